Background: an optimization exercise with open tools, aiming at small area, a short achievable clock period and few clock cycles per item. Do not read the settings as production practice.
Where RTL was checked, it was by simulation tests only, not by an equivalence proof against the original.
Runs are listed by start time; runs that overlapped did not see each other's results, and the first one shown may already differ from the original design.
Some runs may be left out. An edit can pass the tests and still lose a function that they never use.
No functional check of the RTL was part of runs 2 to 9, 13 and 14.
Power is estimated from default activity; no workload was simulated.

==> flow/design.v <==
package awsa_pkg;
    localparam int COORD_W     = 11;   
    localparam int COEF_W      = 32;   
    localparam int DIM_W       = 13;   
    localparam int SRC_COORD_W = 12;   
    localparam int IDX_W       = 24;   
    localparam int CFG_IDX_W   = 3;    
    localparam int CFG_DATA_W  = 32;   
    localparam int PROD_W     = COEF_W + COORD_W + 1;
    localparam int ACC_W      = PROD_W + 2;
    localparam int PIX_PROD_W = SRC_COORD_W + DIM_W;
    localparam int FRAME_W    = 14;    
    localparam int OUT_WIDTH_DEF  = 2048;
    localparam int OUT_HEIGHT_DEF = 2048;
    localparam int FRAC_BITS_DEF  = 16;
    localparam logic [DIM_W-1:0] SRC_DIM_MAX = 13'd4096;
    localparam logic [CFG_IDX_W-1:0] REG_COEF_XX    = 3'd0;
    localparam logic [CFG_IDX_W-1:0] REG_COEF_XY    = 3'd1;
    localparam logic [CFG_IDX_W-1:0] REG_OFFSET_X   = 3'd2;
    localparam logic [CFG_IDX_W-1:0] REG_COEF_YX    = 3'd3;
    localparam logic [CFG_IDX_W-1:0] REG_COEF_YY    = 3'd4;
    localparam logic [CFG_IDX_W-1:0] REG_OFFSET_Y   = 3'd5;
    localparam logic [CFG_IDX_W-1:0] REG_SRC_WIDTH  = 3'd6;
    localparam logic [CFG_IDX_W-1:0] REG_SRC_HEIGHT = 3'd7;
    localparam logic [COEF_W-1:0] COEF_ONE  = 32'd65536;
    localparam logic [COEF_W-1:0] COEF_ZERO = 32'd0;
    localparam logic [DIM_W-1:0]  DIM_RST   = 13'd1;
    typedef struct packed {
        logic                     in_frame;
        logic signed [PROD_W-1:0] prod_xx;
        logic signed [PROD_W-1:0] prod_xy;
        logic signed [PROD_W-1:0] prod_yx;
        logic signed [PROD_W-1:0] prod_yy;
    } mul_t;
    typedef struct packed {
        logic                    in_frame;
        logic signed [ACC_W-1:0] sx;
        logic signed [ACC_W-1:0] sy;
    } sum_t;
    typedef struct packed {
        logic                   hit;
        logic [SRC_COORD_W-1:0] px;
        logic [SRC_COORD_W-1:0] py;
    } bound_t;
endpackage
import awsa_pkg::*;
module awsa_mul_stage
#(
    parameter int OUT_WIDTH  = OUT_WIDTH_DEF,
    parameter int OUT_HEIGHT = OUT_HEIGHT_DEF
)
(
    input  logic                     clk,
    input  logic                     rst_n,
    input  logic                     up_valid,
    output logic                     up_ready,
    input  logic [COORD_W-1:0]       out_x,
    input  logic [COORD_W-1:0]       out_y,
    input  logic signed [COEF_W-1:0] coef_xx,
    input  logic signed [COEF_W-1:0] coef_xy,
    input  logic signed [COEF_W-1:0] coef_yx,
    input  logic signed [COEF_W-1:0] coef_yy,
    output logic                     down_valid,
    input  logic                     down_ready,
    output awsa_pkg::mul_t                     down_data
);
    localparam logic [FRAME_W-1:0] OUT_W_LIM = FRAME_W'(OUT_WIDTH);
    localparam logic [FRAME_W-1:0] OUT_H_LIM = FRAME_W'(OUT_HEIGHT);
    logic                       valid_reg;
    awsa_pkg::mul_t                       data_reg;
    awsa_pkg::mul_t                       data_next;
    logic signed [COORD_W:0]    x_s;
    logic signed [COORD_W:0]    y_s;
    assign x_s = $signed({1'b0, out_x});
    assign y_s = $signed({1'b0, out_y});
    always_comb
    begin
        data_next.in_frame = ({{(FRAME_W-COORD_W){1'b0}}, out_x} < OUT_W_LIM) &&
                             ({{(FRAME_W-COORD_W){1'b0}}, out_y} < OUT_H_LIM);
        data_next.prod_xx  = PROD_W'(coef_xx) * PROD_W'(x_s);
        data_next.prod_xy  = PROD_W'(coef_xy) * PROD_W'(y_s);
        data_next.prod_yx  = PROD_W'(coef_yx) * PROD_W'(x_s);
        data_next.prod_yy  = PROD_W'(coef_yy) * PROD_W'(y_s);
    end
    assign up_ready = !valid_reg || down_ready;
    always_ff @(posedge clk or negedge rst_n)
    begin
        if (!rst_n)
        begin
            valid_reg <= 1'b0;
        end
        else if (up_ready)
        begin
            valid_reg <= up_valid;
        end
    end
    always_ff @(posedge clk)
    begin
        if (up_valid && up_ready)
        begin
            data_reg <= data_next;
        end
    end
    assign down_valid = valid_reg;
    assign down_data  = data_reg;
endmodule
import awsa_pkg::*;
module awsa_sum_stage
(
    input  logic                     clk,
    input  logic                     rst_n,
    input  logic                     up_valid,
    output logic                     up_ready,
    input  awsa_pkg::mul_t                     up_data,
    input  logic signed [COEF_W-1:0] offset_x,
    input  logic signed [COEF_W-1:0] offset_y,
    output logic                     down_valid,
    input  logic                     down_ready,
    output awsa_pkg::sum_t                     down_data
);
    logic valid_reg;
    awsa_pkg::sum_t data_reg;
    awsa_pkg::sum_t data_next;
    always_comb
    begin
        data_next.in_frame = up_data.in_frame;
        data_next.sx = ACC_W'(up_data.prod_xx) + ACC_W'(up_data.prod_xy) + ACC_W'(offset_x);
        data_next.sy = ACC_W'(up_data.prod_yx) + ACC_W'(up_data.prod_yy) + ACC_W'(offset_y);
    end
    assign up_ready = !valid_reg || down_ready;
    always_ff @(posedge clk or negedge rst_n)
    begin
        if (!rst_n)
        begin
            valid_reg <= 1'b0;
        end
        else if (up_ready)
        begin
            valid_reg <= up_valid;
        end
    end
    always_ff @(posedge clk)
    begin
        if (up_valid && up_ready)
        begin
            data_reg <= data_next;
        end
    end
    assign down_valid = valid_reg;
    assign down_data  = data_reg;
endmodule
import awsa_pkg::*;
module awsa_bound_stage
#(
    parameter int FRAC_BITS = FRAC_BITS_DEF
)
(
    input  logic             clk,
    input  logic             rst_n,
    input  logic             up_valid,
    output logic             up_ready,
    input  awsa_pkg::sum_t             up_data,
    input  logic [DIM_W-1:0] src_w,
    input  logic [DIM_W-1:0] src_h,
    output logic             down_valid,
    input  logic             down_ready,
    output awsa_pkg::bound_t           down_data
);
    localparam int PAD_W = ACC_W - DIM_W - FRAC_BITS;
    logic                    valid_reg;
    awsa_pkg::bound_t                  data_reg;
    awsa_pkg::bound_t                  data_next;
    logic signed [ACC_W-1:0] wlim;
    logic signed [ACC_W-1:0] hlim;
    logic                    in_rect;
    assign wlim = $signed({{PAD_W{1'b0}}, src_w, {FRAC_BITS{1'b0}}});
    assign hlim = $signed({{PAD_W{1'b0}}, src_h, {FRAC_BITS{1'b0}}});
    always_comb
    begin
        in_rect = up_data.in_frame &&
                  (up_data.sx > 0) && (up_data.sx < wlim) &&
                  (up_data.sy > 0) && (up_data.sy < hlim);
        data_next.hit = in_rect;
        data_next.px  = in_rect ? up_data.sx[FRAC_BITS +: SRC_COORD_W] : '0;
        data_next.py  = in_rect ? up_data.sy[FRAC_BITS +: SRC_COORD_W] : '0;
    end
    assign up_ready = !valid_reg || down_ready;
    always_ff @(posedge clk or negedge rst_n)
    begin
        if (!rst_n)
        begin
            valid_reg <= 1'b0;
        end
        else if (up_ready)
        begin
            valid_reg <= up_valid;
        end
    end
    always_ff @(posedge clk)
    begin
        if (up_valid && up_ready)
        begin
            data_reg <= data_next;
        end
    end
    assign down_valid = valid_reg;
    assign down_data  = data_reg;
endmodule
import awsa_pkg::*;
module awsa_index_stage
(
    input  logic                   clk,
    input  logic                   rst_n,
    input  logic                   up_valid,
    output logic                   up_ready,
    input  awsa_pkg::bound_t                 up_data,
    input  logic [DIM_W-1:0]       src_w,
    output logic                   down_valid,
    input  logic                   down_ready,
    output logic                   hit,
    output logic [SRC_COORD_W-1:0] src_x,
    output logic [SRC_COORD_W-1:0] src_y,
    output logic [IDX_W-1:0]       src_index
);
    logic                   valid_reg;
    logic                   hit_reg;
    logic [SRC_COORD_W-1:0] src_x_reg;
    logic [SRC_COORD_W-1:0] src_y_reg;
    logic [IDX_W-1:0]       src_index_reg;
    logic [PIX_PROD_W-1:0]  idx_full;
    logic [IDX_W-1:0]       src_index_next;
    assign idx_full = PIX_PROD_W'(up_data.py) * PIX_PROD_W'(src_w) + PIX_PROD_W'(up_data.px);
    assign src_index_next = idx_full[IDX_W-1:0];
    assign up_ready = !valid_reg || down_ready;
    always_ff @(posedge clk or negedge rst_n)
    begin
        if (!rst_n)
        begin
            valid_reg <= 1'b0;
        end
        else if (up_ready)
        begin
            valid_reg <= up_valid;
        end
    end
    always_ff @(posedge clk)
    begin
        if (up_valid && up_ready)
        begin
            hit_reg       <= up_data.hit;
            src_x_reg     <= up_data.px;
            src_y_reg     <= up_data.py;
            src_index_reg <= src_index_next;
        end
    end
    assign down_valid = valid_reg;
    assign hit        = hit_reg;
    assign src_x      = src_x_reg;
    assign src_y      = src_y_reg;
    assign src_index  = src_index_reg;
endmodule
import awsa_pkg::*;
module affine_warp_source_address
#(
    parameter int OUT_WIDTH  = OUT_WIDTH_DEF,
    parameter int OUT_HEIGHT = OUT_HEIGHT_DEF,
    parameter int FRAC_BITS  = FRAC_BITS_DEF
)
(
    input  logic                   clk,
    input  logic                   rst_n,
    input  logic                   in_valid,
    output logic                   in_ready,
    input  logic [COORD_W-1:0]     out_x,
    input  logic [COORD_W-1:0]     out_y,
    output logic                   out_valid,
    input  logic                   out_ready,
    output logic                   hit,
    output logic [SRC_COORD_W-1:0] src_x,
    output logic [SRC_COORD_W-1:0] src_y,
    output logic [IDX_W-1:0]       src_index,
    input  logic                   cfg_wr_en,
    input  logic [CFG_IDX_W-1:0]   cfg_index,
    input  logic [CFG_DATA_W-1:0]  cfg_data
);
    logic signed [COEF_W-1:0] coef_xx_reg;
    logic signed [COEF_W-1:0] coef_xy_reg;
    logic signed [COEF_W-1:0] offset_x_reg;
    logic signed [COEF_W-1:0] coef_yx_reg;
    logic signed [COEF_W-1:0] coef_yy_reg;
    logic signed [COEF_W-1:0] offset_y_reg;
    logic [DIM_W-1:0]         src_width_reg;
    logic [DIM_W-1:0]         src_height_reg;
    logic [DIM_W-1:0] src_w;
    logic [DIM_W-1:0] src_h;
    logic   s1_valid;
    logic   s1_ready;
    awsa_pkg::mul_t   s1_data;
    logic   s2_valid;
    logic   s2_ready;
    awsa_pkg::sum_t   s2_data;
    logic   s3_valid;
    logic   s3_ready;
    awsa_pkg::bound_t s3_data;
    always_ff @(posedge clk or negedge rst_n)
    begin
        if (!rst_n)
        begin
            coef_xx_reg    <= COEF_ONE;
            coef_xy_reg    <= COEF_ZERO;
            offset_x_reg   <= COEF_ZERO;
            coef_yx_reg    <= COEF_ZERO;
            coef_yy_reg    <= COEF_ONE;
            offset_y_reg   <= COEF_ZERO;
            src_width_reg  <= DIM_RST;
            src_height_reg <= DIM_RST;
        end
        else if (cfg_wr_en)
        begin
            case (cfg_index)
                REG_COEF_XX:    coef_xx_reg    <= cfg_data[COEF_W-1:0];
                REG_COEF_XY:    coef_xy_reg    <= cfg_data[COEF_W-1:0];
                REG_OFFSET_X:   offset_x_reg   <= cfg_data[COEF_W-1:0];
                REG_COEF_YX:    coef_yx_reg    <= cfg_data[COEF_W-1:0];
                REG_COEF_YY:    coef_yy_reg    <= cfg_data[COEF_W-1:0];
                REG_OFFSET_Y:   offset_y_reg   <= cfg_data[COEF_W-1:0];
                REG_SRC_WIDTH:  src_width_reg  <= cfg_data[DIM_W-1:0];
                REG_SRC_HEIGHT: src_height_reg <= cfg_data[DIM_W-1:0];
                default:        ;
            endcase
        end
    end
    assign src_w = (src_width_reg  > SRC_DIM_MAX) ? SRC_DIM_MAX : src_width_reg;
    assign src_h = (src_height_reg > SRC_DIM_MAX) ? SRC_DIM_MAX : src_height_reg;
    awsa_mul_stage #(
        .OUT_WIDTH  (OUT_WIDTH),
        .OUT_HEIGHT (OUT_HEIGHT)
    ) u_mul (
        .clk        (clk),
        .rst_n      (rst_n),
        .up_valid   (in_valid),
        .up_ready   (in_ready),
        .out_x      (out_x),
        .out_y      (out_y),
        .coef_xx    (coef_xx_reg),
        .coef_xy    (coef_xy_reg),
        .coef_yx    (coef_yx_reg),
        .coef_yy    (coef_yy_reg),
        .down_valid (s1_valid),
        .down_ready (s1_ready),
        .down_data  (s1_data)
    );
    awsa_sum_stage u_sum (
        .clk        (clk),
        .rst_n      (rst_n),
        .up_valid   (s1_valid),
        .up_ready   (s1_ready),
        .up_data    (s1_data),
        .offset_x   (offset_x_reg),
        .offset_y   (offset_y_reg),
        .down_valid (s2_valid),
        .down_ready (s2_ready),
        .down_data  (s2_data)
    );
    awsa_bound_stage #(
        .FRAC_BITS  (FRAC_BITS)
    ) u_bound (
        .clk        (clk),
        .rst_n      (rst_n),
        .up_valid   (s2_valid),
        .up_ready   (s2_ready),
        .up_data    (s2_data),
        .src_w      (src_w),
        .src_h      (src_h),
        .down_valid (s3_valid),
        .down_ready (s3_ready),
        .down_data  (s3_data)
    );
    awsa_index_stage u_index (
        .clk        (clk),
        .rst_n      (rst_n),
        .up_valid   (s3_valid),
        .up_ready   (s3_ready),
        .up_data    (s3_data),
        .src_w      (src_w),
        .down_valid (out_valid),
        .down_ready (out_ready),
        .hit        (hit),
        .src_x      (src_x),
        .src_y      (src_y),
        .src_index  (src_index)
    );
endmodule
==> flow/run.sh <==
#!/bin/bash
# synth_recipe.tcl (not shown) runs the flow's synth.tcl, then flattens the netlist and writes it again
# the make line also repeats each setting of config.mk as NAME=value (left out here)
make -C /OpenROAD-flow-scripts/flow DESIGN_CONFIG=/design/flow/config.mk WORK_HOME=/design/flow/orfs CLKGATE_MAP_FILE= SYNTH_SCRIPT=/design/flow/synth_recipe.tcl finish
==> flow/config.mk <==
export PLATFORM = sky130hd
export DESIGN_NAME = affine_warp_source_address
export DESIGN_NICKNAME = affine_warp_source_address
export VERILOG_FILES = /design/flow/design.v
export SDC_FILE = /design/flow/constraint.sdc
export NUM_CORES = 4
export LEC_CHECK = 0
export CAP_MARGIN = 20
export CORE_MARGIN = 2
export CORE_UTILIZATION = 40
export SLEW_MARGIN = 20
==> flow/constraint.sdc <==
create_clock -name core_clock -period 7.2 [get_ports {clk}]
set_input_delay 1.4400 -clock core_clock [delete_from_list [all_inputs] [get_ports {clk}]]
set_output_delay 1.4400 -clock core_clock [all_outputs]
set_load 0.01 [all_outputs]
==> results of run 1 <==
layer usage:
metal / track usage / routed length (microns) / vias up
met5: 0 / 0 / -
met4: 0.0547 / 6310 / 0
met3: 0.0239 / 8480 / 239
met2: 0.363 / 102000 / 1126
met1: 0.272 / 85900 / 28700
li1: - / - / 25100
cell usage in the layout, fill, tap and decap left out, types with 34 or more instances in the layout:
cell                n
xnor2_1           202
nand4_1            43
o21a_1             34
clkbuf_16          71
o21ai_0           120
a21oi_1           255
ha_1              556
o21bai_1           36
a21o_1            165
and2_1            781
mux2_2            217
buf_4             329
dfrtp_1           218
inv_1            1604
xor2_1             68
nor2_1            125
nand2_1           942
nor2b_1            52
edfxtp_1          342
nand3_1            53
fa_1             1430
nand2b_1           41
clkdlybuf4s50_1    87
stage by stage:
stage	hold WS [ns]	cells
finish	0.462	10900
global route	0.490	10900
CTS	0.464	10900
detailed placement	0.450	10800
global placement	0.443	10800
floorplan	0.400	8010
worst max-delay path, stage by stage:
cell	delay, ns
buf_2	0.26
buf_4	0.22
and2_1	0.15
fa_1	0.45
fa_1	0.55
inv_1	0.05
fa_1	0.45
fa_1	0.50
inv_1	0.05
fa_1	0.43
ha_1	0.31
nand4_1	0.16
nor3_1	0.30
o211ai_1	0.25
a31oi_1	0.38
nand3_1	0.19
a31oi_1	0.28
nand2_1	0.17
o31ai_1	0.25
a21oi_1	0.12
xnor2_1	0.13
buf_4	0.13
area by class of cell:
cell class / instances / area [sq um]
fill: 19100 / 111000
multi-input combinational: 5461 / 56600
sequential: 564 / 15800
inverter: 1604 / 6020
timing repair buffer: 472 / 4100
tap: 2656 / 3320
clock buffer: 87 / 1860
clock inverter: 43 / 568
antenna: 5 / 12.5
worst min-delay path by stage:
stage | start | to | slack [ns] | depth (start not counted)
floorplan | u_bound.data_reg[24]$_DFFE_PP_ | u_index.hit_reg$_DFFE_PP_ | 0.40 | 0
global placement | u_bound.data_reg[14]$_SDFFCE_PN0P_ | u_index.src_x_reg[2]$_DFFE_PP_ | 0.44 | 0
detailed placement | u_bound.data_reg[14]$_SDFFCE_PN0P_ | u_index.src_x_reg[2]$_DFFE_PP_ | 0.45 | 0
CTS | u_bound.data_reg[14]$_SDFFCE_PN0P_ | u_index.src_x_reg[2]$_DFFE_PP_ | 0.46 | 0
global route | u_bound.data_reg[14]$_SDFFCE_PN0P_ | u_index.src_x_reg[2]$_DFFE_PP_ | 0.49 | 0
finish | u_bound.data_reg[14]$_SDFFCE_PN0P_ | u_index.src_x_reg[2]$_DFFE_PP_ | 0.46 | 0
logic make-up (layout without fill, tap and decap cells):
group,after synthesis,after routing,synth area share
AOI/OAI and AO/OA,805,805,0.0657
xor gates and xnor gates,270,270,0.0296
adders and majority gates,1986,1986,0.445
buffers and inverters,1985,2206,0.0933
DFF,564,564,0.198
muxes,218,218,0.0307
other,0,5,0
and+or+nand+nor,2182,2182,0.137
==> notes.md, run 1 <==
* # resized after CTS at 0
* Yosys top cell by area: fa_1
* Leading post-synthesis cells by instance count: 1604 x inv_1, 1430 x fa_1, 942 x nand2_1
* CTS Root Cell: clkbuf_16
* Reg-to-reg setup timing slack at 0.60 ns
* Maximum clock frequency at 0.146 GHz
* TNS Setup at 0 ns
* Synthesis-to-layout area growth at 10.6%
* Yosys top cell area share at 0.358
* Worst Setup EP: u_mul.data_reg[172]$_DFFE_PP_
* Number of synthesized flops with an enable pin at 342
* CP Max Fanout at 10
* WP data arrival at ~7.2 ns
* DR WL/cell at 18.6 microns
* Rel. slew slack at 0.160
* Placed cell area at 85900 sq um
* RR Endpoint: u_index.src_index_reg[23]$_DFFE_PP_
* Starting Density at 0.401
* Share of layout cells above drive strength 1 at 0.0927
* GRT overflow at 0
* #FFs+latches synth at around 560
* Top-count cell post-synth: inv_1
* Initial antenna violation count at 9
* TritonCTS Buffers at 70
* Synthesized area at 79900 sq um
* Worst r2r path cells at 21
* Final Util at 0.444
* Routed Antenna Nets at 0
* DR pass1 iterations at 5
* Initial DRC Count at 3259
* Vias in the first global route at approximately 59k
* Die X at around 450 microns
* Vias per std cell at 5.06
* Overall routing resource usage at 0.207
* IO Port Bufs at 112
* Chip height at 451 microns
* Asr flop ratio synth at 0.394
* Final Max Slew Viols at 0
* DIE AREA at slightly above 200000 sq um
* Fin crit period at 6.84 ns
* Seq/Total Area, Yosys at 0.198
* Crit path from: out_x[8]
* Critical setup path kind: input pin to flip-flop
* DRC Markers at 0
* Dpl ws at -0.247 ns
* Setup crit end kind: flip-flop
* Core Footprint at 199000 sq um
* RR Startpoint: src_width_reg[12]$_DFFE_PN0P_
* Detail Placement HPWL at about 170000 microns
* Layout Skew at roughly 0.073 ns
* Most common flop cell mapped by yosys: edfxtp_1
* Clock Tree Buf Depth at 3
* Total length of routed wires at 203000 microns
* Status: complete, no violations
* Final Hold Fails at 0
* Total Nets Final at 10.2k
* Period utilization at 0.949
* CTS Hold Bufs at 0
* HP Class: flip-flop to flip-flop
* Setup WS post-layout at 0.364 ns
* Final setup violation count at 0
* Gpl congestion at 0.891
* Worst Tran Pin Value at 1.26 ns
* CP Launch Type: input pin
* CTS tree: done
* FP Rows at 164
* First-pass GRT wire length at 331000 microns
* Largest net degree at the start of global routing at around 140
* I/O pin cnt at 113
* Synth cell types at 85
* RSZ-0062 raised after global routing: false
* Cells after synthesis at 8010
* Skew-Pair Late Insertion Delay at 0.71 ns
* Max reg flops at between 150 and 200
* Mapped Avg Cell Area at between 9 and 10 sq um
* Synthesis Warnings at 5
* Total clock sinks at 564
* Critical Path RT at 7.60 ns
* CTS H-tree depth at 3
* Ranking of synthesized cells by area: fa_1 36%, edfxtp_1 13%, ha_1 8.7%, inv_1 7.5%, dfrtp_1 6.8%
* Design Area, Final at 88300 sq um
* Setup Fix Bufs, Post-CTS at 0
* Vias at 55.1k
* Max-cap violation count at 0
* Reg clk slew, reported paths at roughly 0.060 ns
Testbench counts, summed over its fixed seeds: cycles 24,288, items 24,000.
Power of run 1 is left out: the tool's default activity adds up to more than one toggle a clock period on the data nets, which glitch-free logic cannot reach.
## Run 2: large edit since run 1, in outline
flow/design.v: 393 -> 2779 lines; modules unchanged: 0
  affine_warp_source_address: edited, 131 -> 2765 lines, shown in part
  awsa_fa: new, 4 lines
  awsa_ha: new, 4 lines
  awsa_bsel: new, 3 lines
  awsa_bsel0: new, 3 lines
  removed: awsa_mul_stage, awsa_sum_stage, awsa_bound_stage, awsa_index_stage
  code outside the modules changed too, not shown
==> module affine_warp_source_address, changes in run 2, first 48 of 2883 lines <==
@@ -1,131 +1,2765 @@
 module affine_warp_source_address
-#(
-    parameter int OUT_WIDTH  = OUT_WIDTH_DEF,
-    parameter int OUT_HEIGHT = OUT_HEIGHT_DEF,
-    parameter int FRAC_BITS  = FRAC_BITS_DEF
-)
 (
-    input  logic                   clk,
-    input  logic                   rst_n,
-    input  logic                   in_valid,
-    output logic                   in_ready,
-    input  logic [COORD_W-1:0]     out_x,
-    input  logic [COORD_W-1:0]     out_y,
-    output logic                   out_valid,
-    input  logic                   out_ready,
-    output logic                   hit,
-    output logic [SRC_COORD_W-1:0] src_x,
-    output logic [SRC_COORD_W-1:0] src_y,
-    output logic [IDX_W-1:0]       src_index,
-    input  logic                   cfg_wr_en,
-    input  logic [CFG_IDX_W-1:0]   cfg_index,
-    input  logic [CFG_DATA_W-1:0]  cfg_data
+    input  logic        clk,
+    input  logic        rst_n,
+    input  logic        in_valid,
+    output logic        in_ready,
+    input  logic [10:0] out_x,
+    input  logic [10:0] out_y,
+    output logic        out_valid,
+    input  logic        out_ready,
+    output logic        hit,
+    output logic [11:0] src_x,
+    output logic [11:0] src_y,
+    output logic [23:0] src_index,
+    input  logic        cfg_wr_en,
+    input  logic [2:0]  cfg_index,
+    input  logic [31:0] cfg_data
 );
-    logic signed [COEF_W-1:0] coef_xx_reg;
-    logic signed [COEF_W-1:0] coef_xy_reg;
-    logic signed [COEF_W-1:0] offset_x_reg;
-    logic signed [COEF_W-1:0] coef_yx_reg;
-    logic signed [COEF_W-1:0] coef_yy_reg;
-    logic signed [COEF_W-1:0] offset_y_reg;
-    logic [DIM_W-1:0]         src_width_reg;
-    logic [DIM_W-1:0]         src_height_reg;
-    logic [DIM_W-1:0] src_w;
==> module awsa_fa as of run 2 <==
module awsa_fa (input logic a, input logic b, input logic c, output logic s, output logic co);
    assign s  = a ^ b ^ c;
    assign co = (a & b) | (c & (a ^ b));
endmodule
==> module awsa_ha as of run 2 <==
module awsa_ha (input logic a, input logic b, output logic s, output logic co);
    assign s  = a ^ b;
    assign co = a & b;
endmodule
==> module awsa_bsel as of run 2 <==
module awsa_bsel (input logic one, input logic two, input logic neg, input logic a, input logic b, output logic p);
    assign p = ((one & a) | (two & b)) ^ neg;
endmodule
==> module awsa_bsel0 as of run 2 <==
module awsa_bsel0 (input logic one, input logic two, input logic a, input logic b, output logic p);
    assign p = (one & a) | (two & b);
endmodule
--- a/flow/config.mk
+++ b/flow/config.mk
@@ -9,3 +9,4 @@
 export CORE_MARGIN = 2
 export CORE_UTILIZATION = 40
 export SLEW_MARGIN = 20
+export SYNTH_HIERARCHICAL = 1
==> run 2 against run 1 <==
Effect of this change:
- still clean
- core utilization increased by 0.72 points
- via count decreased by 30%
- die area decreased by 34%
- worst hold slack improved by 0.0033 ns
- clock-buffer cell count decreased by 14
- synthesized cell count decreased by 44%
- maximum frequency increased by 15%
- critical endpoint is now src_index[20]
==> notes.md, run 2 <==
* Combinational Power Share at 0.747
* Core Footprint at 130000 sq um (-35%)
* Final Max Slew Viols at 0 (unchanged)
* Placed Cells at 6439 (-40%)
* Sw Ratio at 0.487
* Clock Tree Buf Depth at 3 (unchanged)
* CTS Root Cell: clkbuf_16
* Initial DRC Count at 2931 (-10%)
* Setup Fix Bufs, Post-CTS at 0 (unchanged)
* Total length of routed wires at 175000 microns (-14%)
* Leak at 20.3 nW
* CP Launch Type: flip-flop
* Die X at 365 microns (-19%)
* Top-count cell post-synth: fa_1
* Maximum clock frequency at 0.168 GHz (+15%)
* Chip height at 365 microns (-19%)
* Routed Antenna Nets at 0 (unchanged)
* Most frequent cells in the layout: 829 x fa_1, 689 x xnor2_1, 660 x a22oi_2
* RSZ-0062 raised after global routing: false
* Synth cell types at 67 (-21%)
* CTS Hold Bufs at 0 (unchanged)
* Clock Power Share at 0.114
* Critical Path RT at 5.76 ns (-1.84 ns)
* Total Nets Final at 5849 (-43%)
* DR WL/cell at 26.8 microns (+44%)
* FP Rows at 132 (-20%)
* Synthesized area at 52300 sq um (-35%)
* Layout Skew at 0.0261 ns (-0.0467 ns)
* Final setup violation count at 0 (unchanged)
* Cells after synthesis at 4512 (-44%)
* Period utilization at 0.826 (-0.123)
* Share of layout cells above drive strength 1 at 0.191 (+0.0978)
* Vias in the first global route at 40.9k (-31%)
* P_int at 12.2 mW
* Power Dens Cells at slightly above 400 nW/um^2
* Mapped Avg Cell Area at 11.6 sq um (+16%)
* Finished Layout Cells at 6535 (-40%)
* HP Class: flip-flop to flip-flop
* GRT overflow at 0 (unchanged)
* Leading cell type in the layout, fill and taps excluded: fa_1
* CP Max Fanout at 4 (-6)
* CTS tree: done
* TNS Setup at 0 ns (unchanged)
* Synthesis-to-layout area growth at 11.9%
* # resized after CTS at 0 (unchanged)
* DRC Markers at 0 (unchanged)
* Gpl congestion at 0.899 (+0.88%)
* Detail Placement HPWL at 124000 microns (-25%)
* IO Port Bufs at 112 (unchanged)
* I/O pin cnt at 113 (unchanged)
* Leading post-synthesis cells by instance count: 829 x fa_1, 689 x xnor2_1, 660 x a22oi_2
* Fin crit period at 5.95 ns (-0.886 ns)
* DR pass1 iterations at 5 (unchanged)
* Overall routing resource usage at 0.265 (+0.0576)
* First-pass GRT wire length at 266000 microns (-20%)
* WP data arrival at 4.51 ns (-2.73 ns)
* Status: complete, no violations
* Worst Tran Pin Value at 1.18 ns (-0.0783 ns)
* Number of synthesized flops with an enable pin at 162 (-53%)
* CTS H-tree depth at 2 (-1)
* TritonCTS Buffers at 51 (-27%)
* Psw at 11.6 mW
* Most common flop cell mapped by yosys: dfxtp_1
* Initial antenna violation count at 3 (-6)
* Seq/Total Area, Yosys at 0.178 (-0.0201)
* VDD IR-drop max at 0.000313 V
* Vias per std cell at 5.87 (+16%)
* Yosys top cell by area: fa_1
* Skew-Pair Late Insertion Delay at 0.65 ns (-0.06 ns)
* Asr flop ratio synth at 0.00783 (-0.386)
* Final Hold Fails at 0 (unchanged)
* Yosys top cell area share at 0.318 (-0.0407)
* Total clock sinks at 383 (-32%)
* Rel. slew slack at 0.214 (+0.0543)
* Seq pwr share at 0.139
* Starting Density at 0.403 (+0.00163)
* WHS at 0.465 ns (+0.00334 ns)
* Synthesis Warnings at 7 (+2)
* Reg clk slew, reported paths at 0.06 ns (about the same)
* DIE AREA at 134000 sq um (-34%)
* Setup crit end kind: output pin
* Ranking of synthesized cells by area: fa_1 32%, a22oi_2 16%, xnor2_1 12%, edfxtp_1 9.3%, dfxtp_1 8.4%
* Critical setup path kind: flip-flop to output pin
* #FFs+latches synth at 383 (-32%)
* Largest net degree at the start of global routing at 82 (-41%)
* Max-cap violation count at 0 (unchanged)
* Vias at 38.3k (-30%)
[run 2: through the flow]
| step | setup WS, ns | power, mW | cell area (sq um) | util |
|---|---|---|---|---|
| finish | 1.25 | 23.9 | 58500 | 0.451 |
| global route | 0.988 | 26.1 | 58500 | 0.451 |
| global placement | 1.73 | 20.9 | 56700 | 0.437 |
| floorplan | 0.803 | 15.3 | 52400 | - |
| CTS | 1.19 | 23.9 | 58500 | 0.451 |
| detailed placement | 1.71 | 21.1 | 56700 | 0.437 |
[run 2: cell type report]
class	instances	area (sq um)
fill	12100	71200
tap	1742	2180
timing repair buffer	250	2480
clock buffer	73	1580
sequential	383	9300
multi-input combinational	3855	41900
antenna	1	2.50
inverter	209	785
clock inverter	22	211
[run 2: worst paths after layout]
| check | end | start | depth (start not counted) | slack (ns) |
|---|---|---|---|---|
| max reg2reg | sx_hz1$_DFFE_PP_ | x_one1_a$_DFFE_PP_ | 15 | 1.60 |
| min reg2reg | src_h_reg[7]$_SDFFE_PN0P_ | src_h_reg[7]$_SDFFE_PN0P_ | 2 | 0.47 |
| max in group asynchronous | v0$_DFFE_PN0N_ | rst_n | 1 | 5.96 |
| min in group asynchronous | v2$_DFFE_PN0P_ | rst_n | 1 | 0.79 |
| max | src_index[20] | ixs_q[0]$_DFFE_PP_ | 12 | 1.25 |
| min | src_h_reg[7]$_SDFFE_PN0P_ | src_h_reg[7]$_SDFFE_PN0P_ | 2 | 0.47 |
[run 2: cell families after synthesis]
logic type / after synthesis / share of synthesized area
buf+inv: 306 / 0.0221
fa+ha+maj: 1037 / 0.367
compound gates: 1201 / 0.236
other cells: 2 / 0.000144
simple gates: 825 / 0.0692
xor+xnor: 752 / 0.126
mux: 6 / 0.00115
flops: 383 / 0.178
[run 2: metal layers]
layer	track usage	vias to the layer above	wire (microns)
li1	-	16400	-
met3	0.0557	333	14400
met4	0.0888	4	6250
met5	0	-	13
met1	0.356	20000	74200
met2	0.425	1635	80100
[run 2: power groups by stage]
stage	Clock [mW]	Sequential [mW]	Combinational, mW
3_5_place_dp	0	3.36	17.7
2_1_floorplan	0	3.57	11.8
5_1_grt	2.86	3.34	19.9
4_1_cts	2.80	3.31	17.8
3_3_place_gp	0	3.34	17.5
6_report	2.73	3.31	17.8
[run 2: critical path, stage by stage (launching register included)]
cell	delay [ns]
edfxtp_1	0.37
ha_1	0.25
fa_1	0.41
a21oi_1	0.21
o311ai_0	0.15
buf_4	0.17
and3_1	0.19
o41a_1	0.46
o21ai_0	0.28
a21boi_0	0.21
o41ai_1	0.41
mux2i_1	0.23
clkdlybuf4s50_1	0.55
[run 2: per-module statistics from Yosys, one instance, submodules excluded]
module / cells / flip-flops and latches
affine_warp_source_address: 2191 / 383
awsa_bsel: 2 / 0
awsa_bsel0: 1 / 0
awsa_fa: 1 / 0
awsa_ha: 1 / 0
==> run 3: too many edits to list; what changed since run 2 <==
flow/design.v: 2779 -> 2813 lines; modules unchanged: 4
  affine_warp_source_address: edited, 2765 -> 2799 lines, shown in part
==> module affine_warp_source_address, changes in run 3, first 23 of 932 lines <==
@@ -104,7 +104,7 @@
     wire y_neg4_d = out_y[9];
     wire y_one5_d = out_y[10] ^ out_y[9];
     wire y_two5_d = (1'b0 & ~out_y[10] & ~out_y[9]) | (~1'b0 & out_y[10] & out_y[9]);
-    logic x_one0_a, x_two0_a, x_neg0_a, x_one1_a, x_two1_a, x_neg1_a, x_one2_a, x_two2_a, x_neg2_a, x_one3_a, x_two3_a, x_neg3_a, x_one4_a, x_two4_a, x_neg4_a, x_one5_a, x_two5_a, y_one0_a, y_two0_a, y_neg0_a, y_one1_a, y_two1_a, y_neg1_a, y_one2_a, y_two2_a, y_neg2_a, y_one3_a, y_two3_a, y_neg3_a, y_one4_a, y_two4_a, y_neg4_a, y_one5_a, y_two5_a;
+    logic x_one0_a, x_two0_a, x_neg0_a, x_one1_a, x_two1_a, x_neg1_a, x_one2_a, x_two2_a, x_neg2_a, x_one3_a, x_two3_a, x_neg3_a, x_one4_a, x_two4_a, x_neg4_a, x_one5_a, x_two5_a, y_one0_a, y_two0_a, y_neg0_a, y_one1_a, y_two1_a, y_neg1_a, y_one2_a, y_two2_a, y_neg2_a, y_one3_a, y_two3_a, y_neg3_a, y_one4_a, y_two4_a, y_neg4_a, y_one5_a, y_two5_a, x_one0_b, x_two0_b, x_neg0_b, x_one1_b, x_two1_b, x_neg1_b, x_one2_b, x_two2_b, x_neg2_b, x_one3_b, x_two3_b, x_neg3_b, x_one4_b, x_two4_b, x_neg4_b, x_one5_b, x_two5_b, y_one0_b, y_two0_b, y_neg0_b, y_one1_b, y_two1_b, y_neg1_b, y_one2_b, y_two2_b, y_neg2_b, y_one3_b, y_two3_b, y_neg3_b, y_one4_b, y_two4_b, y_neg4_b, y_one5_b, y_two5_b;
     always_ff @(posedge clk)
     begin
         if (in_valid && r0)
@@ -143,6 +143,40 @@
             y_neg4_a <= y_neg4_d;
             y_one5_a <= y_one5_d;
             y_two5_a <= y_two5_d;
+            x_one0_b <= x_one0_d;
+            x_two0_b <= x_two0_d;
+            x_neg0_b <= x_neg0_d;
+            x_one1_b <= x_one1_d;
+            x_two1_b <= x_two1_d;
+            x_neg1_b <= x_neg1_d;
+            x_one2_b <= x_one2_d;
+            x_two2_b <= x_two2_d;
+            x_neg2_b <= x_neg2_d;
+            x_one3_b <= x_one3_d;
==> run 3 against run 2 <==
Effect of this change:
- first-iteration DRC count is 13% higher
- wire length decreased by 1.2%
- sequential cell count is the same
- global-route usage down 0.18 points
- combinational power hardly changed
- worst hold slack got worse by 0.0052 ns
- via count is 0.23% lower
- clock power decreased by 3%
- non-clock buffer count rose by 17
- largest cell class unchanged
- highest routed layer unchanged
==> notes.md, run 3 <==
* TritonCTS Buffers at 49 (-3.9%)
* Skew-Pair Late Insertion Delay at 0.66 ns (about the same)
* Leading post-synthesis cells by instance count: 829 x fa_1, 699 x xnor2_1, 660 x a22oi_2
* VDD IR-drop max at 0.000336 V (+7.5%)
* WP buf/inv at 1 (-1)
* Initial DRC Count at 3303 (+13%)
* Max-cap violation count at 0 (unchanged)
* Mapped Avg Cell Area at 11.6 sq um (about the same)
* Most frequent cells in the layout: 829 x fa_1, 699 x xnor2_1, 660 x a22oi_2
* Vias at 38.3k (-0.23%)
* # resized after CTS at 0 (unchanged)
* First-pass GRT wire length at 263000 microns (-1.0%)
* Gpl congestion at 0.940 (+4.7%)
* Setup WS post-layout at 1.45 ns (+0.200 ns)
* Synthesis Warnings at 7 (unchanged)
* CTS Root Cell: clkbuf_16
* FP Rows at 132 (unchanged)
* IO Port Bufs at 112 (unchanged)
* Final Max Slew Viols at 0 (unchanged)
* Setup Fix Bufs, Post-CTS at 0 (unchanged)
* Most common flop cell mapped by yosys: dfxtp_1
* Top-count cell post-synth: fa_1
* Largest net degree at the start of global routing at 116 (+41%)
* Yosys top cell area share at 0.319 (+0.00103)
* DRC Markers at 0 (unchanged)
* Initial antenna violation count at 10 (+7)
* Detail Placement HPWL at 124000 microns (-0.17%)
* Seq/Total Area, Yosys at 0.179 (+0.000578)
* Ranking of synthesized cells by area: fa_1 32%, a22oi_2 16%, xnor2_1 12%, edfxtp_1 9.3%, dfxtp_1 8.4%
* Final Hold Fails at 0 (unchanged)
* Asr flop ratio synth at 0.00783 (unchanged)
* Core Footprint at 129000 sq um (-0.25%)
* Critical Path RT at 5.76 ns (about the same)
* GRT overflow at 0 (unchanged)
* Overall routing resource usage at 0.263 (-0.00177)
* Clock Tree Buf Depth at 3 (unchanged)
* Share of layout cells above drive strength 1 at 0.192 (+0.00142)
* Starting Density at 0.403 (about the same)
* TNS Setup at 0 ns (unchanged)
* #FFs+latches synth at 383 (unchanged)
* Chip height at 365 microns (-0.16%)
* Period utilization at 0.799 (-0.0277)
* Synthesized area at 52100 sq um (-0.32%)
* DR WL/cell at 26.4 microns (-1.2%)
* Routed Antenna Nets at 0 (unchanged)
* DR pass1 iterations at 6 (+1)
* Dpl ws at 1.65 ns (-0.0567 ns)
* Worst Tran Pin Value at 1.22 ns (+0.0442 ns)
* Status: complete, no violations
* CTS tree: done
* WP data arrival at 4.31 ns (-0.20 ns)
* Slowest Stage Delay on Critical Path at 0.53 ns (-0.02 ns)
* Synth cell types at 65 (-3.0%)
* Yosys top cell by area: fa_1
* DIE AREA at 133000 sq um (-0.32%)
* Vias per std cell at 5.85 (-0.28%)
* Die X at 365 microns (-0.16%)
* Total length of routed wires at 173000 microns (-1.2%)
* Vias in the first global route at 40.5k (-1.1%)
* Power Dens Cells at 412 nW/um^2 (+0.99%)
* CP Max Fanout at 3 (-1)
* Layout Skew at 0.0430 ns (+0.0170 ns)
* Leak at 20.3 nW (about the same)
* CTS H-tree depth at 2 (unchanged)
* CTS Hold Bufs at 0 (unchanged)
* Leading cell type in the layout, fill and taps excluded: fa_1
* Cells after synthesis at 4499 (-0.29%)
* Total clock sinks at 383 (unchanged)
* Final setup violation count at 0 (unchanged)
* Setup crit end kind: output pin
* HP Class: flip-flop to flip-flop
* CP Launch Type: flip-flop
* Synthesis-to-layout area growth at 12.4%
* Total Nets Final at 5851 (+0.034%)
* RSZ-0062 raised after global routing: false
* Critical setup path kind: flip-flop to output pin
* Crit-path slowest cell: clkdlybuf4s50_1
* CP top delay family: compound AO/OA/AOI/OAI gates
* I/O pin cnt at 113 (unchanged)
* Reg clk slew, reported paths at 0.07 ns (about the same)
* Fin crit period at 5.75 ns (-0.200 ns)
* Worst path cell trace: ha_1, fa_1, a211oi_1, o21bai_1, o21ai_0, a31oi_1, a41oi_1, o211ai_1, a21oi_1, o21a_1, clkdlybuf4s50_1
* Number of synthesized flops with an enable pin at 162 (unchanged)
* Rel. slew slack at 0.185 (-0.0294)
* Maximum clock frequency at 0.174 GHz (+3.5%)
run 3: layout make-up:
| class | count | area [sq um] |
|---|---|---|
| Inverter | 208 | 781 |
| Antenna cell | 3 | 7.51 |
| Timing Repair Buffer | 267 | 2780 |
| Clock buffer | 67 | 1410 |
| Multi-Input combinational cell | 3843 | 41800 |
| Sequential cell | 383 | 9300 |
| Tap cell | 1742 | 2180 |
| Fill cell | 12100 | 70800 |
| Clock inverter | 25 | 285 |
run 3: final timing paths:
path                                                start                   endpoint  slack (ns)  depth (start not counted)
worst min register to register  src_w_reg[7]$_SDFFE_PN0P_  src_w_reg[7]$_SDFFE_PN0P_        0.46                          2
worst max register to register         x_one0_a$_DFFE_PP_           sy_hz1$_DFFE_PP_        1.58                         14
worst min-delay path            src_w_reg[7]$_SDFFE_PN0P_  src_w_reg[7]$_SDFFE_PN0P_        0.46                          2
max in group asynchronous                           rst_n             v1$_DFFE_PN0P_        5.72                          1
worst max-delay path                   ixs_q[0]$_DFFE_PP_              src_index[22]        1.45                         11
min in group asynchronous                           rst_n             v0$_DFFE_PN0N_        0.88                          1
run 3: where the power goes:
group	internal, mW	switching (mW)	total (mW)
Clock	1.53	1.11	2.64
Sequential	3.08	0.280	3.36
Combinational	7.61	10.5	18.1
run 3: worst reg2reg max path: cells and delay by family (launching register included):
kind,cells,cell delay [ns]
AOI/OAI and AO/OA,1,0.12
xor gates and xnor gates,2,0.33
adders and majority gates,6,2.78
buffers and inverters,2,0.48
DFF,1,1.14
and+or+nand+nor,3,0.61
run 3: metal layers:
metal	global-route usage	vias to the layer above	wire, microns	part of all wire
met5	0	-	55	0.00032
met4	0.0984	8	6790	0.039
met3	0.0461	313	13700	0.080
met2	0.421	1705	79400	0.46
met1	0.356	19900	72800	0.42
li1	-	16300	-	-
run 3: through the flow:
stage	std cells	instance area, sq um	power, mW	hold WS [ns]	utilization
floorplan	4531	52200	15.3	0.443	-
global placement	6437	56700	21.0	0.451	0.439
detailed placement	6442	56800	21.3	0.458	0.439
CTS	6534	58500	24.1	0.466	0.452
global route	6535	58500	26.3	0.493	0.453
finish	6538	58500	24.1	0.460	0.453
run 3: modules after synthesis (local to each module, per instance):
| module | flops+latches | cell area [sq um] |
|---|---|---|
| awsa_bsel | 0 | 21.3 |
| awsa_bsel0 | 0 | 8.76 |
| awsa_fa | 0 | 20.0 |
| affine_warp_source_address | 383 | 19800 |
| awsa_ha | 0 | 12.5 |
run 3: logic make-up (layout without fill, tap and decap cells):
kind of cell / Yosys count / after routing / share of synthesized area
xor+xnor: 758 / 758 / 0.127
simple gates: 825 / 825 / 0.0681
buf+inv: 305 / 567 / 0.0220
compound gates: 1189 / 1189 / 0.235
flops: 383 / 383 / 0.179
other cells: 2 / 37 / 0.000144
fa+ha+maj: 1037 / 1037 / 0.369
==> run 4, diff against run 3 <==
--- a/flow/config.mk
+++ b/flow/config.mk
@@ -8,5 +8,6 @@
 export CAP_MARGIN = 20
 export CORE_MARGIN = 2
 export CORE_UTILIZATION = 40
+export SETUP_SLACK_MARGIN = 2
 export SLEW_MARGIN = 20
 export SYNTH_HIERARCHICAL = 1
==> run 4 against run 3 <==
Effect of this change:
- still clean
- register-to-register slack better by 0.51 ns
- synthesized cell count is the same
- area after synthesis unchanged
- first-iteration DRC count decreased by 1.1%
- clock skew is 0.0045 ns lower
- clock-buffer cell count shrank 8
- critical path depth rose by 4
- setup slack improved by 0.64 ns
- sequential share of layout area decreased by 0.39 points
- core utilization grew 1.3 points
- die area unchanged
- critical path type is now flip-flop to flip-flop
==> notes.md, run 4 <==
* #FFs+latches synth at 383 (unchanged)
* Final Max Slew Viols at 0 (unchanged)
* Yosys top cell by area: fa_1
* Leading cell type in the layout, fill and taps excluded: xnor2_1
* TritonCTS Buffers at 50 (+2.0%)
* Mapped Avg Cell Area at 11.6 sq um (unchanged)
* Cells after synthesis at 4499 (unchanged)
* Status: complete, no violations
* VDD IR-drop max at 0.000525 V (+56%)
* Final Util at 0.466 (+0.0130)
* DRC Markers at 0 (unchanged)
* Critical setup path kind: flip-flop to flip-flop
* Final Hold Fails at 0 (unchanged)
* Seq/Total Area, Yosys at 0.179 (unchanged)
* Max-cap violation count at 0 (unchanged)
* Clock Tree Buf Depth at 3 (unchanged)
* Slowest Stage Delay on Critical Path at 0.58 ns (+0.05 ns)
* Power Dens Cells at 414 nW/um^2 (+0.51%)
* Vias in the first global route at 41.3k (+2.1%)
* DIE AREA at 133000 sq um (unchanged)
* Maximum clock frequency at 0.196 GHz (+13%)
* Met1 WL at 74700 microns (+2.6%)
* Crit-path slowest cell: or4_1
* IO Port Bufs at 112 (unchanged)
* Clock Power Share at 0.112 (+0.003)
* Synthesis Warnings at 7 (unchanged)
* Asr flop ratio synth at 0.00783 (unchanged)
* WP data arrival at 5.56 ns (+1.25 ns)
* Most frequent cells in the layout: 693 x xnor2_1, 660 x a22oi_2, 624 x fa_1
* Rel. slew slack at 0.238 (+0.0534)
* Initial DRC Count at 3266 (-1.1%)
* DR WL/cell at 27.7 microns (+4.8%)
* Total clock sinks at 383 (unchanged)
* Leading post-synthesis cells by instance count: 829 x fa_1, 699 x xnor2_1, 660 x a22oi_2
* Share of layout cells above drive strength 1 at 0.257 (+0.0652)
* CTS tree: done
* Die X at 365 microns (unchanged)
* Design Area, Final at 60200 sq um (+2.9%)
* CP Launch Type: flip-flop
* I/O pin cnt at 113 (unchanged)
* Chip height at 365 microns (unchanged)
* P_int at 12.9 mW (+6.0%)
* Worst Tran Pin Value at 1.14 ns (-0.0816 ns)
* Highest routed metal layer: met5
* DR pass1 iterations at 5 (-1)
* CTS Root Cell: clkbuf_16
* Total Nets Final at 5906 (+0.94%)
* HP Class: flip-flop to flip-flop
* Yosys top cell area share at 0.319 (unchanged)
* Synthesized area at 52100 sq um (unchanged)
* TNS Setup at 0 ns (unchanged)
* Total length of routed wires at 183000 microns (+5.7%)
* Core Footprint at 129000 sq um (unchanged)
* GRT overflow at 0 (unchanged)
* Leak at 20.6 nW (+1.5%)
* Layout Skew at 0.0385 ns (-0.00450 ns)
* Period utilization at 0.710 (-0.0888)
* Largest net degree at the start of global routing at 106 (-8.6%)
* Top-count cell post-synth: fa_1
* Overall routing resource usage at 0.270 (+0.00684)
* Met2 wire len at 84700 microns (+6.7%)
* Reg clk slew, reported paths at 0.06 ns (about the same)
* Worst path cell trace: buf_12, buf_4, buf_4, a22oi_2, xnor2_1, fa_2, fa_1, fa_2, fa_1, fa_1, inv_1, ha_4, xnor2_1, or4_1, nor4_2
* Most common flop cell mapped by yosys: dfxtp_1
* Skew-Pair Late Insertion Delay at 0.66 ns (about the same)
* Psw at 12.0 mW (+0.75%)
* Starting Density at 0.403 (unchanged)
* Vias at 38.9k (+1.7%)
* Fin crit period at 5.11 ns (-0.639 ns)
* CTS H-tree depth at 2 (unchanged)
* Worst path most repeated cell: fa_1
* Gpl congestion at 0.879 (-6.6%)
* Met3 routed WL at 14000 microns (+2.1%)
* Critical Path RT at 7.65 ns (+1.89 ns)
* Detail Placement HPWL at 121000 microns (-2.7%)
* Sw Ratio at 0.481 (-0.0127)
* Setup crit end kind: flip-flop
* Initial antenna violation count at 2 (-8)
* CTS Hold Bufs at 0 (unchanged)
* Final setup violation count at 0 (unchanged)
* Synth cell types at 65 (unchanged)
* Seq pwr share at 0.132 (-0.007)
* Placed cell area at 57200 sq um (+0.61%)
* RSZ-0062 raised after global routing: true
* Routed Antenna Nets at 0 (unchanged)
* Vias per std cell at 5.90 (+0.84%)
* First-pass GRT wire length at 270000 microns (+2.3%)
* CP Max Fanout at 8 (+5)
* Synthesis-to-layout area growth at 15.6%
* Ranking of synthesized cells by area: fa_1 32%, a22oi_2 16%, xnor2_1 12%, edfxtp_1 9.3%, dfxtp_1 8.4%
* # diodes at 0 (-3)
* Combinational Power Share at 0.756 (+0.005)
* Number of synthesized flops with an enable pin at 162 (unchanged)
* FP Rows at 132 (unchanged)
run 4: cell counts after synthesis:
Identical to the previous run, type by type.
run 4: logic make-up (layout without fill, tap and decap cells):
| family | after synthesis | after routing | share of synthesized area |
|---|---|---|---|
| other cells | 2 | 34 | 0.000144 |
| flops | 383 | 383 | 0.179 |
| simple gates | 825 | 825 | 0.0681 |
| fa+ha+maj | 1037 | 1037 | 0.369 |
| xor+xnor | 758 | 758 | 0.127 |
| buf+inv | 305 | 623 | 0.0220 |
| compound gates | 1189 | 1189 | 0.235 |
run 4: power by group through the flow:
| stage | clock [mW] | combinational (mW) | sequential (mW) |
|---|---|---|---|
| finish | 2.80 | 18.8 | 3.30 |
| global route | 2.93 | 20.9 | 3.34 |
| CTS | 2.85 | 18.3 | 3.31 |
| detailed placement | 0 | 18.0 | 3.38 |
| global placement | 0 | 17.7 | 3.38 |
| floorplan | 0 | 12.1 | 3.58 |
run 4: worst max-delay path, delay by kind of cell (launching register included):
family,cells,cell delay (ns)
XOR/XNOR,2,0.27
buffers and inverters,4,0.56
AND/OR/NAND/NOR,2,0.81
adder cells (fa/ha/maj),6,2.68
flip-flops,1,0.41
AO/OA/AOI/OAI,1,0.17
run 4: final cells by class:
type	count	area (sq um)
multi-input combinational	3843	42600
fill	11900	69100
inverter	208	792
clock inverter	35	462
timing repair buffer	321	3540
sequential	383	9340
tap	1742	2180
clock buffer	59	1340
run 4: what timing repair did:
action	in CTS	in global routing
gates cloned	7	7
setup buffers	44	25
pin swaps	0	14
gates resized for setup	18	61
endpoints found under the setup margin	22	31
run 4: path summary, 6_finish.rpt:
kind | from | to | slack [ns] | cells past startpoint
max | x_two3_a$_DFFE_PP_ | sy_lz1$_DFFE_PP_ | 2.09 | 15
min | src_h_reg[4]$_SDFFE_PN0P_ | src_h_reg[4]$_SDFFE_PN0P_ | 0.47 | 2
max reg2reg | x_two3_a$_DFFE_PP_ | sy_lz1$_DFFE_PP_ | 2.09 | 15
min reg2reg | src_h_reg[4]$_SDFFE_PN0P_ | src_h_reg[4]$_SDFFE_PN0P_ | 0.47 | 2
max in group asynchronous | rst_n | v1$_DFFE_PN0P_ | 5.85 | 1
min in group asynchronous | rst_n | v0$_DFFE_PN0N_ | 0.83 | 1
run 4: layer usage:
layer,vias up,GRT usage
li1,16400,-
met1,20200,0.355
met2,1834,0.442
met4,4,0.110
met5,-,0
met3,457,0.0450
run 4: per-stage QoR:
stage	total power, mW	setup slack, ns	std cells	hold slack, ns
finish	24.9	2.09	6591	0.466
global placement	21.1	1.47	6411	0.453
global route	27.1	1.96	6591	0.483
CTS	24.5	1.94	6559	0.468
floorplan	15.7	0.979	4531	0.443
detailed placement	21.4	1.42	6414	0.460
run 4: modules after synthesis, one instance, submodules excluded:
module	cells	cell area, sq um	times used
awsa_bsel0	1	8.76	132
awsa_bsel	2	21.3	660
awsa_fa	1	20.0	824
affine_warp_source_address	2178	19800	1
awsa_ha	1	12.5	45
==> run 5, diff against run 4 <==
--- a/flow/config.mk
+++ b/flow/config.mk
@@ -8,6 +8,6 @@
 export CAP_MARGIN = 20
 export CORE_MARGIN = 2
 export CORE_UTILIZATION = 40
-export SETUP_SLACK_MARGIN = 2
+export SETUP_SLACK_MARGIN = 3
 export SLEW_MARGIN = 20
 export SYNTH_HIERARCHICAL = 1
==> run 5 against run 4 <==
Effect of this change:
- critical path depth increased by 1
- power increased by 14%
- design area increased by 7.2%
- global-route usage increased by 4.6 points
- die area unchanged
- core utilization increased by 3.3 points
- sequential cell count unchanged
- clock power decreased by 3%
- register-to-register slack improved by 0.21 ns
- largest power group unchanged
- non-clock buffer count increased by 175
==> notes.md, run 5 <==
* Status: complete, no violations
* Total clock sinks at 383 (unchanged)
* Reg-to-reg setup timing slack at 2.30 ns (+0.21 ns)
* Critical Path RT at 7.60 ns (-0.05 ns)
* Maximum clock frequency at 0.204 GHz (+4.3%)
* Gpl congestion at 0.903 (+2.8%)
* CP Launch Type: flip-flop
* Most frequent cells in the layout: 660 x a22oi_2, 603 x xnor2_1, 492 x fa_1
* Top-count cell post-synth: fa_1
* Reg clk slew, reported paths at 0.06 ns (about the same)
* TritonCTS Buffers at 52 (+4.0%)
* Total length of routed wires at 214000 microns (+17%)
* Worst path most repeated cell: fa_2
* Final Max Slew Viols at 0 (unchanged)
* Chip height at 365 microns (unchanged)
* Vias in the first global route at 42.8k (+3.5%)
* Worst path cell trace: fa_2, inv_2, fa_2, nor2b_4, o21a_1, o21a_1, nor2_2, xnor2_2, clkinvlp_4, buf_6, nor2_4, fa_2, fa_1, fa_2, fa_2, fa_2
* Final Util at 0.499 (+0.0334)
* Skew-Pair Late Insertion Delay at 0.68 ns (+0.02 ns)
* Crit path from: sy_ci1$_DFFE_PP_
* Starting Density at 0.403 (unchanged)
* Max-cap violation count at 0 (unchanged)
* First-pass GRT wire length at 305000 microns (+13%)
* Detail Placement HPWL at 123000 microns (+1.9%)
* Rel. slew slack at 0.124 (-0.114)
* Overall routing resource usage at 0.316 (+0.0462)
* Routed Antenna Nets at 0 (unchanged)
* IO Port Bufs at 112 (unchanged)
* Initial antenna violation count at 9 (+7)
* Fin crit period at 4.90 ns (-0.209 ns)
* Number of synthesized flops with an enable pin at 162 (unchanged)
* #FFs+latches synth at 383 (unchanged)
* Share of layout cells above drive strength 1 at 0.361 (+0.104)
* Leading post-synthesis cells by instance count: 829 x fa_1, 699 x xnor2_1, 660 x a22oi_2
* Mapped Avg Cell Area at 11.6 sq um (unchanged)
* Core Footprint at 129000 sq um (unchanged)
* TNS Setup at 0 ns (unchanged)
* Initial DRC Count at 4467 (+37%)
* Leak at 22.5 nW (+9.1%)
* RR Startpoint: sy_ci1$_DFFE_PP_
* Fill count at 11.3k (-4.7%)
* Period utilization at 0.681 (-0.0290)
* GRT overflow at 0 (unchanged)
* Synthesized area at 52100 sq um (unchanged)
* Leading cell type in the layout, fill and taps excluded: a22oi_2
* Worst Tran Pin Value at 1.30 ns (+0.161 ns)
* CTS tree: done
* Total Nets Final at 6084 (+3.0%)
* Final setup violation count at 0 (unchanged)
* Slowest Stage Delay on Critical Path at 0.54 ns (-0.04 ns)
* Synthesis-to-layout area growth at 23.9%
* Final Hold Fails at 0 (unchanged)
* CP Max Fanout at 5 (-3)
* WP data arrival at 5.31 ns (-0.25 ns)
* Sequential cell area at 9390 sq um (+0.56%)
* Yosys top cell by area: fa_1
* Vias per std cell at 6.14 (+4.0%)
* Power Dens Cells at 439 nW/um^2 (+6.0%)
* Die X at 365 microns (unchanged)
* Ranking of synthesized cells by area: fa_1 32%, a22oi_2 16%, xnor2_1 12%, edfxtp_1 9.3%, dfxtp_1 8.4%
* Placed cell area at 57300 sq um (+0.20%)
* Yosys top cell area share at 0.319 (unchanged)
* Worst r2r path cells at 16 (+1)
* Cells after synthesis at 4499 (unchanged)
* Seq/Total Area, Yosys at 0.179 (unchanged)
* DR WL/cell at 31.5 microns (+14%)
* Layout Skew at 0.0386 ns (+0.0000893 ns)
* Vias at 41.6k (+6.8%)
* VDD IR-drop max at 0.000464 V (-12%)
* Synth cell types at 65 (unchanged)
* Crit-path slowest cell: fa_2
* CTS H-tree depth at 2 (unchanged)
* Synthesis Warnings at 7 (unchanged)
* FP Rows at 132 (unchanged)
* CTS Root Cell: clkbuf_16
* Worst Setup EP: ixc_q[14]$_DFFE_PP_
* DIE AREA at 133000 sq um (unchanged)
* DR pass1 iterations at 6 (+1)
* Design Area, Final at 64500 sq um (+7.2%)
* RSZ-0062 raised after global routing: true
* Critical setup path kind: flip-flop to flip-flop
* Asr flop ratio synth at 0.00783 (unchanged)
* Area occupied by multi-input gates at 44400 sq um (+4.3%)
* DRC Markers at 0 (unchanged)
* Largest net degree at the start of global routing at 96 (-9.4%)
* CTS Hold Bufs at 0 (unchanged)
* Setup crit end kind: flip-flop
* RR Endpoint: ixc_q[14]$_DFFE_PP_
* Clock Tree Buf Depth at 3 (unchanged)
* Most common flop cell mapped by yosys: dfxtp_1
* HP Class: flip-flop to flip-flop
* I/O pin cnt at 113 (unchanged)
-- run 5: cell counts after synthesis --
Identical to the previous run, type by type.
-- run 5: area by class of cell --
type / instances / share of cell area
Inverter: 208 / 0.0125
Clock inverter: 28 / 0.00436
Timing Repair Buffer: 496 / 0.0932
Clock buffer: 68 / 0.0228
Multi-Input combinational cell: 3844 / 0.688
Sequential cell: 383 / 0.146
Antenna cell: 5 / 0.000194
Tap cell: 1742 / 0.0338
-- run 5: per-module statistics from Yosys (local to each module, per instance) --
module                      area (sq um)  flip-flops and latches  times used
affine_warp_source_address         19800                     383           1
awsa_bsel0                          8.76                       0         132
awsa_ha                             12.5                       0          45
awsa_bsel                           21.3                       0         660
awsa_fa                             20.0                       0         824
-- run 5: cells by family (layout without fill, tap and decap cells) --
logic type | count (synthesis) | in the layout | share of synthesized area
other | 2 | 39 | 0.000144
buffers and inverters | 305 | 800 | 0.0220
DFF | 383 | 383 | 0.179
xor gates and xnor gates | 758 | 758 | 0.127
and+or+nand+nor | 825 | 825 | 0.0681
adders and majority gates | 1037 | 1037 | 0.369
AOI/OAI and AO/OA | 1189 | 1190 | 0.235
-- run 5: stage by stage --
stage / std cells / hold WS (ns) / power [mW] / setup slack, ns
4_1_cts: 6733 / 0.467 / 26.5 / 2.35
3_3_place_gp: 6411 / 0.452 / 21.3 / 1.70
3_5_place_dp: 6413 / 0.459 / 21.6 / 1.69
2_1_floorplan: 4531 / 0.443 / 16.0 / 0.982
6_report: 6774 / 0.465 / 28.3 / 2.30
5_1_grt: 6769 / 0.487 / 30.3 / 2.21
-- run 5: repair_timing --
item,4_1_cts,5_1_grt
cloned,43,5
endpoints found under the setup margin,130,105
gates resized for setup,385,220
setup buffers,181,30
pin swaps,180,163
-- run 5: critical path: cells and delay by family, from the launching register on --
| kind | cells | cell delay [ns] |
|---|---|---|
| adders and majority gates | 7 | 2.93 |
| DFF | 1 | 0.49 |
| buffers and inverters | 3 | 0.42 |
| AOI/OAI and AO/OA | 2 | 0.36 |
| and+or+nand+nor | 3 | 0.26 |
| xor gates and xnor gates | 1 | 0.18 |
-- run 5: worst min path at each step --
stage          slack (ns)                    startpoint                           end  cells past startpoint
2_1_floorplan        0.44    src_h_reg[10]$_SDFFE_PN0P_    src_h_reg[10]$_SDFFE_PN0P_                      2
3_3_place_gp         0.45     src_h_reg[1]$_SDFFE_PN0P_     src_h_reg[1]$_SDFFE_PN0P_                      2
3_5_place_dp         0.46     src_h_reg[1]$_SDFFE_PN0P_     src_h_reg[1]$_SDFFE_PN0P_                      2
4_1_cts              0.47     src_h_reg[1]$_SDFFE_PN0P_     src_h_reg[1]$_SDFFE_PN0P_                      2
5_1_grt              0.49  coef_xy_reg[31]$_SDFFE_PN0P_  coef_xy_reg[31]$_SDFFE_PN0P_                      2
6_report             0.46     src_w_reg[6]$_SDFFE_PN0P_     src_w_reg[6]$_SDFFE_PN0P_                      2
-- run 5: power breakdown --
| group | internal (mW) | total [mW] | switching [mW] | leakage [nW] |
|---|---|---|---|---|
| registers | 3.08 | 3.34 | 0.258 | 3.43 |
| logic | 10.2 | 22.3 | 12.1 | 18.2 |
| clock network | 1.56 | 2.73 | 1.17 | 0.857 |
| total | 14.8 | 28.3 | 13.5 | 22.5 |
-- run 5: metal layers --
metal  up-vias  global-route usage  part of all wire
met5         -                   0           0.00024
met4         8               0.203             0.077
met3       713              0.0885              0.11
met2      2553               0.484              0.44
met1     21500               0.392              0.38
li1      16800                   -                 -
==> run 6, diff against run 5 <==
--- a/flow/config.mk
+++ b/flow/config.mk
@@ -5,9 +5,10 @@
 export SDC_FILE = /design/flow/constraint.sdc
 export NUM_CORES = 4
 export LEC_CHECK = 0
+export ABC_AREA = 1
 export CAP_MARGIN = 20
 export CORE_MARGIN = 2
 export CORE_UTILIZATION = 40
-export SETUP_SLACK_MARGIN = 3
+export SETUP_SLACK_MARGIN = 2
 export SLEW_MARGIN = 20
 export SYNTH_HIERARCHICAL = 1
==> run 6 against run 5 <==
Effect of this change:
- critical path depth is 4 lower
- cell count is 56% higher
- power fell by 0.23%
- via count is 38% higher
- sequential share of layout area barely moved
- non-clock buffer count fell by 215
- clock-buffer cell count decreased by 6
- sequential cell count unchanged
- combinational power is essentially flat
- design area shrank 0.98%
- area after synthesis up 9.1%
- critical endpoint is now ixc_q[15]$_DFFE_PP_
- highest routed layer is now met4
==> notes.md, run 6 <==
* Overall routing resource usage at 0.300 (-0.0167)
* Crit path from: sy_ci1$_DFFE_PP_
* Vias in the first global route at 55.7k (+30%)
* Clock Tree Buf Depth at 3 (unchanged)
* Most common flop cell mapped by yosys: dfxtp_1
* Met1 Resource Use GR at 0.383 (-0.00978)
* Maximum clock frequency at 0.197 GHz (-3.3%)
* Chip height at 381 microns (+4.4%)
* Seq pwr share at 0.126 (+0.008)
* FP Rows at 138 (+4.5%)
* Area occupied by multi-input gates at 43700 sq um (-1.6%)
* Top-count cell post-synth: nand2_1
* Hold Startpoint: src_h_reg[0]$_SDFFE_PN1P_
* HP Class: flip-flop to flip-flop
* Starting Density at 0.402 (-0.000498)
* Critical Path RT at 7.59 ns (about the same)
* Synthesis Warnings at 7 (unchanged)
* Sequential cell area at 9310 sq um (-0.84%)
* DR pass1 iterations at 9 (+3)
* Sw Ratio at 0.519 (+0.0428)
* DRC Markers at 0 (unchanged)
* Gpl congestion at 0.921 (+1.9%)
* Setup crit end kind: flip-flop
* CTS H-tree depth at 2 (unchanged)
* TNS Setup at 0 ns (unchanged)
* Met3 Use GR at 0.0393 (-0.0493)
* Seq/Total Area, Yosys at 0.164 (-0.0149)
* Final Util at 0.452 (-0.0466)
* Initial DRC Count at 5649 (+26%)
* Largest net degree at the start of global routing at 135 (+41%)
* RR Startpoint: sy_ci1$_DFFE_PP_
* Yosys top cell by area: fa_1
* RR Endpoint: ixc_q[15]$_DFFE_PP_
* Vias per std cell at 5.41 (-12%)
* Total clock sinks at 383 (unchanged)
* Rel. slew slack at 0.329 (+0.205)
* Cells after synthesis at 8367 (+86%)
* CTS tree: done
* Ranking of synthesized cells by area: fa_1 29%, nand2_1 26%, edfxtp_1 8.6%, dfxtp_1 7.7%, inv_1 6.7%
* CP Max Fanout at 15 (+10)
* Psw at 14.7 mW (+8.7%)
* Total Nets Final at 9728 (+60%)
* Synth cell types at 52 (-20%)
* Asr flop ratio synth at 0.00783 (unchanged)
* Leading post-synthesis cells by instance count: 3970 x nand2_1, 1014 x inv_1, 829 x fa_1
* Core Footprint at 141000 sq um (+9.2%)
* GRT overflow at 0 (unchanged)
* Met2 Track Usage GR at 0.494 (+0.0106)
* Clock Power Share at 0.097 (about the same)
* Worst Tran Pin Value at 1.01 ns (-0.296 ns)
* Leading cell type in the layout, fill and taps excluded: nand2_1
* Status: complete, no violations
* Skew-Pair Late Insertion Delay at 0.66 ns (-0.02 ns)
* Die X at 381 microns (+4.4%)
* CTS Hold Bufs at 0 (unchanged)
* Yosys top cell area share at 0.292 (-0.0265)
* Reg-to-reg setup timing slack at 2.13 ns (-0.17 ns)
* Vias at 57.2k (+38%)
* Critical setup path kind: flip-flop to flip-flop
* Period utilization at 0.704 (+0.0232)
* Max-cap violation count at 0 (unchanged)
* Leak at 34.4 nW (+53%)
* DR WL/cell at 21.1 microns (-33%)
* Reg clk slew, reported paths at 0.07 ns (about the same)
* Mapped Avg Cell Area at 6.79 sq um (-41%)
* TritonCTS Buffers at 51 (-1.9%)
* Combinational Power Share at 0.777 (-0.009)
* Hold EP: src_h_reg[0]$_SDFFE_PN1P_
* VDD IR-drop max at 0.000378 V (-19%)
* CP Launch Type: flip-flop
* Worst r2r path cells at 12 (-4)
* Fill count at 14.5k (+28%)
* Fin crit period at 5.07 ns (+0.167 ns)
* Total length of routed wires at 223000 microns (+4.4%)
* Share of layout cells above drive strength 1 at 0.0477 (-0.313)
* WP data arrival at 5.46 ns (+0.15 ns)
* Detail Placement HPWL at 153000 microns (+25%)
* CTS Root Cell: clkbuf_16
* Busiest grt layer: met2
* Final Hold Fails at 0 (unchanged)
* First-pass GRT wire length at 333000 microns (+9.4%)
* Final setup violation count at 0 (unchanged)
* Hold path cells at 2 (unchanged)
* Most frequent cells in the layout: 3970 x nand2_1, 1010 x inv_1, 761 x fa_1
* Final Max Slew Viols at 0 (unchanged)
* Initial antenna violation count at 4 (-5)
* DIE AREA at 145000 sq um (+9.0%)
* RSZ-0062 raised after global routing: true
* I/O pin cnt at 113 (unchanged)
* P_int at 13.6 mW (-8.4%)
* Synthesized area at 56800 sq um (+9.1%)
* Synthesis-to-layout area growth at 12.5%
* Power Dens Cells at 442 nW/um^2 (+0.76%)
* Routed Antenna Nets at 0 (unchanged)
* Number of synthesized flops with an enable pin at 162 (unchanged)
* #FFs+latches synth at 383 (unchanged)
* IO Port Bufs at 112 (unchanged)
* Layout Skew at 0.0326 ns (-0.00605 ns)
## run 6: area by class of cell
type / instances / area share
Inverter: 1023 / 0.0601
Clock inverter: 33 / 0.00564
Multi-Input combinational cell: 6889 / 0.683
Antenna cell: 7 / 0.000274
Tap cell: 1890 / 0.0370
Timing Repair Buffer: 281 / 0.0462
Clock buffer: 62 / 0.0216
Sequential cell: 383 / 0.146
## run 6: worst max-delay path, cell delays in order (launching register included)
cell and delay, ns:
edfxtp_1 0.54, fa_2 0.32, inv_1 0.06, fa_1 0.38
inv_1 0.16, nand2_1 0.09, nand2_1 0.64, o22ai_1 0.21
fa_1 0.49, fa_1 0.53, fa_1 0.45, fa_1 0.52
fa_1 0.40
## run 6: logic make-up after synthesis
kind of cell             share of synthesized area
buffers and inverters                       0.0756
flip-flops                                   0.164
XOR/XNOR                                   0.00291
AO/OA/AOI/OAI                               0.0451
multiplexers                               0.00159
AND/OR/NAND/NOR                              0.373
adder cells (fa/ha/maj)                      0.338
other                                     0.000132
## run 6: per-module statistics from Yosys, one instance, submodules excluded
module                      copies in the design  cells  cell area, sq um
awsa_ha                                       45      1              12.5
awsa_bsel0                                   132      3              11.3
awsa_fa                                      824      1              20.0
awsa_bsel                                    660      7              27.5
affine_warp_source_address                     1   2482             20100
## run 6: what timing repair did
action | CTS | global route
resized for setup | 4 | 34
setup buffers | 41 | 17
gates cloned | 0 | 6
setup endpoints to repair | 7 | 19
## run 6: stage by stage
step,area (sq um),instances,setup WS (ns),hold slack [ns],power (mW)
after floorplan,57200,8399,1.06,0.442,18.4
after global placement,61400,10400,1.75,0.460,24.9
after detailed placement,61400,10400,1.75,0.467,25.2
after CTS,63600,10500,1.94,0.484,28.1
after global routing,63900,10600,1.93,0.523,31.0
final,63900,10600,2.13,0.487,28.3
## run 6: routing by layer
layer  part of all wire  up-vias
li1                   -    26400
met1               0.39    27300
met2               0.46     2798
met3              0.087      656
met4              0.062        0
met5                  0        -
## run 6: how the worst max path moves through the flow
stage,endpoint,slack [ns]
floorplan,sy_hz1$_DFFE_PP_,1.06
global placement,sy_hz1$_DFFE_PP_,1.75
detailed placement,sx_hz1$_DFFE_PP_,1.75
CTS,sx_lz1$_DFFE_PP_,1.94
global route,sy_hz1$_DFFE_PP_,1.93
finish,ixc_q[15]$_DFFE_PP_,2.13
## run 6: power by group through the flow
stage                     logic [mW]  clock network (mW)  registers (mW)
after floorplan                 14.6                   0            3.72
after global placement          21.3                   0            3.63
after detailed placement        21.6                   0            3.64
after CTS                       21.8                2.79            3.55
after global routing            24.6                2.86            3.59
final                           22.0                2.75            3.55
==> run 7, diff against run 6 <==
--- a/flow/config.mk
+++ b/flow/config.mk
@@ -9,6 +9,7 @@
 export CAP_MARGIN = 20
 export CORE_MARGIN = 2
 export CORE_UTILIZATION = 40
+export CTS_BUF_LIST = sky130_fd_sc_hd__clkbuf_4 sky130_fd_sc_hd__clkbuf_8
 export SETUP_SLACK_MARGIN = 2
 export SLEW_MARGIN = 20
 export SYNTH_HIERARCHICAL = 1
==> run 7 against run 6 <==
Effect of this change:
- sequential power about the same
- worst hold slack better by 0.0039 ns
- non-clock buffer count is 11 lower
- cell count is 0.34% higher
- clock skew grew 0.022 ns
- power about the same
- die area stayed put
- combinational power barely moved
- register-to-register slack lost 0.02 ns
- sequential share of layout area barely moved
- setup slack worse by 0.015 ns
- synthesized cell count stayed put
- critical path type unchanged
==> notes.md, run 7 <==
* Worst r2r path cells at 12 (unchanged)
* Reg clk slew, reported paths at 0.06 ns (about the same)
* Rel. slew slack at 0.306 (-0.0228)
* Gpl congestion at 0.921 (unchanged)
* Met2 wire len at 101000 microns (-0.76%)
* I/O pin cnt at 113 (unchanged)
* Clock Tree Buf Depth at 3 (unchanged)
* FP Rows at 138 (unchanged)
* Fin crit period at 5.09 ns (+0.0153 ns)
* Setup crit end kind: flip-flop
* Design Area, Final at 63800 sq um (-0.16%)
* Critical setup path kind: flip-flop to flip-flop
* Highest routed metal layer: met5
* Vias in the first global route at 55.8k (+0.19%)
* Skew-Pair Late Insertion Delay at 0.83 ns (+0.17 ns)
* Maximum clock frequency at 0.197 GHz (-0.30%)
* DRC Markers at 0 (unchanged)
* Mapped Avg Cell Area at 6.79 sq um (unchanged)
* Yosys top cell area share at 0.292 (unchanged)
* Met3 routed WL at 17800 microns (-8.1%)
* Number of synthesized flops with an enable pin at 162 (unchanged)
* Largest net degree at the start of global routing at 135 (unchanged)
* Crit path from: sy_ci1$_DFFE_PP_
* RR Endpoint: ixc_q[15]$_DFFE_PP_
* TNS Setup at 0 ns (unchanged)
* DR pass1 iterations at 8 (-1)
* Finished Layout Cells at 10.6k (+0.34%)
* Chip height at 381 microns (unchanged)
* Total clock sinks at 383 (unchanged)
* Met1 WL at 87600 microns (about the same)
* Worst Tran Pin Value at 1.04 ns (+0.0342 ns)
* Overall power at 28.2 mW (about the same)
* HP Class: flip-flop to flip-flop
* Status: complete, no violations
* Share of layout cells above drive strength 1 at 0.0528 (+0.00506)
* Ranking of synthesized cells by area: fa_1 29%, nand2_1 26%, edfxtp_1 8.6%, dfxtp_1 7.7%, inv_1 6.7%
* First-pass GRT wire length at 334000 microns (+0.30%)
* #FFs+latches synth at 383 (unchanged)
* Seq/Total Area, Yosys at 0.164 (unchanged)
* Final Hold Fails at 0 (unchanged)
* Final Max Slew Viols at 0 (unchanged)
* Initial antenna violation count at 5 (+1)
* Reg-to-reg setup timing slack at 2.11 ns (-0.02 ns)
* CTS tree: done
* Synth cell types at 52 (unchanged)
* Yosys top cell by area: fa_1
* CTS Root Cell: clkbuf_8
* DIE AREA at 145000 sq um (unchanged)
* CP Launch Type: flip-flop
* Most common flop cell mapped by yosys: dfxtp_1
* GRT overflow at 0 (unchanged)
* Leading cell type in the layout, fill and taps excluded: nand2_1
* Total length of routed wires at 221000 microns (-1.1%)
* CP Max Fanout at 15 (unchanged)
* Placed Cells at 10.4k (unchanged)
* Synthesis-to-layout area growth at 12.3%
* TritonCTS Buffers at 79 (+55%)
* Vias per std cell at 5.40 (-0.22%)
* Vias at 57.3k (+0.12%)
* Initial DRC Count at 5604 (-0.80%)
* Most frequent cells in the layout: 3970 x nand2_1, 1010 x inv_1, 762 x fa_1
* Starting Density at 0.402 (unchanged)
* Top-count cell post-synth: nand2_1
* Total Nets Final at 9745 (+0.17%)
* Routed Antenna Nets at 0 (unchanged)
* Period utilization at 0.706 (+0.00212)
* IO Port Bufs at 112 (unchanged)
* RR Startpoint: sy_ci1$_DFFE_PP_
* Asr flop ratio synth at 0.00783 (unchanged)
* Detail Placement HPWL at 153000 microns (unchanged)
* Cells after synthesis at 8367 (unchanged)
* Power Dens Cells at 443 nW/um^2 (about the same)
* RSZ-0062 raised after global routing: true
* CTS H-tree depth at 3 (+1)
* Leak at 34.4 nW (about the same)
* Leading post-synthesis cells by instance count: 3970 x nand2_1, 1014 x inv_1, 829 x fa_1
* Overall routing resource usage at 0.301 (+0.00181)
* VDD IR-drop max at 0.000388 V (+2.8%)
* Critical Path RT at 7.75 ns (+0.16 ns)
* Synthesis Warnings at 7 (unchanged)
* Hold Startpoint: src_h_reg[12]$_SDFFE_PN0P_
* Worst Setup EP: ixc_q[15]$_DFFE_PP_
* CTS Hold Bufs at 0 (unchanged)
* Final setup violation count at 0 (unchanged)
* Placed cell area at 61400 sq um (unchanged)
* Max-cap violation count at 0 (unchanged)
* Die X at 381 microns (unchanged)
* Core Footprint at 141000 sq um (unchanged)
* WP data arrival at 5.63 ns (+0.17 ns)
* Layout Skew at 0.0545 ns (+0.0220 ns)
* Synthesized area at 56800 sq um (unchanged)
* DR WL/cell at 20.8 microns (-1.4%)
-- run 7: cell counts after synthesis --
No cell type changed its count.
-- run 7: per-module statistics from Yosys (local to each module, per instance) --
module	flip-flops and latches	copies in the design
affine_warp_source_address	383	1
awsa_bsel	0	660
awsa_fa	0	824
awsa_ha	0	45
awsa_bsel0	0	132
-- run 7: report_power, final --
| group | internal [mW] | switching (mW) |
|---|---|---|
| logic | 8.77 | 13.2 |
| registers | 3.23 | 0.315 |
| clock network | 1.51 | 1.21 |
| total | 13.5 | 14.7 |
-- run 7: worst max-delay path: stages (launching register included) --
cell      delay, ns
edfxtp_1       0.53
fa_1           0.33
inv_1          0.07
fa_1           0.38
inv_1          0.15
nand2_1        0.09
nand2_1        0.64
o22ai_1        0.21
fa_1           0.49
fa_1           0.53
fa_1           0.46
fa_1           0.52
fa_1           0.40
-- run 7: worst min-delay path by stage --
stage                                       endpoint  slack, ns  depth (start not counted)
final                     src_h_reg[12]$_SDFFE_PN0P_       0.49                          2
after detailed placement   src_h_reg[0]$_SDFFE_PN1P_       0.47                          2
after global routing       src_h_reg[0]$_SDFFE_PN1P_       0.52                          2
after CTS                  src_h_reg[0]$_SDFFE_PN1P_       0.48                          2
after floorplan            src_h_reg[0]$_SDFFE_PN1P_       0.44                          2
after global placement     src_h_reg[0]$_SDFFE_PN1P_       0.46                          2
-- run 7: per-layer routing --
| layer | global-route usage | up-vias |
|---|---|---|
| li1 | - | 26500 |
| met1 | 0.383 | 27400 |
| met2 | 0.492 | 2748 |
| met4 | 0.165 | 2 |
| met5 | 0 | - |
| met3 | 0.0452 | 652 |
-- run 7: cell type report --
| type | count | area (sq um) |
|---|---|---|
| clock buffers | 113 | 1440 |
| clock inverters | 34 | 360 |
| repair buffers | 270 | 2820 |
| diodes | 2 | 5.00 |
| fillers | 14600 | 77400 |
| multi-input cells | 6889 | 43700 |
| flip-flops and latches | 383 | 9310 |
| inverters | 1023 | 3840 |
| well taps | 1890 | 2360 |
-- run 7: through the flow --
stage          hold WS, ns  setup slack, ns  utilization
2_1_floorplan        0.442             1.06            -
3_3_place_gp         0.460             1.75        0.434
3_5_place_dp         0.467             1.75        0.435
4_1_cts              0.484             2.01        0.451
5_1_grt              0.523             1.84        0.452
6_report             0.490             2.11        0.452
-- run 7: what timing repair did --
| item | 4_1_cts | 5_1_grt |
|---|---|---|
| cloned | 0 | 2 |
| gates resized for setup | 4 | 14 |
| setup buffers | 44 | 7 |
| setup endpoints to repair | 7 | 17 |
-- run 7: cells by family (layout without fill, tap and decap cells) --
family | after synthesis | in the layout | share of synthesized area
xor gates and xnor gates | 18 | 18 | 0.00291
buffers and inverters | 1127 | 1440 | 0.0756
muxes | 8 | 8 | 0.00159
adders and majority gates | 1037 | 1037 | 0.338
DFF | 383 | 383 | 0.164
and+or+nand+nor | 5311 | 5311 | 0.373
other | 2 | 36 | 0.000132
AOI/OAI and AO/OA | 481 | 481 | 0.0451
==> run 8, diff against run 7 <==
==> flow/design.v: back to that of run 2 <==
--- a/flow/config.mk
+++ b/flow/config.mk
@@ -5,11 +5,9 @@
 export SDC_FILE = /design/flow/constraint.sdc
 export NUM_CORES = 4
 export LEC_CHECK = 0
-export ABC_AREA = 1
 export CAP_MARGIN = 20
 export CORE_MARGIN = 2
 export CORE_UTILIZATION = 40
-export CTS_BUF_LIST = sky130_fd_sc_hd__clkbuf_4 sky130_fd_sc_hd__clkbuf_8
 export SETUP_SLACK_MARGIN = 2
 export SLEW_MARGIN = 20
 export SYNTH_HIERARCHICAL = 1
==> run 8 against run 7 <==
Effect of this change:
- power decreased by 10%
- still clean
- highest routed layer unchanged
- cell count is 37% lower
- maximum frequency shrank 1.6%
- clock-buffer cell count shrank 42
- combinational power shrank 12%
- area after synthesis down 8.0%
- die area shrank 7.9%
- via count is 32% lower
- clock skew down 0.026 ns
- critical endpoint is now sy_ci1$_DFFE_PP_
- first-iteration DRC count is 45% lower
- worst hold slack worse by 0.025 ns
- synthesized cell count down 46%
==> notes.md, run 8 <==
* Fill count at 11.9k (-18%)
* Number of synthesized flops with an enable pin at 162 (unchanged)
* CTS tree: done
* TNS Setup at 0 ns (unchanged)
* Initial DRC Count at 3091 (-45%)
* CTS Root Cell: clkbuf_16
* Fin crit period at 5.17 ns (+0.0805 ns)
* WHS at 0.465 ns (-0.0253 ns)
* Yosys top cell by area: fa_1
* Routed Antenna Nets at 0 (unchanged)
* IO Port Bufs at 112 (unchanged)
* Synthesized area at 52300 sq um (-8.0%)
* Period utilization at 0.717 (+0.0112)
* Leak at 20.8 nW (-40%)
* DRC Markers at 0 (unchanged)
* Largest net degree at the start of global routing at 129 (-4.4%)
* Starting Density at 0.403 (+0.000775)
* Placed cell area at 57500 sq um (-6.3%)
* Overall routing resource usage at 0.272 (-0.0296)
* CTS H-tree depth at 2 (-1)
* Detail Placement HPWL at 128000 microns (-17%)
* RSZ-0062 raised after global routing: true
* Rel. slew slack at 0.284 (-0.0222)
* Setup crit end kind: flip-flop
* WP data arrival at 5.54 ns (-0.09 ns)
* Vias in the first global route at 40.8k (-27%)
* Die X at 365 microns (-4.1%)
* Chip height at 365 microns (-4.1%)
* Clock Tree Buf Depth at 3 (unchanged)
* Worst Tran Pin Value at 1.07 ns (+0.0333 ns)
* Design Area, Final at 60500 sq um (-5.2%)
* #FFs+latches synth at 383 (unchanged)
* Synthesis Warnings at 7 (unchanged)
* Most frequent cells in the layout: 688 x xnor2_1, 660 x a22oi_2, 612 x fa_1
* I/O pin cnt at 113 (unchanged)
* Leading post-synthesis cells by instance count: 829 x fa_1, 689 x xnor2_1, 660 x a22oi_2
* DR pass1 iterations at 5 (-3)
* Vias at 39.1k (-32%)
* Reg clk slew, reported paths at 0.07 ns (about the same)
* Critical setup path kind: flip-flop to flip-flop
* Cells after synthesis at 4512 (-46%)
* VDD IR-drop max at 0.000371 V (-4.4%)
* Seq/Total Area, Yosys at 0.178 (+0.0143)
* GRT overflow at 0 (unchanged)
* DR WL/cell at 27.5 microns (+32%)
* Initial antenna violation count at 4 (-1)
* Core Footprint at 130000 sq um (-8.2%)
* DIE AREA at 134000 sq um (-7.9%)
* CP Max Fanout at 13 (-2)
* Synth cell types at 67 (+29%)
* Skew-Pair Late Insertion Delay at 0.69 ns (-0.14 ns)
* FP Rows at 132 (-4.3%)
* Vias per std cell at 5.89 (+9.1%)
* TritonCTS Buffers at 50 (-37%)
* Top-count cell post-synth: fa_1
* Yosys top cell area share at 0.318 (+0.0255)
* First-pass GRT wire length at 271000 microns (-19%)
* CP Launch Type: flip-flop
* Synthesis-to-layout area growth at 15.7%
* Gpl congestion at 0.901 (-2.2%)
* Final Max Slew Viols at 0 (unchanged)
* Share of layout cells above drive strength 1 at 0.264 (+0.211)
* Max-cap violation count at 0 (unchanged)
* Total length of routed wires at 183000 microns (-17%)
* Total clock sinks at 383 (unchanged)
* Critical Path RT at 7.58 ns (-0.17 ns)
* Most common flop cell mapped by yosys: dfxtp_1
* Asr flop ratio synth at 0.00783 (unchanged)
* Leading cell type in the layout, fill and taps excluded: xnor2_1
* Overall power at 25.4 mW (-10%)
* Final Hold Fails at 0 (unchanged)
* HP Class: flip-flop to flip-flop
* Mapped Avg Cell Area at 11.6 sq um (+71%)
* Total Nets Final at 5955 (-39%)
* Maximum clock frequency at 0.194 GHz (-1.6%)
* Layout Skew at 0.0284 ns (-0.0261 ns)
* Power Dens Cells at 420 nW/um^2 (-5.1%)
* Final setup violation count at 0 (unchanged)
* Status: complete, no violations
* Ranking of synthesized cells by area: fa_1 32%, a22oi_2 16%, xnor2_1 12%, edfxtp_1 9.3%, dfxtp_1 8.4%
run 8: area by class of cell:
type / count / area (sq um) / share of cell area
Timing Repair Buffer: 357 / 3600 / 0.0596
Sequential cell: 383 / 9330 / 0.154
Multi-Input combinational cell: 3855 / 42700 / 0.707
Clock buffer: 71 / 1510 / 0.0249
Antenna cell: 1 / 2.50 / 0.0000414
Tap cell: 1742 / 2180 / 0.0360
Inverter: 209 / 791 / 0.0131
Clock inverter: 23 / 327 / 0.00540
run 8: final timing paths:
| check | cells past startpoint | to | from | slack, ns |
|---|---|---|---|---|
| hold reg to reg | 2 | src_h_reg[6]$_SDFFE_PN0P_ | src_h_reg[6]$_SDFFE_PN0P_ | 0.47 |
| min in group asynchronous | 1 | v2$_DFFE_PN0P_ | rst_n | 0.84 |
| setup reg to reg | 14 | sy_ci1$_DFFE_PP_ | coef_yx_reg[2]$_SDFFE_PN0P_ | 2.03 |
| max in group asynchronous | 1 | v1$_DFFE_PN0P_ | rst_n | 5.75 |
| hold / removal | 2 | src_h_reg[6]$_SDFFE_PN0P_ | src_h_reg[6]$_SDFFE_PN0P_ | 0.47 |
| setup / recovery | 14 | sy_ci1$_DFFE_PP_ | coef_yx_reg[2]$_SDFFE_PN0P_ | 2.03 |
run 8: routing by layer:
metal,track usage,share of wire
met5,0,0.00015
met2,0.441,0.46
met1,0.363,0.41
met3,0.0462,0.077
met4,0.101,0.043
run 8: where the power goes:
part           total [mW]  internal, mW  leakage [nW]  switching, mW
logic                19.3          8.24          16.5           11.0
clock network        2.82          1.69         0.901           1.14
registers            3.28          3.06          3.40          0.219
run 8: logic make-up after synthesis:
family,Yosys count,share of synthesized area
compound gates,1201,0.236
other cells,2,0.000144
mux,6,0.00115
simple gates,825,0.0692
buf+inv,306,0.0221
flops,383,0.178
fa+ha+maj,1037,0.367
xor+xnor,752,0.126
run 8: through the flow:
stage	worst slack [ns]	utilization	instances
2_1_floorplan	1.01	-	4544
3_3_place_gp	1.66	0.443	6461
3_5_place_dp	1.60	0.444	6463
4_1_cts	1.99	0.463	6618
5_1_grt	1.90	0.466	6640
6_report	2.03	0.466	6641
run 8: Yosys stat by module, one instance, submodules excluded:
module                      area, sq um  cells inside  flip-flops and latches  times used
affine_warp_source_address        20000          2191                     383           1
awsa_bsel                          21.3             2                       0         660
awsa_fa                            20.0             1                       0         824
awsa_ha                            12.5             1                       0          45
awsa_bsel0                         8.76             1                       0         132
run 8: repair_timing:
action,in CTS,in global routing
setup buffers,61,18
setup endpoints to repair,20,48
hold buffers,0,0
cloned,0,4
pin swaps,4,7
gates resized for setup,30,63
run 8: worst max-delay path, stage by stage (launching register included):
cell       delay, ns
dfxtp_1         0.91
a22oi_2         0.18
xnor2_1         0.19
fa_2            0.45
fa_1            0.48
fa_2            0.36
fa_1            0.46
fa_1            0.51
inv_1           0.05
ha_1            0.31
a21o_1          0.19
a2111oi_2       0.29
o21ai_1         0.14
o2111ai_1       0.14
a21oi_1         0.19
==> run 9, diff against run 8 <==
==> flow/design.v: back to that of run 3 <==
--- a/flow/config.mk
+++ b/flow/config.mk
@@ -7,7 +7,7 @@
 export LEC_CHECK = 0
 export CAP_MARGIN = 20
 export CORE_MARGIN = 2
-export CORE_UTILIZATION = 40
+export CORE_UTILIZATION = 60
 export SETUP_SLACK_MARGIN = 2
 export SLEW_MARGIN = 20
 export SYNTH_HIERARCHICAL = 1
==> run 9 against run 8 <==
Effect of this change:
- still clean on timing, DRC and antenna
- synthesized cell count down 0.29%
- via count rose by 1.8%
- sequential share of layout area grew 0.28 points
- area after synthesis down 0.32%
- worst hold slack gained 0.0019 ns
- critical path depth is 3 lower
- power shrank 3.6%
- critical endpoint is now sy_lz1$_DFFE_PP_
- largest cell class unchanged
==> notes.md, run 9 <==
* Worst r2r path cells at 11 (-3)
* Critical Path RT at 7.69 ns (+0.11 ns)
* Overall power at 24.5 mW (-3.6%)
* Slowest Stage Delay on Critical Path at 0.66 ns (-0.25 ns)
* DRC Markers at 0 (unchanged)
* Worst Tran Pin Value at 1.18 ns (+0.108 ns)
* Max-cap violation count at 0 (unchanged)
* Worst Setup EP: sy_lz1$_DFFE_PP_
* Seq/Total Area, Yosys at 0.179 (+0.000578)
* Synth cell types at 65 (-3.0%)
* CTS H-tree depth at 2 (unchanged)
* TNS Setup at 0 ns (unchanged)
* Vias in the first global route at 41.9k (+2.5%)
* Largest family of logic cells by synthesized area: adder cells
* Initial antenna violation count at 6 (+2)
* Total Nets Final at 5934 (-0.35%)
* WP buf/inv at 1 (unchanged)
* Share of layout cells above drive strength 1 at 0.256 (-0.00834)
* IO Port Bufs at 112 (unchanged)
* Number of synthesized flops with an enable pin at 162 (unchanged)
* Asr flop ratio synth at 0.00783 (unchanged)
* Most common flop cell mapped by yosys: dfxtp_1
* I/O pin cnt at 113 (unchanged)
* Initial DRC Count at 3892 (+26%)
* FP Rows at 108 (-18%)
* DR WL/cell at 29.4 microns (+6.9%)
* Power Dens Cells at 412 nW/um^2 (-1.8%)
* Synthesized area at 52100 sq um (-0.32%)
* Fin crit period at 5.15 ns (-0.0163 ns)
* Detail Placement HPWL at 120000 microns (-5.9%)
* Clock Tree Buf Depth at 3 (unchanged)
* CP Max Fanout at 21 (+8)
* Rel. slew slack at 0.211 (-0.0728)
* CTS tree: done
* Crit-path slowest cell: edfxtp_1
* Final setup violation count at 0 (unchanged)
* Post-synthesis compound-gate area fraction at 0.235 (-0.000461)
* Leading cell type in the layout, fill and taps excluded: xnor2_1
* Overall routing resource usage at 0.393 (+0.122)
* Total clock sinks at 383 (unchanged)
* Crit path from: y_neg1_a$_DFFE_PP_
* CTS Root Cell: clkbuf_16
* Vias per std cell at 6.60 (+12%)
* Reg clk slew, reported paths at 0.06 ns (about the same)
* RR Endpoint: sy_lz1$_DFFE_PP_
* Synthesis-to-layout area growth at 14.0%
* Worst path cell trace: buf_4, xnor2_1, fa_2, fa_1, fa_1, fa_1, fa_1, ha_1, xor2_1, nand4_1, nor4_1
* Routed Antenna Nets at 0 (unchanged)
* Post-synthesis adder-cell area fraction at 0.369 (+0.00119)
* Layout Skew at 0.0481 ns (+0.0197 ns)
* Starting Density at 0.603 (+0.200)
* Worst path most repeated cell: fa_1
* Mapped Avg Cell Area at 11.6 sq um (about the same)
* Leak at 20.6 nW (-1.0%)
* Period utilization at 0.715 (-0.00226)
* GRT overflow at 0 (unchanged)
* CP top delay family: adder cells
* Ranking of synthesized cells by area: fa_1 32%, a22oi_2 16%, xnor2_1 12%, edfxtp_1 9.3%, dfxtp_1 8.4%
* Skew-Pair Late Insertion Delay at 0.66 ns (-0.03 ns)
* Die X at 299 microns (-18%)
* Top-count cell post-synth: fa_1
* Vias at 39.8k (+1.8%)
* Final Hold Fails at 0 (unchanged)
* Final Max Slew Viols at 0 (unchanged)
* WP data arrival at 5.64 ns (+0.10 ns)
* Mux share of post-synthesis cell area at 0 (-0.00115)
* Dpl ws at 1.71 ns (+0.108 ns)
* Setup WS post-layout at 2.05 ns (+0.0163 ns)
* Yosys top cell by area: fa_1
* HP Class: flip-flop to flip-flop
* DIE AREA at 89200 sq um (-33%)
* Reg-to-reg setup timing slack at 2.05 ns (+0.02 ns)
* First-pass GRT wire length at 264000 microns (-2.8%)
* Largest net degree at the start of global routing at 115 (-11%)
* Yosys top cell area share at 0.319 (+0.00103)
* Chip height at 299 microns (-18%)
* RSZ-0062 raised after global routing: true
* Synthesis Warnings at 7 (unchanged)
* Critical setup path kind: flip-flop to flip-flop
* RR Startpoint: y_neg1_a$_DFFE_PP_
* VDD IR-drop max at 0.000598 V (+61%)
* Most frequent cells in the layout: 697 x xnor2_1, 660 x a22oi_2, 624 x fa_1
* Core Footprint at 86300 sq um (-33%)
* Area share of xor/xnor cells in the synthesized design at 0.127 (+0.00106)
* Simple-Gate Fraction of Synth Area at 0.0681 (-0.00110)
* Status: complete, no violations
* CP Launch Type: flip-flop
* #FFs+latches synth at 383 (unchanged)
* Cells after synthesis at 4499 (-0.29%)
* Leading post-synthesis cells by instance count: 829 x fa_1, 699 x xnor2_1, 660 x a22oi_2
* Setup crit end kind: flip-flop
* Cell count along the critical path at 11 (-3)
* Maximum clock frequency at 0.194 GHz (+0.32%)
* DR pass1 iterations at 5 (unchanged)
* Gpl congestion at 0.927 (+2.9%)
* Total length of routed wires at 177000 microns (-2.9%)
* TritonCTS Buffers at 48 (-4.0%)
## run 9: area by class of cell
cell class,count,area [sq um]
repair buffers,351,3640
clock buffers,60,1300
well taps,1155,1450
fillers,6563,27000
clock inverters,29,337
flip-flops and latches,383,9320
inverters,208,792
multi-input cells,3843,42500
diodes,2,5.00
## run 9: worst min path at each step
| stage | startpoint | to | slack [ns] | cells past startpoint |
|---|---|---|---|---|
| 2_1_floorplan | src_h_reg[10]$_SDFFE_PN0P_ | src_h_reg[10]$_SDFFE_PN0P_ | 0.44 | 2 |
| 3_3_place_gp | src_h_reg[3]$_SDFFE_PN0P_ | src_h_reg[3]$_SDFFE_PN0P_ | 0.45 | 2 |
| 3_5_place_dp | src_w_reg[10]$_SDFFE_PN0P_ | src_w_reg[10]$_SDFFE_PN0P_ | 0.46 | 2 |
| 4_1_cts | src_w_reg[10]$_SDFFE_PN0P_ | src_w_reg[10]$_SDFFE_PN0P_ | 0.47 | 2 |
| 5_1_grt | src_h_reg[7]$_SDFFE_PN0P_ | src_h_reg[7]$_SDFFE_PN0P_ | 0.49 | 2 |
| 6_report | src_w_reg[9]$_SDFFE_PN0P_ | src_w_reg[9]$_SDFFE_PN0P_ | 0.47 | 2 |
## run 9: tightest hold or removal path: cells and delay by family, from the launching register on
kind,cells,cell delay [ns]
simple gates,1,0.05
compound gates,1,0.06
flops,1,0.31
## run 9: timing repair
action	in CTS	in global routing
setup buffers	52	34
gates cloned	0	8
pin swaps	4	8
hold buffers	0	0
setup endpoints to repair	22	25
resized for setup	16	45
endpoints found under the hold margin	0	0
## run 9: routing by layer
layer,vias to the layer above,share of wire,GRT usage
li1,16500,-,-
met5,-,0.00017,0
met3,571,0.094,0.0731
met1,20400,0.39,0.526
met4,6,0.061,0.199
met2,2325,0.45,0.617
## run 9: metrics by stage
step,cells,hold WS [ns],utilization,area [sq um]
floorplan,4531,0.443,-,52800
global placement,5843,0.452,0.653,56400
detailed placement,5846,0.460,0.654,56500
CTS,5987,0.468,0.681,58800
global route,6029,0.489,0.687,59400
finish,6031,0.467,0.688,59400
## run 9: cells by family after synthesis
kind of cell | count (synthesis)
buffers and inverters | 305
xor gates and xnor gates | 758
DFF | 383
other | 2
and+or+nand+nor | 825
AOI/OAI and AO/OA | 1189
adders and majority gates | 1037
## run 9: power by group
group	switching, mW	internal, mW	leakage, nW
combinational	10.4	8.15	16.4
sequential	0.244	3.08	3.40
clock	1.09	1.48	0.794
## run 9: Yosys stat by module (local to each module, per instance)
module                      cell area (sq um)  flip-flops and latches  times used  cells inside
awsa_ha                                  12.5                       0          45             1
affine_warp_source_address              19800                     383           1          2178
awsa_bsel                                21.3                       0         660             2
awsa_fa                                  20.0                       0         824             1
awsa_bsel0                               8.76                       0         132             1
==> run 10, diff against run 9 <==
--- a/flow/design.v
+++ b/flow/design.v
@@ -2806,7 +2806,12 @@
     assign co = a & b;
 endmodule
 module awsa_bsel (input logic one, input logic two, input logic neg, input logic a, input logic b, output logic p);
-    assign p = ((one & a) | (two & b)) ^ neg;
+    logic q;
+    awsa_bsel0 u_sel (.one(one), .two(two), .a(a), .b(b), .p(q));
+    awsa_xor u_sgn (.q(q), .neg(neg), .p(p));
+endmodule
+module awsa_xor (input logic q, input logic neg, output logic p);
+    assign p = q ^ neg;
 endmodule
 module awsa_bsel0 (input logic one, input logic two, input logic a, input logic b, output logic p);
     assign p = (one & a) | (two & b);
--- a/flow/config.mk
+++ b/flow/config.mk
@@ -7,7 +7,7 @@
 export LEC_CHECK = 0
 export CAP_MARGIN = 20
 export CORE_MARGIN = 2
-export CORE_UTILIZATION = 60
-export SETUP_SLACK_MARGIN = 2
+export CORE_UTILIZATION = 40
+export SETUP_SLACK_MARGIN = 2.5
 export SLEW_MARGIN = 20
 export SYNTH_HIERARCHICAL = 1
==> run 10 against run 9 <==
Effect of this change:
- still clean
- power rose by 11%
- register-to-register slack barely moved
- worst hold slack got worse by 0.0010 ns
- combinational power rose by 15%
- non-clock buffer count rose by 34
- area after synthesis fell by 4.8%
- sequential share of layout area rose by 0.059 points
- core utilization fell by 21 points
==> notes.md, run 10 <==
* Number of synthesized flops with an enable pin at 162 (unchanged)
* Starting Density at 0.402 (-0.201)
* Seq/Total Area, Yosys at 0.188 (+0.00892)
* Synthesis Warnings at 7 (unchanged)
* Reg clk slew, reported paths at 0.06 ns (about the same)
* First-pass GRT wire length at 272000 microns (+3.1%)
* VDD IR-drop max at 0.000412 V (-31%)
* Yosys top cell area share at 0.335 (+0.0159)
* Sw Ratio at 0.476 (-0.00491)
* WHS at 0.466 ns (-0.00101 ns)
* Total Nets Final at 5971 (+0.62%)
* Initial DRC Count at 3851 (-1.1%)
* Cells after synthesis at 4499 (unchanged)
* Vias at 39.6k (-0.55%)
* CP Max Fanout at 8 (-62%)
* DRC Markers at 0 (unchanged)
* Fin crit period at 5.14 ns (-0.00912 ns)
* IO Port Bufs at 112 (unchanged)
* Maximum clock frequency at 0.195 GHz (+0.18%)
* Sequential cell area at 9330 sq um (about the same)
* Gpl congestion at 0.914 (-1.4%)
* CTS H-tree depth at 2 (unchanged)
* Initial antenna violation count at 2 (-4)
* Largest net degree at the start of global routing at 132 (+15%)
* #FFs+latches synth at 383 (unchanged)
* CTS Root Cell: clkbuf_16
* DIE AREA at 127000 sq um (+42%)
* Core Footprint at 123000 sq um (+43%)
* Synthesized area at 49600 sq um (-4.8%)
* Period utilization at 0.714 (-0.00127)
* TNS Setup at 0 ns (unchanged)
* Most frequent cells in the layout: 792 x a22o_1, 694 x xor2_1, 601 x fa_1
* P_int at 14.3 mW (+13%)
* Yosys top cell by area: fa_1
* Final Max Slew Viols at 0 (unchanged)
* FP Rows at 129 (+19%)
* Clock Tree Buf Depth at 3 (unchanged)
* Vias per std cell at 6.04 (-8.5%)
* Leading post-synthesis cells by instance count: 829 x fa_1, 792 x a22o_1, 719 x xor2_1
* Ranking of synthesized cells by area: fa_1 33%, a22o_1 14%, xor2_1 13%, edfxtp_1 9.8%, dfxtp_1 8.8%
* Critical Path RT at 7.67 ns (-0.02 ns)
* Total clock sinks at 383 (unchanged)
* CTS Hold Bufs at 0 (unchanged)
* Power Dens Cells at 461 nW/um^2 (+12%)
* Chip height at 356 microns (+19%)
* Synth cell types at 64 (-1.5%)
* Top-count cell post-synth: fa_1
* TritonCTS Buffers at 51 (+6.3%)
* Synthesis-to-layout area growth at 19.2%
* Setup crit end kind: flip-flop
* RSZ-0062 raised after global routing: true
* Overall routing resource usage at 0.287 (-0.106)
* Seq pwr share at 0.121 (-0.015)
* Detail Placement HPWL at 120000 microns (+0.15%)
* Rel. slew slack at 0.265 (+0.0544)
* Final setup violation count at 0 (unchanged)
* Worst Tran Pin Value at 1.10 ns (-0.0863 ns)
* Critical setup path kind: flip-flop to flip-flop
* CTS tree: done
* DR WL/cell at 28.4 microns (-3.5%)
* Asr flop ratio synth at 0.00783 (unchanged)
* Die X at 356 microns (+19%)
* Layout Skew at 0.0333 ns (-0.0148 ns)
* Max-cap violation count at 0 (unchanged)
* Vias in the first global route at 40.6k (-3.1%)
* Area occupied by multi-input gates at 40900 sq um (-3.8%)
* Leading cell type in the layout, fill and taps excluded: a22o_1
* I/O pin cnt at 113 (unchanged)
* GRT overflow at 0 (unchanged)
* Routed Antenna Nets at 0 (unchanged)
* CP Launch Type: flip-flop
* Psw at 13.0 mW (+10%)
* HP Class: flip-flop to flip-flop
* Status: complete, no violations
* Share of layout cells above drive strength 1 at 0.157 (-0.0987)
* Clock Power Share at 0.099 (-0.006)
* Combinational Power Share at 0.780 (+0.021)
* WP data arrival at 5.61 ns (-0.03 ns)
* Mapped Avg Cell Area at 11.0 sq um (-4.8%)
* Most common flop cell mapped by yosys: dfxtp_1
* Fill count at 11.3k (+73%)
* Final Hold Fails at 0 (unchanged)
* Total length of routed wires at 186000 microns (+4.9%)
* Skew-Pair Late Insertion Delay at 0.66 ns (about the same)
* Leak at 24.5 nW (+19%)
* DR pass1 iterations at 5 (unchanged)
[run 10: power groups by stage]
stage	combinational, mW	clock, mW	sequential [mW]
after floorplan	12.2	0	3.47
after global placement	17.7	0	3.38
after detailed placement	18.1	0	3.38
after CTS	19.8	2.74	3.31
after global routing	23.2	2.81	3.35
final	21.3	2.69	3.31
[run 10: Yosys stat by module, one instance, submodules excluded, excerpt]
module                      copies in the design  cells  flip-flops and latches  cell area (sq um)
awsa_bsel0                                   792      1                       0               8.76
awsa_xor                                     660      1                       0               8.76
awsa_ha                                       45      1                       0               12.5
affine_warp_source_address                     1   2178                     383              19800
awsa_fa                                      824      1                       0               20.0
[run 10: what timing repair did]
| item | 4_1_cts | 5_1_grt |
|---|---|---|
| gates cloned | 18 | 7 |
| setup endpoints to repair | 87 | 55 |
| gates resized for setup | 219 | 140 |
| pin swaps | 109 | 91 |
| setup buffers | 96 | 28 |
[run 10: stage by stage]
stage                     utilization  std cells  total power, mW  area, sq um  setup WS [ns]
after floorplan                     -       4531             15.7        50200           1.07
after global placement          0.440       6300             21.1        54200           1.08
after detailed placement        0.441       6307             21.5        54400          0.991
after CTS                       0.472       6515             25.9        58200           2.10
after global routing            0.480       6550             29.4        59100           1.98
final                           0.480       6553             27.3        59200           2.06
[run 10: critical path: stages, from the launching register on]
cell and delay (ns):
edfxtp_1 0.48, buf_8 0.21, buf_12 0.15, buf_4 0.13, a22o_1 0.25, xor2_2 0.16, fa_1 0.53, fa_1 0.44
fa_2 0.38, fa_1 0.48, fa_1 0.57, inv_1 0.09, ha_4 0.28, o21a_1 0.16, nand4_1 0.11, o21ai_2 0.21
o21ai_2 0.09, a21oi_2 0.23
[run 10: final timing paths]
check | startpoint | endpoint | slack, ns | cells past startpoint
min in group asynchronous | rst_n | v2$_DFFE_PN0P_ | 0.91 | 1
max reg2reg | y_one1_a$_DFFE_PP_ | sx_ci1$_DFFE_PP_ | 2.06 | 17
max in group asynchronous | rst_n | v1$_DFFE_PN0P_ | 5.67 | 1
min reg2reg | src_w_reg[11]$_SDFFE_PN0P_ | src_w_reg[11]$_SDFFE_PN0P_ | 0.47 | 2
min | src_w_reg[11]$_SDFFE_PN0P_ | src_w_reg[11]$_SDFFE_PN0P_ | 0.47 | 2
max | y_one1_a$_DFFE_PP_ | sx_ci1$_DFFE_PP_ | 2.06 | 17
[run 10: layout make-up]
class | instances | area share
well taps | 1637 | 0.0346
multi-input cells | 3843 | 0.692
clock inverters | 26 | 0.00512
inverters | 208 | 0.0137
diodes | 3 | 0.000127
clock buffers | 68 | 0.0238
flip-flops and latches | 383 | 0.158
repair buffers | 385 | 0.0732
[run 10: logic make-up (layout without fill, tap and decap cells)]
kind of cell               Yosys count  count (layout)  synth area share
AOI/OAI and AO/OA                 1189            1189             0.197
and+or+nand+nor                    825             825            0.0715
adders and majority gates         1037            1037             0.387
DFF                                383             383             0.188
buffers and inverters              305             687            0.0231
xor gates and xnor gates           758             758             0.134
other                                2              37          0.000151
[run 10: metal layers]
| metal | vias to the layer above | wire length, microns | global-route usage |
|---|---|---|---|
| li1 | 16600 | - | - |
| met3 | 399 | 16300 | 0.0486 |
| met5 | - | 0 | 0 |
| met1 | 20500 | 75000 | 0.383 |
| met4 | 0 | 9490 | 0.130 |
| met2 | 2165 | 85200 | 0.458 |
Testbench counts for the RTL of run 10, summed over its fixed seeds: cycles 24,264, items 24,000.
==> run 11, diff against run 10 <==
--- a/flow/config.mk
+++ b/flow/config.mk
@@ -8,6 +8,6 @@
 export CAP_MARGIN = 20
 export CORE_MARGIN = 2
 export CORE_UTILIZATION = 40
-export SETUP_SLACK_MARGIN = 2.5
+export SETUP_SLACK_MARGIN = 2
 export SLEW_MARGIN = 20
 export SYNTH_HIERARCHICAL = 1
==> run 11 against run 10 <==
Effect of this change:
- maximum frequency fell by 1.7%
- via count shrank 2.6%
- largest cell class unchanged
- clock-buffer cell count shrank 2
- first-iteration DRC count hardly changed
- sequential power barely moved
- still clean on timing, DRC and antenna
- synthesized cell count is the same
- design area is 5.2% lower
- combinational power shrank 14%
==> notes.md, run 11 <==
* Psw at 11.8 mW (-9.0%)
* Seq/Total Area, Yosys at 0.188 (unchanged)
* Overall routing resource usage at 0.271 (-0.0160)
* Fin crit period at 5.23 ns (+0.0898 ns)
* Total clock sinks at 383 (unchanged)
* Initial DRC Count at 3849 (-0.052%)
* Initial antenna violation count at 5 (+3)
* CTS H-tree depth at 2 (unchanged)
* CP Max Fanout at 32 (+24)
* Most common flop cell mapped by yosys: dfxtp_1
* Period utilization at 0.726 (+0.0125)
* Leading post-synthesis cells by instance count: 829 x fa_1, 792 x a22o_1, 719 x xor2_1
* Setup WS post-layout at 1.97 ns (-0.0898 ns)
* CTS Root Cell: clkbuf_16
* Status: complete, no violations
* Leak at 23.5 nW (-3.8%)
* I/O pin cnt at 113 (unchanged)
* Critical setup path kind: flip-flop to flip-flop
* Total Nets Final at 5838 (-2.2%)
* Routed Antenna Nets at 0 (unchanged)
* WHS at 0.466 ns (+0.0000980 ns)
* Final Hold Fails at 0 (unchanged)
* Vias per std cell at 6.01 (-0.56%)
* Synthesis Warnings at 7 (unchanged)
* DRC Markers at 0 (unchanged)
* Cells after synthesis at 4499 (unchanged)
* Share of layout cells above drive strength 1 at 0.0705 (-0.0866)
* Total length of routed wires at 175000 microns (-6.1%)
* Yosys top cell area share at 0.335 (unchanged)
* Starting Density at 0.402 (unchanged)
* Yosys top cell by area: fa_1
* TritonCTS Buffers at 49 (-3.9%)
* Reg clk slew, reported paths at 0.07 ns (about the same)
* CP Launch Type: flip-flop
* Seq pwr share at 0.136 (+0.015)
* Vias in the first global route at 39.8k (-2.0%)
* Max-cap violation count at 0 (unchanged)
* Leading cell type in the layout, fill and taps excluded: a22o_1
* Sw Ratio at 0.486 (+0.00981)
* HP Class: flip-flop to flip-flop
* CTS tree: done
* FP Rows at 129 (unchanged)
* Maximum clock frequency at 0.191 GHz (-1.7%)
* Layout Skew at 0.0365 ns (+0.00317 ns)
* Core Footprint at 123000 sq um (unchanged)
* Rel. slew slack at 0.264 (-0.00118)
* Most frequent cells in the layout: 792 x a22o_1, 773 x fa_1, 717 x xor2_1
* P_int at 12.5 mW (-13%)
* Synth cell types at 64 (unchanged)
* Detail Placement HPWL at 118000 microns (-2.3%)
* Vias at 38.6k (-2.6%)
* Critical Path RT at 7.60 ns (-0.07 ns)
* IO Port Bufs at 112 (unchanged)
* Placed cell area at 53900 sq um (-0.93%)
* WP data arrival at 5.63 ns (+0.02 ns)
* Design Area, Final at 56100 sq um (-5.2%)
* Clock Tree Buf Depth at 3 (unchanged)
* Mapped Avg Cell Area at 11.0 sq um (unchanged)
* Skew-Pair Late Insertion Delay at 0.65 ns (about the same)
* Setup crit end kind: flip-flop
* RSZ-0062 raised after global routing: true
* GRT overflow at 0 (unchanged)
* #FFs+latches synth at 383 (unchanged)
* Synthesized area at 49600 sq um (unchanged)
* CTS Hold Bufs at 0 (unchanged)
* Dpl ws at 1.37 ns (+0.378 ns)
* Combinational Power Share at 0.758 (-0.022)
* Final setup violation count at 0 (unchanged)
* Asr flop ratio synth at 0.00783 (unchanged)
* Final Util at 0.455 (-0.0247)
* Chip height at 356 microns (unchanged)
* Largest net degree at the start of global routing at 123 (-6.8%)
* Ranking of synthesized cells by area: fa_1 33%, a22o_1 14%, xor2_1 13%, edfxtp_1 9.8%, dfxtp_1 8.8%
* Clock Power Share at 0.106 (+0.007)
* Gpl congestion at 0.921 (+0.75%)
* DR WL/cell at 27.2 microns (-4.2%)
* Synthesis-to-layout area growth at 13.1%
* DR pass1 iterations at 7 (+2)
* Die X at 356 microns (unchanged)
* VDD IR-drop max at 0.000497 V (+21%)
* Power Dens Cells at 434 nW/um^2 (-6.0%)
* Number of synthesized flops with an enable pin at 162 (unchanged)
* Final Max Slew Viols at 0 (unchanged)
* Top-count cell post-synth: fa_1
* First-pass GRT wire length at 260000 microns (-4.4%)
* Worst Tran Pin Value at 1.10 ns (+0.00775 ns)
* TNS Setup at 0 ns (unchanged)
* DIE AREA at 127000 sq um (unchanged)
run 11: cell types whose count changed in the layout (fill, tap and decap cells not counted), sizes merged, moves of 7 or more:
cell | previous run | this run
buf | 260 | 139
bufbuf | 10 | 0
clkbuf | 78 | 70
clkdlybuf4s50 | 97 | 108
clkinvlp | 10 | 3
inv | 204 | 213
run 11: modules after synthesis, one instance, submodules excluded, excerpt:
| module | cell area (sq um) | cells | flip-flops and latches |
|---|---|---|---|
| awsa_ha | 12.5 | 1 | 0 |
| awsa_bsel0 | 8.76 | 1 | 0 |
| awsa_xor | 8.76 | 1 | 0 |
| affine_warp_source_address | 19800 | 2178 | 383 |
| awsa_fa | 20.0 | 1 | 0 |
run 11: timing repair:
action	4_1_cts	5_1_grt
gates resized for setup	20	29
cloned	0	4
setup endpoints to repair	14	30
setup buffers	24	16
pin swaps	5	3
run 11: stage by stage:
stage	cells	total power, mW
after CTS	6395	24.1
final	6418	24.3
after detailed placement	6281	21.3
after floorplan	4531	15.5
after global placement	6279	21.0
after global routing	6415	26.5
run 11: area by class of cell:
type / count / area [sq um]
diodes: 3 / 7.51
clock buffers: 66 / 1380
clock inverters: 24 / 269
fillers: 11600 / 67200
inverters: 208 / 785
multi-input cells: 3843 / 39700
flip-flops and latches: 383 / 9310
well taps: 1637 / 2050
repair buffers: 254 / 2580
run 11: path summary, 6_finish.rpt:
check	from	to	slack, ns	depth (start not counted)
max	y_two0_b$_DFFE_PP_	sy_hz1$_DFFE_PP_	1.97	13
min	src_h_reg[4]$_SDFFE_PN0P_	src_h_reg[4]$_SDFFE_PN0P_	0.47	2
max reg2reg	y_two0_b$_DFFE_PP_	sy_hz1$_DFFE_PP_	1.97	13
min reg2reg	src_h_reg[4]$_SDFFE_PN0P_	src_h_reg[4]$_SDFFE_PN0P_	0.47	2
max in group asynchronous	rst_n	v1$_DFFE_PN0P_	5.76	1
min in group asynchronous	rst_n	v2$_DFFE_PN0P_	0.88	1
run 11: cell families after synthesis:
kind of cell | after synthesis | share of synthesized area
AO/OA/AOI/OAI | 1189 | 0.197
XOR/XNOR | 758 | 0.134
adder cells (fa/ha/maj) | 1037 | 0.387
buffers and inverters | 305 | 0.0231
flip-flops | 383 | 0.188
other | 2 | 0.000151
AND/OR/NAND/NOR | 825 | 0.0715
run 11: worst max-delay path, stage by stage, from the launching register on:
cell and delay [ns]:
edfxtp_1 0.56, buf_4 0.49, a22o_1 0.22, xor2_1 0.21, fa_1 0.47, fa_1 0.51, fa_1 0.41, fa_1 0.43
fa_1 0.52, inv_1 0.04, ha_1 0.34, nor3_1 0.25, nand4_1 0.13, nor3_1 0.37
run 11: power by group through the flow:
stage | logic (mW) | clock network [mW] | registers (mW)
6_report | 18.4 | 2.58 | 3.30
3_3_place_gp | 17.6 | 0 | 3.36
5_1_grt | 20.4 | 2.72 | 3.34
3_5_place_dp | 17.9 | 0 | 3.37
4_1_cts | 18.1 | 2.65 | 3.30
2_1_floorplan | 12.1 | 0 | 3.47
run 11: routing by layer:
layer	wire, microns	vias to the layer above	track usage
li1	-	16300	-
met1	71400	19600	0.368
met2	77900	2215	0.418
met3	17700	393	0.0640
met4	7600	6	0.109
met5	34	-	0
==> run 12, diff against run 11 <==
--- a/flow/config.mk
+++ b/flow/config.mk
@@ -8,6 +8,6 @@
 export CAP_MARGIN = 20
 export CORE_MARGIN = 2
 export CORE_UTILIZATION = 40
-export SETUP_SLACK_MARGIN = 2
+export SETUP_SLACK_MARGIN = 1.5
 export SLEW_MARGIN = 20
 export SYNTH_HIERARCHICAL = 1
==> run 12 against run 11 <==
Effect of this change:
- global-route usage down 0.092 points
- non-clock buffer count down 34
- largest power group unchanged
- critical endpoint is now sx_lz1$_DFFE_PP_
- core utilization shrank 0.39 points
==> notes.md, run 12 <==
* CTS Root Cell: clkbuf_16
* Synthesized area at 49600 sq um (unchanged)
* Top-count cell post-synth: fa_1
* Final setup violation count at 0 (unchanged)
* Seq/Total Area, Yosys at 0.188 (unchanged)
* Period utilization at 0.779 (+0.0527)
* Area occupied by multi-input gates at 39600 sq um (-0.30%)
* DIE AREA at 127000 sq um (unchanged)
* Yosys top cell area share at 0.335 (unchanged)
* Detail Placement HPWL at 118000 microns (unchanged)
* #FFs+latches synth at 383 (unchanged)
* Reg-to-reg setup timing slack at 1.59 ns (-0.38 ns)
* Final Hold Fails at 0 (unchanged)
* Gpl congestion at 0.921 (unchanged)
* Fill count at 11.6k (+0.36%)
* Mapped Avg Cell Area at 11.0 sq um (unchanged)
* Synth cell types at 64 (unchanged)
* Max-cap violation count at 0 (unchanged)
* Area share of xor/xnor cells in the synthesized design at 0.134 (unchanged)
* TritonCTS Buffers at 49 (unchanged)
* Synthesis Warnings at 7 (unchanged)
* Vias at 38.4k (-0.45%)
* Total length of routed wires at 172000 microns (-1.4%)
* Core Footprint at 123000 sq um (unchanged)
* Ranking of synthesized cells by area: fa_1 33%, a22o_1 14%, xor2_1 13%, edfxtp_1 9.8%, dfxtp_1 8.8%
* CP Max Fanout at 52 (+63%)
* Critical Path RT at 7.58 ns (-0.02 ns)
* Most common flop cell mapped by yosys: dfxtp_1
* Skew-Pair Late Insertion Delay at 0.65 ns (about the same)
* Cell count along the critical path at 13 (unchanged)
* Routed Antenna Nets at 0 (unchanged)
* VDD IR-drop max at 0.000497 V (about the same)
* CP top delay family: adder cells
* Share of layout cells above drive strength 1 at 0.0590 (-0.0115)
* Largest family of logic cells by synthesized area: adder cells
* TNS Setup at 0 ns (unchanged)
* Sequential cell area at 9300 sq um (about the same)
* Worst Tran Pin Value at 1.10 ns (-0.00290 ns)
* WP data arrival at 5.99 ns (+0.36 ns)
* Leading post-synthesis cells by instance count: 829 x fa_1, 792 x a22o_1, 719 x xor2_1
* Number of synthesized flops with an enable pin at 162 (unchanged)
* Post-synthesis compound-gate area fraction at 0.197 (unchanged)
* Vias per std cell at 6.01 (about the same)
* DR WL/cell at 27.0 microns (-0.89%)
* Status: complete, no violations
* Overall power at 24.0 mW (-1.4%)
* Total Nets Final at 5804 (-0.58%)
* Power Dens Cells at 431 nW/um^2 (-0.60%)
* Initial DRC Count at 3924 (+1.9%)
* Total clock sinks at 383 (unchanged)
* Chip height at 356 microns (unchanged)
* Initial antenna violation count at 7 (+2)
* CTS tree: done
* Largest net degree at the start of global routing at 123 (unchanged)
* Simple-Gate Fraction of Synth Area at 0.0715 (unchanged)
* Setup crit end kind: flip-flop
* Leak at 23.3 nW (-1.1%)
* CP Launch Type: flip-flop
* CTS H-tree depth at 2 (unchanged)
* Yosys top cell by area: fa_1
* WP buf/inv at 2 (unchanged)
* DR pass1 iterations at 5 (-2)
* Slowest Stage Delay on Critical Path at 0.83 ns (+0.27 ns)
* Mux share of post-synthesis cell area at 0 (unchanged)
* Rel. slew slack at 0.266 (+0.00194)
* Critical setup path kind: flip-flop to flip-flop
* HP Class: flip-flop to flip-flop
* Leading cell type in the layout, fill and taps excluded: a22o_1
* RSZ-0062 raised after global routing: false
* Cells after synthesis at 4499 (unchanged)
* Final Max Slew Viols at 0 (unchanged)
* FP Rows at 129 (unchanged)
* IO Port Bufs at 112 (unchanged)
* Post-synthesis adder-cell area fraction at 0.387 (unchanged)
* Maximum clock frequency at 0.178 GHz (-6.8%)
* GRT overflow at 0 (unchanged)
* Asr flop ratio synth at 0.00783 (unchanged)
* Vias in the first global route at 39.6k (-0.31%)
* Fin crit period at 5.61 ns (+0.379 ns)
* CTS Hold Bufs at 0 (unchanged)
* DRC Markers at 0 (unchanged)
* Worst path cell trace: buf_12, a22o_1, xor2_1, fa_2, fa_1, fa_1, fa_1, fa_1, inv_2, ha_4, xnor2_1, or4_1, nor4_1
* Hold path cells at 2 (unchanged)
* Reg clk slew, reported paths at 0.06 ns (about the same)
* Most frequent cells in the layout: 792 x a22o_1, 775 x fa_1, 719 x xor2_1
* Overall routing resource usage at 0.270 (-0.000917)
* Layout Skew at 0.0383 ns (+0.00182 ns)
* Die X at 356 microns (unchanged)
* Clock Tree Buf Depth at 3 (unchanged)
* Worst path most repeated cell: fa_1
* I/O pin cnt at 113 (unchanged)
* First-pass GRT wire length at 259000 microns (-0.33%)
* Synthesis-to-layout area growth at 12.1%
* Starting Density at 0.402 (unchanged)
* Worst r2r path cells at 13 (unchanged)
* Crit-path slowest cell: edfxtp_1
==> run 12: changes by cell type in the layout (fill, tap and decap cells not counted), moves of 3 or more <==
cell and delta:
inv_2 -4, buf_4 -19, clkbuf_16 -3, inv_1 +5, dfxtp_2 -3, clkdlybuf4s50_1 +3, buf_6 -10, dfxtp_1 +3
==> run 12: worst paths after layout <==
path | start | endpoint
hold / removal | src_h_reg[4]$_SDFFE_PN0P_ | src_h_reg[4]$_SDFFE_PN0P_
setup reg to reg | x_two0_a$_DFFE_PP_ | sx_lz1$_DFFE_PP_
min in group asynchronous | rst_n | v2$_DFFE_PN0P_
setup / recovery | x_two0_a$_DFFE_PP_ | sx_lz1$_DFFE_PP_
max in group asynchronous | rst_n | v1$_DFFE_PN0P_
hold reg to reg | src_h_reg[4]$_SDFFE_PN0P_ | src_h_reg[4]$_SDFFE_PN0P_
==> run 12: final cells by class <==
cell class	count	area share
multi-input combinational	3843	0.712
clock buffer	66	0.0248
clock inverter	24	0.00484
timing repair buffer	220	0.0400
sequential	383	0.167
inverter	208	0.0140
antenna	3	0.000135
tap	1637	0.0368
==> run 12: Yosys stat by module (local to each module, per instance), a selection <==
module / cell area, sq um / cells inside
awsa_xor: 8.76 / 1
awsa_bsel0: 8.76 / 1
affine_warp_source_address: 19800 / 2178
awsa_ha: 12.5 / 1
awsa_fa: 20.0 / 1
==> run 12: kinds of logic (layout without fill, tap and decap cells) <==
family,count (synthesis),after routing
simple gates,825,825
fa+ha+maj,1037,1037
other cells,2,37
buf+inv,305,518
xor+xnor,758,758
compound gates,1189,1189
flops,383,383
==> run 12: routing by layer <==
layer / vias up / track usage / part of all wire
met1: 19600 / 0.367 / 0.41
met4: 10 / 0.104 / 0.040
met2: 2146 / 0.418 / 0.45
met3: 397 / 0.0647 / 0.099
li1: 16200 / - / -
met5: - / 0 / 0.00039
==> run 12: through the flow <==
stage	utilization	setup slack (ns)	hold WS [ns]	instances	instance area, sq um
5_1_grt	0.451	1.51	0.486	6381	55600
6_report	0.451	1.59	0.466	6384	55600
2_1_floorplan	-	1.06	0.443	4531	50000
3_3_place_gp	0.436	1.36	0.454	6279	53800
4_1_cts	0.451	1.48	0.470	6376	55600
3_5_place_dp	0.437	1.37	0.462	6281	53900
==> run 12: where the power goes <==
part           leakage (nW)  internal, mW  switching, mW  total (mW)
registers              3.39          3.08          0.236        3.31
clock network         0.812          1.50           1.09        2.58
logic                  19.1          7.76           10.3        18.1
==> run 12: worst register-to-register path: stages, from the launching register on <==
cell and delay [ns]:
edfxtp_1 0.83, buf_12 0.35, a22o_1 0.26, xor2_1 0.23
fa_2 0.50, fa_1 0.39, fa_1 0.46, fa_1 0.51
fa_1 0.59, inv_2 0.06, ha_4 0.22, xnor2_1 0.15
or4_1 0.51, nor4_1 0.31
==> run 12: what timing repair did <==
action / CTS / global route
endpoints found under the setup margin: 4 / 8
resized for setup: 2 / 2
setup buffers: 5 / 5
==> run 13: too many edits to list; what changed since run 12 <==
flow/design.v: 2818 -> 3543 lines; modules unchanged: 5
  affine_warp_source_address: edited, 2799 -> 3515 lines, shown in part
  awsa_sel3: new, 3 lines
  awsa_ao21: new, 3 lines
  awsa_and2: new, 3 lines
==> module affine_warp_source_address, changes in run 13, first 47 of 2638 lines <==
@@ -19,34 +19,36 @@
     logic [31:0] coef_xx_reg, coef_xy_reg, offset_x_reg;
     logic [31:0] coef_yx_reg, coef_yy_reg, offset_y_reg;
     logic [12:0] src_w_reg, src_h_reg;
+    logic [13:0] src_w3_reg;   
     logic [12:0] dim_wr;
     assign dim_wr = (cfg_data[12:0] > 13'd4096) ? 13'd4096 : cfg_data[12:0];
+    logic [31:0] cfg_d0, cfg_d1;
+    logic [12:0] dim_d;
+    logic [13:0] dim3_d;
+    logic [7:0]  cfg_we;
+    assign cfg_d0 = rst_n ? cfg_data : 32'h0;
+    assign cfg_d1 = rst_n ? cfg_data : 32'h0001_0000;
+    assign dim_d  = rst_n ? dim_wr : 13'd1;
+    assign dim3_d = rst_n ? ({1'b0, dim_wr} + {dim_wr, 1'b0}) : 14'd3;
+    always_comb
+    begin
+        for (int k = 0; k < 8; k++)
+            cfg_we[k] = !rst_n || (cfg_wr_en && (cfg_index == 3'(k)));
+    end
     always_ff @(posedge clk)
     begin
-        if (!rst_n)
-        begin
-            coef_xx_reg  <= 32'h0001_0000;
-            coef_xy_reg  <= 32'h0;
-            offset_x_reg <= 32'h0;
-            coef_yx_reg  <= 32'h0;
-            coef_yy_reg  <= 32'h0001_0000;
-            offset_y_reg <= 32'h0;
-            src_w_reg    <= 13'd1;
-            src_h_reg    <= 13'd1;
-        end
-        else if (cfg_wr_en)
+        if (cfg_we[0]) coef_xx_reg  <= cfg_d1;
+        if (cfg_we[1]) coef_xy_reg  <= cfg_d0;
+        if (cfg_we[2]) offset_x_reg <= cfg_d0;
+        if (cfg_we[3]) coef_yx_reg  <= cfg_d0;
+        if (cfg_we[4]) coef_yy_reg  <= cfg_d1;
+        if (cfg_we[5]) offset_y_reg <= cfg_d0;
+        if (cfg_we[6])
         begin
-            case (cfg_index)
-                3'd0: coef_xx_reg  <= cfg_data;
-                3'd1: coef_xy_reg  <= cfg_data;
-                3'd2: offset_x_reg <= cfg_data;
-                3'd3: coef_yx_reg  <= cfg_data;
==> module awsa_sel3 as of run 13 <==
module awsa_sel3 (input logic s1, input logic s2, input logic s3, input logic a, input logic b, input logic c, output logic p);
    assign p = (s1 & a) | (s2 & b) | (s3 & c);
endmodule
==> module awsa_ao21 as of run 13 <==
module awsa_ao21 (input logic a, input logic b, input logic c, output logic q);
    assign q = a | (b & c);
endmodule
==> module awsa_and2 as of run 13 <==
module awsa_and2 (input logic a, input logic b, output logic q);
    assign q = a & b;
endmodule
--- a/flow/config.mk
+++ b/flow/config.mk
@@ -8,6 +8,6 @@
 export CAP_MARGIN = 20
 export CORE_MARGIN = 2
 export CORE_UTILIZATION = 40
-export SETUP_SLACK_MARGIN = 1.5
+export SETUP_SLACK_MARGIN = 2.5
 export SLEW_MARGIN = 20
 export SYNTH_HIERARCHICAL = 1
==> run 13 against run 12 <==
Effect of this change:
- sequential share of layout area rose by 4.9 points
- largest cell class unchanged
- global-route usage fell by 0.90 points
- register-to-register slack improved by 0.89 ns
- critical path depth did not move
- still clean on timing, DRC and antenna
==> notes.md, run 13 <==
* I/O pin cnt at 113 (unchanged)
* Starting Density at 0.403 (+0.000770)
* Crit path from: x_one1_a$_DFFE_PP_
* Fin crit period at 4.72 ns (-0.891 ns)
* Fill count at 11.2k (-3.3%)
* Reg-to-reg setup timing slack at 2.48 ns (+0.89 ns)
* Worst Tran Pin Value at 1.05 ns (-0.0475 ns)
* Cells after synthesis at 3920 (-13%)
* Initial DRC Count at 3835 (-2.3%)
* Dpl ws at 1.90 ns (+0.532 ns)
* Synth cell types at 56 (-13%)
* Final Util at 0.473 (+0.0224)
* Number of synthesized flops with an enable pin at 425 (+160%)
* Placed cell area at 56100 sq um (+4.1%)
* Share of layout cells above drive strength 1 at 0.154 (+0.0951)
* Leading post-synthesis cells by instance count: 792 x a22o_1, 768 x fa_1, 722 x xor2_1
* Synthesized area at 50600 sq um (+2.0%)
* Critical Path RT at 7.65 ns (+0.07 ns)
* CTS Root Cell: clkbuf_16
* Mapped Avg Cell Area at 12.9 sq um (+17%)
* Status: complete, no violations
* Reg clk slew, reported paths at 0.07 ns (about the same)
* TNS Setup at 0 ns (unchanged)
* Leading cell type in the layout, fill and taps excluded: a22o_1
* Vias in the first global route at 39.1k (-1.4%)
* Die X at 360 microns (+1.0%)
* Overall routing resource usage at 0.261 (-0.00903)
* Top-count cell post-synth: a22o_1
* Total length of routed wires at 172000 microns (+0.19%)
* RSZ-0062 raised after global routing: true
* Seq/Total Area, Yosys at 0.254 (+0.0661)
* Final Max Slew Viols at 0 (unchanged)
* CTS Hold Bufs at 0 (unchanged)
* Most frequent cells in the layout: 791 x a22o_1, 696 x xor2_1, 526 x fa_1
* HP Class: flip-flop to flip-flop
* Slowest Stage Delay on Critical Path at 0.57 ns (-0.26 ns)
* Crit-path slowest cell: fa_1
* Hold Startpoint: v0$_DFFE_PN0N_
* Design Area, Final at 59500 sq um (+6.9%)
* WP data arrival at 5.17 ns (-0.82 ns)
* Period utilization at 0.655 (-0.124)
* Vias per std cell at 6.06 (+0.73%)
* Gpl congestion at 0.941 (+2.1%)
* #FFs+latches synth at 428 (+12%)
* DRC Markers at 0 (unchanged)
* CTS tree: done
* Largest net degree at the start of global routing at 72 (-41%)
* Max-cap violation count at 0 (unchanged)
* Worst path cell trace: buf_6, buf_16, a22o_1, xor2_1, fa_1, fa_1, fa_2, fa_1, fa_1, inv_1, ha_4, xnor2_1, nor4_1
* Layout Skew at 0.0415 ns (+0.00320 ns)
* WP buf/inv at 3 (+1)
* CP Max Fanout at 17 (-67%)
* CP Launch Type: flip-flop
* IO Port Bufs at 112 (unchanged)
* Core Footprint at 126000 sq um (+1.8%)
* TritonCTS Buffers at 53 (+8.2%)
* Total clock sinks at 428 (+12%)
* Maximum clock frequency at 0.212 GHz (+19%)
* FP Rows at 130 (+0.78%)
* Yosys top cell area share at 0.304 (-0.0308)
* Detail Placement HPWL at 118000 microns (+0.21%)
* Yosys top cell by area: fa_1
* Synthesis Warnings at 7 (unchanged)
* Vias at 36.5k (-4.9%)
* Initial antenna violation count at 3 (-4)
* Setup WS post-layout at 2.48 ns (+0.891 ns)
* Ranking of synthesized cells by area: fa_1 30%, edfxtp_1 25%, a22o_1 14%, xor2_1 12%, ha_1 5.5%
* CTS H-tree depth at 2 (unchanged)
* First-pass GRT wire length at 256000 microns (-1.3%)
* Clock Tree Buf Depth at 3 (unchanged)
* RR Startpoint: x_one1_a$_DFFE_PP_
* Total Nets Final at 5383 (-7.3%)
* Worst path most repeated cell: fa_1
* DIE AREA at 129000 sq um (+2.0%)
* DR pass1 iterations at 11 (+6)
* Chip height at 360 microns (+1.0%)
* Synthesis-to-layout area growth at 17.5%
* Final setup violation count at 0 (unchanged)
* Setup crit end kind: flip-flop
* Most common flop cell mapped by yosys: edfxtp_1
* Asr flop ratio synth at 0.00701 (-0.000824)
* Final Hold Fails at 0 (unchanged)
* Skew-Pair Late Insertion Delay at 0.68 ns (+0.03 ns)
* CP top delay family: adder cells
* Critical setup path kind: flip-flop to flip-flop
* Routed Antenna Nets at 0 (unchanged)
* Rel. slew slack at 0.298 (+0.0317)
* GRT overflow at 0 (unchanged)
* DR WL/cell at 28.6 microns (+6.1%)
==> run 13: cell types whose count changed in the layout (fill, tap and decap cells not counted), sizes merged, moves of 89 or more <==
cell | previous run | this run
a21boi | 216 | 4
a21o | 20 | 120
a222oi | 0 | 89
and2 | 30 | 137
dfxtp | 218 | 0
edfxtp | 162 | 425
nand2 | 469 | 21
nor2 | 174 | 11
==> run 13: final timing paths <==
kind                                             to  cells after the start
worst max-delay path            sx_lz1[2]$_DFFE_PP_                     13
worst min-delay path                 v1$_DFFE_PN0P_                      1
worst max register to register  sx_lz1[2]$_DFFE_PP_                     13
worst min register to register       v1$_DFFE_PN0P_                      1
max in group asynchronous            v0$_DFFE_PN0N_                      1
min in group asynchronous            v2$_DFFE_PN0P_                      1
==> run 13: cell type report <==
cell class | instances | area (sq um) | share of cell area
multi-input combinational | 3292 | 38600 | 0.649
sequential | 428 | 12800 | 0.216
timing repair buffer | 291 | 3140 | 0.0528
tap | 1650 | 2060 | 0.0347
clock buffer | 63 | 1390 | 0.0233
inverter | 266 | 998 | 0.0168
clock inverter | 34 | 462 | 0.00777
antenna | 3 | 7.51 | 0.000126
==> run 13: repair_timing <==
item                       4_1_cts  5_1_grt
setup buffers                   43       33
setup endpoints to repair       63       40
gates resized for setup         54      111
pin swaps                        3       59
gates cloned                     0        6
==> run 13: cell families after synthesis <==
| family | Yosys count | synth area share |
|---|---|---|
| AOI/OAI and AO/OA | 1077 | 0.182 |
| adders and majority gates | 989 | 0.358 |
| xor gates and xnor gates | 780 | 0.135 |
| DFF | 428 | 0.254 |
| and+or+nand+nor | 352 | 0.0475 |
| buffers and inverters | 287 | 0.0224 |
| muxes | 5 | 0.00104 |
| other | 2 | 0.000148 |
==> run 13: stage by stage <==
step	hold slack, ns	instances
after floorplan	0.449	4006
after global placement	0.467	5845
after detailed placement	0.478	5845
after CTS	0.471	5985
after global routing	0.495	6024
final	0.479	6027
==> run 13: worst reg2reg max path: cells and delay by family (launching register included) <==
family,cells,cell delay (ns)
buffers and inverters,3,0.44
flip-flops,1,0.51
AO/OA/AOI/OAI,1,0.25
adder cells (fa/ha/maj),6,2.72
AND/OR/NAND/NOR,1,0.31
XOR/XNOR,2,0.27
==> run 13: modules after synthesis, one instance, submodules excluded, a selection <==
module,cell area [sq um],flops+latches,cells inside
awsa_bsel0,8.76,0,1
awsa_sel3,13.8,0,2
awsa_ao21,7.51,0,1
awsa_and2,6.26,0,1
awsa_ha,12.5,0,1
awsa_xor,8.76,0,1
affine_warp_source_address,18500,428,1204
awsa_fa,20.0,0,1
==> run 13: metal layers <==
layer	GRT usage	vias to the layer above	routed length, microns
li1	-	15300	-
met1	0.332	18900	68100
met2	0.433	1980	82200
met3	0.0493	413	14000
met4	0.117	4	8170
met5	0	-	27
Power of run 13 is left out: the tool's default activity adds up to more than one toggle a clock period on the data nets, which glitch-free logic cannot reach.
==> run 14, diff against run 13 <==
--- a/flow/config.mk
+++ b/flow/config.mk
@@ -8,6 +8,6 @@
 export CAP_MARGIN = 20
 export CORE_MARGIN = 2
 export CORE_UTILIZATION = 40
-export SETUP_SLACK_MARGIN = 2.5
+export SETUP_SLACK_MARGIN = 2.8
 export SLEW_MARGIN = 20
 export SYNTH_HIERARCHICAL = 1
==> run 14 against run 13 <==
Effect of this change:
- global-route usage grew 0.95 points
- clock skew fell by 0.0071 ns
- highest routed layer is now met4
- maximum frequency is 1.1% higher
- area after synthesis is the same
- non-clock buffer count increased by 165
- setup slack gained 0.053 ns
- core utilization grew 2.0 points
- register-to-register slack gained 0.05 ns
==> notes.md, run 14 <==
* Total length of routed wires at 179000 microns (+3.8%)
* DRC Markers at 0 (unchanged)
* Clock Tree Buf Depth at 3 (unchanged)
* IO Port Bufs at 112 (unchanged)
* Critical setup path kind: flip-flop to flip-flop
* Starting Density at 0.403 (unchanged)
* Synthesized area at 50600 sq um (unchanged)
* FP Rows at 130 (unchanged)
* Most frequent cells in the layout: 792 x a22o_1, 672 x xor2_1, 487 x fa_1
* Routed Antenna Nets at 0 (unchanged)
* CTS Root Cell: clkbuf_16
* Final Hold Fails at 0 (unchanged)
* Core Footprint at 126000 sq um (unchanged)
* HP Class: flip-flop to flip-flop
* Vias at 37.8k (+3.6%)
* Leading post-synthesis cells by instance count: 792 x a22o_1, 768 x fa_1, 722 x xor2_1
* Total Nets Final at 5552 (+3.1%)
* Mapped Avg Cell Area at 12.9 sq um (unchanged)
* Total clock sinks at 428 (unchanged)
* Ranking of synthesized cells by area: fa_1 30%, edfxtp_1 25%, a22o_1 14%, xor2_1 12%, ha_1 5.5%
* Hold path cells at 1 (unchanged)
* Final Max Slew Viols at 0 (unchanged)
* Top-count cell post-synth: a22o_1
* DR pass1 iterations at 14 (+3)
* Die X at 360 microns (unchanged)
* Overall routing resource usage at 0.271 (+0.00950)
* CTS tree: done
* Initial DRC Count at 3834 (-0.026%)
* Share of layout cells above drive strength 1 at 0.209 (+0.0547)
* Asr flop ratio synth at 0.00701 (unchanged)
* CP Max Fanout at 6 (-11)
* Gpl congestion at 0.921 (-2.1%)
* CTS H-tree depth at 2 (unchanged)
* WP data arrival at 5.06 ns (-0.11 ns)
* Yosys top cell area share at 0.304 (unchanged)
* Cells after synthesis at 3920 (unchanged)
* Max-cap violation count at 0 (unchanged)
* Largest net degree at the start of global routing at 69 (-4.2%)
* CP Launch Type: flip-flop
* DIE AREA at 129000 sq um (unchanged)
* Skew-Pair Late Insertion Delay at 0.68 ns (about the same)
* Synthesis-to-layout area growth at 22.3%
* Reg clk slew, reported paths at 0.07 ns (about the same)
* GRT overflow at 0 (unchanged)
* CTS Hold Bufs at 0 (unchanged)
* Final setup violation count at 0 (unchanged)
* Placed Cells at 5848 (+0.051%)
* First-pass GRT wire length at 263000 microns (+2.8%)
* Area occupied by multi-input gates at 39200 sq um (+1.8%)
* Worst Tran Pin Value at 1.12 ns (+0.0712 ns)
* Synthesis Warnings at 7 (unchanged)
* Number of synthesized flops with an enable pin at 425 (unchanged)
* Final Util at 0.493 (+0.0195)
* Yosys top cell by area: fa_1
* Synth cell types at 56 (unchanged)
* Setup crit end kind: flip-flop
* Worst r2r path cells at 13 (unchanged)
* Finished Layout Cells at 6198 (+2.8%)
* Vias in the first global route at 39.5k (+0.96%)
* Seq/Total Area, Yosys at 0.254 (unchanged)
* Status: complete, no violations
* Initial antenna violation count at 2 (-1)
* RSZ-0062 raised after global routing: true
* #FFs+latches synth at 428 (unchanged)
* DR WL/cell at 28.9 microns (+0.96%)
* TNS Setup at 0 ns (unchanged)
* TritonCTS Buffers at 55 (+3.8%)
* Fill count at 11.1k (-1.2%)
* Sequential cell area at 12800 sq um (unchanged)
* Rel. slew slack at 0.250 (-0.0475)
* I/O pin cnt at 113 (unchanged)
* Critical Path RT at 7.59 ns (-0.06 ns)
* Detail Placement HPWL at 118000 microns (+0.22%)
* Period utilization at 0.648 (-0.00741)
* Leading cell type in the layout, fill and taps excluded: a22o_1
* Layout Skew at 0.0344 ns (-0.00711 ns)
* Fin crit period at 4.66 ns (-0.0534 ns)
* Chip height at 360 microns (unchanged)
* Maximum clock frequency at 0.214 GHz (+1.1%)
* Most common flop cell mapped by yosys: edfxtp_1
* Vias per std cell at 6.11 (+0.78%)
==> run 14: timing repair <==
| action | 4_1_cts | 5_1_grt |
|---|---|---|
| setup endpoints to repair | 143 | 69 |
| resized for setup | 252 | 115 |
| pin swaps | 151 | 121 |
| setup buffers | 180 | 46 |
| gates cloned | 14 | 6 |
==> run 14: final cells by class <==
cell class | count | area share
Timing Repair Buffer | 456 | 0.0799
Clock inverter | 42 | 0.00691
Multi-Input combinational cell | 3294 | 0.634
Antenna cell | 2 | 0.0000808
Inverter | 266 | 0.0161
Sequential cell | 428 | 0.207
Tap cell | 1650 | 0.0333
Clock buffer | 60 | 0.0225
==> run 14: layer usage <==
metal	routed length (microns)	up-vias	global-route usage	share of wire
met4	11000	0	0.138	0.061
li1	-	15600	-	-
met3	15000	565	0.0518	0.084
met2	84800	2144	0.447	0.47
met5	0	-	0	0
met1	68300	19500	0.339	0.38
==> run 14: worst paths after layout <==
| kind | start | end | slack, ns |
|---|---|---|---|
| worst min-delay path | v0$_DFFE_PN0N_ | v1$_DFFE_PN0P_ | 0.49 |
| min in group asynchronous | rst_n | v2$_DFFE_PN0P_ | 0.77 |
| worst min register to register | v0$_DFFE_PN0N_ | v1$_DFFE_PN0P_ | 0.49 |
| worst max-delay path | sy_s1[1]$_DFFE_PP_ | ixc_q[11]$_DFFE_PP_ | 2.54 |
| max in group asynchronous | rst_n | v1$_DFFE_PN0P_ | 6.03 |
| worst max register to register | sy_s1[1]$_DFFE_PP_ | ixc_q[11]$_DFFE_PP_ | 2.54 |
==> run 14: critical path: stages (launching register included) <==
cell and delay [ns]:
edfxtp_1 0.42, ha_4 0.26, a21o_1 0.19, a21o_1 0.22
a21o_1 0.24, a21o_1 0.18, a21o_1 0.21, xor2_4 0.21
nor2b_4 0.18, a222oi_1 0.73, inv_1 0.16, fa_2 0.41
fa_2 0.55, fa_1 0.42
==> run 14: logic make-up (layout without fill, tap and decap cells) <==
group	after synthesis	count (layout)	synth area share
XOR/XNOR	780	780	0.135
AO/OA/AOI/OAI	1077	1077	0.182
flip-flops	428	428	0.254
buffers and inverters	287	824	0.0224
multiplexers	5	5	0.00104
adder cells (fa/ha/maj)	989	989	0.358
AND/OR/NAND/NOR	352	355	0.0475
other	2	90	0.000148
==> run 14: modules after synthesis, one instance, submodules excluded, excerpt <==
module,cell area (sq um),cells inside,times used,flip-flops and latches
awsa_and2,6.26,1,66,0
awsa_xor,8.76,1,707,0
awsa_ha,12.5,1,94,0
awsa_bsel0,8.76,1,792,0
awsa_sel3,13.8,2,89,0
awsa_ao21,7.51,1,112,0
affine_warp_source_address,18500,1204,1,428
awsa_fa,20.0,1,767,0
==> run 14: stage by stage <==
stage / hold slack [ns] / cell area (sq um) / setup WS (ns)
2_1_floorplan: 0.449 / 51900 / 1.38
3_3_place_gp: 0.468 / 56000 / 1.90
3_5_place_dp: 0.472 / 56000 / 1.81
4_1_cts: 0.491 / 60800 / 2.67
5_1_grt: 0.505 / 61900 / 2.44
6_report: 0.489 / 61900 / 2.54
Power of run 14 is left out for the same reason.
==> run 15, diff against run 14 <==
--- a/flow/design.v
+++ b/flow/design.v
@@ -22,33 +22,37 @@
     logic [13:0] src_w3_reg;   
     logic [12:0] dim_wr;
     assign dim_wr = (cfg_data[12:0] > 13'd4096) ? 13'd4096 : cfg_data[12:0];
-    logic [31:0] cfg_d0, cfg_d1;
-    logic [12:0] dim_d;
-    logic [13:0] dim3_d;
-    logic [7:0]  cfg_we;
-    assign cfg_d0 = rst_n ? cfg_data : 32'h0;
-    assign cfg_d1 = rst_n ? cfg_data : 32'h0001_0000;
-    assign dim_d  = rst_n ? dim_wr : 13'd1;
-    assign dim3_d = rst_n ? ({1'b0, dim_wr} + {dim_wr, 1'b0}) : 14'd3;
-    always_comb
-    begin
-        for (int k = 0; k < 8; k++)
-            cfg_we[k] = !rst_n || (cfg_wr_en && (cfg_index == 3'(k)));
-    end
     always_ff @(posedge clk)
     begin
-        if (cfg_we[0]) coef_xx_reg  <= cfg_d1;
-        if (cfg_we[1]) coef_xy_reg  <= cfg_d0;
-        if (cfg_we[2]) offset_x_reg <= cfg_d0;
-        if (cfg_we[3]) coef_yx_reg  <= cfg_d0;
-        if (cfg_we[4]) coef_yy_reg  <= cfg_d1;
-        if (cfg_we[5]) offset_y_reg <= cfg_d0;
-        if (cfg_we[6])
+        if (!rst_n)
+        begin
+            coef_xx_reg  <= 32'h0001_0000;
+            coef_xy_reg  <= 32'h0;
+            offset_x_reg <= 32'h0;
+            coef_yx_reg  <= 32'h0;
+            coef_yy_reg  <= 32'h0001_0000;
+            offset_y_reg <= 32'h0;
+            src_w_reg    <= 13'd1;
+            src_w3_reg   <= 14'd3;
+            src_h_reg    <= 13'd1;
+        end
+        else if (cfg_wr_en)
         begin
-            src_w_reg  <= dim_d;
-            src_w3_reg <= dim3_d;
+            case (cfg_index)
+                3'd0: coef_xx_reg  <= cfg_data;
+                3'd1: coef_xy_reg  <= cfg_data;
+                3'd2: offset_x_reg <= cfg_data;
+                3'd3: coef_yx_reg  <= cfg_data;
+                3'd4: coef_yy_reg  <= cfg_data;
+                3'd5: offset_y_reg <= cfg_data;
+                3'd6:
+                begin
+                    src_w_reg  <= dim_wr;
+                    src_w3_reg <= {1'b0, dim_wr} + {dim_wr, 1'b0};
+                end
+                default: src_h_reg <= dim_wr;
+            endcase
         end
-        if (cfg_we[7]) src_h_reg <= dim_d;
     end
     logic v0, v1, v2;
     logic r0, r1, r2;
--- a/flow/config.mk
+++ b/flow/config.mk
@@ -8,6 +8,6 @@
 export CAP_MARGIN = 20
 export CORE_MARGIN = 2
 export CORE_UTILIZATION = 40
-export SETUP_SLACK_MARGIN = 2.8
+export SETUP_SLACK_MARGIN = 2.5
 export SLEW_MARGIN = 20
 export SYNTH_HIERARCHICAL = 1
==> run 15 against run 14 <==
Effect of this change:
- worst hold slack worse by 0.027 ns
- sequential share of layout area decreased by 3.0 points
- non-clock buffer count is 212 lower
- still clean
- cell count up 7.0%
- clock skew decreased by 0.0024 ns
- wire length is 1.9% higher
- register-to-register slack better by 0.04 ns
- clock-buffer cell count up 24
- critical path depth is 2 higher
- highest routed layer is now met5
- maximum frequency up 0.87%
==> notes.md, run 15 <==
* Status: complete, no violations
* Cells after synthesis at 4624 (+18%)
* Starting Density at 0.403 (about the same)
* Chip height at 363 microns (+0.83%)
* Reg clk slew, reported paths at 0.07 ns (about the same)
* CP Max Fanout at 6 (unchanged)
* Final Util at 0.465 (-0.0281)
* Die X at 363 microns (+0.83%)
* CP top delay family: adder cells
* Vias at 40.4k (+6.7%)
* Met1 Resource Use GR at 0.346 (+0.00693)
* Design Area, Final at 59400 sq um (-4.1%)
* Maximum clock frequency at 0.216 GHz (+0.87%)
* IO Port Bufs at 112 (unchanged)
* Leading post-synthesis cells by instance count: 794 x a22o_1, 768 x fa_1, 722 x xor2_1
* Hold Startpoint: offset_x_reg[0]$_SDFFE_PN0P_
* Met3 Use GR at 0.0469 (-0.00483)
* CTS tree: done
* Dpl ws at 2.21 ns (+0.402 ns)
* Skew-Pair Late Insertion Delay at 0.68 ns (about the same)
* Most frequent cells in the layout: 794 x a22o_1, 713 x xor2_1, 548 x fa_1
* DR pass1 iterations at 13 (-1)
* FP Rows at 131 (+0.77%)
* Critical setup path kind: flip-flop to flip-flop
* TNS Setup at 0 ns (unchanged)
* WP data arrival at 5.04 ns (-0.02 ns)
* I/O pin cnt at 113 (unchanged)
* GRT overflow at 0 (unchanged)
* First-pass GRT wire length at 266000 microns (+1.3%)
* Crit-path slowest cell: fa_2
* Core Footprint at 128000 sq um (+1.7%)
* Setup WS post-layout at 2.58 ns (+0.0402 ns)
* Slowest Stage Delay on Critical Path at 0.62 ns (-0.11 ns)
* Power Dens Cells at 461 nW/um^2
* Initial antenna violation count at 11 (+9)
* DIE AREA at 132000 sq um (+1.7%)
* Number of synthesized flops with an enable pin at 193 (-55%)
* Period utilization at 0.642 (-0.00559)
* Final Hold Fails at 0 (unchanged)
* Ranking of synthesized cells by area: fa_1 30%, a22o_1 14%, xor2_1 12%, edfxtp_1 11%, dfxtp_1 9.0%
* Leading cell type in the layout, fill and taps excluded: a22o_1
* Clock Tree Buf Depth at 3 (unchanged)
* WP buf/inv at 3 (+2)
* DR WL/cell at 27.5 microns (-4.8%)
* Most common flop cell mapped by yosys: dfxtp_1
* Detail Placement HPWL at 116000 microns (-2.0%)
* Final Max Slew Viols at 0 (unchanged)
* Crit path from: x_one3_a$_DFFE_PP_
* Worst Tran Pin Value at 1.05 ns (-0.0771 ns)
* RSZ-0062 raised after global routing: true
* RR Startpoint: x_one3_a$_DFFE_PP_
* HP Class: flip-flop to flip-flop
* #FFs+latches synth at 427 (-0.23%)
* Met2 Track Usage GR at 0.434 (-0.0124)
* Routed Antenna Nets at 0 (unchanged)
* Placed cell area at 56800 sq um (+1.3%)
* Overall routing resource usage at 0.266 (-0.00503)
* Synthesis Warnings at 7 (unchanged)
* Critical Path RT at 7.62 ns (+0.03 ns)
* Final setup violation count at 0 (unchanged)
* CP Launch Type: flip-flop
* Mapped Avg Cell Area at 11.1 sq um (-14%)
* Share of layout cells above drive strength 1 at 0.116 (-0.0928)
* Largest net degree at the start of global routing at 159 (+130%)
* Synthesized area at 51500 sq um (+1.7%)
* Setup crit end kind: flip-flop
* Asr flop ratio synth at 0.00703 (+0.0000164)
* VDD IR-drop max at 0.000518 V
* Worst path cell trace: buf_12, clkbuf_16, a22o_1, xor2_1, fa_2, fa_1, fa_2, fa_1, fa_1, inv_1, ha_4, a21oi_2, nor2b_1, o21ai_0, nand2b_1
* Vias in the first global route at 41.9k (+6.3%)
* Leak at 25.1 nW
* Yosys top cell by area: fa_1
* Synthesis-to-layout area growth at 15.3%
* Layout Skew at 0.0320 ns (-0.00237 ns)
* TritonCTS Buffers at 53 (-3.6%)
* CTS Hold Bufs at 0 (unchanged)
* WHS at 0.462 ns (-0.0274 ns)
* Synth cell types at 59 (+5.4%)
* Max-cap violation count at 0 (unchanged)
* Total clock sinks at 427 (-0.23%)
* Busiest grt layer: met2
* Rel. slew slack at 0.282 (+0.0314)
* DRC Markers at 0 (unchanged)
* Initial DRC Count at 4346 (+13%)
* Seq/Total Area, Yosys at 0.204 (-0.0497)
* CTS Root Cell: clkbuf_16
* Top-count cell post-synth: a22o_1
* Gpl congestion at 0.894 (-3.0%)
* Vias per std cell at 6.09 (-0.32%)
* Total length of routed wires at 182000 microns (+1.9%)
* Yosys top cell area share at 0.299 (-0.00503)
* Worst path most repeated cell: fa_1
* Fin crit period at 4.62 ns (-0.0402 ns)
* CTS H-tree depth at 2 (unchanged)
* Total Nets Final at 5974 (+7.6%)
run 15: cell types whose count changed in the layout (fill, tap and decap cells not counted), sizes merged, moves of 19 or more:
| cell | change |
|---|---|
| a21boi | +213 |
| and2 | -34 |
| buf | -219 |
| clkbuf | +28 |
| clkinv | -19 |
| dfxtp | +231 |
| edfxtp | -232 |
| nand2 | +431 |
| nor3b | +22 |
| nor4b | -23 |
run 15: modules after synthesis (local to each module, per instance), a selection:
| module | cells | area [sq um] | flip-flops and latches |
|---|---|---|---|
| affine_warp_source_address | 1908 | 19300 | 427 |
| awsa_fa | 1 | 20.0 | 0 |
| awsa_sel3 | 2 | 13.8 | 0 |
| awsa_ha | 1 | 12.5 | 0 |
| awsa_bsel0 | 1 | 8.76 | 0 |
| awsa_xor | 1 | 8.76 | 0 |
| awsa_ao21 | 1 | 7.51 | 0 |
| awsa_and2 | 1 | 6.26 | 0 |
run 15: cell families after synthesis:
group / Yosys count / synth area share
DFF: 427 / 0.204
muxes: 6 / 0.00119
AOI/OAI and AO/OA: 1307 / 0.212
buffers and inverters: 354 / 0.0258
and+or+nand+nor: 756 / 0.0707
other: 2 / 0.000146
adders and majority gates: 989 / 0.353
xor gates and xnor gates: 783 / 0.133
run 15: path summary, 6_finish.rpt:
check / to / slack, ns / cells past startpoint
max: sy_g1[2]$_DFFE_PP_ / 2.58 / 15
min: offset_x_reg[0]$_SDFFE_PN0P_ / 0.46 / 2
max reg2reg: sy_g1[2]$_DFFE_PP_ / 2.58 / 15
min reg2reg: offset_x_reg[0]$_SDFFE_PN0P_ / 0.46 / 2
max in group asynchronous: v1$_DFFE_PN0P_ / 6.01 / 1
min in group asynchronous: v2$_DFFE_PN0P_ / 0.77 / 1
run 15: routing by layer:
layer | vias up | wire length [microns] | share of wire
met2 | 2256 | 84000 | 0.46
met3 | 467 | 16700 | 0.092
met1 | 20500 | 73000 | 0.40
li1 | 17100 | - | -
met4 | 10 | 8710 | 0.048
met5 | - | 69 | 0.00038
run 15: area by class of cell:
cell class	count	area, sq um
clock buffer	84	1670
antenna	2	5.00
clock inverter	16	215
multi-input combinational	3930	41200
fill	11900	68300
tap	1662	2080
timing repair buffer	244	2680
inverter	267	1000
sequential	427	10500
run 15: worst min-delay path, cell delays in order (launching register included):
cell and delay (ns):
dfxtp_1 0.31, nand2_1 0.05, a21boi_1 0.05
run 15: timing repair:
| item | in CTS | in global routing |
|---|---|---|
| cloned | 0 | 12 |
| gates resized for setup | 28 | 80 |
| pin swaps | 0 | 21 |
| endpoints found under the setup margin | 42 | 34 |
| setup buffers | 7 | 15 |
run 15: per-stage QoR:
step / instances / total power [mW]
5_1_grt: 6630 / 29.8
3_5_place_dp: 6496 / 23.7
2_1_floorplan: 4710 / 17.7
3_3_place_gp: 6496 / 23.3
4_1_cts: 6603 / 26.8
6_report: 6632 / 27.4
run 15: power breakdown:
| group | internal (mW) | switching [mW] |
|---|---|---|
| registers | 3.61 | 0.258 |
| clock network | 1.74 | 1.19 |
| logic | 9.38 | 11.2 |
| total | 14.7 | 12.7 |
Testbench counts for the RTL of run 15, summed over its fixed seeds: cycles 24,264, items 24,000.
==> run 16, diff against run 15 <==
--- a/flow/config.mk
+++ b/flow/config.mk
@@ -8,6 +8,6 @@
 export CAP_MARGIN = 20
 export CORE_MARGIN = 2
 export CORE_UTILIZATION = 40
-export SETUP_SLACK_MARGIN = 2.5
+export SETUP_SLACK_MARGIN = 2.7
 export SLEW_MARGIN = 20
 export SYNTH_HIERARCHICAL = 1
==> run 16 against run 15 <==
Effect of this change:
- highest routed layer unchanged
- core utilization rose by 1.5 points
- via count rose by 2.1%
- area after synthesis did not move
- clock power barely moved
- non-clock buffer count rose by 91
- power rose by 3.4%
- worst hold slack improved by 0.0036 ns
- clock-buffer cell count fell by 13
- clock skew fell by 0.0040 ns
- wire length rose by 5.6%
- synthesized cell count did not move
==> notes.md, run 16 <==
* DIE AREA at 132000 sq um (unchanged)
* Yosys top cell by area: fa_1
* Final Max Slew Viols at 0 (unchanged)
* Starting Density at 0.403 (unchanged)
* Initial antenna violation count at 11 (unchanged)
* Vias in the first global route at 42.8k (+2.1%)
* Largest net degree at the start of global routing at 96 (-40%)
* CTS H-tree depth at 2 (unchanged)
* Gpl congestion at 0.893 (-0.10%)
* Rel. slew slack at 0.262 (-0.0200)
* Slowest Stage Delay on Critical Path at 0.55 ns (-0.07 ns)
* Detail Placement HPWL at 117000 microns (+0.71%)
* Max-cap violation count at 0 (unchanged)
* VDD IR-drop max at 0.000545 V (+5.2%)
* DR WL/cell at 28.6 microns (+4.1%)
* Setup crit end kind: flip-flop
* Mapped Avg Cell Area at 11.1 sq um (unchanged)
* CTS Hold Bufs at 0 (unchanged)
* Top-count cell post-synth: a22o_1
* Ranking of synthesized cells by area: fa_1 30%, a22o_1 14%, xor2_1 12%, edfxtp_1 11%, dfxtp_1 9.0%
* Seq/Total Area, Yosys at 0.204 (unchanged)
* Total length of routed wires at 193000 microns (+5.6%)
* #FFs+latches synth at 427 (unchanged)
* Synthesis Warnings at 7 (unchanged)
* I/O pin cnt at 113 (unchanged)
* Synthesized area at 51500 sq um (unchanged)
* Vias at 41.2k (+2.1%)
* Fin crit period at 4.65 ns (+0.0222 ns)
* Vias per std cell at 6.12 (+0.64%)
* Number of synthesized flops with an enable pin at 193 (unchanged)
* FP Rows at 131 (unchanged)
* HP Class: flip-flop to flip-flop
* Leak at 25.9 nW (+3.3%)
* CTS tree: done
* GRT overflow at 0 (unchanged)
* Worst path cell trace: buf_12, buf_4, a22o_1, xor2_2, fa_2, fa_2, fa_1, fa_1, fa_1, ha_1, xnor2_1, nor4_1
* TritonCTS Buffers at 54 (+1.9%)
* Synthesis-to-layout area growth at 19.1%
* CP top delay family: adder cells
* Leading post-synthesis cells by instance count: 794 x a22o_1, 768 x fa_1, 722 x xor2_1
* DRC Markers at 0 (unchanged)
* Period utilization at 0.645 (+0.00308)
* Overall power at 28.3 mW (+3.4%)
* Die X at 363 microns (unchanged)
* First-pass GRT wire length at 284000 microns (+6.6%)
* Synth cell types at 59 (unchanged)
* Chip height at 363 microns (unchanged)
* IO Port Bufs at 112 (unchanged)
* Final Hold Fails at 0 (unchanged)
* Total clock sinks at 427 (unchanged)
* CP Max Fanout at 6 (unchanged)
* Final setup violation count at 0 (unchanged)
* WP data arrival at 5.11 ns (+0.07 ns)
* Critical Path RT at 7.66 ns (+0.04 ns)
* Core Footprint at 128000 sq um (unchanged)
* Worst Tran Pin Value at 1.08 ns (+0.0291 ns)
* Leading cell type in the layout, fill and taps excluded: a22o_1
* Asr flop ratio synth at 0.00703 (unchanged)
* Cells after synthesis at 4624 (unchanged)
* Most common flop cell mapped by yosys: dfxtp_1
* DR pass1 iterations at 14 (+1)
* Skew-Pair Late Insertion Delay at 0.68 ns (about the same)
* Power Dens Cells at 462 nW/um^2 (+0.10%)
* Total Nets Final at 6068 (+1.6%)
* Worst path most repeated cell: fa_1
* TNS Setup at 0 ns (unchanged)
* Maximum clock frequency at 0.215 GHz (-0.48%)
* Overall routing resource usage at 0.289 (+0.0232)
* Critical setup path kind: flip-flop to flip-flop
* Routed Antenna Nets at 0 (unchanged)
* Status: complete, no violations
* Most frequent cells in the layout: 792 x a22o_1, 681 x xor2_1, 504 x fa_1
* WP buf/inv at 2 (-1)
* Crit-path slowest cell: fa_1
* RSZ-0062 raised after global routing: true
* CTS Root Cell: clkbuf_16
* Layout Skew at 0.0280 ns (-0.00400 ns)
* Reg clk slew, reported paths at 0.06 ns (about the same)
* CP Launch Type: flip-flop
* Initial DRC Count at 4777 (+9.9%)
* Clock Tree Buf Depth at 3 (unchanged)
* Share of layout cells above drive strength 1 at 0.157 (+0.0407)
* Yosys top cell area share at 0.299 (unchanged)
run 16: cell counts after synthesis:
Identical to the previous run, type by type.
run 16: what timing repair did:
item	4_1_cts	5_1_grt
cloned	26	3
endpoints found under the setup margin	109	58
pin swaps	99	61
gates resized for setup	170	116
setup buffers	67	29
run 16: Yosys stat by module, one instance, submodules excluded, excerpt:
| module | flip-flops and latches | times used | cells | area (sq um) |
|---|---|---|---|---|
| affine_warp_source_address | 427 | 1 | 1908 | 19300 |
| awsa_fa | 0 | 767 | 1 | 20.0 |
| awsa_sel3 | 0 | 89 | 2 | 13.8 |
| awsa_ha | 0 | 94 | 1 | 12.5 |
| awsa_bsel0 | 0 | 792 | 1 | 8.76 |
| awsa_xor | 0 | 707 | 1 | 8.76 |
| awsa_ao21 | 0 | 112 | 1 | 7.51 |
| awsa_and2 | 0 | 66 | 1 | 6.26 |
run 16: report_power, final:
part | total, mW | internal, mW | leakage (nW) | switching [mW]
logic | 21.5 | 10.0 | 21.2 | 11.5
clock network | 2.92 | 1.71 | 0.907 | 1.22
registers | 3.91 | 3.62 | 3.83 | 0.289
total | 28.3 | 15.3 | 25.9 | 13.0
run 16: layer usage:
metal,vias up,track usage,wire length (microns)
met1,21000,0.370,75500
met3,566,0.0630,18000
met4,12,0.163,12300
li1,17300,-,-
met5,-,0,96
met2,2343,0.453,86700
run 16: final timing paths:
kind	start	to	slack, ns	depth (start not counted)
min in group asynchronous	rst_n	v1$_DFFE_PN0P_	0.77	1
max in group asynchronous	rst_n	v0$_DFFE_PN0N_	5.96	1
hold / removal	src_h_reg[2]$_SDFFE_PN0P_	src_h_reg[2]$_SDFFE_PN0P_	0.47	2
setup / recovery	x_two0_a$_DFFE_PP_	sx_lz1[3]$_DFFE_PP_	2.55	12
setup reg to reg	x_two0_a$_DFFE_PP_	sx_lz1[3]$_DFFE_PP_	2.55	12
hold reg to reg	src_h_reg[2]$_SDFFE_PN0P_	src_h_reg[2]$_SDFFE_PN0P_	0.47	2
run 16: stage by stage:
stage | instances | util | setup slack (ns) | hold slack (ns) | area, sq um
floorplan | 4710 | - | 1.38 | 0.439 | 52700
global placement | 6498 | 0.445 | 1.99 | 0.455 | 56800
detailed placement | 6498 | 0.445 | 2.00 | 0.461 | 56800
CTS | 6692 | 0.474 | 2.61 | 0.470 | 60600
global route | 6724 | 0.480 | 2.49 | 0.489 | 61300
finish | 6727 | 0.480 | 2.55 | 0.466 | 61300
run 16: layout make-up:
cell class / count / area (sq um)
Multi-Input combinational cell: 3932 / 41800
Clock buffer: 71 / 1550
Tap cell: 1662 / 2080
Inverter: 267 / 1000
Antenna cell: 3 / 7.51
Fill cell: 11600 / 66400
Timing Repair Buffer: 335 / 4010
Sequential cell: 427 / 10500
Clock inverter: 30 / 325
run 16: worst reg2reg max path, cell delays in order, from the launching register on:
cell and delay [ns]:
edfxtp_1 0.46, buf_12 0.19, buf_4 0.16, a22o_1 0.22
xor2_2 0.21, fa_2 0.55, fa_2 0.40, fa_1 0.51
fa_1 0.55, fa_1 0.43, ha_1 0.34, xnor2_1 0.15
nor4_1 0.28
run 16: cell families after synthesis:
| family | count (synthesis) | share of synthesized area |
|---|---|---|
| AOI/OAI and AO/OA | 1307 | 0.212 |
| muxes | 6 | 0.00119 |
| adders and majority gates | 989 | 0.353 |
| xor gates and xnor gates | 783 | 0.133 |
| other | 2 | 0.000146 |
| and+or+nand+nor | 756 | 0.0707 |
| buffers and inverters | 354 | 0.0258 |
| DFF | 427 | 0.204 |
--- run 17: outline of the changes from run 16 ---
flow/design.v: 3547 -> 3479 lines; modules unchanged: 8
  affine_warp_source_address: edited, 3519 -> 3451 lines, shown in part
==> module affine_warp_source_address, changes in run 17, first 5 of 1434 lines <==
@@ -110,7 +110,7 @@
     wire y_neg4_d = out_y[9];
     wire y_one5_d = out_y[10] ^ out_y[9];
     wire y_two5_d = (1'b0 & ~out_y[10] & ~out_y[9]) | (~1'b0 & out_y[10] & out_y[9]);
-    logic x_one0_a, x_two0_a, x_neg0_a, x_one1_a, x_two1_a, x_neg1_a, x_one2_a, x_two2_a, x_neg2_a, x_one3_a, x_two3_a, x_neg3_a, x_one4_a, x_two4_a, x_neg4_a, x_one5_a, x_two5_a, y_one0_a, y_two0_a, y_neg0_a, y_one1_a, y_two1_a, y_neg1_a, y_one2_a, y_two2_a, y_neg2_a, y_one3_a, y_two3_a, y_neg3_a, y_one4_a, y_two4_a, y_neg4_a, y_one5_a, y_two5_a, x_one0_b, x_two0_b, x_neg0_b, x_one1_b, x_two1_b, x_neg1_b, x_one2_b, x_two2_b, x_neg2_b, x_one3_b, x_two3_b, x_neg3_b, x_one4_b, x_two4_b, x_neg4_b, x_one5_b, x_two5_b, y_one0_b, y_two0_b, y_neg0_b, y_one1_b, y_two1_b, y_neg1_b, y_one2_b, y_two2_b, y_neg2_b, y_one3_b, y_two3_b, y_neg3_b, y_one4_b, y_two4_b, y_neg4_b, y_one5_b, y_two5_b, x_one0_e, x_two0_e, x_neg0_e, x_one1_e, x_two1_e, x_neg1_e, x_one2_e, x_two2_e, x_neg2_e, x_one3_e, x_two3_e, x_neg3_e, x_one4_e, x_two4_e, x_neg4_e, x_one5_e, x_two5_e, y_one0_e, y_two0_e, y_neg0_e, y_one1_e, y_two1_e, y_neg1_e, y_one2_e, y_two2_e, y_neg2_e, y_one3_e, y_two3_e, y_neg3_e, y_one4_e, y_two4_e, y_neg4_e, y_one5_e, y_two5_e, x_one0_f, x_two0_f, x_neg0_f, x_one1_f, x_two1_f, x_neg1_f, x_one2_f, x_two2_f, x_neg2_f, x_one3_f, x_two3_f, x_neg3_f, x_one4_f, x_two4_f, x_neg4_f, x_one5_f, x_two5_f, y_one0_f, y_two0_f, y_neg0_f, y_one1_f, y_two1_f, y_neg1_f, y_one2_f, y_two2_f, y_neg2_f, y_one3_f, y_two3_f, y_neg3_f, y_one4_f, y_two4_f, y_neg4_f, y_one5_f, y_two5_f;
--- a/flow/config.mk
+++ b/flow/config.mk
@@ -8,6 +8,6 @@
 export CAP_MARGIN = 20
 export CORE_MARGIN = 2
 export CORE_UTILIZATION = 40
-export SETUP_SLACK_MARGIN = 2.7
+export SETUP_SLACK_MARGIN = 2.5
 export SLEW_MARGIN = 20
 export SYNTH_HIERARCHICAL = 1
==> run 17 against run 16 <==
Effect of this change:
- critical path depth grew 1
- critical endpoint is now sx_g1[3]$_DFFE_PP_
- first-iteration DRC count shrank 15%
- sequential share of layout area up 0.32 points
- die area about the same
- via count shrank 2.3%
- power is 0.97% lower
- clock power fell by 2%
- clock skew is 0.0015 ns higher
- core utilization shrank 1.0 points
- wire length down 5.9%
- largest cell class unchanged
- global-route usage shrank 1.9 points
- sequential power is 2% lower
==> notes.md, run 17 <==
* CTS Root Cell: clkbuf_16
* DR WL/cell at 27.1 microns (-5.2%)
* Worst path cell trace: buf_12, xor2_1, fa_2, fa_1, fa_1, fa_1, fa_1, inv_2, ha_4, a21oi_2, nor2b_1, o21ai_1, nand2b_1
* I/O pin cnt at 113 (unchanged)
* Crit-path slowest cell: fa_1
* WP data arrival at 5.14 ns (+0.03 ns)
* Clock Tree Buf Depth at 3 (unchanged)
* Layout Skew at 0.0295 ns (+0.00154 ns)
* Vias at 40.2k (-2.3%)
* Synthesis-to-layout area growth at 16.5%
* DR pass1 iterations at 11 (-3)
* CTS H-tree depth at 2 (unchanged)
* CTS tree: done
* GRT overflow at 0 (unchanged)
* #FFs+latches synth at 427 (unchanged)
* Final Hold Fails at 0 (unchanged)
* Sw Ratio at 0.466 (+0.00821)
* Worst path most repeated cell: fa_1
* Synth cell types at 59 (unchanged)
* First-pass GRT wire length at 270000 microns (-5.0%)
* Setup crit end kind: flip-flop
* Critical Path RT at 7.61 ns (-0.05 ns)
* Ranking of synthesized cells by area: fa_1 30%, a22o_1 13%, xor2_1 12%, edfxtp_1 11%, dfxtp_1 9.0%
* FP Rows at 131 (unchanged)
* Yosys top cell by area: fa_1
* Final Util at 0.470 (-0.0102)
* Skew-Pair Late Insertion Delay at 0.67 ns (about the same)
* Power Dens Cells at 467 nW/um^2 (+1.2%)
* Hold path cells at 2 (unchanged)
* Seq/Total Area, Yosys at 0.204 (about the same)
* Leading cell type in the layout, fill and taps excluded: a22o_1
* Initial antenna violation count at 9 (-2)
* Reg clk slew, reported paths at 0.06 ns (about the same)
* DRC Markers at 0 (unchanged)
* VDD IR-drop max at 0.000537 V (-1.5%)
* Initial DRC Count at 4066 (-15%)
* Combinational Power Share at 0.761 (+0.002)
* Critical setup path kind: flip-flop to flip-flop
* Largest net degree at the start of global routing at 119 (+24%)
* Seq pwr share at 0.137 (about the same)
* Vias in the first global route at 42.0k (-2.0%)
* HP Class: flip-flop to flip-flop
* Final setup violation count at 0 (unchanged)
* Synthesis Warnings at 7 (unchanged)
* Asr flop ratio synth at 0.00703 (unchanged)
* Placed cell area at 56800 sq um (about the same)
* Overall routing resource usage at 0.270 (-0.0186)
* Finished Layout Cells at 6679 (-0.71%)
* Status: complete, no violations
* Overall power at 28.0 mW (-0.97%)
* Clock Power Share at 0.102 (about the same)
* Most common flop cell mapped by yosys: dfxtp_1
* Fin crit period at 4.72 ns (+0.0767 ns)
* Dpl ws at 2.08 ns (+0.0721 ns)
* TNS Setup at 0 ns (unchanged)
* Detail Placement HPWL at 123000 microns (+5.7%)
* Vias per std cell at 6.03 (-1.6%)
* Maximum clock frequency at 0.212 GHz (-1.6%)
* Number of synthesized flops with an enable pin at 193 (unchanged)
* TritonCTS Buffers at 52 (-3.7%)
* Rel. slew slack at 0.259 (-0.00285)
* Yosys top cell area share at 0.298 (-0.000628)
* Setup WS post-layout at 2.48 ns (-0.0767 ns)
* WHS at 0.462 ns (-0.00352 ns)
* Share of layout cells above drive strength 1 at 0.137 (-0.0192)
* Routed Antenna Nets at 0 (unchanged)
* Synthesized area at 51500 sq um (about the same)
* Total length of routed wires at 181000 microns (-5.9%)
* Max-cap violation count at 0 (unchanged)
* Worst Tran Pin Value at 1.08 ns (+0.00416 ns)
* Core Footprint at 128000 sq um (unchanged)
* Most frequent cells in the layout: 792 x a22o_1, 699 x xor2_1, 523 x fa_1
* Die X at 363 microns (about the same)
* Design Area, Final at 60000 sq um (-2.1%)
* IO Port Bufs at 112 (unchanged)
* Gpl congestion at 0.927 (+3.9%)
* Period utilization at 0.656 (+0.0107)
* RSZ-0062 raised after global routing: true
* Placed Cells at 6505 (+0.11%)
* Leak at 25.3 nW (-2.3%)
* Final Max Slew Viols at 0 (unchanged)
* Total Nets Final at 6017 (-0.84%)
* DIE AREA at 132000 sq um (about the same)
* Starting Density at 0.403 (about the same)
* CP Max Fanout at 68 (+62)
* Psw at 13.1 mW (+0.80%)
* P_int at 15.0 mW (-2.5%)
* Chip height at 363 microns (about the same)
* Worst r2r path cells at 13 (+1)
* Total clock sinks at 427 (unchanged)
* Slowest Stage Delay on Critical Path at 0.56 ns (about the same)
* CP Launch Type: flip-flop
* Mapped Avg Cell Area at 11.1 sq um (+0.10%)
* Cells after synthesis at 4623 (-0.022%)
* Leading post-synthesis cells by instance count: 793 x a22o_1, 767 x fa_1, 726 x xor2_1
* Top-count cell post-synth: a22o_1
[run 17: critical path, delay by kind of cell, from the launching register on]
family / cells / cell delay (ns)
xor+xnor: 1 / 0.49
simple gates: 2 / 0.11
compound gates: 2 / 0.23
flops: 1 / 0.41
buf+inv: 2 / 0.25
fa+ha+maj: 6 / 2.67
[run 17: what timing repair did]
item,4_1_cts,5_1_grt
cloned,1,6
endpoints found under the setup margin,50,34
hold buffers,0,0
pin swaps,21,45
setup buffers,49,17
resized for setup,53,111
[run 17: power by group through the flow]
stage	clock network, mW	logic (mW)	registers (mW)
finish	2.86	21.3	3.84
CTS	2.93	20.6	3.84
detailed placement	0	20.2	3.93
global route	3.01	23.7	3.88
global placement	0	19.8	3.92
floorplan	0	13.7	4.00
[run 17: per-module statistics from Yosys (local to each module, per instance), a selection]
module	area (sq um)	cells inside	flops+latches	times used
awsa_bsel0	8.76	1	0	792
awsa_sel3	13.8	2	0	89
awsa_xor	8.76	1	0	707
affine_warp_source_address	19400	1907	427	1
awsa_ha	12.5	1	0	94
awsa_ao21	7.51	1	0	112
awsa_and2	6.26	1	0	66
awsa_fa	20.0	1	0	767
[run 17: area by class of cell]
class	instances	area [sq um]
Inverter	266	998
Clock inverter	31	339
Timing Repair Buffer	299	3120
Tap cell	1662	2080
Multi-Input combinational cell	3924	41500
Fill cell	11700	67700
Clock buffer	67	1500
Sequential cell	427	10500
Antenna cell	3	7.51
[run 17: path summary, 6_finish.rpt]
| path | startpoint | end | slack, ns |
|---|---|---|---|
| worst max register to register | x_neg0_b$_DFFE_PP_ | sx_g1[3]$_DFFE_PP_ | 2.48 |
| min in group asynchronous | rst_n | v2$_DFFE_PN0P_ | 0.75 |
| worst max-delay path | x_neg0_b$_DFFE_PP_ | sx_g1[3]$_DFFE_PP_ | 2.48 |
| worst min-delay path | src_h_reg[4]$_SDFFE_PN0P_ | src_h_reg[4]$_SDFFE_PN0P_ | 0.46 |
| worst min register to register | src_h_reg[4]$_SDFFE_PN0P_ | src_h_reg[4]$_SDFFE_PN0P_ | 0.46 |
| max in group asynchronous | rst_n | v1$_DFFE_PN0P_ | 5.95 |
[run 17: kinds of logic (layout without fill, tap and decap cells)]
group,after synthesis,after routing,synth area share
buffers and inverters,359,663,0.0267
xor gates and xnor gates,787,787,0.134
and+or+nand+nor,758,759,0.0724
AOI/OAI and AO/OA,1302,1302,0.212
muxes,3,3,0.000583
other,2,91,0.000146
adders and majority gates,985,985,0.351
DFF,427,427,0.204
[run 17: per-layer routing]
layer | wire length, microns | vias to the layer above | global-route usage
li1 | - | 17200 | -
met1 | 73400 | 20500 | 0.353
met2 | 82900 | 2110 | 0.434
met3 | 15300 | 481 | 0.0502
met4 | 9590 | 10 | 0.124
met5 | 71 | - | 0
Testbench counts for the RTL of run 17, summed over its fixed seeds: cycles 24,264, items 24,000.

afterwards: timing with drivers on the ports:
In the flow no input, the clock included, has a driving cell. The finished layouts below were timed again as built, in two steps.
Step 1 assumes that a clkbuf_16 drives the clock port and a buf_2 every other input.
Step 2 moves the port delays by t, midway between the first and last clock arrival at a register: inputs arrive t later, outputs are due t later. That takes back most of the time a late clock gives input paths.
a / b / c = no drivers / after step 1 / after step 2; a / b = the first two.
| run | shift t [ns] | slack for setup (ns) | cell pins on the clock port's net |
|---|---|---|---|
| run 1 | 0.750 | 0.364 / 0.359 / -0.391 | 1 |
| run 2 | 0.708 | 1.249 / 1.178 / 1.600 | 1 |
| run 3 | 0.714 | 1.449 / 1.374 / 1.578 | 1 |
| run 4 | 0.720 | 2.088 / 2.088 / 2.088 | 1 |
| run 5 | 0.730 | 2.297 / 2.297 / 2.297 | 1 |
| run 6 | 0.720 | 2.130 / 2.130 / 2.130 | 1 |
| run 7 | 0.874 | 2.115 / 2.115 / 2.115 | 1 |
| run 8 | 0.743 | 2.034 / 2.034 / 2.034 | 1 |
| run 9 | 0.715 | 2.050 / 2.046 / 2.050 | 1 |
| run 10 | 0.720 | 2.060 / 2.060 / 2.060 | 1 |
| run 11 | 0.702 | 1.970 / 1.970 / 1.970 | 1 |
| run 12 | 0.699 | 1.590 / 1.590 / 1.590 | 1 |
| run 13 | 0.728 | 2.482 / 2.482 / 2.339 | 1 |
| run 14 | 0.739 | 2.535 / 2.535 / 2.535 | 1 |
| run 15 | 0.736 | 2.575 / 2.529 / 2.169 | 1 |
| run 16 | 0.743 | 2.553 / 2.553 / 2.211 | 1 |
| run 17 | 0.732 | 2.476 / 2.476 / 2.415 | 1 |
With both steps, setup timing fails in run 1, where it was met with ideal ports. The setup slack of run 1, which loses most, moves by -0.005 ns with the drivers and by -0.755 ns with both steps.
